This is an optimization exercise on Yosys and OpenROAD, whose aim is a short achievable clock period and few clock cycles per item, not a production implementation. The RTL was checked by simulation tests, not by an equivalence proof against the original design. Order is by start time. A run may have started before the one above it ended, and the first run may already hold edits. Some runs may be left out. An edit can pass the tests and still lose a function that they never use. Power is estimated from default activity; no workload was simulated.

--- run.sh ---
#!/bin/bash
# synth_recipe.tcl (not shown) runs the flow's synth.tcl, then flattens the netlist and writes it again
# the make line also repeats each setting of config.mk as NAME=value (left out here)
make -C /OpenROAD-flow-scripts/flow DESIGN_CONFIG=/design/flow/config.mk WORK_HOME=/design/flow/orfs CLKGATE_MAP_FILE= SYNTH_SCRIPT=/design/flow/synth_recipe.tcl finish
--- config.mk ---
export PLATFORM = sky130hd
export DESIGN_NAME = compute_tile
export DESIGN_NICKNAME = compute_tile
export VERILOG_FILES = /design/flow/design.v
export SDC_FILE = /design/flow/constraint.sdc
export NUM_CORES = 4
export LEC_CHECK = 0
export CAP_MARGIN = 20
export CORE_MARGIN = 2
export CORE_UTILIZATION = 25
export SLEW_MARGIN = 20
--- constraint.sdc ---
create_clock -name core_clock -period 5.5 [get_ports {clock}]
set_input_delay 1.1000 -clock core_clock [delete_from_list [all_inputs] [get_ports {clock}]]
set_output_delay 1.1000 -clock core_clock [all_outputs]
set_load 0.01 [all_outputs]
--- design.v ---
`timescale 1ns/100ps
module route_element (
	input  logic                         clock,
	input  logic                         rst_n,
	input  logic [4*(32 + 4)-1:0] in_tok,
	output logic [3:0]                   in_hold,
	output logic [4*(32 + 4)-1:0] out_tok,
	input  logic [3:0]                   out_hold
);
	localparam TW = (32 + 4);
	logic [3:0] in_valid;
	logic [1:0] in_dest [0:3];
	logic [3:0] out_valid;
	logic [3:0] grant;
	logic [3:0] claimed;
	logic [3:0] drain;
	for (genvar g = 0; g < 4; g++) begin : g_side
		assign in_valid[g]  = in_tok[g*TW + TW-1];
		assign in_dest[g]   = in_tok[g*TW + TW-3 -: 2];
		assign out_valid[g] = out_tok[g*TW + TW-1];
		assign drain[g]     = out_valid[g] && !out_hold[g];
	end
	always_comb begin
		claimed = 4'b0;
		grant   = 4'b0;
		for (int i = 0; i < 4; i++) begin
			if (in_valid[i] && !claimed[in_dest[i]]) begin
				claimed[in_dest[i]] = 1'b1;
				grant[i] = !out_valid[in_dest[i]];
			end
		end
		in_hold = in_valid & ~grant;
	end
	always_ff @(posedge clock) begin
		if (!rst_n) begin
			for (int s = 0; s < 4; s++) begin
				out_tok[s*TW + TW-1] <= 1'b0;
			end
		end else begin
			for (int s = 0; s < 4; s++) begin
				if (drain[s]) begin
					out_tok[s*TW + TW-1] <= 1'b0;
				end
			end
			for (int s = 0; s < 4; s++) begin
				for (int i = 0; i < 4; i++) begin
					if (grant[i] && in_dest[i] == s) begin
						out_tok[s*TW +: TW] <= in_tok[i*TW +: TW];
					end
				end
			end
		end
	end
endmodule
`timescale 1ns/100ps
module process_element (
	input  logic                         clock,
	input  logic                         rst_n,
	input  logic [4*(32 + 4)-1:0] in_tok,
	output logic [3:0]                   in_hold,
	output logic [4*(32 + 4)-1:0] out_tok,
	input  logic [3:0]                   out_hold
);
	localparam TW = (32 + 4);
	localparam DW = 32;
	localparam CW = 8;
	logic [1:0]    cfg_opcode;
	logic [1:0]    cfg_out_side;
	logic [CW-1:0] cfg_constant;
	logic          out_valid_q;
	logic          out_is_config_q;
	logic [1:0]    out_dest_q;
	logic [DW-1:0] out_data_q;
	logic [3:0]    in_valid;
	logic [TW-1:0] sel_tok;
	logic          found;
	logic          take;
	logic [3:0]    grant;
	logic [DW-1:0] operand;
	logic [DW-1:0] result;
	for (genvar g = 0; g < 4; g++) begin : g_side
		assign in_valid[g] = in_tok[g*TW + TW-1];
	end
	always_comb begin
		found   = 1'b0;
		grant   = 4'b0;
		sel_tok = in_tok[0 +: TW];
		for (int i = 0; i < 4; i++) begin
			if (in_valid[i] && !found) begin
				found    = 1'b1;
				grant[i] = !out_valid_q;
				sel_tok  = in_tok[i*TW +: TW];
			end
		end
		take    = found && !out_valid_q;
		in_hold = in_valid & ~grant;
	end
	assign operand = {{(DW - CW){1'b0}}, cfg_constant};
	always_comb begin
		case (cfg_opcode)
			2'd1:    result = sel_tok[DW-1:0] + operand;
			2'd2:    result = sel_tok[DW-1:0] - operand;
			2'd3:    result = sel_tok[DW-1:0] ^ operand;
			default: result = sel_tok[DW-1:0];
		endcase
	end
	always_ff @(posedge clock) begin
		if (!rst_n) begin
			cfg_opcode   <= 2'd0;
			cfg_out_side <= 2'd3;
			cfg_constant <= '0;
			out_valid_q  <= 1'b0;
		end else begin
			if (out_valid_q && !out_hold[out_dest_q]) begin
				out_valid_q <= 1'b0;
			end
			if (take) begin
				if (sel_tok[TW-2]) begin
					cfg_opcode   <= sel_tok[DW-1 -: 2];
					cfg_out_side <= sel_tok[DW-3 -: 2];
					cfg_constant <= sel_tok[DW-5 -: CW];
				end else begin
					out_valid_q     <= 1'b1;
					out_is_config_q <= 1'b0;
					out_dest_q      <= cfg_out_side;
					out_data_q      <= result;
				end
			end
		end
	end
	for (genvar s = 0; s < 4; s++) begin : g_out
		assign out_tok[s*TW +: TW] = {out_valid_q && (out_dest_q == s), out_is_config_q,
			out_dest_q, out_data_q};
	end
endmodule
`timescale 1ns/100ps
module compute_tile (
	input  logic                                       clock,
	input  logic                                       rst_n,
	input  logic [4*4*(32 + 4)-1:0] edge_in,
	output logic [4*4-1:0]                 edge_hold_out,
	output logic [4*4*(32 + 4)-1:0] edge_out,
	input  logic [4*4-1:0]                 edge_hold_in
);
	localparam N  = 4;
	localparam TW = (32 + 4);
	localparam NO = 0;
	localparam EA = 1;
	localparam WE = 2;
	localparam SO = 3;
	logic [N*N*4*TW-1:0] el_in;
	logic [N*N*4*TW-1:0] el_out;
	logic [N*N*4-1:0]    el_in_hold;
	logic [N*N*4-1:0]    el_out_hold;
	for (genvar r = 0; r < N; r++) begin : g_row
		for (genvar c = 0; c < N; c++) begin : g_col
			localparam E = (r*N + c)*4;
			if (r == 0) begin : g_north_edge
				assign el_in[(E+NO)*TW +: TW]           = edge_in[(NO*N + c)*TW +: TW];
				assign el_out_hold[E+NO]                = edge_hold_in[NO*N + c];
				assign edge_out[(NO*N + c)*TW +: TW]    = el_out[(E+NO)*TW +: TW];
				assign edge_hold_out[NO*N + c]          = el_in_hold[E+NO];
			end else begin : g_north_mesh
				assign el_in[(E+NO)*TW +: TW]           = el_out[(E-4*N+SO)*TW +: TW];
				assign el_out_hold[E+NO]                = el_in_hold[E-4*N+SO];
			end
			if (r == N - 1) begin : g_south_edge
				assign el_in[(E+SO)*TW +: TW]           = edge_in[(SO*N + c)*TW +: TW];
				assign el_out_hold[E+SO]                = edge_hold_in[SO*N + c];
				assign edge_out[(SO*N + c)*TW +: TW]    = el_out[(E+SO)*TW +: TW];
				assign edge_hold_out[SO*N + c]          = el_in_hold[E+SO];
			end else begin : g_south_mesh
				assign el_in[(E+SO)*TW +: TW]           = el_out[(E+4*N+NO)*TW +: TW];
				assign el_out_hold[E+SO]                = el_in_hold[E+4*N+NO];
			end
			if (c == 0) begin : g_west_edge
				assign el_in[(E+WE)*TW +: TW]           = edge_in[(WE*N + r)*TW +: TW];
				assign el_out_hold[E+WE]                = edge_hold_in[WE*N + r];
				assign edge_out[(WE*N + r)*TW +: TW]    = el_out[(E+WE)*TW +: TW];
				assign edge_hold_out[WE*N + r]          = el_in_hold[E+WE];
			end else begin : g_west_mesh
				assign el_in[(E+WE)*TW +: TW]           = el_out[(E-4+EA)*TW +: TW];
				assign el_out_hold[E+WE]                = el_in_hold[E-4+EA];
			end
			if (c == N - 1) begin : g_east_edge
				assign el_in[(E+EA)*TW +: TW]           = edge_in[(EA*N + r)*TW +: TW];
				assign el_out_hold[E+EA]                = edge_hold_in[EA*N + r];
				assign edge_out[(EA*N + r)*TW +: TW]    = el_out[(E+EA)*TW +: TW];
				assign edge_hold_out[EA*N + r]          = el_in_hold[E+EA];
			end else begin : g_east_mesh
				assign el_in[(E+EA)*TW +: TW]           = el_out[(E+4+WE)*TW +: TW];
				assign el_out_hold[E+EA]                = el_in_hold[E+4+WE];
			end
			if (((r + c) % 2) == 0) begin : g_re
				route_element route_element_inst (
					.clock    (clock),
					.rst_n    (rst_n),
					.in_tok   (el_in[E*TW +: 4*TW]),
					.in_hold  (el_in_hold[E +: 4]),
					.out_tok  (el_out[E*TW +: 4*TW]),
					.out_hold (el_out_hold[E +: 4])
				);
			end else begin : g_pe
				process_element process_element_inst (
					.clock    (clock),
					.rst_n    (rst_n),
					.in_tok   (el_in[E*TW +: 4*TW]),
					.in_hold  (el_in_hold[E +: 4]),
					.out_tok  (el_out[E*TW +: 4*TW]),
					.out_hold (el_out_hold[E +: 4])
				);
			end
		end
	end
endmodule
==> flow_metrics.env, run 1 <==
export IMPL_power_clock_fraction_pct=32.7
export IMPL_seqPwrFrac_pct=34.1
export IMPL_crit_type="reg2reg"
export IMPL_gp_congestion=1.025
export IMPL_first_iter_violations=11400
export IMPL_grt_use_total_pct=29.30
export IMPL_syn2layout_area_growth_pct=29.78
export IMPL_combPwrFrac_pct=33.2
export IMPL_tightest_slew_ns=1.298
export IMPL_period_minus_slack_ns=5.020
export IMPL_clock_path_buffers=4
export IMPL_worstPathRequired_ns=6.18
export IMPL_async_flop_share_pct=0
export IMPL_cts_hold_buf=0
export IMPL_p_int_mw=26.47
export IMPL_h_tree_depth=4
export IMPL_yosysTopAreaCell="edfxtp_1"
export IMPL_clock_sinks=1472
export IMPL_grt_pass1_wl_mm=704.6
export IMPL_post_cts_resized=0
export IMPL_finClkSkew_ns=0.06292
export IMPL_synth_seq_area_share_pct=48.04
export IMPL_fin_tns_setup_ns=0
export IMPL_ys_warn_count=3
export IMPL_ys_flop_type="edfxtp_1"
export IMPL_first_global_vias=72250
export IMPL_dp_hpwl_mm=428.0
export IMPL_drc_errors=0
export IMPL_grt_max_degree=68
export IMPL_crit_fanout=15
export IMPL_r2r_cells=17
export IMPL_postRouteAntennaNets=0
export IMPL_die_h_um=601.3
export IMPL_overflow=0
export IMPL_seq_area_mm2=0.04284
export IMPL_cts_tree="built"
export IMPL_initial_utilization_pct=25.09
export IMPL_drv_cap=0
export IMPL_synth_distinct_cells=103
export IMPL_synth_edff_count=1336
export IMPL_p_switching_mw=14.51
export IMPL_routed_wl_mm=554.0
export IMPL_multi_input_comb_area_mm2=0.04187
export IMPL_syn_area_mm2=0.08918
export IMPL_io_buffers=1161
export IMPL_cp_arrival_ns=5.70
export IMPL_fmax_ghz=0.1992
export IMPL_first_pass_iters=7
export IMPL_clkLatencyLatePin_ns=0.93
export IMPL_clk_root_buffer_cell="clkbuf_16"
export IMPL_status="timing/DRC/antenna clean"
export IMPL_ir_drop_v=0.0002727
export IMPL_finalNetCount=10670
export IMPL_fin_ws_ns=0.4803
export IMPL_synth_common_cells="edfxtp_1, nand2_1, nor2_1, o21ai_0, mux2i_1"
export IMPL_swShare_pct=35.40
export IMPL_power_mw=40.97
export IMPL_coreArea_mm2=0.3554
export IMPL_ios=1186
export IMPL_antenna_found_initial=160
export IMPL_post_route_util_pct=32.56
export IMPL_fillCellCount=36450
export IMPL_setup_viol=0
export IMPL_leakage_nw=43.18
export IMPL_yosys_top_cells_area="edfxtp_1, mux2i_1, mux2_2"
export IMPL_rsz0062_at_grt="no"
export IMPL_r2r_slack_ns=0.48
export IMPL_cts_setup_buffers=0
export IMPL_holdCritPathClass="reg2reg"
export IMPL_path_clk_slew_ns=0.06
export IMPL_syn_inst=8526
export IMPL_pre_cts_ws_ns=-0.2699
export IMPL_synth_most_common_cell="edfxtp_1"
export IMPL_row_count=219
export IMPL_drv_slew=0
export IMPL_synth_area_per_cell_um2=10.46
export IMPL_finalHoldViolCount=0
export IMPL_cts_buffers=188
export IMPL_max_slew_margin_pct=13.44
export IMPL_die_x_um=601.3
export IMPL_drive_gt1_share_pct=18.52
export IMPL_critPathLaunchType="flip-flop"
export IMPL_fp_dieArea_mm2=0.3615
export IMPL_synth_top_area_share_pct=44.99
export IMPL_vias_per_cell=5.362
export IMPL_num_vias=79390
export IMPL_synth_seq_cells=1472
export IMPL_fin_crit_sh_pct=91.27
export IMPL_endpoint_kind="flip-flop"
export IMPL_p_per_area_mw_per_mm2=354.0
export IMPL_post_drt_wl_per_cell_um=37.42
## routing by layer
layer  global-route usage, %  part of all wire [%]
met5                       0                 0.059
met4                   21.82                   7.9
met3                   8.294                    10
met2                   43.47                    43
met1                   36.07                    38
## layout make-up
type | count | area share, %
antenna | 113 | 0.2443
clock buffer | 236 | 4.389
clock inverter | 114 | 1.195
inverter | 155 | 0.5070
multi-input combinational | 6038 | 36.18
sequential | 1472 | 37.02
tap | 4751 | 5.136
timing repair buffer | 1926 | 15.33
## power by group through the flow
stage | combinational, mW | sequential, mW | clock [mW]
4_1_cts | 13.3 | 13.9 | 13.5
5_1_grt | 14.5 | 13.9 | 13.9
3_3_place_gp | 13.3 | 14.1 | 0
6_report | 13.6 | 14.0 | 13.4
2_1_floorplan | 7.99 | 13.5 | 0
3_5_place_dp | 13.2 | 14.1 | 0
## stage by stage
step | std cells | cell area [um^2] | hold slack [ns]
after floorplan | 8533 | 89230 | 0.4076
after global placement | 14340 | 108900 | 0.4112
after detailed placement | 14340 | 108900 | 0.4175
after CTS | 14690 | 115400 | 0.4239
after global routing | 14720 | 115500 | 0.4323
final | 14810 | 115700 | 0.4221
## layout by cell type (no fill, tap or decap), drive strengths merged, types with 158 or more instances in the layout
master / count
nor2: 767
inv: 167
o21ai: 771
mux2i: 692
ha: 288
clkdlybuf4s50: 1160
nand2: 859
a21o: 158
a21oi: 646
buf: 766
mux2: 600
edfxtp: 1336
clkbuf: 236
## registers in the layout (all words and copies together), names as in the netlist
signal,count
g_row.g_col.g_re.route_element_inst.out_tok,1096
g_row.g_col.g_pe.process_element_inst.out_data_q,256
g_row.g_col.g_pe.process_element_inst.out_valid_q,8
g_row.g_col.g_pe.process_element_inst.out_dest_q,16
g_row.g_col.g_pe.process_element_inst.cfg_out_side,16
g_row.g_col.g_pe.process_element_inst.cfg_constant,64
g_row.g_col.g_pe.process_element_inst.cfg_opcode,16
## worst min-delay path by stage
stage | startpoint | endpoint | slack [ns] | depth (start not counted)
after floorplan | flip-flop | flip-flop | 0.41 | 0
after global placement | flip-flop | flip-flop | 0.41 | 0
after detailed placement | flip-flop | flip-flop | 0.42 | 0
after CTS | flip-flop | flip-flop | 0.42 | 0
after global routing | flip-flop | flip-flop | 0.43 | 0
final | flip-flop | flip-flop | 0.42 | 0
## worst max-delay path, stage by stage, from the launching register on
cell	delay (ns)
dfxtp_1	0.73
nand2b_2	0.31
buf_12	0.18
mux2i_1	0.36
nor2_1	0.07
a21oi_1	0.24
o21ai_0	0.19
ha_1	0.35
a21o_1	0.16
a21oi_1	0.19
o21bai_1	0.12
or3_1	0.36
a31oi_4	0.22
nor3_1	0.12
o41ai_2	0.40
a21boi_1	0.22
buf_4	0.18
o31ai_1	0.37
## kinds of logic (layout without fill, tap and decap cells)
group	after synthesis	after routing	synth area share (%)
other	1	121	0.004205
adder cells (fa/ha/maj)	296	296	4.220
XOR/XNOR	246	246	2.416
flip-flops	1472	1472	48.04
AO/OA/AOI/OAI	2063	2063	13.84
multiplexers	1296	1296	15.44
buffers and inverters	1023	2431	5.602
AND/OR/NAND/NOR	2129	2129	10.43
Testbench counts, summed over its fixed seeds: cycles 5,870, items 8,192.
==> run 2: changes to the inputs <==
==> design.v (replaced) <==
`timescale 1ns/100ps
module compute_tile (
	input  logic                                       clock,
	input  logic                                       rst_n,
	input  logic [4*4*(32 + 4)-1:0] edge_in,
	output logic [4*4-1:0]                 edge_hold_out,
	output logic [4*4*(32 + 4)-1:0] edge_out,
	input  logic [4*4-1:0]                 edge_hold_in
);
	localparam NL = 16;   
	localparam NP = 8;    
	localparam M  = 1;    
	localparam NS = 8;    
	localparam logic [18:0] PASS = {3'b100, 8'h00, 8'hff};
	logic [NL-1:0] ln_v;
	logic [NL-1:0] ln_pop;
	logic [34:0]   ln_t [NL];
	assign edge_hold_out = ln_v;
	always_ff @(posedge clock) begin
		for (int i = 0; i < NL; i++) begin
			if (!rst_n) ln_v[i] <= 1'b0;
			else if (ln_pop[i]) ln_v[i] <= 1'b0;
			else if (edge_in[i*36+35]) ln_v[i] <= 1'b1;
			if (!ln_v[i]) ln_t[i] <= edge_in[i*36 +: 35];
		end
	end
	logic [1:0]    cfg_op   [NP];
	logic [1:0]    cfg_side [NP];
	logic [7:0]    cfg_k    [NP];
	logic [NP-1:0] cfg_we;
	logic [31:0]   cfg_pl   [NP];
	logic [3:0]    settle;
	logic          busy;
	assign busy = settle != 4'd0;
	always_ff @(posedge clock) begin
		if (!rst_n) begin
			settle <= 4'd15;
			for (int p = 0; p < NP; p++) begin
				cfg_op[p]   <= 2'd0;
				cfg_side[p] <= 2'd3;
				cfg_k[p]    <= 8'd0;
			end
		end else begin
			if (|cfg_we) settle <= 4'd15;
			else if (busy) settle <= settle - 4'd1;
			for (int p = 0; p < NP; p++) begin
				if (cfg_we[p]) begin
					cfg_op[p]   <= cfg_pl[p][31:30];
					cfg_side[p] <= cfg_pl[p][29:28];
					cfg_k[p]    <= cfg_pl[p][27:20];
				end
			end
		end
	end
	logic [4:0]  pe_next [NP];
	logic [18:0] pe_op   [NP];
	always_comb begin
		case (cfg_side[0])
			2'd0: pe_next[0] = 5'd17;
			2'd1: pe_next[0] = 5'd1;
			2'd2: pe_next[0] = 5'd24;
			2'd3: pe_next[0] = 5'd4;
		endcase
		case (cfg_side[1])
			2'd0: pe_next[1] = 5'd19;
			2'd1: pe_next[1] = 5'd20;
			2'd2: pe_next[1] = 5'd0;
			2'd3: pe_next[1] = 5'd5;
		endcase
		case (cfg_side[2])
			2'd0: pe_next[2] = 5'd16;
			2'd1: pe_next[2] = 5'd3;
			2'd2: pe_next[2] = 5'd25;
			2'd3: pe_next[2] = 5'd6;
		endcase
		case (cfg_side[3])
			2'd0: pe_next[3] = 5'd18;
			2'd1: pe_next[3] = 5'd21;
			2'd2: pe_next[3] = 5'd2;
			2'd3: pe_next[3] = 5'd7;
		endcase
		case (cfg_side[4])
			2'd0: pe_next[4] = 5'd0;
			2'd1: pe_next[4] = 5'd5;
			2'd2: pe_next[4] = 5'd26;
			2'd3: pe_next[4] = 5'd29;
		endcase
		case (cfg_side[5])
			2'd0: pe_next[5] = 5'd1;
			2'd1: pe_next[5] = 5'd22;
			2'd2: pe_next[5] = 5'd4;
			2'd3: pe_next[5] = 5'd31;
		endcase
		case (cfg_side[6])
			2'd0: pe_next[6] = 5'd2;
			2'd1: pe_next[6] = 5'd7;
			2'd2: pe_next[6] = 5'd27;
			2'd3: pe_next[6] = 5'd28;
		endcase
		case (cfg_side[7])
			2'd0: pe_next[7] = 5'd3;
			2'd1: pe_next[7] = 5'd23;
			2'd2: pe_next[7] = 5'd6;
			2'd3: pe_next[7] = 5'd30;
		endcase
		for (int p = 0; p < NP; p++) begin
			case (cfg_op[p])
				2'd1:    pe_op[p] = {3'b000, cfg_k[p], ~cfg_k[p]};
				2'd2:    pe_op[p] = {2'b01, cfg_k[p] == 8'd0, 8'd0 - cfg_k[p], cfg_k[p] - 8'd1};
				2'd3:    pe_op[p] = {3'b100, cfg_k[p], ~cfg_k[p]};
				default: pe_op[p] = PASS;
			endcase
		end
	end
	logic [4:0]    ch   [NP][1:NP];
	logic [3:0]    npe  [NP];
	logic [NL-1:0] gsel [NP];
	logic [M*19-1:0] stg [NP][NS];
	logic [NS-1:0] inj  [NP];
	always_ff @(posedge clock) begin
		for (int p = 0; p < NP; p++) begin
			ch[p][1] <= pe_next[p];
			for (int j = 2; j <= NP; j++) begin
				ch[p][j] <= ch[p][j-1][4] ? ch[p][j-1] : pe_next[ch[p][j-1][2:0]];
			end
			npe[p] <= 4'd1;
			for (int j = 1; j < NP; j++) begin
				if (!ch[p][j][4]) npe[p] <= 4'(j + 1);
			end
			gsel[p] <= NL'(1) << ch[p][NP][3:0];
			for (int s = 0; s < NS; s++) begin
				inj[p][s] <= 4'(NS - s) == (npe[p] + 4'(M - 1)) / 4'(M);
				for (int t = 0; t < M; t++) begin
					stg[p][s][t*19 +: 19] <= PASS;
					for (int n = 1; n <= NP; n++) begin
						if (npe[p] == 4'(n) && s*M + t + n >= NS*M) begin
							if (s*M + t + n == NS*M) stg[p][s][t*19 +: 19] <= pe_op[p];
							else stg[p][s][t*19 +: 19] <= pe_op[ch[p][s*M + t + n - NS*M][2:0]];
						end
					end
				end
			end
		end
	end
	logic [NP-1:0] gf_pop;
	logic [NP-1:0] gf_hv;
	logic [31:0]   gf_hd [NP];
	logic        g0_full;
	logic [3:0] ga0_req, ga0_gnt;
	assign ga0_req[0] = ln_v[0] && (ln_t[0][33:32] == 2'd1);
	assign ga0_req[1] = ln_v[1];
	assign ga0_req[2] = ln_v[2] && (ln_t[2][33:32] == 2'd2);
	assign ga0_req[3] = ln_v[8] && (ln_t[8][33:32] == 2'd1);
	logic [3:0] ga0_msk, ga0_hi;
	assign ga0_hi = ga0_req & ~ga0_msk;
	always_comb begin
		for (int i = 0; i < 4; i++) begin
			ga0_gnt[i] = (|ga0_hi) ? ga0_hi[i] && !(|(ga0_hi << (4 - i)))
			                         : ga0_req[i] && !(|(ga0_req << (4 - i)));
		end
		if (!(!g0_full && !busy)) ga0_gnt = '0;
	end
	always_ff @(posedge clock) begin
		if (!rst_n) ga0_msk <= '0;
		else if (|ga0_gnt) begin
			for (int i = 0; i < 4; i++) ga0_msk[i] <= |(ga0_gnt >> i);
		end
	end
	logic [34:0] g0_in;
	always_comb begin
		g0_in = '0;
		if (ga0_gnt[0]) g0_in = g0_in | ln_t[0];
		if (ga0_gnt[1]) g0_in = g0_in | ln_t[1];
		if (ga0_gnt[2]) g0_in = g0_in | ln_t[2];
		if (ga0_gnt[3]) g0_in = g0_in | ln_t[8];
	end
	assign cfg_we[0] = (|ga0_gnt) && g0_in[34];
	assign cfg_pl[0] = g0_in[31:0];
	logic        g0_new;
	assign g0_new = (|ga0_gnt) && !g0_in[34];
	logic        g0_v [NS];
	logic [47:0] g0_d [NS];
	logic [47:0] g0_o [NS];
	for (genvar s = 0; s < NS; s++) begin : g_hops0
		assign g0_o[s] = hops(g0_d[s], stg[0][s]);
	end
	always_ff @(posedge clock) begin
		if (!rst_n) begin
			for (int s = 0; s < NS; s++) g0_v[s] <= 1'b0;
		end else if (!g0_full) begin
			g0_v[0] <= inj[0][0] && g0_new;
			for (int s = 1; s < NS; s++) g0_v[s] <= inj[0][s] ? g0_new : g0_v[s-1];
		end
	end
	always_ff @(posedge clock) begin
		if (!g0_full) begin
			g0_d[0] <= {g0_in[31:0], 16'd0};
			for (int s = 1; s < NS; s++) g0_d[s] <= inj[0][s] ? {g0_in[31:0], 16'd0} : g0_o[s-1];
		end
	end
	logic        g0_fv, g0_vo;
	logic [47:0] g0_f;
	logic [31:0] g0_fo;
	always_ff @(posedge clock) begin
		if (!rst_n) g0_fv <= 1'b0;
		else if (!g0_full) g0_fv <= g0_v[NS-1];
		if (!g0_full) g0_f <= g0_o[NS-1];
	end
	assign g0_vo = g0_fv;
	assign g0_fo = {g0_f[47:24] + {{19{1'b0}}, therm(g0_f[15:8])} - {{19{1'b0}}, therm(g0_f[7:0])}, g0_f[23:16]};
	logic        gf0_tv;
	logic [31:0] gf0_h, gf0_t;
	assign g0_full = gf0_tv;
	always_ff @(posedge clock) begin
		if (!rst_n) begin
			gf_hv[0] <= 1'b0;
			gf0_tv   <= 1'b0;
		end else if (gf_pop[0]) begin
			if (gf0_tv) gf0_tv <= 1'b0;
			else gf_hv[0] <= g0_vo;
		end else if (!g0_full && g0_vo) begin
			if (gf_hv[0]) gf0_tv <= 1'b1;
			else gf_hv[0] <= 1'b1;
		end
		if (gf_pop[0]) begin
			gf0_h <= gf0_tv ? gf0_t : g0_fo;
			gf0_t <= g0_fo;
		end else if (!g0_full) begin
			if (!gf_hv[0]) gf0_h <= g0_fo;
			gf0_t <= g0_fo;
		end
	end
	assign gf_hd[0] = gf0_h;
	logic        g1_full;
	logic [3:0] ga1_req, ga1_gnt;
	assign ga1_req[0] = ln_v[2] && (ln_t[2][33:32] == 2'd1);
	assign ga1_req[1] = ln_v[3];
	assign ga1_req[2] = ln_v[4];
	assign ga1_req[3] = ln_v[5] && (ln_t[5][33:32] == 2'd0);
	logic [3:0] ga1_msk, ga1_hi;
	assign ga1_hi = ga1_req & ~ga1_msk;
	always_comb begin
		for (int i = 0; i < 4; i++) begin
			ga1_gnt[i] = (|ga1_hi) ? ga1_hi[i] && !(|(ga1_hi << (4 - i)))
			                         : ga1_req[i] && !(|(ga1_req << (4 - i)));
		end
		if (!(!g1_full && !busy)) ga1_gnt = '0;
	end
	always_ff @(posedge clock) begin
		if (!rst_n) ga1_msk <= '0;
		else if (|ga1_gnt) begin
			for (int i = 0; i < 4; i++) ga1_msk[i] <= |(ga1_gnt >> i);
		end
	end
	logic [34:0] g1_in;
	always_comb begin
		g1_in = '0;
		if (ga1_gnt[0]) g1_in = g1_in | ln_t[2];
		if (ga1_gnt[1]) g1_in = g1_in | ln_t[3];
		if (ga1_gnt[2]) g1_in = g1_in | ln_t[4];
		if (ga1_gnt[3]) g1_in = g1_in | ln_t[5];
	end
	assign cfg_we[1] = (|ga1_gnt) && g1_in[34];
	assign cfg_pl[1] = g1_in[31:0];
	logic        g1_new;
	assign g1_new = (|ga1_gnt) && !g1_in[34];
	logic        g1_v [NS];
	logic [47:0] g1_d [NS];
	logic [47:0] g1_o [NS];
	for (genvar s = 0; s < NS; s++) begin : g_hops1
		assign g1_o[s] = hops(g1_d[s], stg[1][s]);
	end
	always_ff @(posedge clock) begin
		if (!rst_n) begin
			for (int s = 0; s < NS; s++) g1_v[s] <= 1'b0;
		end else if (!g1_full) begin
			g1_v[0] <= inj[1][0] && g1_new;
			for (int s = 1; s < NS; s++) g1_v[s] <= inj[1][s] ? g1_new : g1_v[s-1];
		end
	end
	always_ff @(posedge clock) begin
		if (!g1_full) begin
			g1_d[0] <= {g1_in[31:0], 16'd0};
			for (int s = 1; s < NS; s++) g1_d[s] <= inj[1][s] ? {g1_in[31:0], 16'd0} : g1_o[s-1];
		end
	end
	logic        g1_fv, g1_vo;
	logic [47:0] g1_f;
	logic [31:0] g1_fo;
	always_ff @(posedge clock) begin
		if (!rst_n) g1_fv <= 1'b0;
		else if (!g1_full) g1_fv <= g1_v[NS-1];
		if (!g1_full) g1_f <= g1_o[NS-1];
	end
	assign g1_vo = g1_fv;
	assign g1_fo = {g1_f[47:24] + {{19{1'b0}}, therm(g1_f[15:8])} - {{19{1'b0}}, therm(g1_f[7:0])}, g1_f[23:16]};
	logic        gf1_tv;
	logic [31:0] gf1_h, gf1_t;
	assign g1_full = gf1_tv;
	always_ff @(posedge clock) begin
		if (!rst_n) begin
			gf_hv[1] <= 1'b0;
			gf1_tv   <= 1'b0;
		end else if (gf_pop[1]) begin
			if (gf1_tv) gf1_tv <= 1'b0;
			else gf_hv[1] <= g1_vo;
		end else if (!g1_full && g1_vo) begin
			if (gf_hv[1]) gf1_tv <= 1'b1;
			else gf_hv[1] <= 1'b1;
		end
		if (gf_pop[1]) begin
			gf1_h <= gf1_tv ? gf1_t : g1_fo;
			gf1_t <= g1_fo;
		end else if (!g1_full) begin
			if (!gf_hv[1]) gf1_h <= g1_fo;
			gf1_t <= g1_fo;
		end
	end
	assign gf_hd[1] = gf1_h;
	logic        g2_full;
	logic [3:0] ga2_req, ga2_gnt;
	assign ga2_req[0] = ln_v[0] && (ln_t[0][33:32] == 2'd3);
	assign ga2_req[1] = ln_v[8] && (ln_t[8][33:32] == 2'd3);
	assign ga2_req[2] = ln_v[9];
	assign ga2_req[3] = ln_v[10] && (ln_t[10][33:32] == 2'd0);
	logic [3:0] ga2_msk, ga2_hi;
	assign ga2_hi = ga2_req & ~ga2_msk;
	always_comb begin
		for (int i = 0; i < 4; i++) begin
			ga2_gnt[i] = (|ga2_hi) ? ga2_hi[i] && !(|(ga2_hi << (4 - i)))
			                         : ga2_req[i] && !(|(ga2_req << (4 - i)));
		end
		if (!(!g2_full && !busy)) ga2_gnt = '0;
	end
	always_ff @(posedge clock) begin
		if (!rst_n) ga2_msk <= '0;
		else if (|ga2_gnt) begin
			for (int i = 0; i < 4; i++) ga2_msk[i] <= |(ga2_gnt >> i);
		end
	end
	logic [34:0] g2_in;
	always_comb begin
		g2_in = '0;
		if (ga2_gnt[0]) g2_in = g2_in | ln_t[0];
		if (ga2_gnt[1]) g2_in = g2_in | ln_t[8];
		if (ga2_gnt[2]) g2_in = g2_in | ln_t[9];
		if (ga2_gnt[3]) g2_in = g2_in | ln_t[10];
	end
	assign cfg_we[2] = (|ga2_gnt) && g2_in[34];
	assign cfg_pl[2] = g2_in[31:0];
	logic        g2_new;
	assign g2_new = (|ga2_gnt) && !g2_in[34];
	logic        g2_v [NS];
	logic [47:0] g2_d [NS];
	logic [47:0] g2_o [NS];
	for (genvar s = 0; s < NS; s++) begin : g_hops2
		assign g2_o[s] = hops(g2_d[s], stg[2][s]);
	end
	always_ff @(posedge clock) begin
		if (!rst_n) begin
			for (int s = 0; s < NS; s++) g2_v[s] <= 1'b0;
		end else if (!g2_full) begin
			g2_v[0] <= inj[2][0] && g2_new;
			for (int s = 1; s < NS; s++) g2_v[s] <= inj[2][s] ? g2_new : g2_v[s-1];
		end
	end
	always_ff @(posedge clock) begin
		if (!g2_full) begin
			g2_d[0] <= {g2_in[31:0], 16'd0};
			for (int s = 1; s < NS; s++) g2_d[s] <= inj[2][s] ? {g2_in[31:0], 16'd0} : g2_o[s-1];
		end
	end
	logic        g2_fv, g2_vo;
	logic [47:0] g2_f;
	logic [31:0] g2_fo;
	always_ff @(posedge clock) begin
		if (!rst_n) g2_fv <= 1'b0;
		else if (!g2_full) g2_fv <= g2_v[NS-1];
		if (!g2_full) g2_f <= g2_o[NS-1];
	end
	assign g2_vo = g2_fv;
	assign g2_fo = {g2_f[47:24] + {{19{1'b0}}, therm(g2_f[15:8])} - {{19{1'b0}}, therm(g2_f[7:0])}, g2_f[23:16]};
	logic        gf2_tv;
	logic [31:0] gf2_h, gf2_t;
	assign g2_full = gf2_tv;
	always_ff @(posedge clock) begin
		if (!rst_n) begin
			gf_hv[2] <= 1'b0;
			gf2_tv   <= 1'b0;
		end else if (gf_pop[2]) begin
			if (gf2_tv) gf2_tv <= 1'b0;
			else gf_hv[2] <= g2_vo;
		end else if (!g2_full && g2_vo) begin
			if (gf_hv[2]) gf2_tv <= 1'b1;
			else gf_hv[2] <= 1'b1;
		end
		if (gf_pop[2]) begin
			gf2_h <= gf2_tv ? gf2_t : g2_fo;
			gf2_t <= g2_fo;
		end else if (!g2_full) begin
			if (!gf_hv[2]) gf2_h <= g2_fo;
			gf2_t <= g2_fo;
		end
	end
	assign gf_hd[2] = gf2_h;
	logic        g3_full;
	logic [1:0] ga3_req, ga3_gnt;
	assign ga3_req[0] = ln_v[2] && (ln_t[2][33:32] == 2'd3);
	assign ga3_req[1] = ln_v[5] && (ln_t[5][33:32] == 2'd2);
	logic [1:0] ga3_msk, ga3_hi;
	assign ga3_hi = ga3_req & ~ga3_msk;
	always_comb begin
		for (int i = 0; i < 2; i++) begin
			ga3_gnt[i] = (|ga3_hi) ? ga3_hi[i] && !(|(ga3_hi << (2 - i)))
			                         : ga3_req[i] && !(|(ga3_req << (2 - i)));
		end
		if (!(!g3_full && !busy)) ga3_gnt = '0;
	end
	always_ff @(posedge clock) begin
		if (!rst_n) ga3_msk <= '0;
		else if (|ga3_gnt) begin
			for (int i = 0; i < 2; i++) ga3_msk[i] <= |(ga3_gnt >> i);
		end
	end
	logic [34:0] g3_in;
	always_comb begin
		g3_in = '0;
		if (ga3_gnt[0]) g3_in = g3_in | ln_t[2];
		if (ga3_gnt[1]) g3_in = g3_in | ln_t[5];
	end
	assign cfg_we[3] = (|ga3_gnt) && g3_in[34];
	assign cfg_pl[3] = g3_in[31:0];
	logic        g3_new;
	assign g3_new = (|ga3_gnt) && !g3_in[34];
	logic        g3_v [NS];
	logic [47:0] g3_d [NS];
	logic [47:0] g3_o [NS];
	for (genvar s = 0; s < NS; s++) begin : g_hops3
		assign g3_o[s] = hops(g3_d[s], stg[3][s]);
	end
	always_ff @(posedge clock) begin
		if (!rst_n) begin
			for (int s = 0; s < NS; s++) g3_v[s] <= 1'b0;
		end else if (!g3_full) begin
			g3_v[0] <= inj[3][0] && g3_new;
			for (int s = 1; s < NS; s++) g3_v[s] <= inj[3][s] ? g3_new : g3_v[s-1];
		end
	end
	always_ff @(posedge clock) begin
		if (!g3_full) begin
			g3_d[0] <= {g3_in[31:0], 16'd0};
			for (int s = 1; s < NS; s++) g3_d[s] <= inj[3][s] ? {g3_in[31:0], 16'd0} : g3_o[s-1];
		end
	end
	logic        g3_fv, g3_vo;
	logic [47:0] g3_f;
	logic [31:0] g3_fo;
	always_ff @(posedge clock) begin
		if (!rst_n) g3_fv <= 1'b0;
		else if (!g3_full) g3_fv <= g3_v[NS-1];
		if (!g3_full) g3_f <= g3_o[NS-1];
	end
	assign g3_vo = g3_fv;
	assign g3_fo = {g3_f[47:24] + {{19{1'b0}}, therm(g3_f[15:8])} - {{19{1'b0}}, therm(g3_f[7:0])}, g3_f[23:16]};
	logic        gf3_tv;
	logic [31:0] gf3_h, gf3_t;
	assign g3_full = gf3_tv;
	always_ff @(posedge clock) begin
		if (!rst_n) begin
			gf_hv[3] <= 1'b0;
			gf3_tv   <= 1'b0;
		end else if (gf_pop[3]) begin
			if (gf3_tv) gf3_tv <= 1'b0;
			else gf_hv[3] <= g3_vo;
		end else if (!g3_full && g3_vo) begin
			if (gf_hv[3]) gf3_tv <= 1'b1;
			else gf_hv[3] <= 1'b1;
		end
		if (gf_pop[3]) begin
			gf3_h <= gf3_tv ? gf3_t : g3_fo;
			gf3_t <= g3_fo;
		end else if (!g3_full) begin
			if (!gf_hv[3]) gf3_h <= g3_fo;
			gf3_t <= g3_fo;
		end
	end
	assign gf_hd[3] = gf3_h;
	logic        g4_full;
	logic [1:0] ga4_req, ga4_gnt;
	assign ga4_req[0] = ln_v[10] && (ln_t[10][33:32] == 2'd1);
	assign ga4_req[1] = ln_v[13] && (ln_t[13][33:32] == 2'd0);
	logic [1:0] ga4_msk, ga4_hi;
	assign ga4_hi = ga4_req & ~ga4_msk;
	always_comb begin
		for (int i = 0; i < 2; i++) begin
			ga4_gnt[i] = (|ga4_hi) ? ga4_hi[i] && !(|(ga4_hi << (2 - i)))
			                         : ga4_req[i] && !(|(ga4_req << (2 - i)));
		end
		if (!(!g4_full && !busy)) ga4_gnt = '0;
	end
	always_ff @(posedge clock) begin
		if (!rst_n) ga4_msk <= '0;
		else if (|ga4_gnt) begin
			for (int i = 0; i < 2; i++) ga4_msk[i] <= |(ga4_gnt >> i);
		end
	end
	logic [34:0] g4_in;
	always_comb begin
		g4_in = '0;
		if (ga4_gnt[0]) g4_in = g4_in | ln_t[10];
		if (ga4_gnt[1]) g4_in = g4_in | ln_t[13];
	end
	assign cfg_we[4] = (|ga4_gnt) && g4_in[34];
	assign cfg_pl[4] = g4_in[31:0];
	logic        g4_new;
	assign g4_new = (|ga4_gnt) && !g4_in[34];
	logic        g4_v [NS];
	logic [47:0] g4_d [NS];
	logic [47:0] g4_o [NS];
	for (genvar s = 0; s < NS; s++) begin : g_hops4
		assign g4_o[s] = hops(g4_d[s], stg[4][s]);
	end
	always_ff @(posedge clock) begin
		if (!rst_n) begin
			for (int s = 0; s < NS; s++) g4_v[s] <= 1'b0;
		end else if (!g4_full) begin
			g4_v[0] <= inj[4][0] && g4_new;
			for (int s = 1; s < NS; s++) g4_v[s] <= inj[4][s] ? g4_new : g4_v[s-1];
		end
	end
	always_ff @(posedge clock) begin
		if (!g4_full) begin
			g4_d[0] <= {g4_in[31:0], 16'd0};
			for (int s = 1; s < NS; s++) g4_d[s] <= inj[4][s] ? {g4_in[31:0], 16'd0} : g4_o[s-1];
		end
	end
	logic        g4_fv, g4_vo;
	logic [47:0] g4_f;
	logic [31:0] g4_fo;
	always_ff @(posedge clock) begin
		if (!rst_n) g4_fv <= 1'b0;
		else if (!g4_full) g4_fv <= g4_v[NS-1];
		if (!g4_full) g4_f <= g4_o[NS-1];
	end
	assign g4_vo = g4_fv;
	assign g4_fo = {g4_f[47:24] + {{19{1'b0}}, therm(g4_f[15:8])} - {{19{1'b0}}, therm(g4_f[7:0])}, g4_f[23:16]};
	logic        gf4_tv;
	logic [31:0] gf4_h, gf4_t;
	assign g4_full = gf4_tv;
	always_ff @(posedge clock) begin
		if (!rst_n) begin
			gf_hv[4] <= 1'b0;
			gf4_tv   <= 1'b0;
		end else if (gf_pop[4]) begin
			if (gf4_tv) gf4_tv <= 1'b0;
			else gf_hv[4] <= g4_vo;
		end else if (!g4_full && g4_vo) begin
			if (gf_hv[4]) gf4_tv <= 1'b1;
			else gf_hv[4] <= 1'b1;
		end
		if (gf_pop[4]) begin
			gf4_h <= gf4_tv ? gf4_t : g4_fo;
			gf4_t <= g4_fo;
		end else if (!g4_full) begin
			if (!gf_hv[4]) gf4_h <= g4_fo;
			gf4_t <= g4_fo;
		end
	end
	assign gf_hd[4] = gf4_h;
	logic        g5_full;
	logic [3:0] ga5_req, ga5_gnt;
	assign ga5_req[0] = ln_v[5] && (ln_t[5][33:32] == 2'd3);
	assign ga5_req[1] = ln_v[6];
	assign ga5_req[2] = ln_v[7] && (ln_t[7][33:32] == 2'd0);
	assign ga5_req[3] = ln_v[15] && (ln_t[15][33:32] == 2'd0);
	logic [3:0] ga5_msk, ga5_hi;
	assign ga5_hi = ga5_req & ~ga5_msk;
	always_comb begin
		for (int i = 0; i < 4; i++) begin
			ga5_gnt[i] = (|ga5_hi) ? ga5_hi[i] && !(|(ga5_hi << (4 - i)))
			                         : ga5_req[i] && !(|(ga5_req << (4 - i)));
		end
		if (!(!g5_full && !busy)) ga5_gnt = '0;
	end
	always_ff @(posedge clock) begin
		if (!rst_n) ga5_msk <= '0;
		else if (|ga5_gnt) begin
			for (int i = 0; i < 4; i++) ga5_msk[i] <= |(ga5_gnt >> i);
		end
	end
	logic [34:0] g5_in;
	always_comb begin
		g5_in = '0;
		if (ga5_gnt[0]) g5_in = g5_in | ln_t[5];
		if (ga5_gnt[1]) g5_in = g5_in | ln_t[6];
		if (ga5_gnt[2]) g5_in = g5_in | ln_t[7];
		if (ga5_gnt[3]) g5_in = g5_in | ln_t[15];
	end
	assign cfg_we[5] = (|ga5_gnt) && g5_in[34];
	assign cfg_pl[5] = g5_in[31:0];
	logic        g5_new;
	assign g5_new = (|ga5_gnt) && !g5_in[34];
	logic        g5_v [NS];
	logic [47:0] g5_d [NS];
	logic [47:0] g5_o [NS];
	for (genvar s = 0; s < NS; s++) begin : g_hops5
		assign g5_o[s] = hops(g5_d[s], stg[5][s]);
	end
	always_ff @(posedge clock) begin
		if (!rst_n) begin
			for (int s = 0; s < NS; s++) g5_v[s] <= 1'b0;
		end else if (!g5_full) begin
			g5_v[0] <= inj[5][0] && g5_new;
			for (int s = 1; s < NS; s++) g5_v[s] <= inj[5][s] ? g5_new : g5_v[s-1];
		end
	end
	always_ff @(posedge clock) begin
		if (!g5_full) begin
			g5_d[0] <= {g5_in[31:0], 16'd0};
			for (int s = 1; s < NS; s++) g5_d[s] <= inj[5][s] ? {g5_in[31:0], 16'd0} : g5_o[s-1];
		end
	end
	logic        g5_fv, g5_vo;
	logic [47:0] g5_f;
	logic [31:0] g5_fo;
	always_ff @(posedge clock) begin
		if (!rst_n) g5_fv <= 1'b0;
		else if (!g5_full) g5_fv <= g5_v[NS-1];
		if (!g5_full) g5_f <= g5_o[NS-1];
	end
	assign g5_vo = g5_fv;
	assign g5_fo = {g5_f[47:24] + {{19{1'b0}}, therm(g5_f[15:8])} - {{19{1'b0}}, therm(g5_f[7:0])}, g5_f[23:16]};
	logic        gf5_tv;
	logic [31:0] gf5_h, gf5_t;
	assign g5_full = gf5_tv;
	always_ff @(posedge clock) begin
		if (!rst_n) begin
			gf_hv[5] <= 1'b0;
			gf5_tv   <= 1'b0;
		end else if (gf_pop[5]) begin
			if (gf5_tv) gf5_tv <= 1'b0;
			else gf_hv[5] <= g5_vo;
		end else if (!g5_full && g5_vo) begin
			if (gf_hv[5]) gf5_tv <= 1'b1;
			else gf_hv[5] <= 1'b1;
		end
		if (gf_pop[5]) begin
			gf5_h <= gf5_tv ? gf5_t : g5_fo;
			gf5_t <= g5_fo;
		end else if (!g5_full) begin
			if (!gf_hv[5]) gf5_h <= g5_fo;
			gf5_t <= g5_fo;
		end
	end
	assign gf_hd[5] = gf5_h;
	logic        g6_full;
	logic [3:0] ga6_req, ga6_gnt;
	assign ga6_req[0] = ln_v[10] && (ln_t[10][33:32] == 2'd3);
	assign ga6_req[1] = ln_v[11];
	assign ga6_req[2] = ln_v[12];
	assign ga6_req[3] = ln_v[13] && (ln_t[13][33:32] == 2'd2);
	logic [3:0] ga6_msk, ga6_hi;
	assign ga6_hi = ga6_req & ~ga6_msk;
	always_comb begin
		for (int i = 0; i < 4; i++) begin
			ga6_gnt[i] = (|ga6_hi) ? ga6_hi[i] && !(|(ga6_hi << (4 - i)))
			                         : ga6_req[i] && !(|(ga6_req << (4 - i)));
		end
		if (!(!g6_full && !busy)) ga6_gnt = '0;
	end
	always_ff @(posedge clock) begin
		if (!rst_n) ga6_msk <= '0;
		else if (|ga6_gnt) begin
			for (int i = 0; i < 4; i++) ga6_msk[i] <= |(ga6_gnt >> i);
		end
	end
	logic [34:0] g6_in;
	always_comb begin
		g6_in = '0;
		if (ga6_gnt[0]) g6_in = g6_in | ln_t[10];
		if (ga6_gnt[1]) g6_in = g6_in | ln_t[11];
		if (ga6_gnt[2]) g6_in = g6_in | ln_t[12];
		if (ga6_gnt[3]) g6_in = g6_in | ln_t[13];
	end
	assign cfg_we[6] = (|ga6_gnt) && g6_in[34];
	assign cfg_pl[6] = g6_in[31:0];
	logic        g6_new;
	assign g6_new = (|ga6_gnt) && !g6_in[34];
	logic        g6_v [NS];
	logic [47:0] g6_d [NS];
	logic [47:0] g6_o [NS];
	for (genvar s = 0; s < NS; s++) begin : g_hops6
		assign g6_o[s] = hops(g6_d[s], stg[6][s]);
	end
	always_ff @(posedge clock) begin
		if (!rst_n) begin
			for (int s = 0; s < NS; s++) g6_v[s] <= 1'b0;
		end else if (!g6_full) begin
			g6_v[0] <= inj[6][0] && g6_new;
			for (int s = 1; s < NS; s++) g6_v[s] <= inj[6][s] ? g6_new : g6_v[s-1];
		end
	end
	always_ff @(posedge clock) begin
		if (!g6_full) begin
			g6_d[0] <= {g6_in[31:0], 16'd0};
			for (int s = 1; s < NS; s++) g6_d[s] <= inj[6][s] ? {g6_in[31:0], 16'd0} : g6_o[s-1];
		end
	end
	logic        g6_fv, g6_vo;
	logic [47:0] g6_f;
	logic [31:0] g6_fo;
	always_ff @(posedge clock) begin
		if (!rst_n) g6_fv <= 1'b0;
		else if (!g6_full) g6_fv <= g6_v[NS-1];
		if (!g6_full) g6_f <= g6_o[NS-1];
	end
	assign g6_vo = g6_fv;
	assign g6_fo = {g6_f[47:24] + {{19{1'b0}}, therm(g6_f[15:8])} - {{19{1'b0}}, therm(g6_f[7:0])}, g6_f[23:16]};
	logic        gf6_tv;
	logic [31:0] gf6_h, gf6_t;
	assign g6_full = gf6_tv;
	always_ff @(posedge clock) begin
		if (!rst_n) begin
			gf_hv[6] <= 1'b0;
			gf6_tv   <= 1'b0;
		end else if (gf_pop[6]) begin
			if (gf6_tv) gf6_tv <= 1'b0;
			else gf_hv[6] <= g6_vo;
		end else if (!g6_full && g6_vo) begin
			if (gf_hv[6]) gf6_tv <= 1'b1;
			else gf_hv[6] <= 1'b1;
		end
		if (gf_pop[6]) begin
			gf6_h <= gf6_tv ? gf6_t : g6_fo;
			gf6_t <= g6_fo;
		end else if (!g6_full) begin
			if (!gf_hv[6]) gf6_h <= g6_fo;
			gf6_t <= g6_fo;
		end
	end
	assign gf_hd[6] = gf6_h;
	logic        g7_full;
	logic [3:0] ga7_req, ga7_gnt;
	assign ga7_req[0] = ln_v[7] && (ln_t[7][33:32] == 2'd2);
	assign ga7_req[1] = ln_v[13] && (ln_t[13][33:32] == 2'd1);
	assign ga7_req[2] = ln_v[14];
	assign ga7_req[3] = ln_v[15] && (ln_t[15][33:32] == 2'd2);
	logic [3:0] ga7_msk, ga7_hi;
	assign ga7_hi = ga7_req & ~ga7_msk;
	always_comb begin
		for (int i = 0; i < 4; i++) begin
			ga7_gnt[i] = (|ga7_hi) ? ga7_hi[i] && !(|(ga7_hi << (4 - i)))
			                         : ga7_req[i] && !(|(ga7_req << (4 - i)));
		end
		if (!(!g7_full && !busy)) ga7_gnt = '0;
	end
	always_ff @(posedge clock) begin
		if (!rst_n) ga7_msk <= '0;
		else if (|ga7_gnt) begin
			for (int i = 0; i < 4; i++) ga7_msk[i] <= |(ga7_gnt >> i);
		end
	end
	logic [34:0] g7_in;
	always_comb begin
		g7_in = '0;
		if (ga7_gnt[0]) g7_in = g7_in | ln_t[7];
		if (ga7_gnt[1]) g7_in = g7_in | ln_t[13];
		if (ga7_gnt[2]) g7_in = g7_in | ln_t[14];
		if (ga7_gnt[3]) g7_in = g7_in | ln_t[15];
	end
	assign cfg_we[7] = (|ga7_gnt) && g7_in[34];
	assign cfg_pl[7] = g7_in[31:0];
	logic        g7_new;
	assign g7_new = (|ga7_gnt) && !g7_in[34];
	logic        g7_v [NS];
	logic [47:0] g7_d [NS];
	logic [47:0] g7_o [NS];
	for (genvar s = 0; s < NS; s++) begin : g_hops7
		assign g7_o[s] = hops(g7_d[s], stg[7][s]);
	end
	always_ff @(posedge clock) begin
		if (!rst_n) begin
			for (int s = 0; s < NS; s++) g7_v[s] <= 1'b0;
		end else if (!g7_full) begin
			g7_v[0] <= inj[7][0] && g7_new;
			for (int s = 1; s < NS; s++) g7_v[s] <= inj[7][s] ? g7_new : g7_v[s-1];
		end
	end
	always_ff @(posedge clock) begin
		if (!g7_full) begin
			g7_d[0] <= {g7_in[31:0], 16'd0};
			for (int s = 1; s < NS; s++) g7_d[s] <= inj[7][s] ? {g7_in[31:0], 16'd0} : g7_o[s-1];
		end
	end
	logic        g7_fv, g7_vo;
	logic [47:0] g7_f;
	logic [31:0] g7_fo;
	always_ff @(posedge clock) begin
		if (!rst_n) g7_fv <= 1'b0;
		else if (!g7_full) g7_fv <= g7_v[NS-1];
		if (!g7_full) g7_f <= g7_o[NS-1];
	end
	assign g7_vo = g7_fv;
	assign g7_fo = {g7_f[47:24] + {{19{1'b0}}, therm(g7_f[15:8])} - {{19{1'b0}}, therm(g7_f[7:0])}, g7_f[23:16]};
	logic        gf7_tv;
	logic [31:0] gf7_h, gf7_t;
	assign g7_full = gf7_tv;
	always_ff @(posedge clock) begin
		if (!rst_n) begin
			gf_hv[7] <= 1'b0;
			gf7_tv   <= 1'b0;
		end else if (gf_pop[7]) begin
			if (gf7_tv) gf7_tv <= 1'b0;
			else gf_hv[7] <= g7_vo;
		end else if (!g7_full && g7_vo) begin
			if (gf_hv[7]) gf7_tv <= 1'b1;
			else gf_hv[7] <= 1'b1;
		end
		if (gf_pop[7]) begin
			gf7_h <= gf7_tv ? gf7_t : g7_fo;
			gf7_t <= g7_fo;
		end else if (!g7_full) begin
			if (!gf_hv[7]) gf7_h <= g7_fo;
			gf7_t <= g7_fo;
		end
	end
	assign gf_hd[7] = gf7_h;
	logic        x0_v, x0_c, x0_free;
	logic [31:0] x0_d;
	assign x0_free = !x0_v || !edge_hold_in[0];
	logic [9:0] xa0_req, xa0_gnt;
	assign xa0_req[0] = gf_hv[0] && gsel[0][0];
	assign xa0_req[1] = gf_hv[1] && gsel[1][0];
	assign xa0_req[2] = gf_hv[2] && gsel[2][0];
	assign xa0_req[3] = gf_hv[3] && gsel[3][0];
	assign xa0_req[4] = gf_hv[4] && gsel[4][0];
	assign xa0_req[5] = gf_hv[5] && gsel[5][0];
	assign xa0_req[6] = gf_hv[6] && gsel[6][0];
	assign xa0_req[7] = gf_hv[7] && gsel[7][0];
	assign xa0_req[8] = ln_v[0] && ln_t[0][33:32] == 2'd0;
	assign xa0_req[9] = ln_v[8] && ln_t[8][33:32] == 2'd0;
	logic [9:0] xa0_msk, xa0_hi;
	assign xa0_hi = xa0_req & ~xa0_msk;
	always_comb begin
		for (int i = 0; i < 10; i++) begin
			xa0_gnt[i] = (|xa0_hi) ? xa0_hi[i] && !(|(xa0_hi << (10 - i)))
			                         : xa0_req[i] && !(|(xa0_req << (10 - i)));
		end
		if (!(x0_free)) xa0_gnt = '0;
	end
	always_ff @(posedge clock) begin
		if (!rst_n) xa0_msk <= '0;
		else if (|xa0_gnt) begin
			for (int i = 0; i < 10; i++) xa0_msk[i] <= |(xa0_gnt >> i);
		end
	end
	logic [32:0] x0_in;
	always_comb begin
		x0_in = '0;
		if (xa0_gnt[0]) x0_in = x0_in | {1'b0, gf_hd[0]};
		if (xa0_gnt[1]) x0_in = x0_in | {1'b0, gf_hd[1]};
		if (xa0_gnt[2]) x0_in = x0_in | {1'b0, gf_hd[2]};
		if (xa0_gnt[3]) x0_in = x0_in | {1'b0, gf_hd[3]};
		if (xa0_gnt[4]) x0_in = x0_in | {1'b0, gf_hd[4]};
		if (xa0_gnt[5]) x0_in = x0_in | {1'b0, gf_hd[5]};
		if (xa0_gnt[6]) x0_in = x0_in | {1'b0, gf_hd[6]};
		if (xa0_gnt[7]) x0_in = x0_in | {1'b0, gf_hd[7]};
		if (xa0_gnt[8]) x0_in = x0_in | {ln_t[0][34], ln_t[0][31:0]};
		if (xa0_gnt[9]) x0_in = x0_in | {ln_t[8][34], ln_t[8][31:0]};
	end
	always_ff @(posedge clock) begin
		if (!rst_n) x0_v <= 1'b0;
		else if (x0_free) x0_v <= |xa0_gnt;
		if (x0_free) {x0_c, x0_d} <= x0_in;
	end
	assign edge_out[0*36 +: 36] = {x0_v, x0_c, 2'd0, x0_d};
	logic        x1_v, x1_c, x1_free;
	logic [31:0] x1_d;
	assign x1_free = !x1_v || !edge_hold_in[1];
	logic [7:0] xa1_req, xa1_gnt;
	assign xa1_req[0] = gf_hv[0] && gsel[0][1];
	assign xa1_req[1] = gf_hv[1] && gsel[1][1];
	assign xa1_req[2] = gf_hv[2] && gsel[2][1];
	assign xa1_req[3] = gf_hv[3] && gsel[3][1];
	assign xa1_req[4] = gf_hv[4] && gsel[4][1];
	assign xa1_req[5] = gf_hv[5] && gsel[5][1];
	assign xa1_req[6] = gf_hv[6] && gsel[6][1];
	assign xa1_req[7] = gf_hv[7] && gsel[7][1];
	logic [7:0] xa1_msk, xa1_hi;
	assign xa1_hi = xa1_req & ~xa1_msk;
	always_comb begin
		for (int i = 0; i < 8; i++) begin
			xa1_gnt[i] = (|xa1_hi) ? xa1_hi[i] && !(|(xa1_hi << (8 - i)))
			                         : xa1_req[i] && !(|(xa1_req << (8 - i)));
		end
		if (!(x1_free)) xa1_gnt = '0;
	end
	always_ff @(posedge clock) begin
		if (!rst_n) xa1_msk <= '0;
		else if (|xa1_gnt) begin
			for (int i = 0; i < 8; i++) xa1_msk[i] <= |(xa1_gnt >> i);
		end
	end
	logic [32:0] x1_in;
	always_comb begin
		x1_in = '0;
		if (xa1_gnt[0]) x1_in = x1_in | {1'b0, gf_hd[0]};
		if (xa1_gnt[1]) x1_in = x1_in | {1'b0, gf_hd[1]};
		if (xa1_gnt[2]) x1_in = x1_in | {1'b0, gf_hd[2]};
		if (xa1_gnt[3]) x1_in = x1_in | {1'b0, gf_hd[3]};
		if (xa1_gnt[4]) x1_in = x1_in | {1'b0, gf_hd[4]};
		if (xa1_gnt[5]) x1_in = x1_in | {1'b0, gf_hd[5]};
		if (xa1_gnt[6]) x1_in = x1_in | {1'b0, gf_hd[6]};
		if (xa1_gnt[7]) x1_in = x1_in | {1'b0, gf_hd[7]};
	end
	always_ff @(posedge clock) begin
		if (!rst_n) x1_v <= 1'b0;
		else if (x1_free) x1_v <= |xa1_gnt;
		if (x1_free) {x1_c, x1_d} <= x1_in;
	end
	assign edge_out[1*36 +: 36] = {x1_v, x1_c, 2'd0, x1_d};
	logic        x2_v, x2_c, x2_free;
	logic [31:0] x2_d;
	assign x2_free = !x2_v || !edge_hold_in[2];
	logic [8:0] xa2_req, xa2_gnt;
	assign xa2_req[0] = gf_hv[0] && gsel[0][2];
	assign xa2_req[1] = gf_hv[1] && gsel[1][2];
	assign xa2_req[2] = gf_hv[2] && gsel[2][2];
	assign xa2_req[3] = gf_hv[3] && gsel[3][2];
	assign xa2_req[4] = gf_hv[4] && gsel[4][2];
	assign xa2_req[5] = gf_hv[5] && gsel[5][2];
	assign xa2_req[6] = gf_hv[6] && gsel[6][2];
	assign xa2_req[7] = gf_hv[7] && gsel[7][2];
	assign xa2_req[8] = ln_v[2] && ln_t[2][33:32] == 2'd0;
	logic [8:0] xa2_msk, xa2_hi;
	assign xa2_hi = xa2_req & ~xa2_msk;
	always_comb begin
		for (int i = 0; i < 9; i++) begin
			xa2_gnt[i] = (|xa2_hi) ? xa2_hi[i] && !(|(xa2_hi << (9 - i)))
			                         : xa2_req[i] && !(|(xa2_req << (9 - i)));
		end
		if (!(x2_free)) xa2_gnt = '0;
	end
	always_ff @(posedge clock) begin
		if (!rst_n) xa2_msk <= '0;
		else if (|xa2_gnt) begin
			for (int i = 0; i < 9; i++) xa2_msk[i] <= |(xa2_gnt >> i);
		end
	end
	logic [32:0] x2_in;
	always_comb begin
		x2_in = '0;
		if (xa2_gnt[0]) x2_in = x2_in | {1'b0, gf_hd[0]};
		if (xa2_gnt[1]) x2_in = x2_in | {1'b0, gf_hd[1]};
		if (xa2_gnt[2]) x2_in = x2_in | {1'b0, gf_hd[2]};
		if (xa2_gnt[3]) x2_in = x2_in | {1'b0, gf_hd[3]};
		if (xa2_gnt[4]) x2_in = x2_in | {1'b0, gf_hd[4]};
		if (xa2_gnt[5]) x2_in = x2_in | {1'b0, gf_hd[5]};
		if (xa2_gnt[6]) x2_in = x2_in | {1'b0, gf_hd[6]};
		if (xa2_gnt[7]) x2_in = x2_in | {1'b0, gf_hd[7]};
		if (xa2_gnt[8]) x2_in = x2_in | {ln_t[2][34], ln_t[2][31:0]};
	end
	always_ff @(posedge clock) begin
		if (!rst_n) x2_v <= 1'b0;
		else if (x2_free) x2_v <= |xa2_gnt;
		if (x2_free) {x2_c, x2_d} <= x2_in;
	end
	assign edge_out[2*36 +: 36] = {x2_v, x2_c, 2'd0, x2_d};
	logic        x3_v, x3_c, x3_free;
	logic [31:0] x3_d;
	assign x3_free = !x3_v || !edge_hold_in[3];
	logic [7:0] xa3_req, xa3_gnt;
	assign xa3_req[0] = gf_hv[0] && gsel[0][3];
	assign xa3_req[1] = gf_hv[1] && gsel[1][3];
	assign xa3_req[2] = gf_hv[2] && gsel[2][3];
	assign xa3_req[3] = gf_hv[3] && gsel[3][3];
	assign xa3_req[4] = gf_hv[4] && gsel[4][3];
	assign xa3_req[5] = gf_hv[5] && gsel[5][3];
	assign xa3_req[6] = gf_hv[6] && gsel[6][3];
	assign xa3_req[7] = gf_hv[7] && gsel[7][3];
	logic [7:0] xa3_msk, xa3_hi;
	assign xa3_hi = xa3_req & ~xa3_msk;
	always_comb begin
		for (int i = 0; i < 8; i++) begin
			xa3_gnt[i] = (|xa3_hi) ? xa3_hi[i] && !(|(xa3_hi << (8 - i)))
			                         : xa3_req[i] && !(|(xa3_req << (8 - i)));
		end
		if (!(x3_free)) xa3_gnt = '0;
	end
	always_ff @(posedge clock) begin
		if (!rst_n) xa3_msk <= '0;
		else if (|xa3_gnt) begin
			for (int i = 0; i < 8; i++) xa3_msk[i] <= |(xa3_gnt >> i);
		end
	end
	logic [32:0] x3_in;
	always_comb begin
		x3_in = '0;
		if (xa3_gnt[0]) x3_in = x3_in | {1'b0, gf_hd[0]};
		if (xa3_gnt[1]) x3_in = x3_in | {1'b0, gf_hd[1]};
		if (xa3_gnt[2]) x3_in = x3_in | {1'b0, gf_hd[2]};
		if (xa3_gnt[3]) x3_in = x3_in | {1'b0, gf_hd[3]};
		if (xa3_gnt[4]) x3_in = x3_in | {1'b0, gf_hd[4]};
		if (xa3_gnt[5]) x3_in = x3_in | {1'b0, gf_hd[5]};
		if (xa3_gnt[6]) x3_in = x3_in | {1'b0, gf_hd[6]};
		if (xa3_gnt[7]) x3_in = x3_in | {1'b0, gf_hd[7]};
	end
	always_ff @(posedge clock) begin
		if (!rst_n) x3_v <= 1'b0;
		else if (x3_free) x3_v <= |xa3_gnt;
		if (x3_free) {x3_c, x3_d} <= x3_in;
	end
	assign edge_out[3*36 +: 36] = {x3_v, x3_c, 2'd0, x3_d};
	logic        x4_v, x4_c, x4_free;
	logic [31:0] x4_d;
	assign x4_free = !x4_v || !edge_hold_in[4];
	logic [7:0] xa4_req, xa4_gnt;
	assign xa4_req[0] = gf_hv[0] && gsel[0][4];
	assign xa4_req[1] = gf_hv[1] && gsel[1][4];
	assign xa4_req[2] = gf_hv[2] && gsel[2][4];
	assign xa4_req[3] = gf_hv[3] && gsel[3][4];
	assign xa4_req[4] = gf_hv[4] && gsel[4][4];
	assign xa4_req[5] = gf_hv[5] && gsel[5][4];
	assign xa4_req[6] = gf_hv[6] && gsel[6][4];
	assign xa4_req[7] = gf_hv[7] && gsel[7][4];
	logic [7:0] xa4_msk, xa4_hi;
	assign xa4_hi = xa4_req & ~xa4_msk;
	always_comb begin
		for (int i = 0; i < 8; i++) begin
			xa4_gnt[i] = (|xa4_hi) ? xa4_hi[i] && !(|(xa4_hi << (8 - i)))
			                         : xa4_req[i] && !(|(xa4_req << (8 - i)));
		end
		if (!(x4_free)) xa4_gnt = '0;
	end
	always_ff @(posedge clock) begin
		if (!rst_n) xa4_msk <= '0;
		else if (|xa4_gnt) begin
			for (int i = 0; i < 8; i++) xa4_msk[i] <= |(xa4_gnt >> i);
		end
	end
	logic [32:0] x4_in;
	always_comb begin
		x4_in = '0;
		if (xa4_gnt[0]) x4_in = x4_in | {1'b0, gf_hd[0]};
		if (xa4_gnt[1]) x4_in = x4_in | {1'b0, gf_hd[1]};
		if (xa4_gnt[2]) x4_in = x4_in | {1'b0, gf_hd[2]};
		if (xa4_gnt[3]) x4_in = x4_in | {1'b0, gf_hd[3]};
		if (xa4_gnt[4]) x4_in = x4_in | {1'b0, gf_hd[4]};
		if (xa4_gnt[5]) x4_in = x4_in | {1'b0, gf_hd[5]};
		if (xa4_gnt[6]) x4_in = x4_in | {1'b0, gf_hd[6]};
		if (xa4_gnt[7]) x4_in = x4_in | {1'b0, gf_hd[7]};
	end
	always_ff @(posedge clock) begin
		if (!rst_n) x4_v <= 1'b0;
		else if (x4_free) x4_v <= |xa4_gnt;
		if (x4_free) {x4_c, x4_d} <= x4_in;
	end
	assign edge_out[4*36 +: 36] = {x4_v, x4_c, 2'd1, x4_d};
	logic        x5_v, x5_c, x5_free;
	logic [31:0] x5_d;
	assign x5_free = !x5_v || !edge_hold_in[5];
	logic [8:0] xa5_req, xa5_gnt;
	assign xa5_req[0] = gf_hv[0] && gsel[0][5];
	assign xa5_req[1] = gf_hv[1] && gsel[1][5];
	assign xa5_req[2] = gf_hv[2] && gsel[2][5];
	assign xa5_req[3] = gf_hv[3] && gsel[3][5];
	assign xa5_req[4] = gf_hv[4] && gsel[4][5];
	assign xa5_req[5] = gf_hv[5] && gsel[5][5];
	assign xa5_req[6] = gf_hv[6] && gsel[6][5];
	assign xa5_req[7] = gf_hv[7] && gsel[7][5];
	assign xa5_req[8] = ln_v[5] && ln_t[5][33:32] == 2'd1;
	logic [8:0] xa5_msk, xa5_hi;
	assign xa5_hi = xa5_req & ~xa5_msk;
	always_comb begin
		for (int i = 0; i < 9; i++) begin
			xa5_gnt[i] = (|xa5_hi) ? xa5_hi[i] && !(|(xa5_hi << (9 - i)))
			                         : xa5_req[i] && !(|(xa5_req << (9 - i)));
		end
		if (!(x5_free)) xa5_gnt = '0;
	end
	always_ff @(posedge clock) begin
		if (!rst_n) xa5_msk <= '0;
		else if (|xa5_gnt) begin
			for (int i = 0; i < 9; i++) xa5_msk[i] <= |(xa5_gnt >> i);
		end
	end
	logic [32:0] x5_in;
	always_comb begin
		x5_in = '0;
		if (xa5_gnt[0]) x5_in = x5_in | {1'b0, gf_hd[0]};
		if (xa5_gnt[1]) x5_in = x5_in | {1'b0, gf_hd[1]};
		if (xa5_gnt[2]) x5_in = x5_in | {1'b0, gf_hd[2]};
		if (xa5_gnt[3]) x5_in = x5_in | {1'b0, gf_hd[3]};
		if (xa5_gnt[4]) x5_in = x5_in | {1'b0, gf_hd[4]};
		if (xa5_gnt[5]) x5_in = x5_in | {1'b0, gf_hd[5]};
		if (xa5_gnt[6]) x5_in = x5_in | {1'b0, gf_hd[6]};
		if (xa5_gnt[7]) x5_in = x5_in | {1'b0, gf_hd[7]};
		if (xa5_gnt[8]) x5_in = x5_in | {ln_t[5][34], ln_t[5][31:0]};
	end
	always_ff @(posedge clock) begin
		if (!rst_n) x5_v <= 1'b0;
		else if (x5_free) x5_v <= |xa5_gnt;
		if (x5_free) {x5_c, x5_d} <= x5_in;
	end
	assign edge_out[5*36 +: 36] = {x5_v, x5_c, 2'd1, x5_d};
	logic        x6_v, x6_c, x6_free;
	logic [31:0] x6_d;
	assign x6_free = !x6_v || !edge_hold_in[6];
	logic [7:0] xa6_req, xa6_gnt;
	assign xa6_req[0] = gf_hv[0] && gsel[0][6];
	assign xa6_req[1] = gf_hv[1] && gsel[1][6];
	assign xa6_req[2] = gf_hv[2] && gsel[2][6];
	assign xa6_req[3] = gf_hv[3] && gsel[3][6];
	assign xa6_req[4] = gf_hv[4] && gsel[4][6];
	assign xa6_req[5] = gf_hv[5] && gsel[5][6];
	assign xa6_req[6] = gf_hv[6] && gsel[6][6];
	assign xa6_req[7] = gf_hv[7] && gsel[7][6];
	logic [7:0] xa6_msk, xa6_hi;
	assign xa6_hi = xa6_req & ~xa6_msk;
	always_comb begin
		for (int i = 0; i < 8; i++) begin
			xa6_gnt[i] = (|xa6_hi) ? xa6_hi[i] && !(|(xa6_hi << (8 - i)))
			                         : xa6_req[i] && !(|(xa6_req << (8 - i)));
		end
		if (!(x6_free)) xa6_gnt = '0;
	end
	always_ff @(posedge clock) begin
		if (!rst_n) xa6_msk <= '0;
		else if (|xa6_gnt) begin
			for (int i = 0; i < 8; i++) xa6_msk[i] <= |(xa6_gnt >> i);
		end
	end
	logic [32:0] x6_in;
	always_comb begin
		x6_in = '0;
		if (xa6_gnt[0]) x6_in = x6_in | {1'b0, gf_hd[0]};
		if (xa6_gnt[1]) x6_in = x6_in | {1'b0, gf_hd[1]};
		if (xa6_gnt[2]) x6_in = x6_in | {1'b0, gf_hd[2]};
		if (xa6_gnt[3]) x6_in = x6_in | {1'b0, gf_hd[3]};
		if (xa6_gnt[4]) x6_in = x6_in | {1'b0, gf_hd[4]};
		if (xa6_gnt[5]) x6_in = x6_in | {1'b0, gf_hd[5]};
		if (xa6_gnt[6]) x6_in = x6_in | {1'b0, gf_hd[6]};
		if (xa6_gnt[7]) x6_in = x6_in | {1'b0, gf_hd[7]};
	end
	always_ff @(posedge clock) begin
		if (!rst_n) x6_v <= 1'b0;
		else if (x6_free) x6_v <= |xa6_gnt;
		if (x6_free) {x6_c, x6_d} <= x6_in;
	end
	assign edge_out[6*36 +: 36] = {x6_v, x6_c, 2'd1, x6_d};
	logic        x7_v, x7_c, x7_free;
	logic [31:0] x7_d;
	assign x7_free = !x7_v || !edge_hold_in[7];
	logic [9:0] xa7_req, xa7_gnt;
	assign xa7_req[0] = gf_hv[0] && gsel[0][7];
	assign xa7_req[1] = gf_hv[1] && gsel[1][7];
	assign xa7_req[2] = gf_hv[2] && gsel[2][7];
	assign xa7_req[3] = gf_hv[3] && gsel[3][7];
	assign xa7_req[4] = gf_hv[4] && gsel[4][7];
	assign xa7_req[5] = gf_hv[5] && gsel[5][7];
	assign xa7_req[6] = gf_hv[6] && gsel[6][7];
	assign xa7_req[7] = gf_hv[7] && gsel[7][7];
	assign xa7_req[8] = ln_v[7] && ln_t[7][33:32] == 2'd1;
	assign xa7_req[9] = ln_v[15] && ln_t[15][33:32] == 2'd1;
	logic [9:0] xa7_msk, xa7_hi;
	assign xa7_hi = xa7_req & ~xa7_msk;
	always_comb begin
		for (int i = 0; i < 10; i++) begin
			xa7_gnt[i] = (|xa7_hi) ? xa7_hi[i] && !(|(xa7_hi << (10 - i)))
			                         : xa7_req[i] && !(|(xa7_req << (10 - i)));
		end
		if (!(x7_free)) xa7_gnt = '0;
	end
	always_ff @(posedge clock) begin
		if (!rst_n) xa7_msk <= '0;
		else if (|xa7_gnt) begin
			for (int i = 0; i < 10; i++) xa7_msk[i] <= |(xa7_gnt >> i);
		end
	end
	logic [32:0] x7_in;
	always_comb begin
		x7_in = '0;
		if (xa7_gnt[0]) x7_in = x7_in | {1'b0, gf_hd[0]};
		if (xa7_gnt[1]) x7_in = x7_in | {1'b0, gf_hd[1]};
		if (xa7_gnt[2]) x7_in = x7_in | {1'b0, gf_hd[2]};
		if (xa7_gnt[3]) x7_in = x7_in | {1'b0, gf_hd[3]};
		if (xa7_gnt[4]) x7_in = x7_in | {1'b0, gf_hd[4]};
		if (xa7_gnt[5]) x7_in = x7_in | {1'b0, gf_hd[5]};
		if (xa7_gnt[6]) x7_in = x7_in | {1'b0, gf_hd[6]};
		if (xa7_gnt[7]) x7_in = x7_in | {1'b0, gf_hd[7]};
		if (xa7_gnt[8]) x7_in = x7_in | {ln_t[7][34], ln_t[7][31:0]};
		if (xa7_gnt[9]) x7_in = x7_in | {ln_t[15][34], ln_t[15][31:0]};
	end
	always_ff @(posedge clock) begin
		if (!rst_n) x7_v <= 1'b0;
		else if (x7_free) x7_v <= |xa7_gnt;
		if (x7_free) {x7_c, x7_d} <= x7_in;
	end
	assign edge_out[7*36 +: 36] = {x7_v, x7_c, 2'd1, x7_d};
	logic        x8_v, x8_c, x8_free;
	logic [31:0] x8_d;
	assign x8_free = !x8_v || !edge_hold_in[8];
	logic [9:0] xa8_req, xa8_gnt;
	assign xa8_req[0] = gf_hv[0] && gsel[0][8];
	assign xa8_req[1] = gf_hv[1] && gsel[1][8];
	assign xa8_req[2] = gf_hv[2] && gsel[2][8];
	assign xa8_req[3] = gf_hv[3] && gsel[3][8];
	assign xa8_req[4] = gf_hv[4] && gsel[4][8];
	assign xa8_req[5] = gf_hv[5] && gsel[5][8];
	assign xa8_req[6] = gf_hv[6] && gsel[6][8];
	assign xa8_req[7] = gf_hv[7] && gsel[7][8];
	assign xa8_req[8] = ln_v[0] && ln_t[0][33:32] == 2'd2;
	assign xa8_req[9] = ln_v[8] && ln_t[8][33:32] == 2'd2;
	logic [9:0] xa8_msk, xa8_hi;
	assign xa8_hi = xa8_req & ~xa8_msk;
	always_comb begin
		for (int i = 0; i < 10; i++) begin
			xa8_gnt[i] = (|xa8_hi) ? xa8_hi[i] && !(|(xa8_hi << (10 - i)))
			                         : xa8_req[i] && !(|(xa8_req << (10 - i)));
		end
		if (!(x8_free)) xa8_gnt = '0;
	end
	always_ff @(posedge clock) begin
		if (!rst_n) xa8_msk <= '0;
		else if (|xa8_gnt) begin
			for (int i = 0; i < 10; i++) xa8_msk[i] <= |(xa8_gnt >> i);
		end
	end
	logic [32:0] x8_in;
	always_comb begin
		x8_in = '0;
		if (xa8_gnt[0]) x8_in = x8_in | {1'b0, gf_hd[0]};
		if (xa8_gnt[1]) x8_in = x8_in | {1'b0, gf_hd[1]};
		if (xa8_gnt[2]) x8_in = x8_in | {1'b0, gf_hd[2]};
		if (xa8_gnt[3]) x8_in = x8_in | {1'b0, gf_hd[3]};
		if (xa8_gnt[4]) x8_in = x8_in | {1'b0, gf_hd[4]};
		if (xa8_gnt[5]) x8_in = x8_in | {1'b0, gf_hd[5]};
		if (xa8_gnt[6]) x8_in = x8_in | {1'b0, gf_hd[6]};
		if (xa8_gnt[7]) x8_in = x8_in | {1'b0, gf_hd[7]};
		if (xa8_gnt[8]) x8_in = x8_in | {ln_t[0][34], ln_t[0][31:0]};
		if (xa8_gnt[9]) x8_in = x8_in | {ln_t[8][34], ln_t[8][31:0]};
	end
	always_ff @(posedge clock) begin
		if (!rst_n) x8_v <= 1'b0;
		else if (x8_free) x8_v <= |xa8_gnt;
		if (x8_free) {x8_c, x8_d} <= x8_in;
	end
	assign edge_out[8*36 +: 36] = {x8_v, x8_c, 2'd2, x8_d};
	logic        x9_v, x9_c, x9_free;
	logic [31:0] x9_d;
	assign x9_free = !x9_v || !edge_hold_in[9];
	logic [7:0] xa9_req, xa9_gnt;
	assign xa9_req[0] = gf_hv[0] && gsel[0][9];
	assign xa9_req[1] = gf_hv[1] && gsel[1][9];
	assign xa9_req[2] = gf_hv[2] && gsel[2][9];
	assign xa9_req[3] = gf_hv[3] && gsel[3][9];
	assign xa9_req[4] = gf_hv[4] && gsel[4][9];
	assign xa9_req[5] = gf_hv[5] && gsel[5][9];
	assign xa9_req[6] = gf_hv[6] && gsel[6][9];
	assign xa9_req[7] = gf_hv[7] && gsel[7][9];
	logic [7:0] xa9_msk, xa9_hi;
	assign xa9_hi = xa9_req & ~xa9_msk;
	always_comb begin
		for (int i = 0; i < 8; i++) begin
			xa9_gnt[i] = (|xa9_hi) ? xa9_hi[i] && !(|(xa9_hi << (8 - i)))
			                         : xa9_req[i] && !(|(xa9_req << (8 - i)));
		end
		if (!(x9_free)) xa9_gnt = '0;
	end
	always_ff @(posedge clock) begin
		if (!rst_n) xa9_msk <= '0;
		else if (|xa9_gnt) begin
			for (int i = 0; i < 8; i++) xa9_msk[i] <= |(xa9_gnt >> i);
		end
	end
	logic [32:0] x9_in;
	always_comb begin
		x9_in = '0;
		if (xa9_gnt[0]) x9_in = x9_in | {1'b0, gf_hd[0]};
		if (xa9_gnt[1]) x9_in = x9_in | {1'b0, gf_hd[1]};
		if (xa9_gnt[2]) x9_in = x9_in | {1'b0, gf_hd[2]};
		if (xa9_gnt[3]) x9_in = x9_in | {1'b0, gf_hd[3]};
		if (xa9_gnt[4]) x9_in = x9_in | {1'b0, gf_hd[4]};
		if (xa9_gnt[5]) x9_in = x9_in | {1'b0, gf_hd[5]};
		if (xa9_gnt[6]) x9_in = x9_in | {1'b0, gf_hd[6]};
		if (xa9_gnt[7]) x9_in = x9_in | {1'b0, gf_hd[7]};
	end
	always_ff @(posedge clock) begin
		if (!rst_n) x9_v <= 1'b0;
		else if (x9_free) x9_v <= |xa9_gnt;
		if (x9_free) {x9_c, x9_d} <= x9_in;
	end
	assign edge_out[9*36 +: 36] = {x9_v, x9_c, 2'd2, x9_d};
	logic        x10_v, x10_c, x10_free;
	logic [31:0] x10_d;
	assign x10_free = !x10_v || !edge_hold_in[10];
	logic [8:0] xa10_req, xa10_gnt;
	assign xa10_req[0] = gf_hv[0] && gsel[0][10];
	assign xa10_req[1] = gf_hv[1] && gsel[1][10];
	assign xa10_req[2] = gf_hv[2] && gsel[2][10];
	assign xa10_req[3] = gf_hv[3] && gsel[3][10];
	assign xa10_req[4] = gf_hv[4] && gsel[4][10];
	assign xa10_req[5] = gf_hv[5] && gsel[5][10];
	assign xa10_req[6] = gf_hv[6] && gsel[6][10];
	assign xa10_req[7] = gf_hv[7] && gsel[7][10];
	assign xa10_req[8] = ln_v[10] && ln_t[10][33:32] == 2'd2;
	logic [8:0] xa10_msk, xa10_hi;
	assign xa10_hi = xa10_req & ~xa10_msk;
	always_comb begin
		for (int i = 0; i < 9; i++) begin
			xa10_gnt[i] = (|xa10_hi) ? xa10_hi[i] && !(|(xa10_hi << (9 - i)))
			                         : xa10_req[i] && !(|(xa10_req << (9 - i)));
		end
		if (!(x10_free)) xa10_gnt = '0;
	end
	always_ff @(posedge clock) begin
		if (!rst_n) xa10_msk <= '0;
		else if (|xa10_gnt) begin
			for (int i = 0; i < 9; i++) xa10_msk[i] <= |(xa10_gnt >> i);
		end
	end
	logic [32:0] x10_in;
	always_comb begin
		x10_in = '0;
		if (xa10_gnt[0]) x10_in = x10_in | {1'b0, gf_hd[0]};
		if (xa10_gnt[1]) x10_in = x10_in | {1'b0, gf_hd[1]};
		if (xa10_gnt[2]) x10_in = x10_in | {1'b0, gf_hd[2]};
		if (xa10_gnt[3]) x10_in = x10_in | {1'b0, gf_hd[3]};
		if (xa10_gnt[4]) x10_in = x10_in | {1'b0, gf_hd[4]};
		if (xa10_gnt[5]) x10_in = x10_in | {1'b0, gf_hd[5]};
		if (xa10_gnt[6]) x10_in = x10_in | {1'b0, gf_hd[6]};
		if (xa10_gnt[7]) x10_in = x10_in | {1'b0, gf_hd[7]};
		if (xa10_gnt[8]) x10_in = x10_in | {ln_t[10][34], ln_t[10][31:0]};
	end
	always_ff @(posedge clock) begin
		if (!rst_n) x10_v <= 1'b0;
		else if (x10_free) x10_v <= |xa10_gnt;
		if (x10_free) {x10_c, x10_d} <= x10_in;
	end
	assign edge_out[10*36 +: 36] = {x10_v, x10_c, 2'd2, x10_d};
	logic        x11_v, x11_c, x11_free;
	logic [31:0] x11_d;
	assign x11_free = !x11_v || !edge_hold_in[11];
	logic [7:0] xa11_req, xa11_gnt;
	assign xa11_req[0] = gf_hv[0] && gsel[0][11];
	assign xa11_req[1] = gf_hv[1] && gsel[1][11];
	assign xa11_req[2] = gf_hv[2] && gsel[2][11];
	assign xa11_req[3] = gf_hv[3] && gsel[3][11];
	assign xa11_req[4] = gf_hv[4] && gsel[4][11];
	assign xa11_req[5] = gf_hv[5] && gsel[5][11];
	assign xa11_req[6] = gf_hv[6] && gsel[6][11];
	assign xa11_req[7] = gf_hv[7] && gsel[7][11];
	logic [7:0] xa11_msk, xa11_hi;
	assign xa11_hi = xa11_req & ~xa11_msk;
	always_comb begin
		for (int i = 0; i < 8; i++) begin
			xa11_gnt[i] = (|xa11_hi) ? xa11_hi[i] && !(|(xa11_hi << (8 - i)))
			                         : xa11_req[i] && !(|(xa11_req << (8 - i)));
		end
		if (!(x11_free)) xa11_gnt = '0;
	end
	always_ff @(posedge clock) begin
		if (!rst_n) xa11_msk <= '0;
		else if (|xa11_gnt) begin
			for (int i = 0; i < 8; i++) xa11_msk[i] <= |(xa11_gnt >> i);
		end
	end
	logic [32:0] x11_in;
	always_comb begin
		x11_in = '0;
		if (xa11_gnt[0]) x11_in = x11_in | {1'b0, gf_hd[0]};
		if (xa11_gnt[1]) x11_in = x11_in | {1'b0, gf_hd[1]};
		if (xa11_gnt[2]) x11_in = x11_in | {1'b0, gf_hd[2]};
		if (xa11_gnt[3]) x11_in = x11_in | {1'b0, gf_hd[3]};
		if (xa11_gnt[4]) x11_in = x11_in | {1'b0, gf_hd[4]};
		if (xa11_gnt[5]) x11_in = x11_in | {1'b0, gf_hd[5]};
		if (xa11_gnt[6]) x11_in = x11_in | {1'b0, gf_hd[6]};
		if (xa11_gnt[7]) x11_in = x11_in | {1'b0, gf_hd[7]};
	end
	always_ff @(posedge clock) begin
		if (!rst_n) x11_v <= 1'b0;
		else if (x11_free) x11_v <= |xa11_gnt;
		if (x11_free) {x11_c, x11_d} <= x11_in;
	end
	assign edge_out[11*36 +: 36] = {x11_v, x11_c, 2'd2, x11_d};
	logic        x12_v, x12_c, x12_free;
	logic [31:0] x12_d;
	assign x12_free = !x12_v || !edge_hold_in[12];
	logic [7:0] xa12_req, xa12_gnt;
	assign xa12_req[0] = gf_hv[0] && gsel[0][12];
	assign xa12_req[1] = gf_hv[1] && gsel[1][12];
	assign xa12_req[2] = gf_hv[2] && gsel[2][12];
	assign xa12_req[3] = gf_hv[3] && gsel[3][12];
	assign xa12_req[4] = gf_hv[4] && gsel[4][12];
	assign xa12_req[5] = gf_hv[5] && gsel[5][12];
	assign xa12_req[6] = gf_hv[6] && gsel[6][12];
	assign xa12_req[7] = gf_hv[7] && gsel[7][12];
	logic [7:0] xa12_msk, xa12_hi;
	assign xa12_hi = xa12_req & ~xa12_msk;
	always_comb begin
		for (int i = 0; i < 8; i++) begin
			xa12_gnt[i] = (|xa12_hi) ? xa12_hi[i] && !(|(xa12_hi << (8 - i)))
			                         : xa12_req[i] && !(|(xa12_req << (8 - i)));
		end
		if (!(x12_free)) xa12_gnt = '0;
	end
	always_ff @(posedge clock) begin
		if (!rst_n) xa12_msk <= '0;
		else if (|xa12_gnt) begin
			for (int i = 0; i < 8; i++) xa12_msk[i] <= |(xa12_gnt >> i);
		end
	end
	logic [32:0] x12_in;
	always_comb begin
		x12_in = '0;
		if (xa12_gnt[0]) x12_in = x12_in | {1'b0, gf_hd[0]};
		if (xa12_gnt[1]) x12_in = x12_in | {1'b0, gf_hd[1]};
		if (xa12_gnt[2]) x12_in = x12_in | {1'b0, gf_hd[2]};
		if (xa12_gnt[3]) x12_in = x12_in | {1'b0, gf_hd[3]};
		if (xa12_gnt[4]) x12_in = x12_in | {1'b0, gf_hd[4]};
		if (xa12_gnt[5]) x12_in = x12_in | {1'b0, gf_hd[5]};
		if (xa12_gnt[6]) x12_in = x12_in | {1'b0, gf_hd[6]};
		if (xa12_gnt[7]) x12_in = x12_in | {1'b0, gf_hd[7]};
	end
	always_ff @(posedge clock) begin
		if (!rst_n) x12_v <= 1'b0;
		else if (x12_free) x12_v <= |xa12_gnt;
		if (x12_free) {x12_c, x12_d} <= x12_in;
	end
	assign edge_out[12*36 +: 36] = {x12_v, x12_c, 2'd3, x12_d};
	logic        x13_v, x13_c, x13_free;
	logic [31:0] x13_d;
	assign x13_free = !x13_v || !edge_hold_in[13];
	logic [8:0] xa13_req, xa13_gnt;
	assign xa13_req[0] = gf_hv[0] && gsel[0][13];
	assign xa13_req[1] = gf_hv[1] && gsel[1][13];
	assign xa13_req[2] = gf_hv[2] && gsel[2][13];
	assign xa13_req[3] = gf_hv[3] && gsel[3][13];
	assign xa13_req[4] = gf_hv[4] && gsel[4][13];
	assign xa13_req[5] = gf_hv[5] && gsel[5][13];
	assign xa13_req[6] = gf_hv[6] && gsel[6][13];
	assign xa13_req[7] = gf_hv[7] && gsel[7][13];
	assign xa13_req[8] = ln_v[13] && ln_t[13][33:32] == 2'd3;
	logic [8:0] xa13_msk, xa13_hi;
	assign xa13_hi = xa13_req & ~xa13_msk;
	always_comb begin
		for (int i = 0; i < 9; i++) begin
			xa13_gnt[i] = (|xa13_hi) ? xa13_hi[i] && !(|(xa13_hi << (9 - i)))
			                         : xa13_req[i] && !(|(xa13_req << (9 - i)));
		end
		if (!(x13_free)) xa13_gnt = '0;
	end
	always_ff @(posedge clock) begin
		if (!rst_n) xa13_msk <= '0;
		else if (|xa13_gnt) begin
			for (int i = 0; i < 9; i++) xa13_msk[i] <= |(xa13_gnt >> i);
		end
	end
	logic [32:0] x13_in;
	always_comb begin
		x13_in = '0;
		if (xa13_gnt[0]) x13_in = x13_in | {1'b0, gf_hd[0]};
		if (xa13_gnt[1]) x13_in = x13_in | {1'b0, gf_hd[1]};
		if (xa13_gnt[2]) x13_in = x13_in | {1'b0, gf_hd[2]};
		if (xa13_gnt[3]) x13_in = x13_in | {1'b0, gf_hd[3]};
		if (xa13_gnt[4]) x13_in = x13_in | {1'b0, gf_hd[4]};
		if (xa13_gnt[5]) x13_in = x13_in | {1'b0, gf_hd[5]};
		if (xa13_gnt[6]) x13_in = x13_in | {1'b0, gf_hd[6]};
		if (xa13_gnt[7]) x13_in = x13_in | {1'b0, gf_hd[7]};
		if (xa13_gnt[8]) x13_in = x13_in | {ln_t[13][34], ln_t[13][31:0]};
	end
	always_ff @(posedge clock) begin
		if (!rst_n) x13_v <= 1'b0;
		else if (x13_free) x13_v <= |xa13_gnt;
		if (x13_free) {x13_c, x13_d} <= x13_in;
	end
	assign edge_out[13*36 +: 36] = {x13_v, x13_c, 2'd3, x13_d};
	logic        x14_v, x14_c, x14_free;
	logic [31:0] x14_d;
	assign x14_free = !x14_v || !edge_hold_in[14];
	logic [7:0] xa14_req, xa14_gnt;
	assign xa14_req[0] = gf_hv[0] && gsel[0][14];
	assign xa14_req[1] = gf_hv[1] && gsel[1][14];
	assign xa14_req[2] = gf_hv[2] && gsel[2][14];
	assign xa14_req[3] = gf_hv[3] && gsel[3][14];
	assign xa14_req[4] = gf_hv[4] && gsel[4][14];
	assign xa14_req[5] = gf_hv[5] && gsel[5][14];
	assign xa14_req[6] = gf_hv[6] && gsel[6][14];
	assign xa14_req[7] = gf_hv[7] && gsel[7][14];
	logic [7:0] xa14_msk, xa14_hi;
	assign xa14_hi = xa14_req & ~xa14_msk;
	always_comb begin
		for (int i = 0; i < 8; i++) begin
			xa14_gnt[i] = (|xa14_hi) ? xa14_hi[i] && !(|(xa14_hi << (8 - i)))
			                         : xa14_req[i] && !(|(xa14_req << (8 - i)));
		end
		if (!(x14_free)) xa14_gnt = '0;
	end
	always_ff @(posedge clock) begin
		if (!rst_n) xa14_msk <= '0;
		else if (|xa14_gnt) begin
			for (int i = 0; i < 8; i++) xa14_msk[i] <= |(xa14_gnt >> i);
		end
	end
	logic [32:0] x14_in;
	always_comb begin
		x14_in = '0;
		if (xa14_gnt[0]) x14_in = x14_in | {1'b0, gf_hd[0]};
		if (xa14_gnt[1]) x14_in = x14_in | {1'b0, gf_hd[1]};
		if (xa14_gnt[2]) x14_in = x14_in | {1'b0, gf_hd[2]};
		if (xa14_gnt[3]) x14_in = x14_in | {1'b0, gf_hd[3]};
		if (xa14_gnt[4]) x14_in = x14_in | {1'b0, gf_hd[4]};
		if (xa14_gnt[5]) x14_in = x14_in | {1'b0, gf_hd[5]};
		if (xa14_gnt[6]) x14_in = x14_in | {1'b0, gf_hd[6]};
		if (xa14_gnt[7]) x14_in = x14_in | {1'b0, gf_hd[7]};
	end
	always_ff @(posedge clock) begin
		if (!rst_n) x14_v <= 1'b0;
		else if (x14_free) x14_v <= |xa14_gnt;
		if (x14_free) {x14_c, x14_d} <= x14_in;
	end
	assign edge_out[14*36 +: 36] = {x14_v, x14_c, 2'd3, x14_d};
	logic        x15_v, x15_c, x15_free;
	logic [31:0] x15_d;
	assign x15_free = !x15_v || !edge_hold_in[15];
	logic [9:0] xa15_req, xa15_gnt;
	assign xa15_req[0] = gf_hv[0] && gsel[0][15];
	assign xa15_req[1] = gf_hv[1] && gsel[1][15];
	assign xa15_req[2] = gf_hv[2] && gsel[2][15];
	assign xa15_req[3] = gf_hv[3] && gsel[3][15];
	assign xa15_req[4] = gf_hv[4] && gsel[4][15];
	assign xa15_req[5] = gf_hv[5] && gsel[5][15];
	assign xa15_req[6] = gf_hv[6] && gsel[6][15];
	assign xa15_req[7] = gf_hv[7] && gsel[7][15];
	assign xa15_req[8] = ln_v[7] && ln_t[7][33:32] == 2'd3;
	assign xa15_req[9] = ln_v[15] && ln_t[15][33:32] == 2'd3;
	logic [9:0] xa15_msk, xa15_hi;
	assign xa15_hi = xa15_req & ~xa15_msk;
	always_comb begin
		for (int i = 0; i < 10; i++) begin
			xa15_gnt[i] = (|xa15_hi) ? xa15_hi[i] && !(|(xa15_hi << (10 - i)))
			                         : xa15_req[i] && !(|(xa15_req << (10 - i)));
		end
		if (!(x15_free)) xa15_gnt = '0;
	end
	always_ff @(posedge clock) begin
		if (!rst_n) xa15_msk <= '0;
		else if (|xa15_gnt) begin
			for (int i = 0; i < 10; i++) xa15_msk[i] <= |(xa15_gnt >> i);
		end
	end
	logic [32:0] x15_in;
	always_comb begin
		x15_in = '0;
		if (xa15_gnt[0]) x15_in = x15_in | {1'b0, gf_hd[0]};
		if (xa15_gnt[1]) x15_in = x15_in | {1'b0, gf_hd[1]};
		if (xa15_gnt[2]) x15_in = x15_in | {1'b0, gf_hd[2]};
		if (xa15_gnt[3]) x15_in = x15_in | {1'b0, gf_hd[3]};
		if (xa15_gnt[4]) x15_in = x15_in | {1'b0, gf_hd[4]};
		if (xa15_gnt[5]) x15_in = x15_in | {1'b0, gf_hd[5]};
		if (xa15_gnt[6]) x15_in = x15_in | {1'b0, gf_hd[6]};
		if (xa15_gnt[7]) x15_in = x15_in | {1'b0, gf_hd[7]};
		if (xa15_gnt[8]) x15_in = x15_in | {ln_t[7][34], ln_t[7][31:0]};
		if (xa15_gnt[9]) x15_in = x15_in | {ln_t[15][34], ln_t[15][31:0]};
	end
	always_ff @(posedge clock) begin
		if (!rst_n) x15_v <= 1'b0;
		else if (x15_free) x15_v <= |xa15_gnt;
		if (x15_free) {x15_c, x15_d} <= x15_in;
	end
	assign edge_out[15*36 +: 36] = {x15_v, x15_c, 2'd3, x15_d};
	assign gf_pop[0] = xa0_gnt[0] | xa1_gnt[0] | xa2_gnt[0] | xa3_gnt[0] | xa4_gnt[0] | xa5_gnt[0] | xa6_gnt[0] | xa7_gnt[0] | xa8_gnt[0] | xa9_gnt[0] | xa10_gnt[0] | xa11_gnt[0] | xa12_gnt[0] | xa13_gnt[0] | xa14_gnt[0] | xa15_gnt[0];
	assign gf_pop[1] = xa0_gnt[1] | xa1_gnt[1] | xa2_gnt[1] | xa3_gnt[1] | xa4_gnt[1] | xa5_gnt[1] | xa6_gnt[1] | xa7_gnt[1] | xa8_gnt[1] | xa9_gnt[1] | xa10_gnt[1] | xa11_gnt[1] | xa12_gnt[1] | xa13_gnt[1] | xa14_gnt[1] | xa15_gnt[1];
	assign gf_pop[2] = xa0_gnt[2] | xa1_gnt[2] | xa2_gnt[2] | xa3_gnt[2] | xa4_gnt[2] | xa5_gnt[2] | xa6_gnt[2] | xa7_gnt[2] | xa8_gnt[2] | xa9_gnt[2] | xa10_gnt[2] | xa11_gnt[2] | xa12_gnt[2] | xa13_gnt[2] | xa14_gnt[2] | xa15_gnt[2];
	assign gf_pop[3] = xa0_gnt[3] | xa1_gnt[3] | xa2_gnt[3] | xa3_gnt[3] | xa4_gnt[3] | xa5_gnt[3] | xa6_gnt[3] | xa7_gnt[3] | xa8_gnt[3] | xa9_gnt[3] | xa10_gnt[3] | xa11_gnt[3] | xa12_gnt[3] | xa13_gnt[3] | xa14_gnt[3] | xa15_gnt[3];
	assign gf_pop[4] = xa0_gnt[4] | xa1_gnt[4] | xa2_gnt[4] | xa3_gnt[4] | xa4_gnt[4] | xa5_gnt[4] | xa6_gnt[4] | xa7_gnt[4] | xa8_gnt[4] | xa9_gnt[4] | xa10_gnt[4] | xa11_gnt[4] | xa12_gnt[4] | xa13_gnt[4] | xa14_gnt[4] | xa15_gnt[4];
	assign gf_pop[5] = xa0_gnt[5] | xa1_gnt[5] | xa2_gnt[5] | xa3_gnt[5] | xa4_gnt[5] | xa5_gnt[5] | xa6_gnt[5] | xa7_gnt[5] | xa8_gnt[5] | xa9_gnt[5] | xa10_gnt[5] | xa11_gnt[5] | xa12_gnt[5] | xa13_gnt[5] | xa14_gnt[5] | xa15_gnt[5];
	assign gf_pop[6] = xa0_gnt[6] | xa1_gnt[6] | xa2_gnt[6] | xa3_gnt[6] | xa4_gnt[6] | xa5_gnt[6] | xa6_gnt[6] | xa7_gnt[6] | xa8_gnt[6] | xa9_gnt[6] | xa10_gnt[6] | xa11_gnt[6] | xa12_gnt[6] | xa13_gnt[6] | xa14_gnt[6] | xa15_gnt[6];
	assign gf_pop[7] = xa0_gnt[7] | xa1_gnt[7] | xa2_gnt[7] | xa3_gnt[7] | xa4_gnt[7] | xa5_gnt[7] | xa6_gnt[7] | xa7_gnt[7] | xa8_gnt[7] | xa9_gnt[7] | xa10_gnt[7] | xa11_gnt[7] | xa12_gnt[7] | xa13_gnt[7] | xa14_gnt[7] | xa15_gnt[7];
	assign ln_pop[0] = ga0_gnt[0] | ga2_gnt[0] | xa0_gnt[8] | xa8_gnt[8];
	assign ln_pop[1] = ga0_gnt[1];
	assign ln_pop[2] = ga0_gnt[2] | ga1_gnt[0] | ga3_gnt[0] | xa2_gnt[8];
	assign ln_pop[3] = ga1_gnt[1];
	assign ln_pop[4] = ga1_gnt[2];
	assign ln_pop[5] = ga1_gnt[3] | ga3_gnt[1] | ga5_gnt[0] | xa5_gnt[8];
	assign ln_pop[6] = ga5_gnt[1];
	assign ln_pop[7] = ga5_gnt[2] | ga7_gnt[0] | xa7_gnt[8] | xa15_gnt[8];
	assign ln_pop[8] = ga0_gnt[3] | ga2_gnt[1] | xa0_gnt[9] | xa8_gnt[9];
	assign ln_pop[9] = ga2_gnt[2];
	assign ln_pop[10] = ga2_gnt[3] | ga4_gnt[0] | ga6_gnt[0] | xa10_gnt[8];
	assign ln_pop[11] = ga6_gnt[1];
	assign ln_pop[12] = ga6_gnt[2];
	assign ln_pop[13] = ga4_gnt[1] | ga6_gnt[3] | ga7_gnt[1] | xa13_gnt[8];
	assign ln_pop[14] = ga7_gnt[2];
	assign ln_pop[15] = ga5_gnt[3] | ga7_gnt[3] | xa7_gnt[9] | xa15_gnt[9];
	function automatic logic [47:0] hops(input logic [47:0] x, input logic [M*19-1:0] ops);
		logic [18:0] op;
		logic [7:0]  lo, up, dn, a, b, g, p, gg, pp;
		logic        c8;
		lo = x[23:16];
		up = x[15:8];
		dn = x[7:0];
		for (int t = 0; t < M; t++) begin
			op = ops[t*19 +: 19];
			a = op[15:8];
			b = op[7:0];
			g = lo & a;
			p = (lo & b) | (~lo & a);
			gg = g;
			pp = p;
			for (int d = 1; d < 8; d = d * 2) begin
				for (int i = 7; i >= d; i--) begin
					gg[i] = gg[i] | (pp[i] & gg[i-d]);
					pp[i] = pp[i] & pp[i-d];
				end
			end
			c8 = gg[7] || op[16];
			if (op[18]) lo = p;
			else begin
				lo = p ^ {gg[6:0], 1'b0};
				if (!op[17] && c8) up = {up[6:0], 1'b1};
				if (op[17] && !c8) dn = {dn[6:0], 1'b1};
			end
		end
		hops = {x[47:24], lo, up, dn};
	endfunction
	function automatic logic [4:0] therm(input logic [7:0] t);
		therm = {1'b0, t[7], t[3] && !t[7], (t[1] && !t[3]) || (t[5] && !t[7]),
			(t[0] && !t[1]) || (t[2] && !t[3]) || (t[4] && !t[5]) || (t[6] && !t[7])};
	endfunction
endmodule
--- a/config.mk
+++ b/config.mk
@@ -7,5 +7,6 @@
 export LEC_CHECK = 0
 export CAP_MARGIN = 20
 export CORE_MARGIN = 2
-export CORE_UTILIZATION = 25
+export CORE_UTILIZATION = 45
+export SETUP_SLACK_MARGIN = 2.7
 export SLEW_MARGIN = 20
==> flow_metrics.env, run 2 <==
export IMPL_haltStage="global routing (5_1_grt)"
export IMPL_status="did not finish"
export IMPL_grt_max_degree=178
export IMPL_dp_hpwl_mm=2365
export IMPL_ys_flop_type="edfxtp_1"
export IMPL_first_global_vias=572100
export IMPL_h_tree_depth=6
export IMPL_synth_seq_cells=6587
export IMPL_syn_area_mm2=0.4013
export IMPL_overflow=11000
export IMPL_ios=1186
export IMPL_row_count=346
export IMPL_first_error="[ERROR GRT-0116] Global routing finished with congestion. Check the congestion regions in the DRC Viewer."
export IMPL_synth_distinct_cells=130
export IMPL_clock_sinks=6587
export IMPL_synth_top_area_share_pct=31.43
export IMPL_synth_edff_count=4200
export IMPL_initial_utilization_pct=45.18
export IMPL_die_h_um=948.4
export IMPL_yosys_top_cells_area="edfxtp_1, dfxtp_1, a21oi_1"
export IMPL_grt_pass1_wl_mm=5901
export IMPL_ys_warn_count=38
export IMPL_place_inst=55590
export IMPL_syn_inst=43350
export IMPL_synth_seq_area_share_pct=43.33
export IMPL_grt_use_total_pct=92.60
export IMPL_io_buffers=1129
export IMPL_yosysTopAreaCell="edfxtp_1"
export IMPL_synth_most_common_cell="nor2_1"
export IMPL_die_x_um=948.4
export IMPL_gp_congestion=1.254
export IMPL_clk_root_buffer_cell="clkbuf_16"
export IMPL_synth_common_cells="nor2_1, a21oi_1, edfxtp_1"
export IMPL_clock_path_buffers=5
export IMPL_cts_buffers=711
export IMPL_synth_area_per_cell_um2=9.259
export IMPL_async_flop_share_pct=0
## run 2: cell count changes after synthesis, moves of 1097 or more
cell,change
nor2_1,+3855
inv_1,+1168
dfxtp_1,+2251
nand2_1,+3009
a21oi_1,+3611
clkbuf_1,+3487
o21ai_0,+1907
edfxtp_1,+2864
a22oi_1,+1097
## run 2: how the worst min path moves through the flow
stage	to	slack, ns	depth (start not counted)
2_1_floorplan	g0_f[24]	0.40	0
3_3_place_gp	g3_f[47]	0.40	0
3_5_place_dp	g0_f[30]	0.40	0
4_1_cts	g0_f[42]	0.37	0
## run 2: kinds of logic after synthesis
logic type	after synthesis	synth area share, %
flip-flops	6587	43.33
XOR/XNOR	549	1.198
buffers and inverters	6148	5.911
AO/OA/AOI/OAI	15350	25.89
adder cells (fa/ha/maj)	346	1.139
multiplexers	2755	9.818
AND/OR/NAND/NOR	11620	12.71
other	2	0.001871
## run 2: per-stage QoR
stage	setup WS (ns)	TNS (ns)	cell area (um^2)
after floorplan	1.470	0	401900
after global placement	-0.2095	-14.36	449500
after detailed placement	-0.2285	-15.40	450000
after CTS	1.248	0	560700
## run 2: power by group through the flow
stage | Sequential, mW | Combinational, mW | Clock, mW
after floorplan | 54.1 | 0.628 | 0
after detailed placement | 54.7 | 2.75 | 0
after global placement | 54.7 | 2.74 | 0
after CTS | 53.7 | 3.05 | 51.3
## run 2: per-layer routing
layer | global-route usage, % | overflow
met1 | 91.49 | 1012
met2 | 99.66 | 5145
met3 | 87.00 | 1260
met4 | 93.39 | 3426
met5 | 74.19 | 152
## run 2: what timing repair did
item                         CTS
setup endpoints to repair   6184
setup buffers               3726
pin swaps                   3708
cloned                       291
resized for setup          13560
hold buffers                   0
Testbench counts for the RTL of run 2, summed over its fixed seeds: cycles 2,896, items 8,192.
==> run 3: changes to the inputs <==
==> design.v (replaced) <==
`timescale 1ns/100ps
module compute_tile (
	input  logic                                       clock,
	input  logic                                       rst_n,
	input  logic [4*4*(32 + 4)-1:0] edge_in,
	output logic [4*4-1:0]                 edge_hold_out,
	output logic [4*4*(32 + 4)-1:0] edge_out,
	input  logic [4*4-1:0]                 edge_hold_in
);
	localparam NL = 16;   
	localparam NP = 8;    
	logic [NL-1:0] ln_v;
	logic [NL-1:0] ln_pop;
	logic [34:0]   ln_t [NL];
	logic [3:0]    ln_r [NL];   
	logic [3:0]    ln_dec [NL];
	assign edge_hold_out = ln_v;
	always_comb begin
		ln_dec[0] = 4'd0;
		if (edge_in[0*36+32 +: 2] == 2'd1) ln_dec[0][0] = 1'b1;
		if (edge_in[0*36+32 +: 2] == 2'd3) ln_dec[0][1] = 1'b1;
		if (edge_in[0*36+32 +: 2] == 2'd0) ln_dec[0][2] = 1'b1;
		if (edge_in[0*36+32 +: 2] == 2'd2) ln_dec[0][3] = 1'b1;
		ln_dec[1] = 4'd0;
		if (edge_in[1*36+32 +: 2] == 2'd0 || edge_in[1*36+32 +: 2] == 2'd1 || edge_in[1*36+32 +: 2] == 2'd2 || edge_in[1*36+32 +: 2] == 2'd3) ln_dec[1][0] = 1'b1;
		ln_dec[2] = 4'd0;
		if (edge_in[2*36+32 +: 2] == 2'd2) ln_dec[2][0] = 1'b1;
		if (edge_in[2*36+32 +: 2] == 2'd1) ln_dec[2][1] = 1'b1;
		if (edge_in[2*36+32 +: 2] == 2'd3) ln_dec[2][2] = 1'b1;
		if (edge_in[2*36+32 +: 2] == 2'd0) ln_dec[2][3] = 1'b1;
		ln_dec[3] = 4'd0;
		if (edge_in[3*36+32 +: 2] == 2'd0 || edge_in[3*36+32 +: 2] == 2'd1 || edge_in[3*36+32 +: 2] == 2'd2 || edge_in[3*36+32 +: 2] == 2'd3) ln_dec[3][0] = 1'b1;
		ln_dec[4] = 4'd0;
		if (edge_in[4*36+32 +: 2] == 2'd0 || edge_in[4*36+32 +: 2] == 2'd1 || edge_in[4*36+32 +: 2] == 2'd2 || edge_in[4*36+32 +: 2] == 2'd3) ln_dec[4][0] = 1'b1;
		ln_dec[5] = 4'd0;
		if (edge_in[5*36+32 +: 2] == 2'd0) ln_dec[5][0] = 1'b1;
		if (edge_in[5*36+32 +: 2] == 2'd2) ln_dec[5][1] = 1'b1;
		if (edge_in[5*36+32 +: 2] == 2'd3) ln_dec[5][2] = 1'b1;
		if (edge_in[5*36+32 +: 2] == 2'd1) ln_dec[5][3] = 1'b1;
		ln_dec[6] = 4'd0;
		if (edge_in[6*36+32 +: 2] == 2'd0 || edge_in[6*36+32 +: 2] == 2'd1 || edge_in[6*36+32 +: 2] == 2'd2 || edge_in[6*36+32 +: 2] == 2'd3) ln_dec[6][0] = 1'b1;
		ln_dec[7] = 4'd0;
		if (edge_in[7*36+32 +: 2] == 2'd0) ln_dec[7][0] = 1'b1;
		if (edge_in[7*36+32 +: 2] == 2'd2) ln_dec[7][1] = 1'b1;
		if (edge_in[7*36+32 +: 2] == 2'd1) ln_dec[7][2] = 1'b1;
		if (edge_in[7*36+32 +: 2] == 2'd3) ln_dec[7][3] = 1'b1;
		ln_dec[8] = 4'd0;
		if (edge_in[8*36+32 +: 2] == 2'd1) ln_dec[8][0] = 1'b1;
		if (edge_in[8*36+32 +: 2] == 2'd3) ln_dec[8][1] = 1'b1;
		if (edge_in[8*36+32 +: 2] == 2'd0) ln_dec[8][2] = 1'b1;
		if (edge_in[8*36+32 +: 2] == 2'd2) ln_dec[8][3] = 1'b1;
		ln_dec[9] = 4'd0;
		if (edge_in[9*36+32 +: 2] == 2'd0 || edge_in[9*36+32 +: 2] == 2'd1 || edge_in[9*36+32 +: 2] == 2'd2 || edge_in[9*36+32 +: 2] == 2'd3) ln_dec[9][0] = 1'b1;
		ln_dec[10] = 4'd0;
		if (edge_in[10*36+32 +: 2] == 2'd0) ln_dec[10][0] = 1'b1;
		if (edge_in[10*36+32 +: 2] == 2'd1) ln_dec[10][1] = 1'b1;
		if (edge_in[10*36+32 +: 2] == 2'd3) ln_dec[10][2] = 1'b1;
		if (edge_in[10*36+32 +: 2] == 2'd2) ln_dec[10][3] = 1'b1;
		ln_dec[11] = 4'd0;
		if (edge_in[11*36+32 +: 2] == 2'd0 || edge_in[11*36+32 +: 2] == 2'd1 || edge_in[11*36+32 +: 2] == 2'd2 || edge_in[11*36+32 +: 2] == 2'd3) ln_dec[11][0] = 1'b1;
		ln_dec[12] = 4'd0;
		if (edge_in[12*36+32 +: 2] == 2'd0 || edge_in[12*36+32 +: 2] == 2'd1 || edge_in[12*36+32 +: 2] == 2'd2 || edge_in[12*36+32 +: 2] == 2'd3) ln_dec[12][0] = 1'b1;
		ln_dec[13] = 4'd0;
		if (edge_in[13*36+32 +: 2] == 2'd0) ln_dec[13][0] = 1'b1;
		if (edge_in[13*36+32 +: 2] == 2'd2) ln_dec[13][1] = 1'b1;
		if (edge_in[13*36+32 +: 2] == 2'd1) ln_dec[13][2] = 1'b1;
		if (edge_in[13*36+32 +: 2] == 2'd3) ln_dec[13][3] = 1'b1;
		ln_dec[14] = 4'd0;
		if (edge_in[14*36+32 +: 2] == 2'd0 || edge_in[14*36+32 +: 2] == 2'd1 || edge_in[14*36+32 +: 2] == 2'd2 || edge_in[14*36+32 +: 2] == 2'd3) ln_dec[14][0] = 1'b1;
		ln_dec[15] = 4'd0;
		if (edge_in[15*36+32 +: 2] == 2'd0) ln_dec[15][0] = 1'b1;
		if (edge_in[15*36+32 +: 2] == 2'd2) ln_dec[15][1] = 1'b1;
		if (edge_in[15*36+32 +: 2] == 2'd1) ln_dec[15][2] = 1'b1;
		if (edge_in[15*36+32 +: 2] == 2'd3) ln_dec[15][3] = 1'b1;
	end
	always_ff @(posedge clock) begin
		for (int i = 0; i < NL; i++) begin
			if (!rst_n) ln_v[i] <= 1'b0;
			else if (ln_pop[i]) ln_v[i] <= 1'b0;
			else if (edge_in[i*36+35]) ln_v[i] <= 1'b1;
			if (!ln_v[i]) begin
				ln_t[i] <= edge_in[i*36 +: 35];
				ln_r[i] <= ln_dec[i];
			end
		end
	end
	logic [1:0]    cfg_side [NP];
	logic [10:0]   pe_op    [NP];
	logic [NP-1:0] pe_v;         
	logic [NP-1:0] pe_full;      
	logic [NP-1:0] pe_pop;
	logic [36:0]   pe_hd [NP];   
	logic [5:0] pa0_req, pa0_gnt;
	assign pa0_req[0] = pe_v[1] && cfg_side[1] == 2'd2;
	assign pa0_req[1] = pe_v[4] && cfg_side[4] == 2'd0;
	assign pa0_req[2] = ln_v[0] && ln_r[0][0];
	assign pa0_req[3] = ln_v[1] && ln_r[1][0];
	assign pa0_req[4] = ln_v[2] && ln_r[2][0];
	assign pa0_req[5] = ln_v[8] && ln_r[8][0];
	logic [5:0] pa0_msk, pa0_hi;
	assign pa0_hi = pa0_req & ~pa0_msk;
	always_comb begin
		for (int i = 0; i < 6; i++) begin
			pa0_gnt[i] = (|pa0_hi) ? pa0_hi[i] && !(|(pa0_hi << (6 - i)))
			                         : pa0_req[i] && !(|(pa0_req << (6 - i)));
		end
		if (!(!pe_full[0])) pa0_gnt = '0;
	end
	always_ff @(posedge clock) begin
		if (!rst_n) pa0_msk <= '0;
		else if (|pa0_gnt) begin
			for (int i = 0; i < 6; i++) pa0_msk[i] <= |(pa0_gnt >> i);
		end
	end
	logic [37:0] p0_in;   
	always_comb begin
		p0_in = '0;
		if (pa0_gnt[0]) p0_in = p0_in | {1'b0, pe_hd[1]};
		if (pa0_gnt[1]) p0_in = p0_in | {1'b0, pe_hd[4]};
		if (pa0_gnt[2]) p0_in = p0_in | {ln_t[0][34], ln_t[0][31:0], 5'd0};
		if (pa0_gnt[3]) p0_in = p0_in | {ln_t[1][34], ln_t[1][31:0], 5'd0};
		if (pa0_gnt[4]) p0_in = p0_in | {ln_t[2][34], ln_t[2][31:0], 5'd0};
		if (pa0_gnt[5]) p0_in = p0_in | {ln_t[8][34], ln_t[8][31:0], 5'd0};
	end
	logic        p0_push, p0_wr, p0_rd, p0_rv;
	logic [36:0] p0_e [2];
	logic [37:0] p0_r;
	assign p0_push = p0_rv && !p0_r[37] && !pe_full[0];
	always_ff @(posedge clock) begin
		if (!rst_n) begin
			cfg_side[0] <= 2'd3;
			pe_op[0]    <= {3'b100, 8'd0};
			p0_wr       <= 1'b0;
			p0_rd       <= 1'b0;
			pe_v[0]     <= 1'b0;
			pe_full[0]  <= 1'b0;
			p0_rv       <= 1'b0;
		end else begin
			if (!pe_full[0]) p0_rv <= |pa0_gnt;
			if (p0_rv && p0_r[37] && !pe_full[0]) begin
				cfg_side[0] <= p0_r[34:33];
				case (p0_r[36:35])
					2'd1:    pe_op[0] <= {3'b000, p0_r[32:25]};
					2'd2:    pe_op[0] <= {3'b010, ~p0_r[32:25]};
					2'd3:    pe_op[0] <= {3'b100, p0_r[32:25]};
					default: pe_op[0] <= {3'b100, 8'd0};
				endcase
			end
			if (p0_push) p0_wr <= !p0_wr;
			if (pe_pop[0]) p0_rd <= !p0_rd;
			pe_v[0]    <= pe_full[0] || p0_push || (pe_v[0] && !pe_pop[0]);
			pe_full[0] <= (pe_full[0] || (pe_v[0] && p0_push)) && !pe_pop[0];
		end
		if (!pe_full[0]) p0_r <= p0_in;
		if (p0_push) p0_e[p0_wr] <= hop(p0_r[36:0], pe_op[0]);
	end
	assign pe_hd[0] = p0_e[p0_rd];
	assign pe_pop[0] = pa1_gnt[0] | pa4_gnt[0] | xa1_gnt[0] | xa8_gnt[0];
	logic [5:0] pa1_req, pa1_gnt;
	assign pa1_req[0] = pe_v[0] && cfg_side[0] == 2'd1;
	assign pa1_req[1] = pe_v[5] && cfg_side[5] == 2'd0;
	assign pa1_req[2] = ln_v[2] && ln_r[2][1];
	assign pa1_req[3] = ln_v[3] && ln_r[3][0];
	assign pa1_req[4] = ln_v[4] && ln_r[4][0];
	assign pa1_req[5] = ln_v[5] && ln_r[5][0];
	logic [5:0] pa1_msk, pa1_hi;
	assign pa1_hi = pa1_req & ~pa1_msk;
	always_comb begin
		for (int i = 0; i < 6; i++) begin
			pa1_gnt[i] = (|pa1_hi) ? pa1_hi[i] && !(|(pa1_hi << (6 - i)))
			                         : pa1_req[i] && !(|(pa1_req << (6 - i)));
		end
		if (!(!pe_full[1])) pa1_gnt = '0;
	end
	always_ff @(posedge clock) begin
		if (!rst_n) pa1_msk <= '0;
		else if (|pa1_gnt) begin
			for (int i = 0; i < 6; i++) pa1_msk[i] <= |(pa1_gnt >> i);
		end
	end
	logic [37:0] p1_in;   
	always_comb begin
		p1_in = '0;
		if (pa1_gnt[0]) p1_in = p1_in | {1'b0, pe_hd[0]};
		if (pa1_gnt[1]) p1_in = p1_in | {1'b0, pe_hd[5]};
		if (pa1_gnt[2]) p1_in = p1_in | {ln_t[2][34], ln_t[2][31:0], 5'd0};
		if (pa1_gnt[3]) p1_in = p1_in | {ln_t[3][34], ln_t[3][31:0], 5'd0};
		if (pa1_gnt[4]) p1_in = p1_in | {ln_t[4][34], ln_t[4][31:0], 5'd0};
		if (pa1_gnt[5]) p1_in = p1_in | {ln_t[5][34], ln_t[5][31:0], 5'd0};
	end
	logic        p1_push, p1_wr, p1_rd, p1_rv;
	logic [36:0] p1_e [2];
	logic [37:0] p1_r;
	assign p1_push = p1_rv && !p1_r[37] && !pe_full[1];
	always_ff @(posedge clock) begin
		if (!rst_n) begin
			cfg_side[1] <= 2'd3;
			pe_op[1]    <= {3'b100, 8'd0};
			p1_wr       <= 1'b0;
			p1_rd       <= 1'b0;
			pe_v[1]     <= 1'b0;
			pe_full[1]  <= 1'b0;
			p1_rv       <= 1'b0;
		end else begin
			if (!pe_full[1]) p1_rv <= |pa1_gnt;
			if (p1_rv && p1_r[37] && !pe_full[1]) begin
				cfg_side[1] <= p1_r[34:33];
				case (p1_r[36:35])
					2'd1:    pe_op[1] <= {3'b000, p1_r[32:25]};
					2'd2:    pe_op[1] <= {3'b010, ~p1_r[32:25]};
					2'd3:    pe_op[1] <= {3'b100, p1_r[32:25]};
					default: pe_op[1] <= {3'b100, 8'd0};
				endcase
			end
			if (p1_push) p1_wr <= !p1_wr;
			if (pe_pop[1]) p1_rd <= !p1_rd;
			pe_v[1]    <= pe_full[1] || p1_push || (pe_v[1] && !pe_pop[1]);
			pe_full[1] <= (pe_full[1] || (pe_v[1] && p1_push)) && !pe_pop[1];
		end
		if (!pe_full[1]) p1_r <= p1_in;
		if (p1_push) p1_e[p1_wr] <= hop(p1_r[36:0], pe_op[1]);
	end
	assign pe_hd[1] = p1_e[p1_rd];
	assign pe_pop[1] = pa0_gnt[0] | pa5_gnt[0] | xa3_gnt[0] | xa4_gnt[0];
	logic [5:0] pa2_req, pa2_gnt;
	assign pa2_req[0] = pe_v[3] && cfg_side[3] == 2'd2;
	assign pa2_req[1] = pe_v[6] && cfg_side[6] == 2'd0;
	assign pa2_req[2] = ln_v[0] && ln_r[0][1];
	assign pa2_req[3] = ln_v[8] && ln_r[8][1];
	assign pa2_req[4] = ln_v[9] && ln_r[9][0];
	assign pa2_req[5] = ln_v[10] && ln_r[10][0];
	logic [5:0] pa2_msk, pa2_hi;
	assign pa2_hi = pa2_req & ~pa2_msk;
	always_comb begin
		for (int i = 0; i < 6; i++) begin
			pa2_gnt[i] = (|pa2_hi) ? pa2_hi[i] && !(|(pa2_hi << (6 - i)))
			                         : pa2_req[i] && !(|(pa2_req << (6 - i)));
		end
		if (!(!pe_full[2])) pa2_gnt = '0;
	end
	always_ff @(posedge clock) begin
		if (!rst_n) pa2_msk <= '0;
		else if (|pa2_gnt) begin
			for (int i = 0; i < 6; i++) pa2_msk[i] <= |(pa2_gnt >> i);
		end
	end
	logic [37:0] p2_in;   
	always_comb begin
		p2_in = '0;
		if (pa2_gnt[0]) p2_in = p2_in | {1'b0, pe_hd[3]};
		if (pa2_gnt[1]) p2_in = p2_in | {1'b0, pe_hd[6]};
		if (pa2_gnt[2]) p2_in = p2_in | {ln_t[0][34], ln_t[0][31:0], 5'd0};
		if (pa2_gnt[3]) p2_in = p2_in | {ln_t[8][34], ln_t[8][31:0], 5'd0};
		if (pa2_gnt[4]) p2_in = p2_in | {ln_t[9][34], ln_t[9][31:0], 5'd0};
		if (pa2_gnt[5]) p2_in = p2_in | {ln_t[10][34], ln_t[10][31:0], 5'd0};
	end
	logic        p2_push, p2_wr, p2_rd, p2_rv;
	logic [36:0] p2_e [2];
	logic [37:0] p2_r;
	assign p2_push = p2_rv && !p2_r[37] && !pe_full[2];
	always_ff @(posedge clock) begin
		if (!rst_n) begin
			cfg_side[2] <= 2'd3;
			pe_op[2]    <= {3'b100, 8'd0};
			p2_wr       <= 1'b0;
			p2_rd       <= 1'b0;
			pe_v[2]     <= 1'b0;
			pe_full[2]  <= 1'b0;
			p2_rv       <= 1'b0;
		end else begin
			if (!pe_full[2]) p2_rv <= |pa2_gnt;
			if (p2_rv && p2_r[37] && !pe_full[2]) begin
				cfg_side[2] <= p2_r[34:33];
				case (p2_r[36:35])
					2'd1:    pe_op[2] <= {3'b000, p2_r[32:25]};
					2'd2:    pe_op[2] <= {3'b010, ~p2_r[32:25]};
					2'd3:    pe_op[2] <= {3'b100, p2_r[32:25]};
					default: pe_op[2] <= {3'b100, 8'd0};
				endcase
			end
			if (p2_push) p2_wr <= !p2_wr;
			if (pe_pop[2]) p2_rd <= !p2_rd;
			pe_v[2]    <= pe_full[2] || p2_push || (pe_v[2] && !pe_pop[2]);
			pe_full[2] <= (pe_full[2] || (pe_v[2] && p2_push)) && !pe_pop[2];
		end
		if (!pe_full[2]) p2_r <= p2_in;
		if (p2_push) p2_e[p2_wr] <= hop(p2_r[36:0], pe_op[2]);
	end
	assign pe_hd[2] = p2_e[p2_rd];
	assign pe_pop[2] = pa3_gnt[0] | pa6_gnt[0] | xa0_gnt[0] | xa9_gnt[0];
	logic [3:0] pa3_req, pa3_gnt;
	assign pa3_req[0] = pe_v[2] && cfg_side[2] == 2'd1;
	assign pa3_req[1] = pe_v[7] && cfg_side[7] == 2'd0;
	assign pa3_req[2] = ln_v[2] && ln_r[2][2];
	assign pa3_req[3] = ln_v[5] && ln_r[5][1];
	logic [3:0] pa3_msk, pa3_hi;
	assign pa3_hi = pa3_req & ~pa3_msk;
	always_comb begin
		for (int i = 0; i < 4; i++) begin
			pa3_gnt[i] = (|pa3_hi) ? pa3_hi[i] && !(|(pa3_hi << (4 - i)))
			                         : pa3_req[i] && !(|(pa3_req << (4 - i)));
		end
		if (!(!pe_full[3])) pa3_gnt = '0;
	end
	always_ff @(posedge clock) begin
		if (!rst_n) pa3_msk <= '0;
		else if (|pa3_gnt) begin
			for (int i = 0; i < 4; i++) pa3_msk[i] <= |(pa3_gnt >> i);
		end
	end
	logic [37:0] p3_in;   
	always_comb begin
		p3_in = '0;
		if (pa3_gnt[0]) p3_in = p3_in | {1'b0, pe_hd[2]};
		if (pa3_gnt[1]) p3_in = p3_in | {1'b0, pe_hd[7]};
		if (pa3_gnt[2]) p3_in = p3_in | {ln_t[2][34], ln_t[2][31:0], 5'd0};
		if (pa3_gnt[3]) p3_in = p3_in | {ln_t[5][34], ln_t[5][31:0], 5'd0};
	end
	logic        p3_push, p3_wr, p3_rd, p3_rv;
	logic [36:0] p3_e [2];
	logic [37:0] p3_r;
	assign p3_push = p3_rv && !p3_r[37] && !pe_full[3];
	always_ff @(posedge clock) begin
		if (!rst_n) begin
			cfg_side[3] <= 2'd3;
			pe_op[3]    <= {3'b100, 8'd0};
			p3_wr       <= 1'b0;
			p3_rd       <= 1'b0;
			pe_v[3]     <= 1'b0;
			pe_full[3]  <= 1'b0;
			p3_rv       <= 1'b0;
		end else begin
			if (!pe_full[3]) p3_rv <= |pa3_gnt;
			if (p3_rv && p3_r[37] && !pe_full[3]) begin
				cfg_side[3] <= p3_r[34:33];
				case (p3_r[36:35])
					2'd1:    pe_op[3] <= {3'b000, p3_r[32:25]};
					2'd2:    pe_op[3] <= {3'b010, ~p3_r[32:25]};
					2'd3:    pe_op[3] <= {3'b100, p3_r[32:25]};
					default: pe_op[3] <= {3'b100, 8'd0};
				endcase
			end
			if (p3_push) p3_wr <= !p3_wr;
			if (pe_pop[3]) p3_rd <= !p3_rd;
			pe_v[3]    <= pe_full[3] || p3_push || (pe_v[3] && !pe_pop[3]);
			pe_full[3] <= (pe_full[3] || (pe_v[3] && p3_push)) && !pe_pop[3];
		end
		if (!pe_full[3]) p3_r <= p3_in;
		if (p3_push) p3_e[p3_wr] <= hop(p3_r[36:0], pe_op[3]);
	end
	assign pe_hd[3] = p3_e[p3_rd];
	assign pe_pop[3] = pa2_gnt[0] | pa7_gnt[0] | xa2_gnt[0] | xa5_gnt[0];
	logic [3:0] pa4_req, pa4_gnt;
	assign pa4_req[0] = pe_v[0] && cfg_side[0] == 2'd3;
	assign pa4_req[1] = pe_v[5] && cfg_side[5] == 2'd2;
	assign pa4_req[2] = ln_v[10] && ln_r[10][1];
	assign pa4_req[3] = ln_v[13] && ln_r[13][0];
	logic [3:0] pa4_msk, pa4_hi;
	assign pa4_hi = pa4_req & ~pa4_msk;
	always_comb begin
		for (int i = 0; i < 4; i++) begin
			pa4_gnt[i] = (|pa4_hi) ? pa4_hi[i] && !(|(pa4_hi << (4 - i)))
			                         : pa4_req[i] && !(|(pa4_req << (4 - i)));
		end
		if (!(!pe_full[4])) pa4_gnt = '0;
	end
	always_ff @(posedge clock) begin
		if (!rst_n) pa4_msk <= '0;
		else if (|pa4_gnt) begin
			for (int i = 0; i < 4; i++) pa4_msk[i] <= |(pa4_gnt >> i);
		end
	end
	logic [37:0] p4_in;   
	always_comb begin
		p4_in = '0;
		if (pa4_gnt[0]) p4_in = p4_in | {1'b0, pe_hd[0]};
		if (pa4_gnt[1]) p4_in = p4_in | {1'b0, pe_hd[5]};
		if (pa4_gnt[2]) p4_in = p4_in | {ln_t[10][34], ln_t[10][31:0], 5'd0};
		if (pa4_gnt[3]) p4_in = p4_in | {ln_t[13][34], ln_t[13][31:0], 5'd0};
	end
	logic        p4_push, p4_wr, p4_rd, p4_rv;
	logic [36:0] p4_e [2];
	logic [37:0] p4_r;
	assign p4_push = p4_rv && !p4_r[37] && !pe_full[4];
	always_ff @(posedge clock) begin
		if (!rst_n) begin
			cfg_side[4] <= 2'd3;
			pe_op[4]    <= {3'b100, 8'd0};
			p4_wr       <= 1'b0;
			p4_rd       <= 1'b0;
			pe_v[4]     <= 1'b0;
			pe_full[4]  <= 1'b0;
			p4_rv       <= 1'b0;
		end else begin
			if (!pe_full[4]) p4_rv <= |pa4_gnt;
			if (p4_rv && p4_r[37] && !pe_full[4]) begin
				cfg_side[4] <= p4_r[34:33];
				case (p4_r[36:35])
					2'd1:    pe_op[4] <= {3'b000, p4_r[32:25]};
					2'd2:    pe_op[4] <= {3'b010, ~p4_r[32:25]};
					2'd3:    pe_op[4] <= {3'b100, p4_r[32:25]};
					default: pe_op[4] <= {3'b100, 8'd0};
				endcase
			end
			if (p4_push) p4_wr <= !p4_wr;
			if (pe_pop[4]) p4_rd <= !p4_rd;
			pe_v[4]    <= pe_full[4] || p4_push || (pe_v[4] && !pe_pop[4]);
			pe_full[4] <= (pe_full[4] || (pe_v[4] && p4_push)) && !pe_pop[4];
		end
		if (!pe_full[4]) p4_r <= p4_in;
		if (p4_push) p4_e[p4_wr] <= hop(p4_r[36:0], pe_op[4]);
	end
	assign pe_hd[4] = p4_e[p4_rd];
	assign pe_pop[4] = pa0_gnt[1] | pa5_gnt[1] | xa10_gnt[0] | xa13_gnt[0];
	logic [5:0] pa5_req, pa5_gnt;
	assign pa5_req[0] = pe_v[1] && cfg_side[1] == 2'd3;
	assign pa5_req[1] = pe_v[4] && cfg_side[4] == 2'd1;
	assign pa5_req[2] = ln_v[5] && ln_r[5][2];
	assign pa5_req[3] = ln_v[6] && ln_r[6][0];
	assign pa5_req[4] = ln_v[7] && ln_r[7][0];
	assign pa5_req[5] = ln_v[15] && ln_r[15][0];
	logic [5:0] pa5_msk, pa5_hi;
	assign pa5_hi = pa5_req & ~pa5_msk;
	always_comb begin
		for (int i = 0; i < 6; i++) begin
			pa5_gnt[i] = (|pa5_hi) ? pa5_hi[i] && !(|(pa5_hi << (6 - i)))
			                         : pa5_req[i] && !(|(pa5_req << (6 - i)));
		end
		if (!(!pe_full[5])) pa5_gnt = '0;
	end
	always_ff @(posedge clock) begin
		if (!rst_n) pa5_msk <= '0;
		else if (|pa5_gnt) begin
			for (int i = 0; i < 6; i++) pa5_msk[i] <= |(pa5_gnt >> i);
		end
	end
	logic [37:0] p5_in;   
	always_comb begin
		p5_in = '0;
		if (pa5_gnt[0]) p5_in = p5_in | {1'b0, pe_hd[1]};
		if (pa5_gnt[1]) p5_in = p5_in | {1'b0, pe_hd[4]};
		if (pa5_gnt[2]) p5_in = p5_in | {ln_t[5][34], ln_t[5][31:0], 5'd0};
		if (pa5_gnt[3]) p5_in = p5_in | {ln_t[6][34], ln_t[6][31:0], 5'd0};
		if (pa5_gnt[4]) p5_in = p5_in | {ln_t[7][34], ln_t[7][31:0], 5'd0};
		if (pa5_gnt[5]) p5_in = p5_in | {ln_t[15][34], ln_t[15][31:0], 5'd0};
	end
	logic        p5_push, p5_wr, p5_rd, p5_rv;
	logic [36:0] p5_e [2];
	logic [37:0] p5_r;
	assign p5_push = p5_rv && !p5_r[37] && !pe_full[5];
	always_ff @(posedge clock) begin
		if (!rst_n) begin
			cfg_side[5] <= 2'd3;
			pe_op[5]    <= {3'b100, 8'd0};
			p5_wr       <= 1'b0;
			p5_rd       <= 1'b0;
			pe_v[5]     <= 1'b0;
			pe_full[5]  <= 1'b0;
			p5_rv       <= 1'b0;
		end else begin
			if (!pe_full[5]) p5_rv <= |pa5_gnt;
			if (p5_rv && p5_r[37] && !pe_full[5]) begin
				cfg_side[5] <= p5_r[34:33];
				case (p5_r[36:35])
					2'd1:    pe_op[5] <= {3'b000, p5_r[32:25]};
					2'd2:    pe_op[5] <= {3'b010, ~p5_r[32:25]};
					2'd3:    pe_op[5] <= {3'b100, p5_r[32:25]};
					default: pe_op[5] <= {3'b100, 8'd0};
				endcase
			end
			if (p5_push) p5_wr <= !p5_wr;
			if (pe_pop[5]) p5_rd <= !p5_rd;
			pe_v[5]    <= pe_full[5] || p5_push || (pe_v[5] && !pe_pop[5]);
			pe_full[5] <= (pe_full[5] || (pe_v[5] && p5_push)) && !pe_pop[5];
		end
		if (!pe_full[5]) p5_r <= p5_in;
		if (p5_push) p5_e[p5_wr] <= hop(p5_r[36:0], pe_op[5]);
	end
	assign pe_hd[5] = p5_e[p5_rd];
	assign pe_pop[5] = pa1_gnt[1] | pa4_gnt[1] | xa6_gnt[0] | xa15_gnt[0];
	logic [5:0] pa6_req, pa6_gnt;
	assign pa6_req[0] = pe_v[2] && cfg_side[2] == 2'd3;
	assign pa6_req[1] = pe_v[7] && cfg_side[7] == 2'd2;
	assign pa6_req[2] = ln_v[10] && ln_r[10][2];
	assign pa6_req[3] = ln_v[11] && ln_r[11][0];
	assign pa6_req[4] = ln_v[12] && ln_r[12][0];
	assign pa6_req[5] = ln_v[13] && ln_r[13][1];
	logic [5:0] pa6_msk, pa6_hi;
	assign pa6_hi = pa6_req & ~pa6_msk;
	always_comb begin
		for (int i = 0; i < 6; i++) begin
			pa6_gnt[i] = (|pa6_hi) ? pa6_hi[i] && !(|(pa6_hi << (6 - i)))
			                         : pa6_req[i] && !(|(pa6_req << (6 - i)));
		end
		if (!(!pe_full[6])) pa6_gnt = '0;
	end
	always_ff @(posedge clock) begin
		if (!rst_n) pa6_msk <= '0;
		else if (|pa6_gnt) begin
			for (int i = 0; i < 6; i++) pa6_msk[i] <= |(pa6_gnt >> i);
		end
	end
	logic [37:0] p6_in;   
	always_comb begin
		p6_in = '0;
		if (pa6_gnt[0]) p6_in = p6_in | {1'b0, pe_hd[2]};
		if (pa6_gnt[1]) p6_in = p6_in | {1'b0, pe_hd[7]};
		if (pa6_gnt[2]) p6_in = p6_in | {ln_t[10][34], ln_t[10][31:0], 5'd0};
		if (pa6_gnt[3]) p6_in = p6_in | {ln_t[11][34], ln_t[11][31:0], 5'd0};
		if (pa6_gnt[4]) p6_in = p6_in | {ln_t[12][34], ln_t[12][31:0], 5'd0};
		if (pa6_gnt[5]) p6_in = p6_in | {ln_t[13][34], ln_t[13][31:0], 5'd0};
	end
	logic        p6_push, p6_wr, p6_rd, p6_rv;
	logic [36:0] p6_e [2];
	logic [37:0] p6_r;
	assign p6_push = p6_rv && !p6_r[37] && !pe_full[6];
	always_ff @(posedge clock) begin
		if (!rst_n) begin
			cfg_side[6] <= 2'd3;
			pe_op[6]    <= {3'b100, 8'd0};
			p6_wr       <= 1'b0;
			p6_rd       <= 1'b0;
			pe_v[6]     <= 1'b0;
			pe_full[6]  <= 1'b0;
			p6_rv       <= 1'b0;
		end else begin
			if (!pe_full[6]) p6_rv <= |pa6_gnt;
			if (p6_rv && p6_r[37] && !pe_full[6]) begin
				cfg_side[6] <= p6_r[34:33];
				case (p6_r[36:35])
					2'd1:    pe_op[6] <= {3'b000, p6_r[32:25]};
					2'd2:    pe_op[6] <= {3'b010, ~p6_r[32:25]};
					2'd3:    pe_op[6] <= {3'b100, p6_r[32:25]};
					default: pe_op[6] <= {3'b100, 8'd0};
				endcase
			end
			if (p6_push) p6_wr <= !p6_wr;
			if (pe_pop[6]) p6_rd <= !p6_rd;
			pe_v[6]    <= pe_full[6] || p6_push || (pe_v[6] && !pe_pop[6]);
			pe_full[6] <= (pe_full[6] || (pe_v[6] && p6_push)) && !pe_pop[6];
		end
		if (!pe_full[6]) p6_r <= p6_in;
		if (p6_push) p6_e[p6_wr] <= hop(p6_r[36:0], pe_op[6]);
	end
	assign pe_hd[6] = p6_e[p6_rd];
	assign pe_pop[6] = pa2_gnt[1] | pa7_gnt[1] | xa11_gnt[0] | xa12_gnt[0];
	logic [5:0] pa7_req, pa7_gnt;
	assign pa7_req[0] = pe_v[3] && cfg_side[3] == 2'd3;
	assign pa7_req[1] = pe_v[6] && cfg_side[6] == 2'd1;
	assign pa7_req[2] = ln_v[7] && ln_r[7][1];
	assign pa7_req[3] = ln_v[13] && ln_r[13][2];
	assign pa7_req[4] = ln_v[14] && ln_r[14][0];
	assign pa7_req[5] = ln_v[15] && ln_r[15][1];
	logic [5:0] pa7_msk, pa7_hi;
	assign pa7_hi = pa7_req & ~pa7_msk;
	always_comb begin
		for (int i = 0; i < 6; i++) begin
			pa7_gnt[i] = (|pa7_hi) ? pa7_hi[i] && !(|(pa7_hi << (6 - i)))
			                         : pa7_req[i] && !(|(pa7_req << (6 - i)));
		end
		if (!(!pe_full[7])) pa7_gnt = '0;
	end
	always_ff @(posedge clock) begin
		if (!rst_n) pa7_msk <= '0;
		else if (|pa7_gnt) begin
			for (int i = 0; i < 6; i++) pa7_msk[i] <= |(pa7_gnt >> i);
		end
	end
	logic [37:0] p7_in;   
	always_comb begin
		p7_in = '0;
		if (pa7_gnt[0]) p7_in = p7_in | {1'b0, pe_hd[3]};
		if (pa7_gnt[1]) p7_in = p7_in | {1'b0, pe_hd[6]};
		if (pa7_gnt[2]) p7_in = p7_in | {ln_t[7][34], ln_t[7][31:0], 5'd0};
		if (pa7_gnt[3]) p7_in = p7_in | {ln_t[13][34], ln_t[13][31:0], 5'd0};
		if (pa7_gnt[4]) p7_in = p7_in | {ln_t[14][34], ln_t[14][31:0], 5'd0};
		if (pa7_gnt[5]) p7_in = p7_in | {ln_t[15][34], ln_t[15][31:0], 5'd0};
	end
	logic        p7_push, p7_wr, p7_rd, p7_rv;
	logic [36:0] p7_e [2];
	logic [37:0] p7_r;
	assign p7_push = p7_rv && !p7_r[37] && !pe_full[7];
	always_ff @(posedge clock) begin
		if (!rst_n) begin
			cfg_side[7] <= 2'd3;
			pe_op[7]    <= {3'b100, 8'd0};
			p7_wr       <= 1'b0;
			p7_rd       <= 1'b0;
			pe_v[7]     <= 1'b0;
			pe_full[7]  <= 1'b0;
			p7_rv       <= 1'b0;
		end else begin
			if (!pe_full[7]) p7_rv <= |pa7_gnt;
			if (p7_rv && p7_r[37] && !pe_full[7]) begin
				cfg_side[7] <= p7_r[34:33];
				case (p7_r[36:35])
					2'd1:    pe_op[7] <= {3'b000, p7_r[32:25]};
					2'd2:    pe_op[7] <= {3'b010, ~p7_r[32:25]};
					2'd3:    pe_op[7] <= {3'b100, p7_r[32:25]};
					default: pe_op[7] <= {3'b100, 8'd0};
				endcase
			end
			if (p7_push) p7_wr <= !p7_wr;
			if (pe_pop[7]) p7_rd <= !p7_rd;
			pe_v[7]    <= pe_full[7] || p7_push || (pe_v[7] && !pe_pop[7]);
			pe_full[7] <= (pe_full[7] || (pe_v[7] && p7_push)) && !pe_pop[7];
		end
		if (!pe_full[7]) p7_r <= p7_in;
		if (p7_push) p7_e[p7_wr] <= hop(p7_r[36:0], pe_op[7]);
	end
	assign pe_hd[7] = p7_e[p7_rd];
	assign pe_pop[7] = pa3_gnt[1] | pa6_gnt[1] | xa7_gnt[0] | xa14_gnt[0];
	logic        x0_v, x0_c, x0_free, x0_rv, x0_sv;
	logic [31:0] x0_d;
	logic [37:0] x0_r;
	logic [34:0] x0_s;   
	assign x0_free = !x0_v || !edge_hold_in[0];
	logic [2:0] xa0_req, xa0_gnt;
	assign xa0_req[0] = pe_v[2] && cfg_side[2] == 2'd0;
	assign xa0_req[1] = ln_v[0] && ln_r[0][2];
	assign xa0_req[2] = ln_v[8] && ln_r[8][2];
	logic [2:0] xa0_msk, xa0_hi;
	assign xa0_hi = xa0_req & ~xa0_msk;
	always_comb begin
		for (int i = 0; i < 3; i++) begin
			xa0_gnt[i] = (|xa0_hi) ? xa0_hi[i] && !(|(xa0_hi << (3 - i)))
			                         : xa0_req[i] && !(|(xa0_req << (3 - i)));
		end
		if (!(x0_free)) xa0_gnt = '0;
	end
	always_ff @(posedge clock) begin
		if (!rst_n) xa0_msk <= '0;
		else if (|xa0_gnt) begin
			for (int i = 0; i < 3; i++) xa0_msk[i] <= |(xa0_gnt >> i);
		end
	end
	logic [37:0] x0_in;
	always_comb begin
		x0_in = '0;
		if (xa0_gnt[0]) x0_in = x0_in | {1'b0, pe_hd[2]};
		if (xa0_gnt[1]) x0_in = x0_in | {ln_t[0][34], ln_t[0][31:0], 5'd0};
		if (xa0_gnt[2]) x0_in = x0_in | {ln_t[8][34], ln_t[8][31:0], 5'd0};
	end
	always_ff @(posedge clock) begin
		if (!rst_n) begin
			x0_v  <= 1'b0;
			x0_rv <= 1'b0;
			x0_sv <= 1'b0;
		end else if (x0_free) begin
			x0_v  <= x0_sv;
			x0_sv <= x0_rv;
			x0_rv <= |xa0_gnt;
		end
		if (x0_free) begin
			x0_r <= x0_in;
			x0_s <= {x0_r[37], resolve_lo(x0_r[36:0])};
			{x0_c, x0_d} <= {x0_s[34], resolve_hi(x0_s[33:0])};
		end
	end
	assign edge_out[0*36 +: 36] = {x0_v, x0_c, 2'd0, x0_d};
	logic        x1_v, x1_c, x1_free, x1_rv, x1_sv;
	logic [31:0] x1_d;
	logic [37:0] x1_r;
	logic [34:0] x1_s;   
	assign x1_free = !x1_v || !edge_hold_in[1];
	logic [0:0] xa1_req, xa1_gnt;
	assign xa1_req[0] = pe_v[0] && cfg_side[0] == 2'd0;
	assign xa1_gnt = xa1_req & {1{x1_free}};
	logic [37:0] x1_in;
	always_comb begin
		x1_in = '0;
		if (xa1_gnt[0]) x1_in = x1_in | {1'b0, pe_hd[0]};
	end
	always_ff @(posedge clock) begin
		if (!rst_n) begin
			x1_v  <= 1'b0;
			x1_rv <= 1'b0;
			x1_sv <= 1'b0;
		end else if (x1_free) begin
			x1_v  <= x1_sv;
			x1_sv <= x1_rv;
			x1_rv <= |xa1_gnt;
		end
		if (x1_free) begin
			x1_r <= x1_in;
			x1_s <= {x1_r[37], resolve_lo(x1_r[36:0])};
			{x1_c, x1_d} <= {x1_s[34], resolve_hi(x1_s[33:0])};
		end
	end
	assign edge_out[1*36 +: 36] = {x1_v, x1_c, 2'd0, x1_d};
	logic        x2_v, x2_c, x2_free, x2_rv, x2_sv;
	logic [31:0] x2_d;
	logic [37:0] x2_r;
	logic [34:0] x2_s;   
	assign x2_free = !x2_v || !edge_hold_in[2];
	logic [1:0] xa2_req, xa2_gnt;
	assign xa2_req[0] = pe_v[3] && cfg_side[3] == 2'd0;
	assign xa2_req[1] = ln_v[2] && ln_r[2][3];
	logic [1:0] xa2_msk, xa2_hi;
	assign xa2_hi = xa2_req & ~xa2_msk;
	always_comb begin
		for (int i = 0; i < 2; i++) begin
			xa2_gnt[i] = (|xa2_hi) ? xa2_hi[i] && !(|(xa2_hi << (2 - i)))
			                         : xa2_req[i] && !(|(xa2_req << (2 - i)));
		end
		if (!(x2_free)) xa2_gnt = '0;
	end
	always_ff @(posedge clock) begin
		if (!rst_n) xa2_msk <= '0;
		else if (|xa2_gnt) begin
			for (int i = 0; i < 2; i++) xa2_msk[i] <= |(xa2_gnt >> i);
		end
	end
	logic [37:0] x2_in;
	always_comb begin
		x2_in = '0;
		if (xa2_gnt[0]) x2_in = x2_in | {1'b0, pe_hd[3]};
		if (xa2_gnt[1]) x2_in = x2_in | {ln_t[2][34], ln_t[2][31:0], 5'd0};
	end
	always_ff @(posedge clock) begin
		if (!rst_n) begin
			x2_v  <= 1'b0;
			x2_rv <= 1'b0;
			x2_sv <= 1'b0;
		end else if (x2_free) begin
			x2_v  <= x2_sv;
			x2_sv <= x2_rv;
			x2_rv <= |xa2_gnt;
		end
		if (x2_free) begin
			x2_r <= x2_in;
			x2_s <= {x2_r[37], resolve_lo(x2_r[36:0])};
			{x2_c, x2_d} <= {x2_s[34], resolve_hi(x2_s[33:0])};
		end
	end
	assign edge_out[2*36 +: 36] = {x2_v, x2_c, 2'd0, x2_d};
	logic        x3_v, x3_c, x3_free, x3_rv, x3_sv;
	logic [31:0] x3_d;
	logic [37:0] x3_r;
	logic [34:0] x3_s;   
	assign x3_free = !x3_v || !edge_hold_in[3];
	logic [0:0] xa3_req, xa3_gnt;
	assign xa3_req[0] = pe_v[1] && cfg_side[1] == 2'd0;
	assign xa3_gnt = xa3_req & {1{x3_free}};
	logic [37:0] x3_in;
	always_comb begin
		x3_in = '0;
		if (xa3_gnt[0]) x3_in = x3_in | {1'b0, pe_hd[1]};
	end
	always_ff @(posedge clock) begin
		if (!rst_n) begin
			x3_v  <= 1'b0;
			x3_rv <= 1'b0;
			x3_sv <= 1'b0;
		end else if (x3_free) begin
			x3_v  <= x3_sv;
			x3_sv <= x3_rv;
			x3_rv <= |xa3_gnt;
		end
		if (x3_free) begin
			x3_r <= x3_in;
			x3_s <= {x3_r[37], resolve_lo(x3_r[36:0])};
			{x3_c, x3_d} <= {x3_s[34], resolve_hi(x3_s[33:0])};
		end
	end
	assign edge_out[3*36 +: 36] = {x3_v, x3_c, 2'd0, x3_d};
	logic        x4_v, x4_c, x4_free, x4_rv, x4_sv;
	logic [31:0] x4_d;
	logic [37:0] x4_r;
	logic [34:0] x4_s;   
	assign x4_free = !x4_v || !edge_hold_in[4];
	logic [0:0] xa4_req, xa4_gnt;
	assign xa4_req[0] = pe_v[1] && cfg_side[1] == 2'd1;
	assign xa4_gnt = xa4_req & {1{x4_free}};
	logic [37:0] x4_in;
	always_comb begin
		x4_in = '0;
		if (xa4_gnt[0]) x4_in = x4_in | {1'b0, pe_hd[1]};
	end
	always_ff @(posedge clock) begin
		if (!rst_n) begin
			x4_v  <= 1'b0;
			x4_rv <= 1'b0;
			x4_sv <= 1'b0;
		end else if (x4_free) begin
			x4_v  <= x4_sv;
			x4_sv <= x4_rv;
			x4_rv <= |xa4_gnt;
		end
		if (x4_free) begin
			x4_r <= x4_in;
			x4_s <= {x4_r[37], resolve_lo(x4_r[36:0])};
			{x4_c, x4_d} <= {x4_s[34], resolve_hi(x4_s[33:0])};
		end
	end
	assign edge_out[4*36 +: 36] = {x4_v, x4_c, 2'd1, x4_d};
	logic        x5_v, x5_c, x5_free, x5_rv, x5_sv;
	logic [31:0] x5_d;
	logic [37:0] x5_r;
	logic [34:0] x5_s;   
	assign x5_free = !x5_v || !edge_hold_in[5];
	logic [1:0] xa5_req, xa5_gnt;
	assign xa5_req[0] = pe_v[3] && cfg_side[3] == 2'd1;
	assign xa5_req[1] = ln_v[5] && ln_r[5][3];
	logic [1:0] xa5_msk, xa5_hi;
	assign xa5_hi = xa5_req & ~xa5_msk;
	always_comb begin
		for (int i = 0; i < 2; i++) begin
			xa5_gnt[i] = (|xa5_hi) ? xa5_hi[i] && !(|(xa5_hi << (2 - i)))
			                         : xa5_req[i] && !(|(xa5_req << (2 - i)));
		end
		if (!(x5_free)) xa5_gnt = '0;
	end
	always_ff @(posedge clock) begin
		if (!rst_n) xa5_msk <= '0;
		else if (|xa5_gnt) begin
			for (int i = 0; i < 2; i++) xa5_msk[i] <= |(xa5_gnt >> i);
		end
	end
	logic [37:0] x5_in;
	always_comb begin
		x5_in = '0;
		if (xa5_gnt[0]) x5_in = x5_in | {1'b0, pe_hd[3]};
		if (xa5_gnt[1]) x5_in = x5_in | {ln_t[5][34], ln_t[5][31:0], 5'd0};
	end
	always_ff @(posedge clock) begin
		if (!rst_n) begin
			x5_v  <= 1'b0;
			x5_rv <= 1'b0;
			x5_sv <= 1'b0;
		end else if (x5_free) begin
			x5_v  <= x5_sv;
			x5_sv <= x5_rv;
			x5_rv <= |xa5_gnt;
		end
		if (x5_free) begin
			x5_r <= x5_in;
			x5_s <= {x5_r[37], resolve_lo(x5_r[36:0])};
			{x5_c, x5_d} <= {x5_s[34], resolve_hi(x5_s[33:0])};
		end
	end
	assign edge_out[5*36 +: 36] = {x5_v, x5_c, 2'd1, x5_d};
	logic        x6_v, x6_c, x6_free, x6_rv, x6_sv;
	logic [31:0] x6_d;
	logic [37:0] x6_r;
	logic [34:0] x6_s;   
	assign x6_free = !x6_v || !edge_hold_in[6];
	logic [0:0] xa6_req, xa6_gnt;
	assign xa6_req[0] = pe_v[5] && cfg_side[5] == 2'd1;
	assign xa6_gnt = xa6_req & {1{x6_free}};
	logic [37:0] x6_in;
	always_comb begin
		x6_in = '0;
		if (xa6_gnt[0]) x6_in = x6_in | {1'b0, pe_hd[5]};
	end
	always_ff @(posedge clock) begin
		if (!rst_n) begin
			x6_v  <= 1'b0;
			x6_rv <= 1'b0;
			x6_sv <= 1'b0;
		end else if (x6_free) begin
			x6_v  <= x6_sv;
			x6_sv <= x6_rv;
			x6_rv <= |xa6_gnt;
		end
		if (x6_free) begin
			x6_r <= x6_in;
			x6_s <= {x6_r[37], resolve_lo(x6_r[36:0])};
			{x6_c, x6_d} <= {x6_s[34], resolve_hi(x6_s[33:0])};
		end
	end
	assign edge_out[6*36 +: 36] = {x6_v, x6_c, 2'd1, x6_d};
	logic        x7_v, x7_c, x7_free, x7_rv, x7_sv;
	logic [31:0] x7_d;
	logic [37:0] x7_r;
	logic [34:0] x7_s;   
	assign x7_free = !x7_v || !edge_hold_in[7];
	logic [2:0] xa7_req, xa7_gnt;
	assign xa7_req[0] = pe_v[7] && cfg_side[7] == 2'd1;
	assign xa7_req[1] = ln_v[7] && ln_r[7][2];
	assign xa7_req[2] = ln_v[15] && ln_r[15][2];
	logic [2:0] xa7_msk, xa7_hi;
	assign xa7_hi = xa7_req & ~xa7_msk;
	always_comb begin
		for (int i = 0; i < 3; i++) begin
			xa7_gnt[i] = (|xa7_hi) ? xa7_hi[i] && !(|(xa7_hi << (3 - i)))
			                         : xa7_req[i] && !(|(xa7_req << (3 - i)));
		end
		if (!(x7_free)) xa7_gnt = '0;
	end
	always_ff @(posedge clock) begin
		if (!rst_n) xa7_msk <= '0;
		else if (|xa7_gnt) begin
			for (int i = 0; i < 3; i++) xa7_msk[i] <= |(xa7_gnt >> i);
		end
	end
	logic [37:0] x7_in;
	always_comb begin
		x7_in = '0;
		if (xa7_gnt[0]) x7_in = x7_in | {1'b0, pe_hd[7]};
		if (xa7_gnt[1]) x7_in = x7_in | {ln_t[7][34], ln_t[7][31:0], 5'd0};
		if (xa7_gnt[2]) x7_in = x7_in | {ln_t[15][34], ln_t[15][31:0], 5'd0};
	end
	always_ff @(posedge clock) begin
		if (!rst_n) begin
			x7_v  <= 1'b0;
			x7_rv <= 1'b0;
			x7_sv <= 1'b0;
		end else if (x7_free) begin
			x7_v  <= x7_sv;
			x7_sv <= x7_rv;
			x7_rv <= |xa7_gnt;
		end
		if (x7_free) begin
			x7_r <= x7_in;
			x7_s <= {x7_r[37], resolve_lo(x7_r[36:0])};
			{x7_c, x7_d} <= {x7_s[34], resolve_hi(x7_s[33:0])};
		end
	end
	assign edge_out[7*36 +: 36] = {x7_v, x7_c, 2'd1, x7_d};
	logic        x8_v, x8_c, x8_free, x8_rv, x8_sv;
	logic [31:0] x8_d;
	logic [37:0] x8_r;
	logic [34:0] x8_s;   
	assign x8_free = !x8_v || !edge_hold_in[8];
	logic [2:0] xa8_req, xa8_gnt;
	assign xa8_req[0] = pe_v[0] && cfg_side[0] == 2'd2;
	assign xa8_req[1] = ln_v[0] && ln_r[0][3];
	assign xa8_req[2] = ln_v[8] && ln_r[8][3];
	logic [2:0] xa8_msk, xa8_hi;
	assign xa8_hi = xa8_req & ~xa8_msk;
	always_comb begin
		for (int i = 0; i < 3; i++) begin
			xa8_gnt[i] = (|xa8_hi) ? xa8_hi[i] && !(|(xa8_hi << (3 - i)))
			                         : xa8_req[i] && !(|(xa8_req << (3 - i)));
		end
		if (!(x8_free)) xa8_gnt = '0;
	end
	always_ff @(posedge clock) begin
		if (!rst_n) xa8_msk <= '0;
		else if (|xa8_gnt) begin
			for (int i = 0; i < 3; i++) xa8_msk[i] <= |(xa8_gnt >> i);
		end
	end
	logic [37:0] x8_in;
	always_comb begin
		x8_in = '0;
		if (xa8_gnt[0]) x8_in = x8_in | {1'b0, pe_hd[0]};
		if (xa8_gnt[1]) x8_in = x8_in | {ln_t[0][34], ln_t[0][31:0], 5'd0};
		if (xa8_gnt[2]) x8_in = x8_in | {ln_t[8][34], ln_t[8][31:0], 5'd0};
	end
	always_ff @(posedge clock) begin
		if (!rst_n) begin
			x8_v  <= 1'b0;
			x8_rv <= 1'b0;
			x8_sv <= 1'b0;
		end else if (x8_free) begin
			x8_v  <= x8_sv;
			x8_sv <= x8_rv;
			x8_rv <= |xa8_gnt;
		end
		if (x8_free) begin
			x8_r <= x8_in;
			x8_s <= {x8_r[37], resolve_lo(x8_r[36:0])};
			{x8_c, x8_d} <= {x8_s[34], resolve_hi(x8_s[33:0])};
		end
	end
	assign edge_out[8*36 +: 36] = {x8_v, x8_c, 2'd2, x8_d};
	logic        x9_v, x9_c, x9_free, x9_rv, x9_sv;
	logic [31:0] x9_d;
	logic [37:0] x9_r;
	logic [34:0] x9_s;   
	assign x9_free = !x9_v || !edge_hold_in[9];
	logic [0:0] xa9_req, xa9_gnt;
	assign xa9_req[0] = pe_v[2] && cfg_side[2] == 2'd2;
	assign xa9_gnt = xa9_req & {1{x9_free}};
	logic [37:0] x9_in;
	always_comb begin
		x9_in = '0;
		if (xa9_gnt[0]) x9_in = x9_in | {1'b0, pe_hd[2]};
	end
	always_ff @(posedge clock) begin
		if (!rst_n) begin
			x9_v  <= 1'b0;
			x9_rv <= 1'b0;
			x9_sv <= 1'b0;
		end else if (x9_free) begin
			x9_v  <= x9_sv;
			x9_sv <= x9_rv;
			x9_rv <= |xa9_gnt;
		end
		if (x9_free) begin
			x9_r <= x9_in;
			x9_s <= {x9_r[37], resolve_lo(x9_r[36:0])};
			{x9_c, x9_d} <= {x9_s[34], resolve_hi(x9_s[33:0])};
		end
	end
	assign edge_out[9*36 +: 36] = {x9_v, x9_c, 2'd2, x9_d};
	logic        x10_v, x10_c, x10_free, x10_rv, x10_sv;
	logic [31:0] x10_d;
	logic [37:0] x10_r;
	logic [34:0] x10_s;   
	assign x10_free = !x10_v || !edge_hold_in[10];
	logic [1:0] xa10_req, xa10_gnt;
	assign xa10_req[0] = pe_v[4] && cfg_side[4] == 2'd2;
	assign xa10_req[1] = ln_v[10] && ln_r[10][3];
	logic [1:0] xa10_msk, xa10_hi;
	assign xa10_hi = xa10_req & ~xa10_msk;
	always_comb begin
		for (int i = 0; i < 2; i++) begin
			xa10_gnt[i] = (|xa10_hi) ? xa10_hi[i] && !(|(xa10_hi << (2 - i)))
			                         : xa10_req[i] && !(|(xa10_req << (2 - i)));
		end
		if (!(x10_free)) xa10_gnt = '0;
	end
	always_ff @(posedge clock) begin
		if (!rst_n) xa10_msk <= '0;
		else if (|xa10_gnt) begin
			for (int i = 0; i < 2; i++) xa10_msk[i] <= |(xa10_gnt >> i);
		end
	end
	logic [37:0] x10_in;
	always_comb begin
		x10_in = '0;
		if (xa10_gnt[0]) x10_in = x10_in | {1'b0, pe_hd[4]};
		if (xa10_gnt[1]) x10_in = x10_in | {ln_t[10][34], ln_t[10][31:0], 5'd0};
	end
	always_ff @(posedge clock) begin
		if (!rst_n) begin
			x10_v  <= 1'b0;
			x10_rv <= 1'b0;
			x10_sv <= 1'b0;
		end else if (x10_free) begin
			x10_v  <= x10_sv;
			x10_sv <= x10_rv;
			x10_rv <= |xa10_gnt;
		end
		if (x10_free) begin
			x10_r <= x10_in;
			x10_s <= {x10_r[37], resolve_lo(x10_r[36:0])};
			{x10_c, x10_d} <= {x10_s[34], resolve_hi(x10_s[33:0])};
		end
	end
	assign edge_out[10*36 +: 36] = {x10_v, x10_c, 2'd2, x10_d};
	logic        x11_v, x11_c, x11_free, x11_rv, x11_sv;
	logic [31:0] x11_d;
	logic [37:0] x11_r;
	logic [34:0] x11_s;   
	assign x11_free = !x11_v || !edge_hold_in[11];
	logic [0:0] xa11_req, xa11_gnt;
	assign xa11_req[0] = pe_v[6] && cfg_side[6] == 2'd2;
	assign xa11_gnt = xa11_req & {1{x11_free}};
	logic [37:0] x11_in;
	always_comb begin
		x11_in = '0;
		if (xa11_gnt[0]) x11_in = x11_in | {1'b0, pe_hd[6]};
	end
	always_ff @(posedge clock) begin
		if (!rst_n) begin
			x11_v  <= 1'b0;
			x11_rv <= 1'b0;
			x11_sv <= 1'b0;
		end else if (x11_free) begin
			x11_v  <= x11_sv;
			x11_sv <= x11_rv;
			x11_rv <= |xa11_gnt;
		end
		if (x11_free) begin
			x11_r <= x11_in;
			x11_s <= {x11_r[37], resolve_lo(x11_r[36:0])};
			{x11_c, x11_d} <= {x11_s[34], resolve_hi(x11_s[33:0])};
		end
	end
	assign edge_out[11*36 +: 36] = {x11_v, x11_c, 2'd2, x11_d};
	logic        x12_v, x12_c, x12_free, x12_rv, x12_sv;
	logic [31:0] x12_d;
	logic [37:0] x12_r;
	logic [34:0] x12_s;   
	assign x12_free = !x12_v || !edge_hold_in[12];
	logic [0:0] xa12_req, xa12_gnt;
	assign xa12_req[0] = pe_v[6] && cfg_side[6] == 2'd3;
	assign xa12_gnt = xa12_req & {1{x12_free}};
	logic [37:0] x12_in;
	always_comb begin
		x12_in = '0;
		if (xa12_gnt[0]) x12_in = x12_in | {1'b0, pe_hd[6]};
	end
	always_ff @(posedge clock) begin
		if (!rst_n) begin
			x12_v  <= 1'b0;
			x12_rv <= 1'b0;
			x12_sv <= 1'b0;
		end else if (x12_free) begin
			x12_v  <= x12_sv;
			x12_sv <= x12_rv;
			x12_rv <= |xa12_gnt;
		end
		if (x12_free) begin
			x12_r <= x12_in;
			x12_s <= {x12_r[37], resolve_lo(x12_r[36:0])};
			{x12_c, x12_d} <= {x12_s[34], resolve_hi(x12_s[33:0])};
		end
	end
	assign edge_out[12*36 +: 36] = {x12_v, x12_c, 2'd3, x12_d};
	logic        x13_v, x13_c, x13_free, x13_rv, x13_sv;
	logic [31:0] x13_d;
	logic [37:0] x13_r;
	logic [34:0] x13_s;   
	assign x13_free = !x13_v || !edge_hold_in[13];
	logic [1:0] xa13_req, xa13_gnt;
	assign xa13_req[0] = pe_v[4] && cfg_side[4] == 2'd3;
	assign xa13_req[1] = ln_v[13] && ln_r[13][3];
	logic [1:0] xa13_msk, xa13_hi;
	assign xa13_hi = xa13_req & ~xa13_msk;
	always_comb begin
		for (int i = 0; i < 2; i++) begin
			xa13_gnt[i] = (|xa13_hi) ? xa13_hi[i] && !(|(xa13_hi << (2 - i)))
			                         : xa13_req[i] && !(|(xa13_req << (2 - i)));
		end
		if (!(x13_free)) xa13_gnt = '0;
	end
	always_ff @(posedge clock) begin
		if (!rst_n) xa13_msk <= '0;
		else if (|xa13_gnt) begin
			for (int i = 0; i < 2; i++) xa13_msk[i] <= |(xa13_gnt >> i);
		end
	end
	logic [37:0] x13_in;
	always_comb begin
		x13_in = '0;
		if (xa13_gnt[0]) x13_in = x13_in | {1'b0, pe_hd[4]};
		if (xa13_gnt[1]) x13_in = x13_in | {ln_t[13][34], ln_t[13][31:0], 5'd0};
	end
	always_ff @(posedge clock) begin
		if (!rst_n) begin
			x13_v  <= 1'b0;
			x13_rv <= 1'b0;
			x13_sv <= 1'b0;
		end else if (x13_free) begin
			x13_v  <= x13_sv;
			x13_sv <= x13_rv;
			x13_rv <= |xa13_gnt;
		end
		if (x13_free) begin
			x13_r <= x13_in;
			x13_s <= {x13_r[37], resolve_lo(x13_r[36:0])};
			{x13_c, x13_d} <= {x13_s[34], resolve_hi(x13_s[33:0])};
		end
	end
	assign edge_out[13*36 +: 36] = {x13_v, x13_c, 2'd3, x13_d};
	logic        x14_v, x14_c, x14_free, x14_rv, x14_sv;
	logic [31:0] x14_d;
	logic [37:0] x14_r;
	logic [34:0] x14_s;   
	assign x14_free = !x14_v || !edge_hold_in[14];
	logic [0:0] xa14_req, xa14_gnt;
	assign xa14_req[0] = pe_v[7] && cfg_side[7] == 2'd3;
	assign xa14_gnt = xa14_req & {1{x14_free}};
	logic [37:0] x14_in;
	always_comb begin
		x14_in = '0;
		if (xa14_gnt[0]) x14_in = x14_in | {1'b0, pe_hd[7]};
	end
	always_ff @(posedge clock) begin
		if (!rst_n) begin
			x14_v  <= 1'b0;
			x14_rv <= 1'b0;
			x14_sv <= 1'b0;
		end else if (x14_free) begin
			x14_v  <= x14_sv;
			x14_sv <= x14_rv;
			x14_rv <= |xa14_gnt;
		end
		if (x14_free) begin
			x14_r <= x14_in;
			x14_s <= {x14_r[37], resolve_lo(x14_r[36:0])};
			{x14_c, x14_d} <= {x14_s[34], resolve_hi(x14_s[33:0])};
		end
	end
	assign edge_out[14*36 +: 36] = {x14_v, x14_c, 2'd3, x14_d};
	logic        x15_v, x15_c, x15_free, x15_rv, x15_sv;
	logic [31:0] x15_d;
	logic [37:0] x15_r;
	logic [34:0] x15_s;   
	assign x15_free = !x15_v || !edge_hold_in[15];
	logic [2:0] xa15_req, xa15_gnt;
	assign xa15_req[0] = pe_v[5] && cfg_side[5] == 2'd3;
	assign xa15_req[1] = ln_v[7] && ln_r[7][3];
	assign xa15_req[2] = ln_v[15] && ln_r[15][3];
	logic [2:0] xa15_msk, xa15_hi;
	assign xa15_hi = xa15_req & ~xa15_msk;
	always_comb begin
		for (int i = 0; i < 3; i++) begin
			xa15_gnt[i] = (|xa15_hi) ? xa15_hi[i] && !(|(xa15_hi << (3 - i)))
			                         : xa15_req[i] && !(|(xa15_req << (3 - i)));
		end
		if (!(x15_free)) xa15_gnt = '0;
	end
	always_ff @(posedge clock) begin
		if (!rst_n) xa15_msk <= '0;
		else if (|xa15_gnt) begin
			for (int i = 0; i < 3; i++) xa15_msk[i] <= |(xa15_gnt >> i);
		end
	end
	logic [37:0] x15_in;
	always_comb begin
		x15_in = '0;
		if (xa15_gnt[0]) x15_in = x15_in | {1'b0, pe_hd[5]};
		if (xa15_gnt[1]) x15_in = x15_in | {ln_t[7][34], ln_t[7][31:0], 5'd0};
		if (xa15_gnt[2]) x15_in = x15_in | {ln_t[15][34], ln_t[15][31:0], 5'd0};
	end
	always_ff @(posedge clock) begin
		if (!rst_n) begin
			x15_v  <= 1'b0;
			x15_rv <= 1'b0;
			x15_sv <= 1'b0;
		end else if (x15_free) begin
			x15_v  <= x15_sv;
			x15_sv <= x15_rv;
			x15_rv <= |xa15_gnt;
		end
		if (x15_free) begin
			x15_r <= x15_in;
			x15_s <= {x15_r[37], resolve_lo(x15_r[36:0])};
			{x15_c, x15_d} <= {x15_s[34], resolve_hi(x15_s[33:0])};
		end
	end
	assign edge_out[15*36 +: 36] = {x15_v, x15_c, 2'd3, x15_d};
	assign ln_pop[0] = pa0_gnt[2] | pa2_gnt[2] | xa0_gnt[1] | xa8_gnt[1];
	assign ln_pop[1] = pa0_gnt[3];
	assign ln_pop[2] = pa0_gnt[4] | pa1_gnt[2] | pa3_gnt[2] | xa2_gnt[1];
	assign ln_pop[3] = pa1_gnt[3];
	assign ln_pop[4] = pa1_gnt[4];
	assign ln_pop[5] = pa1_gnt[5] | pa3_gnt[3] | pa5_gnt[2] | xa5_gnt[1];
	assign ln_pop[6] = pa5_gnt[3];
	assign ln_pop[7] = pa5_gnt[4] | pa7_gnt[2] | xa7_gnt[1] | xa15_gnt[1];
	assign ln_pop[8] = pa0_gnt[5] | pa2_gnt[3] | xa0_gnt[2] | xa8_gnt[2];
	assign ln_pop[9] = pa2_gnt[4];
	assign ln_pop[10] = pa2_gnt[5] | pa4_gnt[2] | pa6_gnt[2] | xa10_gnt[1];
	assign ln_pop[11] = pa6_gnt[3];
	assign ln_pop[12] = pa6_gnt[4];
	assign ln_pop[13] = pa4_gnt[3] | pa6_gnt[5] | pa7_gnt[3] | xa13_gnt[1];
	assign ln_pop[14] = pa7_gnt[4];
	assign ln_pop[15] = pa5_gnt[5] | pa7_gnt[5] | xa7_gnt[2] | xa15_gnt[2];
	function automatic logic [36:0] hop(input logic [36:0] x, input logic [10:0] op);
		logic [7:0] lo, g, p, gg, pp;
		logic [4:0] dl;
		logic       c8;
		lo = x[12:5];
		dl = x[4:0];
		g = lo & op[7:0];
		p = lo ^ op[7:0];
		g[0] = g[0] | (p[0] & op[9]);
		gg = g;
		pp = p;
		for (int d = 1; d < 8; d = d * 2) begin
			for (int i = 7; i >= d; i--) begin
				gg[i] = gg[i] | (pp[i] & gg[i-d]);
				pp[i] = pp[i] & pp[i-d];
			end
		end
		c8 = gg[7];
		if (op[10]) hop = {x[36:13], p, dl};
		else if (op[9]) hop = {x[36:13], p ^ {gg[6:0], 1'b1}, c8 ? dl : dl - 5'd1};
		else hop = {x[36:13], p ^ {gg[6:0], 1'b0}, c8 ? dl + 5'd1 : dl};
	endfunction
	function automatic logic [33:0] resolve_lo(input logic [36:0] x);
		logic [12:0] m;
		m = {1'b0, x[24:13]} + {{8{x[4]}}, x[4:0]};
		resolve_lo = {x[36:25], m[12] && !x[4], m[12] && x[4], m[11:0], x[12:5]};
	endfunction
	function automatic logic [31:0] resolve_hi(input logic [33:0] s);
		if (s[21]) resolve_hi = {s[33:22] + 12'd1, s[19:0]};
		else if (s[20]) resolve_hi = {s[33:22] - 12'd1, s[19:0]};
		else resolve_hi = {s[33:22], s[19:0]};
	endfunction
endmodule
--- a/config.mk
+++ b/config.mk
@@ -7,6 +7,6 @@
 export LEC_CHECK = 0
 export CAP_MARGIN = 20
 export CORE_MARGIN = 2
-export CORE_UTILIZATION = 45
-export SETUP_SLACK_MARGIN = 2.7
+export CORE_UTILIZATION = 50
+export SETUP_SLACK_MARGIN = 2.8
 export SLEW_MARGIN = 20
==> flow_metrics.env, run 3 <==
export IMPL_r2r_start="ln_r[7][1]"
export IMPL_top_regs="ln_t (528), pe_op (80)"
export IMPL_drive_gt1_share_pct=19.28
export IMPL_synth_top_area_share_pct=65.94
export IMPL_finClkSkew_ns=0.05733
export IMPL_crit_start="x15_d[18]"
export IMPL_rsz0062_at_grt="yes"
export IMPL_cts_tree="built"
export IMPL_num_vias=106700
export IMPL_crit_type="reg2out"
export IMPL_synth_area_per_cell_um2=14.13
export IMPL_fin_tns_setup_ns=0
export IMPL_worstPathRequired_ns=4.40
export IMPL_grt_max_degree=106
export IMPL_syn2layout_area_growth_pct=23.85
export IMPL_syn_area_mm2=0.1428
export IMPL_seq_area_mm2=0.09982
export IMPL_power_clock_fraction_pct=28.6
export IMPL_combPwrFrac_pct=26.3
export IMPL_synth_seq_area_share_pct=69.75
export IMPL_coreArea_mm2=0.2847
export IMPL_ir_drop_v=0.0003075
export IMPL_dpl_cell_area_mm2=0.1612
export IMPL_vias_per_cell=6.684
export IMPL_fp_dieArea_mm2=0.2899
export IMPL_synth_most_common_cell="edfxtp_1"
export IMPL_leakage_nw=69.80
export IMPL_die_x_um=538.5
export IMPL_tightest_slew_ns=1.421
export IMPL_synth_distinct_cells=117
export IMPL_regMostFlops="ln_t"
export IMPL_syn_inst=10110
export IMPL_synth_seq_cells=3408
export IMPL_largest_register_ffs=528
export IMPL_ys_warn_count=7
export IMPL_clock_sinks=3408
export IMPL_min_from="x1_s[3]"
export IMPL_crit_fanout=1
export IMPL_drc_errors=0
export IMPL_ios=1186
export IMPL_drv_slew=0
export IMPL_layout_commonest_cell="edfxtp_1"
export IMPL_antenna_found_initial=97
export IMPL_first_global_vias=95940
export IMPL_finalHoldViolCount=0
export IMPL_endpoint_kind="output port"
export IMPL_ys_flop_type="edfxtp_1"
export IMPL_post_drt_wl_per_cell_um=39.80
export IMPL_dp_hpwl_mm=463.3
export IMPL_yosys_top_cells_area="edfxtp_1, dfxtp_1, ha_1"
export IMPL_io_buffers=1129
export IMPL_critPathLaunchType="flip-flop"
export IMPL_first_iter_violations=18540
export IMPL_fin_crit_sh_pct=53.56
export IMPL_clkLatencyLatePin_ns=0.97
export IMPL_drv_cap=0
export IMPL_fin_area_mm2=0.1769
export IMPL_max_slew_margin_pct=5.242
export IMPL_p_int_mw=56.30
export IMPL_row_count=196
export IMPL_final_cells=15960
export IMPL_async_flop_share_pct=0
export IMPL_holdCritPathClass="reg2reg"
export IMPL_clk_root_buffer_cell="clkbuf_16"
export IMPL_p_per_area_mw_per_mm2=494.3
export IMPL_p_switching_mw=31.13
export IMPL_status="timing/DRC/antenna clean"
export IMPL_cp_arrival_ns=1.85
export IMPL_h_tree_depth=5
export IMPL_layout_common_cells="edfxtp_1, nor2_1, clkdlybuf4s50_1"
export IMPL_synth_edff_count=3136
export IMPL_initial_utilization_pct=50.16
export IMPL_fillCellCount=21440
export IMPL_setup_viol=0
export IMPL_overflow=0
export IMPL_postRouteAntennaNets=0
export IMPL_place_inst=14980
export IMPL_finalNetCount=12750
export IMPL_path_clk_slew_ns=0.07
export IMPL_grt_use_total_pct=42.27
export IMPL_seqPwrFrac_pct=45.2
export IMPL_cp_num_buf_inv=1
export IMPL_first_pass_iters=14
export IMPL_grt_pass1_wl_mm=825.0
export IMPL_clock_path_buffers=4
export IMPL_critical_path_max_stage_delay_ns=0.65
export IMPL_power_mw=87.43
export IMPL_crit_chain="buf_2"
export IMPL_synth_common_cells="edfxtp_1, nor2_1, nand2_1"
export IMPL_routed_wl_mm=635.1
export IMPL_multi_input_comb_area_mm2=0.04364
export IMPL_cts_buffers=361
export IMPL_yosysTopAreaCell="edfxtp_1"
export IMPL_swShare_pct=35.60
export IMPL_die_h_um=538.5
export IMPL_cts_hold_buf=0
export IMPL_fmax_ghz=0.3395
export IMPL_critPathTopFamily="flip-flops"
export IMPL_cp_slowest_cell="edfxtp_1"
export IMPL_period_minus_slack_ns=2.946
export IMPL_gp_congestion=1.109
==> run 3: cell types whose count changed after synthesis, sizes merged, moves of 1064 or more <==
cell / change
a21oi: -3979
clkbuf: -3654
dfxtp: -2115
edfxtp: -1064
nand2: -3302
nor2: -3535
o21ai: -2394
==> run 3: worst reg2reg max path, delay by kind of cell (launching register included) <==
kind                   cells  cell delay (ns)
buffers and inverters      2             0.37
AOI/OAI and AO/OA          4             1.36
DFF                        1             0.53
and+or+nand+nor            2             0.35
==> run 3: layout make-up <==
class | count | share of cell area [%]
clock buffer | 463 | 5.473
sequential | 3408 | 56.44
antenna | 107 | 0.1514
inverter | 488 | 1.068
tap | 3762 | 2.661
timing repair buffer | 1731 | 8.229
clock inverter | 206 | 1.304
multi-input combinational | 5791 | 24.67
timing repair inverter | 1 | 0.002829
==> run 3: worst paths after layout <==
kind | to | slack, ns | cells after the start
min | x1_d[3] | 0.41 | 0
max reg2reg | p7_r[13] | 2.63 | 8
max | edge_out[558] | 2.55 | 1
min reg2reg | x1_d[3] | 0.41 | 0
==> run 3: layer usage <==
layer | up-vias | track usage, % | share of wire, %
met5 | - | 1.775 | 0.24
li1 | 42350 | - | -
met1 | 52930 | 54.08 | 36
met3 | 1975 | 18.02 | 15
met4 | 64 | 29.45 | 8.4
met2 | 9335 | 57.53 | 40
==> run 3: logic make-up after synthesis <==
family                   Yosys count  share of synthesized area, %
multiplexers                     340                         2.393
AND/OR/NAND/NOR                 2608                         8.663
XOR/XNOR                         349                         2.140
adder cells (fa/ha/maj)          372                         3.427
buffers and inverters            972                         2.853
other                              2                      0.005258
AO/OA/AOI/OAI                   2057                         10.77
flip-flops                      3408                         69.75
==> run 3: through the flow <==
| step | util [%] | worst slack (ns) | hold slack (ns) |
|---|---|---|---|
| final | 62.12 | 2.554 | 0.4069 |
| after global routing | 62.04 | 2.530 | 0.4098 |
| after CTS | 61.37 | 2.506 | 0.4042 |
| after detailed placement | 56.63 | 1.688 | 0.4045 |
| after global placement | 56.58 | 1.743 | 0.4019 |
| after floorplan | - | 1.485 | 0.4003 |
==> run 3: power groups by stage <==
stage	logic (mW)	clock network, mW	registers, mW
after global placement	19.8	0	39.4
after global routing	22.9	26.0	39.5
final	23.0	25.0	39.5
after CTS	20.9	25.1	39.1
after floorplan	9.21	0	37.0
after detailed placement	20.0	0	39.6
==> run 3: repair_timing <==
| action | CTS | global route |
|---|---|---|
| endpoints found under the setup margin | 1352 | 661 |
| pin swaps | 86 | 119 |
| resized for setup | 2515 | 218 |
| cloned | 13 | 13 |
| setup buffers | 101 | 67 |
Testbench counts for the RTL of run 3, summed over its fixed seeds: cycles 3,024, items 8,192.
==> run 4: changes to the inputs <==
--- a/design.v
+++ b/design.v
@@ -12,9 +12,10 @@
 	logic [NL-1:0] ln_v;
 	logic [NL-1:0] ln_pop;
 	logic [34:0]   ln_t [NL];
-	logic [3:0]    ln_r [NL];   
 	logic [3:0]    ln_dec [NL];
-	assign edge_hold_out = ln_v;
+	logic [3:0]    ln_q [NL];   
+	logic [NL-1:0] ln_ho;
+	assign edge_hold_out = ln_ho;
 	always_comb begin
 		ln_dec[0] = 4'd0;
 		if (edge_in[0*36+32 +: 2] == 2'd1) ln_dec[0][0] = 1'b1;
@@ -78,9 +79,11 @@
 			if (!rst_n) ln_v[i] <= 1'b0;
 			else if (ln_pop[i]) ln_v[i] <= 1'b0;
 			else if (edge_in[i*36+35]) ln_v[i] <= 1'b1;
+			ln_ho[i] <= rst_n && (ln_v[i] ? !ln_pop[i] : edge_in[i*36+35]);
+			if (!rst_n || ln_pop[i]) ln_q[i] <= 4'd0;
+			else if (!ln_v[i] && edge_in[i*36+35]) ln_q[i] <= ln_dec[i];
 			if (!ln_v[i]) begin
 				ln_t[i] <= edge_in[i*36 +: 35];
-				ln_r[i] <= ln_dec[i];
 			end
 		end
 	end
@@ -89,14 +92,15 @@
 	logic [NP-1:0] pe_v;         
 	logic [NP-1:0] pe_full;      
 	logic [NP-1:0] pe_pop;
+	logic [3:0]    pe_d [NP];   
 	logic [36:0]   pe_hd [NP];   
 	logic [5:0] pa0_req, pa0_gnt;
-	assign pa0_req[0] = pe_v[1] && cfg_side[1] == 2'd2;
-	assign pa0_req[1] = pe_v[4] && cfg_side[4] == 2'd0;
-	assign pa0_req[2] = ln_v[0] && ln_r[0][0];
-	assign pa0_req[3] = ln_v[1] && ln_r[1][0];
-	assign pa0_req[4] = ln_v[2] && ln_r[2][0];
-	assign pa0_req[5] = ln_v[8] && ln_r[8][0];
+	assign pa0_req[0] = pe_d[1][2];
+	assign pa0_req[1] = pe_d[4][0];
+	assign pa0_req[2] = ln_q[0][0];
+	assign pa0_req[3] = ln_q[1][0];
+	assign pa0_req[4] = ln_q[2][0];
+	assign pa0_req[5] = ln_q[8][0];
 	logic [5:0] pa0_msk, pa0_hi;
 	assign pa0_hi = pa0_req & ~pa0_msk;
 	always_comb begin
@@ -124,8 +128,8 @@
 	end
 	logic        p0_push, p0_wr, p0_rd, p0_rv;
 	logic [36:0] p0_e [2];
-	logic [37:0] p0_r;
-	assign p0_push = p0_rv && !p0_r[37] && !pe_full[0];
+	logic [45:0] p0_r;   
+	assign p0_push = p0_rv && !p0_r[45] && !pe_full[0];
 	always_ff @(posedge clock) begin
 		if (!rst_n) begin
 			cfg_side[0] <= 2'd3;
@@ -134,35 +138,37 @@
 			p0_rd       <= 1'b0;
 			pe_v[0]     <= 1'b0;
 			pe_full[0]  <= 1'b0;
+			pe_d[0]     <= 4'd0;
 			p0_rv       <= 1'b0;
 		end else begin
 			if (!pe_full[0]) p0_rv <= |pa0_gnt;
-			if (p0_rv && p0_r[37] && !pe_full[0]) begin
-				cfg_side[0] <= p0_r[34:33];
-				case (p0_r[36:35])
-					2'd1:    pe_op[0] <= {3'b000, p0_r[32:25]};
-					2'd2:    pe_op[0] <= {3'b010, ~p0_r[32:25]};
-					2'd3:    pe_op[0] <= {3'b100, p0_r[32:25]};
+			if (p0_rv && p0_r[45] && !pe_full[0]) begin
+				cfg_side[0] <= p0_r[42:41];
+				case (p0_r[44:43])
+					2'd1:    pe_op[0] <= {3'b000, p0_r[40:33]};
+					2'd2:    pe_op[0] <= {3'b010, ~p0_r[40:33]};
+					2'd3:    pe_op[0] <= {3'b100, p0_r[40:33]};
 					default: pe_op[0] <= {3'b100, 8'd0};
 				endcase
 			end
 			if (p0_push) p0_wr <= !p0_wr;
 			if (pe_pop[0]) p0_rd <= !p0_rd;
 			pe_v[0]    <= pe_full[0] || p0_push || (pe_v[0] && !pe_pop[0]);
+			pe_d[0]    <= (pe_full[0] || p0_push || (pe_v[0] && !pe_pop[0])) ? 4'd1 << cfg_side[0] : 4'd0;
 			pe_full[0] <= (pe_full[0] || (pe_v[0] && p0_push)) && !pe_pop[0];
 		end
-		if (!pe_full[0]) p0_r <= p0_in;
-		if (p0_push) p0_e[p0_wr] <= hop(p0_r[36:0], pe_op[0]);
+		if (!pe_full[0]) p0_r <= {p0_in[37:13], p0_in[12:5] ^ pe_op[0][7:0], p0_in[12:5] & pe_op[0][7:0], p0_in[4:0]};
+		if (p0_push) p0_e[p0_wr] <= hop(p0_r[44:0], pe_op[0]);
 	end
 	assign pe_hd[0] = p0_e[p0_rd];
 	assign pe_pop[0] = pa1_gnt[0] | pa4_gnt[0] | xa1_gnt[0] | xa8_gnt[0];
 	logic [5:0] pa1_req, pa1_gnt;
-	assign pa1_req[0] = pe_v[0] && cfg_side[0] == 2'd1;
-	assign pa1_req[1] = pe_v[5] && cfg_side[5] == 2'd0;
-	assign pa1_req[2] = ln_v[2] && ln_r[2][1];
-	assign pa1_req[3] = ln_v[3] && ln_r[3][0];
-	assign pa1_req[4] = ln_v[4] && ln_r[4][0];
-	assign pa1_req[5] = ln_v[5] && ln_r[5][0];
+	assign pa1_req[0] = pe_d[0][1];
+	assign pa1_req[1] = pe_d[5][0];
+	assign pa1_req[2] = ln_q[2][1];
+	assign pa1_req[3] = ln_q[3][0];
+	assign pa1_req[4] = ln_q[4][0];
+	assign pa1_req[5] = ln_q[5][0];
 	logic [5:0] pa1_msk, pa1_hi;
 	assign pa1_hi = pa1_req & ~pa1_msk;
 	always_comb begin
@@ -190,8 +196,8 @@
 	end
 	logic        p1_push, p1_wr, p1_rd, p1_rv;
 	logic [36:0] p1_e [2];
-	logic [37:0] p1_r;
-	assign p1_push = p1_rv && !p1_r[37] && !pe_full[1];
+	logic [45:0] p1_r;   
+	assign p1_push = p1_rv && !p1_r[45] && !pe_full[1];
 	always_ff @(posedge clock) begin
 		if (!rst_n) begin
 			cfg_side[1] <= 2'd3;
@@ -200,35 +206,37 @@
 			p1_rd       <= 1'b0;
 			pe_v[1]     <= 1'b0;
 			pe_full[1]  <= 1'b0;
+			pe_d[1]     <= 4'd0;
 			p1_rv       <= 1'b0;
 		end else begin
 			if (!pe_full[1]) p1_rv <= |pa1_gnt;
-			if (p1_rv && p1_r[37] && !pe_full[1]) begin
-				cfg_side[1] <= p1_r[34:33];
-				case (p1_r[36:35])
-					2'd1:    pe_op[1] <= {3'b000, p1_r[32:25]};
-					2'd2:    pe_op[1] <= {3'b010, ~p1_r[32:25]};
-					2'd3:    pe_op[1] <= {3'b100, p1_r[32:25]};
+			if (p1_rv && p1_r[45] && !pe_full[1]) begin
+				cfg_side[1] <= p1_r[42:41];
+				case (p1_r[44:43])
+					2'd1:    pe_op[1] <= {3'b000, p1_r[40:33]};
+					2'd2:    pe_op[1] <= {3'b010, ~p1_r[40:33]};
+					2'd3:    pe_op[1] <= {3'b100, p1_r[40:33]};
 					default: pe_op[1] <= {3'b100, 8'd0};
 				endcase
 			end
 			if (p1_push) p1_wr <= !p1_wr;
 			if (pe_pop[1]) p1_rd <= !p1_rd;
 			pe_v[1]    <= pe_full[1] || p1_push || (pe_v[1] && !pe_pop[1]);
+			pe_d[1]    <= (pe_full[1] || p1_push || (pe_v[1] && !pe_pop[1])) ? 4'd1 << cfg_side[1] : 4'd0;
 			pe_full[1] <= (pe_full[1] || (pe_v[1] && p1_push)) && !pe_pop[1];
 		end
-		if (!pe_full[1]) p1_r <= p1_in;
-		if (p1_push) p1_e[p1_wr] <= hop(p1_r[36:0], pe_op[1]);
+		if (!pe_full[1]) p1_r <= {p1_in[37:13], p1_in[12:5] ^ pe_op[1][7:0], p1_in[12:5] & pe_op[1][7:0], p1_in[4:0]};
+		if (p1_push) p1_e[p1_wr] <= hop(p1_r[44:0], pe_op[1]);
 	end
 	assign pe_hd[1] = p1_e[p1_rd];
 	assign pe_pop[1] = pa0_gnt[0] | pa5_gnt[0] | xa3_gnt[0] | xa4_gnt[0];
 	logic [5:0] pa2_req, pa2_gnt;
-	assign pa2_req[0] = pe_v[3] && cfg_side[3] == 2'd2;
-	assign pa2_req[1] = pe_v[6] && cfg_side[6] == 2'd0;
-	assign pa2_req[2] = ln_v[0] && ln_r[0][1];
-	assign pa2_req[3] = ln_v[8] && ln_r[8][1];
-	assign pa2_req[4] = ln_v[9] && ln_r[9][0];
-	assign pa2_req[5] = ln_v[10] && ln_r[10][0];
+	assign pa2_req[0] = pe_d[3][2];
+	assign pa2_req[1] = pe_d[6][0];
+	assign pa2_req[2] = ln_q[0][1];
+	assign pa2_req[3] = ln_q[8][1];
+	assign pa2_req[4] = ln_q[9][0];
+	assign pa2_req[5] = ln_q[10][0];
 	logic [5:0] pa2_msk, pa2_hi;
 	assign pa2_hi = pa2_req & ~pa2_msk;
 	always_comb begin
@@ -256,8 +264,8 @@
 	end
 	logic        p2_push, p2_wr, p2_rd, p2_rv;
 	logic [36:0] p2_e [2];
-	logic [37:0] p2_r;
-	assign p2_push = p2_rv && !p2_r[37] && !pe_full[2];
+	logic [45:0] p2_r;   
+	assign p2_push = p2_rv && !p2_r[45] && !pe_full[2];
 	always_ff @(posedge clock) begin
 		if (!rst_n) begin
 			cfg_side[2] <= 2'd3;
@@ -266,33 +274,35 @@
 			p2_rd       <= 1'b0;
 			pe_v[2]     <= 1'b0;
 			pe_full[2]  <= 1'b0;
+			pe_d[2]     <= 4'd0;
 			p2_rv       <= 1'b0;
 		end else begin
 			if (!pe_full[2]) p2_rv <= |pa2_gnt;
-			if (p2_rv && p2_r[37] && !pe_full[2]) begin
-				cfg_side[2] <= p2_r[34:33];
-				case (p2_r[36:35])
-					2'd1:    pe_op[2] <= {3'b000, p2_r[32:25]};
-					2'd2:    pe_op[2] <= {3'b010, ~p2_r[32:25]};
-					2'd3:    pe_op[2] <= {3'b100, p2_r[32:25]};
+			if (p2_rv && p2_r[45] && !pe_full[2]) begin
+				cfg_side[2] <= p2_r[42:41];
+				case (p2_r[44:43])
+					2'd1:    pe_op[2] <= {3'b000, p2_r[40:33]};
+					2'd2:    pe_op[2] <= {3'b010, ~p2_r[40:33]};
+					2'd3:    pe_op[2] <= {3'b100, p2_r[40:33]};
 					default: pe_op[2] <= {3'b100, 8'd0};
 				endcase
 			end
 			if (p2_push) p2_wr <= !p2_wr;
 			if (pe_pop[2]) p2_rd <= !p2_rd;
 			pe_v[2]    <= pe_full[2] || p2_push || (pe_v[2] && !pe_pop[2]);
+			pe_d[2]    <= (pe_full[2] || p2_push || (pe_v[2] && !pe_pop[2])) ? 4'd1 << cfg_side[2] : 4'd0;
 			pe_full[2] <= (pe_full[2] || (pe_v[2] && p2_push)) && !pe_pop[2];
 		end
-		if (!pe_full[2]) p2_r <= p2_in;
-		if (p2_push) p2_e[p2_wr] <= hop(p2_r[36:0], pe_op[2]);
+		if (!pe_full[2]) p2_r <= {p2_in[37:13], p2_in[12:5] ^ pe_op[2][7:0], p2_in[12:5] & pe_op[2][7:0], p2_in[4:0]};
+		if (p2_push) p2_e[p2_wr] <= hop(p2_r[44:0], pe_op[2]);
 	end
 	assign pe_hd[2] = p2_e[p2_rd];
 	assign pe_pop[2] = pa3_gnt[0] | pa6_gnt[0] | xa0_gnt[0] | xa9_gnt[0];
 	logic [3:0] pa3_req, pa3_gnt;
-	assign pa3_req[0] = pe_v[2] && cfg_side[2] == 2'd1;
-	assign pa3_req[1] = pe_v[7] && cfg_side[7] == 2'd0;
-	assign pa3_req[2] = ln_v[2] && ln_r[2][2];
-	assign pa3_req[3] = ln_v[5] && ln_r[5][1];
+	assign pa3_req[0] = pe_d[2][1];
+	assign pa3_req[1] = pe_d[7][0];
+	assign pa3_req[2] = ln_q[2][2];
+	assign pa3_req[3] = ln_q[5][1];
 	logic [3:0] pa3_msk, pa3_hi;
 	assign pa3_hi = pa3_req & ~pa3_msk;
 	always_comb begin
@@ -318,8 +328,8 @@
 	end
 	logic        p3_push, p3_wr, p3_rd, p3_rv;
 	logic [36:0] p3_e [2];
-	logic [37:0] p3_r;
-	assign p3_push = p3_rv && !p3_r[37] && !pe_full[3];
+	logic [45:0] p3_r;   
+	assign p3_push = p3_rv && !p3_r[45] && !pe_full[3];
 	always_ff @(posedge clock) begin
 		if (!rst_n) begin
 			cfg_side[3] <= 2'd3;
@@ -328,33 +338,35 @@
 			p3_rd       <= 1'b0;
 			pe_v[3]     <= 1'b0;
 			pe_full[3]  <= 1'b0;
+			pe_d[3]     <= 4'd0;
 			p3_rv       <= 1'b0;
 		end else begin
 			if (!pe_full[3]) p3_rv <= |pa3_gnt;
-			if (p3_rv && p3_r[37] && !pe_full[3]) begin
-				cfg_side[3] <= p3_r[34:33];
-				case (p3_r[36:35])
-					2'd1:    pe_op[3] <= {3'b000, p3_r[32:25]};
-					2'd2:    pe_op[3] <= {3'b010, ~p3_r[32:25]};
-					2'd3:    pe_op[3] <= {3'b100, p3_r[32:25]};
+			if (p3_rv && p3_r[45] && !pe_full[3]) begin
+				cfg_side[3] <= p3_r[42:41];
+				case (p3_r[44:43])
+					2'd1:    pe_op[3] <= {3'b000, p3_r[40:33]};
+					2'd2:    pe_op[3] <= {3'b010, ~p3_r[40:33]};
+					2'd3:    pe_op[3] <= {3'b100, p3_r[40:33]};
 					default: pe_op[3] <= {3'b100, 8'd0};
 				endcase
 			end
 			if (p3_push) p3_wr <= !p3_wr;
 			if (pe_pop[3]) p3_rd <= !p3_rd;
 			pe_v[3]    <= pe_full[3] || p3_push || (pe_v[3] && !pe_pop[3]);
+			pe_d[3]    <= (pe_full[3] || p3_push || (pe_v[3] && !pe_pop[3])) ? 4'd1 << cfg_side[3] : 4'd0;
 			pe_full[3] <= (pe_full[3] || (pe_v[3] && p3_push)) && !pe_pop[3];
 		end
-		if (!pe_full[3]) p3_r <= p3_in;
-		if (p3_push) p3_e[p3_wr] <= hop(p3_r[36:0], pe_op[3]);
+		if (!pe_full[3]) p3_r <= {p3_in[37:13], p3_in[12:5] ^ pe_op[3][7:0], p3_in[12:5] & pe_op[3][7:0], p3_in[4:0]};
+		if (p3_push) p3_e[p3_wr] <= hop(p3_r[44:0], pe_op[3]);
 	end
 	assign pe_hd[3] = p3_e[p3_rd];
 	assign pe_pop[3] = pa2_gnt[0] | pa7_gnt[0] | xa2_gnt[0] | xa5_gnt[0];
 	logic [3:0] pa4_req, pa4_gnt;
-	assign pa4_req[0] = pe_v[0] && cfg_side[0] == 2'd3;
-	assign pa4_req[1] = pe_v[5] && cfg_side[5] == 2'd2;
-	assign pa4_req[2] = ln_v[10] && ln_r[10][1];
-	assign pa4_req[3] = ln_v[13] && ln_r[13][0];
+	assign pa4_req[0] = pe_d[0][3];
+	assign pa4_req[1] = pe_d[5][2];
+	assign pa4_req[2] = ln_q[10][1];
+	assign pa4_req[3] = ln_q[13][0];
 	logic [3:0] pa4_msk, pa4_hi;
 	assign pa4_hi = pa4_req & ~pa4_msk;
 	always_comb begin
@@ -380,8 +392,8 @@
 	end
 	logic        p4_push, p4_wr, p4_rd, p4_rv;
 	logic [36:0] p4_e [2];
-	logic [37:0] p4_r;
-	assign p4_push = p4_rv && !p4_r[37] && !pe_full[4];
+	logic [45:0] p4_r;   
+	assign p4_push = p4_rv && !p4_r[45] && !pe_full[4];
 	always_ff @(posedge clock) begin
 		if (!rst_n) begin
 			cfg_side[4] <= 2'd3;
@@ -390,35 +402,37 @@
 			p4_rd       <= 1'b0;
 			pe_v[4]     <= 1'b0;
 			pe_full[4]  <= 1'b0;
+			pe_d[4]     <= 4'd0;
 			p4_rv       <= 1'b0;
 		end else begin
 			if (!pe_full[4]) p4_rv <= |pa4_gnt;
-			if (p4_rv && p4_r[37] && !pe_full[4]) begin
-				cfg_side[4] <= p4_r[34:33];
-				case (p4_r[36:35])
-					2'd1:    pe_op[4] <= {3'b000, p4_r[32:25]};
-					2'd2:    pe_op[4] <= {3'b010, ~p4_r[32:25]};
-					2'd3:    pe_op[4] <= {3'b100, p4_r[32:25]};
+			if (p4_rv && p4_r[45] && !pe_full[4]) begin
+				cfg_side[4] <= p4_r[42:41];
+				case (p4_r[44:43])
+					2'd1:    pe_op[4] <= {3'b000, p4_r[40:33]};
+					2'd2:    pe_op[4] <= {3'b010, ~p4_r[40:33]};
+					2'd3:    pe_op[4] <= {3'b100, p4_r[40:33]};
 					default: pe_op[4] <= {3'b100, 8'd0};
 				endcase
 			end
 			if (p4_push) p4_wr <= !p4_wr;
 			if (pe_pop[4]) p4_rd <= !p4_rd;
 			pe_v[4]    <= pe_full[4] || p4_push || (pe_v[4] && !pe_pop[4]);
+			pe_d[4]    <= (pe_full[4] || p4_push || (pe_v[4] && !pe_pop[4])) ? 4'd1 << cfg_side[4] : 4'd0;
 			pe_full[4] <= (pe_full[4] || (pe_v[4] && p4_push)) && !pe_pop[4];
 		end
-		if (!pe_full[4]) p4_r <= p4_in;
-		if (p4_push) p4_e[p4_wr] <= hop(p4_r[36:0], pe_op[4]);
+		if (!pe_full[4]) p4_r <= {p4_in[37:13], p4_in[12:5] ^ pe_op[4][7:0], p4_in[12:5] & pe_op[4][7:0], p4_in[4:0]};
+		if (p4_push) p4_e[p4_wr] <= hop(p4_r[44:0], pe_op[4]);
 	end
 	assign pe_hd[4] = p4_e[p4_rd];
 	assign pe_pop[4] = pa0_gnt[1] | pa5_gnt[1] | xa10_gnt[0] | xa13_gnt[0];
 	logic [5:0] pa5_req, pa5_gnt;
-	assign pa5_req[0] = pe_v[1] && cfg_side[1] == 2'd3;
-	assign pa5_req[1] = pe_v[4] && cfg_side[4] == 2'd1;
-	assign pa5_req[2] = ln_v[5] && ln_r[5][2];
-	assign pa5_req[3] = ln_v[6] && ln_r[6][0];
-	assign pa5_req[4] = ln_v[7] && ln_r[7][0];
-	assign pa5_req[5] = ln_v[15] && ln_r[15][0];
+	assign pa5_req[0] = pe_d[1][3];
+	assign pa5_req[1] = pe_d[4][1];
+	assign pa5_req[2] = ln_q[5][2];
+	assign pa5_req[3] = ln_q[6][0];
+	assign pa5_req[4] = ln_q[7][0];
+	assign pa5_req[5] = ln_q[15][0];
 	logic [5:0] pa5_msk, pa5_hi;
 	assign pa5_hi = pa5_req & ~pa5_msk;
 	always_comb begin
@@ -446,8 +460,8 @@
 	end
 	logic        p5_push, p5_wr, p5_rd, p5_rv;
 	logic [36:0] p5_e [2];
-	logic [37:0] p5_r;
-	assign p5_push = p5_rv && !p5_r[37] && !pe_full[5];
+	logic [45:0] p5_r;   
+	assign p5_push = p5_rv && !p5_r[45] && !pe_full[5];
 	always_ff @(posedge clock) begin
 		if (!rst_n) begin
 			cfg_side[5] <= 2'd3;
@@ -456,35 +470,37 @@
 			p5_rd       <= 1'b0;
 			pe_v[5]     <= 1'b0;
 			pe_full[5]  <= 1'b0;
+			pe_d[5]     <= 4'd0;
 			p5_rv       <= 1'b0;
 		end else begin
 			if (!pe_full[5]) p5_rv <= |pa5_gnt;
-			if (p5_rv && p5_r[37] && !pe_full[5]) begin
-				cfg_side[5] <= p5_r[34:33];
-				case (p5_r[36:35])
-					2'd1:    pe_op[5] <= {3'b000, p5_r[32:25]};
-					2'd2:    pe_op[5] <= {3'b010, ~p5_r[32:25]};
-					2'd3:    pe_op[5] <= {3'b100, p5_r[32:25]};
+			if (p5_rv && p5_r[45] && !pe_full[5]) begin
+				cfg_side[5] <= p5_r[42:41];
+				case (p5_r[44:43])
+					2'd1:    pe_op[5] <= {3'b000, p5_r[40:33]};
+					2'd2:    pe_op[5] <= {3'b010, ~p5_r[40:33]};
+					2'd3:    pe_op[5] <= {3'b100, p5_r[40:33]};
 					default: pe_op[5] <= {3'b100, 8'd0};
 				endcase
 			end
 			if (p5_push) p5_wr <= !p5_wr;
 			if (pe_pop[5]) p5_rd <= !p5_rd;
 			pe_v[5]    <= pe_full[5] || p5_push || (pe_v[5] && !pe_pop[5]);
+			pe_d[5]    <= (pe_full[5] || p5_push || (pe_v[5] && !pe_pop[5])) ? 4'd1 << cfg_side[5] : 4'd0;
 			pe_full[5] <= (pe_full[5] || (pe_v[5] && p5_push)) && !pe_pop[5];
 		end
-		if (!pe_full[5]) p5_r <= p5_in;
-		if (p5_push) p5_e[p5_wr] <= hop(p5_r[36:0], pe_op[5]);
+		if (!pe_full[5]) p5_r <= {p5_in[37:13], p5_in[12:5] ^ pe_op[5][7:0], p5_in[12:5] & pe_op[5][7:0], p5_in[4:0]};
+		if (p5_push) p5_e[p5_wr] <= hop(p5_r[44:0], pe_op[5]);
 	end
 	assign pe_hd[5] = p5_e[p5_rd];
 	assign pe_pop[5] = pa1_gnt[1] | pa4_gnt[1] | xa6_gnt[0] | xa15_gnt[0];
 	logic [5:0] pa6_req, pa6_gnt;
-	assign pa6_req[0] = pe_v[2] && cfg_side[2] == 2'd3;
-	assign pa6_req[1] = pe_v[7] && cfg_side[7] == 2'd2;
-	assign pa6_req[2] = ln_v[10] && ln_r[10][2];
-	assign pa6_req[3] = ln_v[11] && ln_r[11][0];
-	assign pa6_req[4] = ln_v[12] && ln_r[12][0];
-	assign pa6_req[5] = ln_v[13] && ln_r[13][1];
+	assign pa6_req[0] = pe_d[2][3];
+	assign pa6_req[1] = pe_d[7][2];
+	assign pa6_req[2] = ln_q[10][2];
+	assign pa6_req[3] = ln_q[11][0];
+	assign pa6_req[4] = ln_q[12][0];
+	assign pa6_req[5] = ln_q[13][1];
 	logic [5:0] pa6_msk, pa6_hi;
 	assign pa6_hi = pa6_req & ~pa6_msk;
 	always_comb begin
@@ -512,8 +528,8 @@
 	end
 	logic        p6_push, p6_wr, p6_rd, p6_rv;
 	logic [36:0] p6_e [2];
-	logic [37:0] p6_r;
-	assign p6_push = p6_rv && !p6_r[37] && !pe_full[6];
+	logic [45:0] p6_r;   
+	assign p6_push = p6_rv && !p6_r[45] && !pe_full[6];
 	always_ff @(posedge clock) begin
 		if (!rst_n) begin
 			cfg_side[6] <= 2'd3;
@@ -522,35 +538,37 @@
 			p6_rd       <= 1'b0;
 			pe_v[6]     <= 1'b0;
 			pe_full[6]  <= 1'b0;
+			pe_d[6]     <= 4'd0;
 			p6_rv       <= 1'b0;
 		end else begin
 			if (!pe_full[6]) p6_rv <= |pa6_gnt;
-			if (p6_rv && p6_r[37] && !pe_full[6]) begin
-				cfg_side[6] <= p6_r[34:33];
-				case (p6_r[36:35])
-					2'd1:    pe_op[6] <= {3'b000, p6_r[32:25]};
-					2'd2:    pe_op[6] <= {3'b010, ~p6_r[32:25]};
-					2'd3:    pe_op[6] <= {3'b100, p6_r[32:25]};
+			if (p6_rv && p6_r[45] && !pe_full[6]) begin
+				cfg_side[6] <= p6_r[42:41];
+				case (p6_r[44:43])
+					2'd1:    pe_op[6] <= {3'b000, p6_r[40:33]};
+					2'd2:    pe_op[6] <= {3'b010, ~p6_r[40:33]};
+					2'd3:    pe_op[6] <= {3'b100, p6_r[40:33]};
 					default: pe_op[6] <= {3'b100, 8'd0};
 				endcase
 			end
 			if (p6_push) p6_wr <= !p6_wr;
 			if (pe_pop[6]) p6_rd <= !p6_rd;
 			pe_v[6]    <= pe_full[6] || p6_push || (pe_v[6] && !pe_pop[6]);
+			pe_d[6]    <= (pe_full[6] || p6_push || (pe_v[6] && !pe_pop[6])) ? 4'd1 << cfg_side[6] : 4'd0;
 			pe_full[6] <= (pe_full[6] || (pe_v[6] && p6_push)) && !pe_pop[6];
 		end
-		if (!pe_full[6]) p6_r <= p6_in;
-		if (p6_push) p6_e[p6_wr] <= hop(p6_r[36:0], pe_op[6]);
+		if (!pe_full[6]) p6_r <= {p6_in[37:13], p6_in[12:5] ^ pe_op[6][7:0], p6_in[12:5] & pe_op[6][7:0], p6_in[4:0]};
+		if (p6_push) p6_e[p6_wr] <= hop(p6_r[44:0], pe_op[6]);
 	end
 	assign pe_hd[6] = p6_e[p6_rd];
 	assign pe_pop[6] = pa2_gnt[1] | pa7_gnt[1] | xa11_gnt[0] | xa12_gnt[0];
 	logic [5:0] pa7_req, pa7_gnt;
-	assign pa7_req[0] = pe_v[3] && cfg_side[3] == 2'd3;
-	assign pa7_req[1] = pe_v[6] && cfg_side[6] == 2'd1;
-	assign pa7_req[2] = ln_v[7] && ln_r[7][1];
-	assign pa7_req[3] = ln_v[13] && ln_r[13][2];
-	assign pa7_req[4] = ln_v[14] && ln_r[14][0];
-	assign pa7_req[5] = ln_v[15] && ln_r[15][1];
+	assign pa7_req[0] = pe_d[3][3];
+	assign pa7_req[1] = pe_d[6][1];
+	assign pa7_req[2] = ln_q[7][1];
+	assign pa7_req[3] = ln_q[13][2];
+	assign pa7_req[4] = ln_q[14][0];
+	assign pa7_req[5] = ln_q[15][1];
 	logic [5:0] pa7_msk, pa7_hi;
 	assign pa7_hi = pa7_req & ~pa7_msk;
 	always_comb begin
@@ -578,8 +596,8 @@
 	end
 	logic        p7_push, p7_wr, p7_rd, p7_rv;
 	logic [36:0] p7_e [2];
-	logic [37:0] p7_r;
-	assign p7_push = p7_rv && !p7_r[37] && !pe_full[7];
+	logic [45:0] p7_r;   
+	assign p7_push = p7_rv && !p7_r[45] && !pe_full[7];
 	always_ff @(posedge clock) begin
 		if (!rst_n) begin
 			cfg_side[7] <= 2'd3;
@@ -588,37 +606,39 @@
 			p7_rd       <= 1'b0;
 			pe_v[7]     <= 1'b0;
 			pe_full[7]  <= 1'b0;
+			pe_d[7]     <= 4'd0;
 			p7_rv       <= 1'b0;
 		end else begin
 			if (!pe_full[7]) p7_rv <= |pa7_gnt;
-			if (p7_rv && p7_r[37] && !pe_full[7]) begin
-				cfg_side[7] <= p7_r[34:33];
-				case (p7_r[36:35])
-					2'd1:    pe_op[7] <= {3'b000, p7_r[32:25]};
-					2'd2:    pe_op[7] <= {3'b010, ~p7_r[32:25]};
-					2'd3:    pe_op[7] <= {3'b100, p7_r[32:25]};
+			if (p7_rv && p7_r[45] && !pe_full[7]) begin
+				cfg_side[7] <= p7_r[42:41];
+				case (p7_r[44:43])
+					2'd1:    pe_op[7] <= {3'b000, p7_r[40:33]};
+					2'd2:    pe_op[7] <= {3'b010, ~p7_r[40:33]};
+					2'd3:    pe_op[7] <= {3'b100, p7_r[40:33]};
 					default: pe_op[7] <= {3'b100, 8'd0};
 				endcase
 			end
 			if (p7_push) p7_wr <= !p7_wr;
 			if (pe_pop[7]) p7_rd <= !p7_rd;
 			pe_v[7]    <= pe_full[7] || p7_push || (pe_v[7] && !pe_pop[7]);
+			pe_d[7]    <= (pe_full[7] || p7_push || (pe_v[7] && !pe_pop[7])) ? 4'd1 << cfg_side[7] : 4'd0;
 			pe_full[7] <= (pe_full[7] || (pe_v[7] && p7_push)) && !pe_pop[7];
 		end
-		if (!pe_full[7]) p7_r <= p7_in;
-		if (p7_push) p7_e[p7_wr] <= hop(p7_r[36:0], pe_op[7]);
+		if (!pe_full[7]) p7_r <= {p7_in[37:13], p7_in[12:5] ^ pe_op[7][7:0], p7_in[12:5] & pe_op[7][7:0], p7_in[4:0]};
+		if (p7_push) p7_e[p7_wr] <= hop(p7_r[44:0], pe_op[7]);
 	end
 	assign pe_hd[7] = p7_e[p7_rd];
 	assign pe_pop[7] = pa3_gnt[1] | pa6_gnt[1] | xa7_gnt[0] | xa14_gnt[0];
-	logic        x0_v, x0_c, x0_free, x0_rv, x0_sv;
+	logic        x0_v, x0_vo, x0_c, x0_free, x0_rv, x0_sv;
 	logic [31:0] x0_d;
 	logic [37:0] x0_r;
 	logic [34:0] x0_s;   
 	assign x0_free = !x0_v || !edge_hold_in[0];
 	logic [2:0] xa0_req, xa0_gnt;
-	assign xa0_req[0] = pe_v[2] && cfg_side[2] == 2'd0;
-	assign xa0_req[1] = ln_v[0] && ln_r[0][2];
-	assign xa0_req[2] = ln_v[8] && ln_r[8][2];
+	assign xa0_req[0] = pe_d[2][0];
+	assign xa0_req[1] = ln_q[0][2];
+	assign xa0_req[2] = ln_q[8][2];
 	logic [2:0] xa0_msk, xa0_hi;
 	assign xa0_hi = xa0_req & ~xa0_msk;
 	always_comb begin
@@ -657,14 +677,20 @@
 			{x0_c, x0_d} <= {x0_s[34], resolve_hi(x0_s[33:0])};
 		end
 	end
-	assign edge_out[0*36 +: 36] = {x0_v, x0_c, 2'd0, x0_d};
-	logic        x1_v, x1_c, x1_free, x1_rv, x1_sv;
+	logic        x0_co;
+	logic [31:0] x0_do;
+	always_ff @(posedge clock) begin
+		x0_vo <= rst_n && (x0_free ? x0_sv : x0_v);
+		{x0_co, x0_do} <= x0_free ? {x0_s[34], resolve_hi(x0_s[33:0])} : {x0_c, x0_d};
+	end
+	assign edge_out[0*36 +: 36] = {x0_vo, x0_co, 2'd0, x0_do};
+	logic        x1_v, x1_vo, x1_c, x1_free, x1_rv, x1_sv;
 	logic [31:0] x1_d;
 	logic [37:0] x1_r;
 	logic [34:0] x1_s;   
 	assign x1_free = !x1_v || !edge_hold_in[1];
 	logic [0:0] xa1_req, xa1_gnt;
-	assign xa1_req[0] = pe_v[0] && cfg_side[0] == 2'd0;
+	assign xa1_req[0] = pe_d[0][0];
 	assign xa1_gnt = xa1_req & {1{x1_free}};
 	logic [37:0] x1_in;
 	always_comb begin
@@ -687,15 +713,21 @@
 			{x1_c, x1_d} <= {x1_s[34], resolve_hi(x1_s[33:0])};
 		end
 	end
-	assign edge_out[1*36 +: 36] = {x1_v, x1_c, 2'd0, x1_d};
-	logic        x2_v, x2_c, x2_free, x2_rv, x2_sv;
+	logic        x1_co;
+	logic [31:0] x1_do;
+	always_ff @(posedge clock) begin
+		x1_vo <= rst_n && (x1_free ? x1_sv : x1_v);
+		{x1_co, x1_do} <= x1_free ? {x1_s[34], resolve_hi(x1_s[33:0])} : {x1_c, x1_d};
+	end
+	assign edge_out[1*36 +: 36] = {x1_vo, x1_co, 2'd0, x1_do};
+	logic        x2_v, x2_vo, x2_c, x2_free, x2_rv, x2_sv;
 	logic [31:0] x2_d;
 	logic [37:0] x2_r;
 	logic [34:0] x2_s;   
 	assign x2_free = !x2_v || !edge_hold_in[2];
 	logic [1:0] xa2_req, xa2_gnt;
-	assign xa2_req[0] = pe_v[3] && cfg_side[3] == 2'd0;
-	assign xa2_req[1] = ln_v[2] && ln_r[2][3];
+	assign xa2_req[0] = pe_d[3][0];
+	assign xa2_req[1] = ln_q[2][3];
 	logic [1:0] xa2_msk, xa2_hi;
 	assign xa2_hi = xa2_req & ~xa2_msk;
 	always_comb begin
@@ -733,14 +765,20 @@
 			{x2_c, x2_d} <= {x2_s[34], resolve_hi(x2_s[33:0])};
 		end
 	end
-	assign edge_out[2*36 +: 36] = {x2_v, x2_c, 2'd0, x2_d};
-	logic        x3_v, x3_c, x3_free, x3_rv, x3_sv;
+	logic        x2_co;
+	logic [31:0] x2_do;
+	always_ff @(posedge clock) begin
+		x2_vo <= rst_n && (x2_free ? x2_sv : x2_v);
+		{x2_co, x2_do} <= x2_free ? {x2_s[34], resolve_hi(x2_s[33:0])} : {x2_c, x2_d};
+	end
+	assign edge_out[2*36 +: 36] = {x2_vo, x2_co, 2'd0, x2_do};
+	logic        x3_v, x3_vo, x3_c, x3_free, x3_rv, x3_sv;
 	logic [31:0] x3_d;
 	logic [37:0] x3_r;
 	logic [34:0] x3_s;   
 	assign x3_free = !x3_v || !edge_hold_in[3];
 	logic [0:0] xa3_req, xa3_gnt;
-	assign xa3_req[0] = pe_v[1] && cfg_side[1] == 2'd0;
+	assign xa3_req[0] = pe_d[1][0];
 	assign xa3_gnt = xa3_req & {1{x3_free}};
 	logic [37:0] x3_in;
 	always_comb begin
@@ -763,14 +801,20 @@
 			{x3_c, x3_d} <= {x3_s[34], resolve_hi(x3_s[33:0])};
 		end
 	end
-	assign edge_out[3*36 +: 36] = {x3_v, x3_c, 2'd0, x3_d};
-	logic        x4_v, x4_c, x4_free, x4_rv, x4_sv;
+	logic        x3_co;
+	logic [31:0] x3_do;
+	always_ff @(posedge clock) begin
+		x3_vo <= rst_n && (x3_free ? x3_sv : x3_v);
+		{x3_co, x3_do} <= x3_free ? {x3_s[34], resolve_hi(x3_s[33:0])} : {x3_c, x3_d};
+	end
+	assign edge_out[3*36 +: 36] = {x3_vo, x3_co, 2'd0, x3_do};
+	logic        x4_v, x4_vo, x4_c, x4_free, x4_rv, x4_sv;
 	logic [31:0] x4_d;
 	logic [37:0] x4_r;
 	logic [34:0] x4_s;   
 	assign x4_free = !x4_v || !edge_hold_in[4];
 	logic [0:0] xa4_req, xa4_gnt;
-	assign xa4_req[0] = pe_v[1] && cfg_side[1] == 2'd1;
+	assign xa4_req[0] = pe_d[1][1];
 	assign xa4_gnt = xa4_req & {1{x4_free}};
 	logic [37:0] x4_in;
 	always_comb begin
@@ -793,15 +837,21 @@
 			{x4_c, x4_d} <= {x4_s[34], resolve_hi(x4_s[33:0])};
 		end
 	end
-	assign edge_out[4*36 +: 36] = {x4_v, x4_c, 2'd1, x4_d};
-	logic        x5_v, x5_c, x5_free, x5_rv, x5_sv;
+	logic        x4_co;
+	logic [31:0] x4_do;
+	always_ff @(posedge clock) begin
+		x4_vo <= rst_n && (x4_free ? x4_sv : x4_v);
+		{x4_co, x4_do} <= x4_free ? {x4_s[34], resolve_hi(x4_s[33:0])} : {x4_c, x4_d};
+	end
+	assign edge_out[4*36 +: 36] = {x4_vo, x4_co, 2'd1, x4_do};
+	logic        x5_v, x5_vo, x5_c, x5_free, x5_rv, x5_sv;
 	logic [31:0] x5_d;
 	logic [37:0] x5_r;
 	logic [34:0] x5_s;   
 	assign x5_free = !x5_v || !edge_hold_in[5];
 	logic [1:0] xa5_req, xa5_gnt;
-	assign xa5_req[0] = pe_v[3] && cfg_side[3] == 2'd1;
-	assign xa5_req[1] = ln_v[5] && ln_r[5][3];
+	assign xa5_req[0] = pe_d[3][1];
+	assign xa5_req[1] = ln_q[5][3];
 	logic [1:0] xa5_msk, xa5_hi;
 	assign xa5_hi = xa5_req & ~xa5_msk;
 	always_comb begin
@@ -839,14 +889,20 @@
 			{x5_c, x5_d} <= {x5_s[34], resolve_hi(x5_s[33:0])};
 		end
 	end
-	assign edge_out[5*36 +: 36] = {x5_v, x5_c, 2'd1, x5_d};
-	logic        x6_v, x6_c, x6_free, x6_rv, x6_sv;
+	logic        x5_co;
+	logic [31:0] x5_do;
+	always_ff @(posedge clock) begin
+		x5_vo <= rst_n && (x5_free ? x5_sv : x5_v);
+		{x5_co, x5_do} <= x5_free ? {x5_s[34], resolve_hi(x5_s[33:0])} : {x5_c, x5_d};
+	end
+	assign edge_out[5*36 +: 36] = {x5_vo, x5_co, 2'd1, x5_do};
+	logic        x6_v, x6_vo, x6_c, x6_free, x6_rv, x6_sv;
 	logic [31:0] x6_d;
 	logic [37:0] x6_r;
 	logic [34:0] x6_s;   
 	assign x6_free = !x6_v || !edge_hold_in[6];
 	logic [0:0] xa6_req, xa6_gnt;
-	assign xa6_req[0] = pe_v[5] && cfg_side[5] == 2'd1;
+	assign xa6_req[0] = pe_d[5][1];
 	assign xa6_gnt = xa6_req & {1{x6_free}};
 	logic [37:0] x6_in;
 	always_comb begin
@@ -869,16 +925,22 @@
 			{x6_c, x6_d} <= {x6_s[34], resolve_hi(x6_s[33:0])};
 		end
 	end
-	assign edge_out[6*36 +: 36] = {x6_v, x6_c, 2'd1, x6_d};
-	logic        x7_v, x7_c, x7_free, x7_rv, x7_sv;
+	logic        x6_co;
+	logic [31:0] x6_do;
+	always_ff @(posedge clock) begin
+		x6_vo <= rst_n && (x6_free ? x6_sv : x6_v);
+		{x6_co, x6_do} <= x6_free ? {x6_s[34], resolve_hi(x6_s[33:0])} : {x6_c, x6_d};
+	end
+	assign edge_out[6*36 +: 36] = {x6_vo, x6_co, 2'd1, x6_do};
+	logic        x7_v, x7_vo, x7_c, x7_free, x7_rv, x7_sv;
 	logic [31:0] x7_d;
 	logic [37:0] x7_r;
 	logic [34:0] x7_s;   
 	assign x7_free = !x7_v || !edge_hold_in[7];
 	logic [2:0] xa7_req, xa7_gnt;
-	assign xa7_req[0] = pe_v[7] && cfg_side[7] == 2'd1;
-	assign xa7_req[1] = ln_v[7] && ln_r[7][2];
-	assign xa7_req[2] = ln_v[15] && ln_r[15][2];
+	assign xa7_req[0] = pe_d[7][1];
+	assign xa7_req[1] = ln_q[7][2];
+	assign xa7_req[2] = ln_q[15][2];
 	logic [2:0] xa7_msk, xa7_hi;
 	assign xa7_hi = xa7_req & ~xa7_msk;
 	always_comb begin
@@ -917,16 +979,22 @@
 			{x7_c, x7_d} <= {x7_s[34], resolve_hi(x7_s[33:0])};
 		end
 	end
-	assign edge_out[7*36 +: 36] = {x7_v, x7_c, 2'd1, x7_d};
-	logic        x8_v, x8_c, x8_free, x8_rv, x8_sv;
+	logic        x7_co;
+	logic [31:0] x7_do;
+	always_ff @(posedge clock) begin
+		x7_vo <= rst_n && (x7_free ? x7_sv : x7_v);
+		{x7_co, x7_do} <= x7_free ? {x7_s[34], resolve_hi(x7_s[33:0])} : {x7_c, x7_d};
+	end
+	assign edge_out[7*36 +: 36] = {x7_vo, x7_co, 2'd1, x7_do};
+	logic        x8_v, x8_vo, x8_c, x8_free, x8_rv, x8_sv;
 	logic [31:0] x8_d;
 	logic [37:0] x8_r;
 	logic [34:0] x8_s;   
 	assign x8_free = !x8_v || !edge_hold_in[8];
 	logic [2:0] xa8_req, xa8_gnt;
-	assign xa8_req[0] = pe_v[0] && cfg_side[0] == 2'd2;
-	assign xa8_req[1] = ln_v[0] && ln_r[0][3];
-	assign xa8_req[2] = ln_v[8] && ln_r[8][3];
+	assign xa8_req[0] = pe_d[0][2];
+	assign xa8_req[1] = ln_q[0][3];
+	assign xa8_req[2] = ln_q[8][3];
 	logic [2:0] xa8_msk, xa8_hi;
 	assign xa8_hi = xa8_req & ~xa8_msk;
 	always_comb begin
@@ -965,14 +1033,20 @@
 			{x8_c, x8_d} <= {x8_s[34], resolve_hi(x8_s[33:0])};
 		end
 	end
-	assign edge_out[8*36 +: 36] = {x8_v, x8_c, 2'd2, x8_d};
-	logic        x9_v, x9_c, x9_free, x9_rv, x9_sv;
+	logic        x8_co;
+	logic [31:0] x8_do;
+	always_ff @(posedge clock) begin
+		x8_vo <= rst_n && (x8_free ? x8_sv : x8_v);
+		{x8_co, x8_do} <= x8_free ? {x8_s[34], resolve_hi(x8_s[33:0])} : {x8_c, x8_d};
+	end
+	assign edge_out[8*36 +: 36] = {x8_vo, x8_co, 2'd2, x8_do};
+	logic        x9_v, x9_vo, x9_c, x9_free, x9_rv, x9_sv;
 	logic [31:0] x9_d;
 	logic [37:0] x9_r;
 	logic [34:0] x9_s;   
 	assign x9_free = !x9_v || !edge_hold_in[9];
 	logic [0:0] xa9_req, xa9_gnt;
-	assign xa9_req[0] = pe_v[2] && cfg_side[2] == 2'd2;
+	assign xa9_req[0] = pe_d[2][2];
 	assign xa9_gnt = xa9_req & {1{x9_free}};
 	logic [37:0] x9_in;
 	always_comb begin
@@ -995,15 +1069,21 @@
 			{x9_c, x9_d} <= {x9_s[34], resolve_hi(x9_s[33:0])};
 		end
 	end
-	assign edge_out[9*36 +: 36] = {x9_v, x9_c, 2'd2, x9_d};
-	logic        x10_v, x10_c, x10_free, x10_rv, x10_sv;
+	logic        x9_co;
+	logic [31:0] x9_do;
+	always_ff @(posedge clock) begin
+		x9_vo <= rst_n && (x9_free ? x9_sv : x9_v);
+		{x9_co, x9_do} <= x9_free ? {x9_s[34], resolve_hi(x9_s[33:0])} : {x9_c, x9_d};
+	end
+	assign edge_out[9*36 +: 36] = {x9_vo, x9_co, 2'd2, x9_do};
+	logic        x10_v, x10_vo, x10_c, x10_free, x10_rv, x10_sv;
 	logic [31:0] x10_d;
 	logic [37:0] x10_r;
 	logic [34:0] x10_s;   
 	assign x10_free = !x10_v || !edge_hold_in[10];
 	logic [1:0] xa10_req, xa10_gnt;
-	assign xa10_req[0] = pe_v[4] && cfg_side[4] == 2'd2;
-	assign xa10_req[1] = ln_v[10] && ln_r[10][3];
+	assign xa10_req[0] = pe_d[4][2];
+	assign xa10_req[1] = ln_q[10][3];
 	logic [1:0] xa10_msk, xa10_hi;
 	assign xa10_hi = xa10_req & ~xa10_msk;
 	always_comb begin
@@ -1041,14 +1121,20 @@
 			{x10_c, x10_d} <= {x10_s[34], resolve_hi(x10_s[33:0])};
 		end
 	end
-	assign edge_out[10*36 +: 36] = {x10_v, x10_c, 2'd2, x10_d};
-	logic        x11_v, x11_c, x11_free, x11_rv, x11_sv;
+	logic        x10_co;
+	logic [31:0] x10_do;
+	always_ff @(posedge clock) begin
+		x10_vo <= rst_n && (x10_free ? x10_sv : x10_v);
+		{x10_co, x10_do} <= x10_free ? {x10_s[34], resolve_hi(x10_s[33:0])} : {x10_c, x10_d};
+	end
+	assign edge_out[10*36 +: 36] = {x10_vo, x10_co, 2'd2, x10_do};
+	logic        x11_v, x11_vo, x11_c, x11_free, x11_rv, x11_sv;
 	logic [31:0] x11_d;
 	logic [37:0] x11_r;
 	logic [34:0] x11_s;   
 	assign x11_free = !x11_v || !edge_hold_in[11];
 	logic [0:0] xa11_req, xa11_gnt;
-	assign xa11_req[0] = pe_v[6] && cfg_side[6] == 2'd2;
+	assign xa11_req[0] = pe_d[6][2];
 	assign xa11_gnt = xa11_req & {1{x11_free}};
 	logic [37:0] x11_in;
 	always_comb begin
@@ -1071,14 +1157,20 @@
 			{x11_c, x11_d} <= {x11_s[34], resolve_hi(x11_s[33:0])};
 		end
 	end
-	assign edge_out[11*36 +: 36] = {x11_v, x11_c, 2'd2, x11_d};
-	logic        x12_v, x12_c, x12_free, x12_rv, x12_sv;
+	logic        x11_co;
+	logic [31:0] x11_do;
+	always_ff @(posedge clock) begin
+		x11_vo <= rst_n && (x11_free ? x11_sv : x11_v);
+		{x11_co, x11_do} <= x11_free ? {x11_s[34], resolve_hi(x11_s[33:0])} : {x11_c, x11_d};
+	end
+	assign edge_out[11*36 +: 36] = {x11_vo, x11_co, 2'd2, x11_do};
+	logic        x12_v, x12_vo, x12_c, x12_free, x12_rv, x12_sv;
 	logic [31:0] x12_d;
 	logic [37:0] x12_r;
 	logic [34:0] x12_s;   
 	assign x12_free = !x12_v || !edge_hold_in[12];
 	logic [0:0] xa12_req, xa12_gnt;
-	assign xa12_req[0] = pe_v[6] && cfg_side[6] == 2'd3;
+	assign xa12_req[0] = pe_d[6][3];
 	assign xa12_gnt = xa12_req & {1{x12_free}};
 	logic [37:0] x12_in;
 	always_comb begin
@@ -1101,15 +1193,21 @@
 			{x12_c, x12_d} <= {x12_s[34], resolve_hi(x12_s[33:0])};
 		end
 	end
-	assign edge_out[12*36 +: 36] = {x12_v, x12_c, 2'd3, x12_d};
-	logic        x13_v, x13_c, x13_free, x13_rv, x13_sv;
+	logic        x12_co;
+	logic [31:0] x12_do;
+	always_ff @(posedge clock) begin
+		x12_vo <= rst_n && (x12_free ? x12_sv : x12_v);
+		{x12_co, x12_do} <= x12_free ? {x12_s[34], resolve_hi(x12_s[33:0])} : {x12_c, x12_d};
+	end
+	assign edge_out[12*36 +: 36] = {x12_vo, x12_co, 2'd3, x12_do};
+	logic        x13_v, x13_vo, x13_c, x13_free, x13_rv, x13_sv;
 	logic [31:0] x13_d;
 	logic [37:0] x13_r;
 	logic [34:0] x13_s;   
 	assign x13_free = !x13_v || !edge_hold_in[13];
 	logic [1:0] xa13_req, xa13_gnt;
-	assign xa13_req[0] = pe_v[4] && cfg_side[4] == 2'd3;
-	assign xa13_req[1] = ln_v[13] && ln_r[13][3];
+	assign xa13_req[0] = pe_d[4][3];
+	assign xa13_req[1] = ln_q[13][3];
 	logic [1:0] xa13_msk, xa13_hi;
 	assign xa13_hi = xa13_req & ~xa13_msk;
 	always_comb begin
@@ -1147,14 +1245,20 @@
 			{x13_c, x13_d} <= {x13_s[34], resolve_hi(x13_s[33:0])};
 		end
 	end
-	assign edge_out[13*36 +: 36] = {x13_v, x13_c, 2'd3, x13_d};
-	logic        x14_v, x14_c, x14_free, x14_rv, x14_sv;
+	logic        x13_co;
+	logic [31:0] x13_do;
+	always_ff @(posedge clock) begin
+		x13_vo <= rst_n && (x13_free ? x13_sv : x13_v);
+		{x13_co, x13_do} <= x13_free ? {x13_s[34], resolve_hi(x13_s[33:0])} : {x13_c, x13_d};
+	end
+	assign edge_out[13*36 +: 36] = {x13_vo, x13_co, 2'd3, x13_do};
+	logic        x14_v, x14_vo, x14_c, x14_free, x14_rv, x14_sv;
 	logic [31:0] x14_d;
 	logic [37:0] x14_r;
 	logic [34:0] x14_s;   
 	assign x14_free = !x14_v || !edge_hold_in[14];
 	logic [0:0] xa14_req, xa14_gnt;
-	assign xa14_req[0] = pe_v[7] && cfg_side[7] == 2'd3;
+	assign xa14_req[0] = pe_d[7][3];
 	assign xa14_gnt = xa14_req & {1{x14_free}};
 	logic [37:0] x14_in;
 	always_comb begin
@@ -1177,16 +1281,22 @@
 			{x14_c, x14_d} <= {x14_s[34], resolve_hi(x14_s[33:0])};
 		end
 	end
-	assign edge_out[14*36 +: 36] = {x14_v, x14_c, 2'd3, x14_d};
-	logic        x15_v, x15_c, x15_free, x15_rv, x15_sv;
+	logic        x14_co;
+	logic [31:0] x14_do;
+	always_ff @(posedge clock) begin
+		x14_vo <= rst_n && (x14_free ? x14_sv : x14_v);
+		{x14_co, x14_do} <= x14_free ? {x14_s[34], resolve_hi(x14_s[33:0])} : {x14_c, x14_d};
+	end
+	assign edge_out[14*36 +: 36] = {x14_vo, x14_co, 2'd3, x14_do};
+	logic        x15_v, x15_vo, x15_c, x15_free, x15_rv, x15_sv;
 	logic [31:0] x15_d;
 	logic [37:0] x15_r;
 	logic [34:0] x15_s;   
 	assign x15_free = !x15_v || !edge_hold_in[15];
 	logic [2:0] xa15_req, xa15_gnt;
-	assign xa15_req[0] = pe_v[5] && cfg_side[5] == 2'd3;
-	assign xa15_req[1] = ln_v[7] && ln_r[7][3];
-	assign xa15_req[2] = ln_v[15] && ln_r[15][3];
+	assign xa15_req[0] = pe_d[5][3];
+	assign xa15_req[1] = ln_q[7][3];
+	assign xa15_req[2] = ln_q[15][3];
 	logic [2:0] xa15_msk, xa15_hi;
 	assign xa15_hi = xa15_req & ~xa15_msk;
 	always_comb begin
@@ -1225,7 +1335,13 @@
 			{x15_c, x15_d} <= {x15_s[34], resolve_hi(x15_s[33:0])};
 		end
 	end
-	assign edge_out[15*36 +: 36] = {x15_v, x15_c, 2'd3, x15_d};
+	logic        x15_co;
+	logic [31:0] x15_do;
+	always_ff @(posedge clock) begin
+		x15_vo <= rst_n && (x15_free ? x15_sv : x15_v);
+		{x15_co, x15_do} <= x15_free ? {x15_s[34], resolve_hi(x15_s[33:0])} : {x15_c, x15_d};
+	end
+	assign edge_out[15*36 +: 36] = {x15_vo, x15_co, 2'd3, x15_do};
 	assign ln_pop[0] = pa0_gnt[2] | pa2_gnt[2] | xa0_gnt[1] | xa8_gnt[1];
 	assign ln_pop[1] = pa0_gnt[3];
 	assign ln_pop[2] = pa0_gnt[4] | pa1_gnt[2] | pa3_gnt[2] | xa2_gnt[1];
@@ -1242,14 +1358,13 @@
 	assign ln_pop[13] = pa4_gnt[3] | pa6_gnt[5] | pa7_gnt[3] | xa13_gnt[1];
 	assign ln_pop[14] = pa7_gnt[4];
 	assign ln_pop[15] = pa5_gnt[5] | pa7_gnt[5] | xa7_gnt[2] | xa15_gnt[2];
-	function automatic logic [36:0] hop(input logic [36:0] x, input logic [10:0] op);
-		logic [7:0] lo, g, p, gg, pp;
+	function automatic logic [36:0] hop(input logic [44:0] x, input logic [10:0] op);
+		logic [7:0] g, p, gg, pp;
 		logic [4:0] dl;
 		logic       c8;
-		lo = x[12:5];
 		dl = x[4:0];
-		g = lo & op[7:0];
-		p = lo ^ op[7:0];
+		g = x[12:5];
+		p = x[20:13];
 		g[0] = g[0] | (p[0] & op[9]);
 		gg = g;
 		pp = p;
@@ -1260,9 +1375,9 @@
 			end
 		end
 		c8 = gg[7];
-		if (op[10]) hop = {x[36:13], p, dl};
-		else if (op[9]) hop = {x[36:13], p ^ {gg[6:0], 1'b1}, c8 ? dl : dl - 5'd1};
-		else hop = {x[36:13], p ^ {gg[6:0], 1'b0}, c8 ? dl + 5'd1 : dl};
+		if (op[10]) hop = {x[44:21], p, dl};
+		else if (op[9]) hop = {x[44:21], p ^ {gg[6:0], 1'b1}, c8 ? dl : dl - 5'd1};
+		else hop = {x[44:21], p ^ {gg[6:0], 1'b0}, c8 ? dl + 5'd1 : dl};
 	endfunction
 	function automatic logic [33:0] resolve_lo(input logic [36:0] x);
 		logic [12:0] m;
==> flow/run.sh (new file) <==
#!/bin/bash
# The standard layout, except that the port buffers are inserted as
# sky130_fd_sc_hd__buf_4 cells rather than the default slow delay buffers.
# Every port still gets its buffer. ORFS writes each step's log under
# orfs/logs; make's own output goes to standard.log here.
set -euo pipefail
cd "$(dirname "$0")/.."
export BUFFER_PORTS_ARGS="-buffer_cell sky130_fd_sc_hd__buf_4"
bash standard.sh finish > standard.log 2>&1
==> standard.sh (new file) <==
#!/bin/bash
# synth_recipe.tcl (not shown) runs the flow's synth.tcl, then flattens the netlist and writes it again
# the make line also repeats each setting of config.mk as NAME=value (left out here)
make -C /OpenROAD-flow-scripts/flow DESIGN_CONFIG=/design/flow/config.mk WORK_HOME=/design/flow/orfs CLKGATE_MAP_FILE= SYNTH_SCRIPT=/design/flow/synth_recipe.tcl "${@:-finish}"
--- a/config.mk
+++ b/config.mk
@@ -8,5 +8,5 @@
 export CAP_MARGIN = 20
 export CORE_MARGIN = 2
 export CORE_UTILIZATION = 50
-export SETUP_SLACK_MARGIN = 2.8
+export SETUP_SLACK_MARGIN = 2.9
 export SLEW_MARGIN = 20
removed: run.sh
==> flow_metrics.env, run 4 <==
export IMPL_reg2reg_to="x7_r[34]"
export IMPL_synth_area_per_cell_um2=14.28
export IMPL_regMostFlops="ln_t"
export IMPL_fin_tns_setup_ns=0
export IMPL_ir_drop_v=0.0003084
export IMPL_synth_seq_cells=4056
export IMPL_synth_most_common_cell="edfxtp_1"
export IMPL_syn_inst=11300
export IMPL_clock_path_buffers=4
export IMPL_setup_viol=0
export IMPL_worstPathRequired_ns=6.08
export IMPL_synth_common_cells="edfxtp_1, nor2_1, dfxtp_1"
export IMPL_h_tree_depth=5
export IMPL_top_regs="ln_t (528), pe_op (80)"
export IMPL_finalHoldViolCount=0
export IMPL_holdCritPathClass="in2reg"
export IMPL_first_iter_violations=20700
export IMPL_fp_dieArea_mm2=0.3272
export IMPL_period_minus_slack_ns=2.809
export IMPL_synth_seq_area_share_pct=69.93
export IMPL_dp_hpwl_mm=519.9
export IMPL_ys_warn_count=8
export IMPL_tightest_slew_ns=1.393
export IMPL_routed_wl_mm=706.3
export IMPL_grt_max_degree=96
export IMPL_ios=1186
export IMPL_cts_tree="built"
export IMPL_gp_congestion=1.047
export IMPL_min_from="edge_in[252]"
export IMPL_synth_edff_count=3160
export IMPL_finClkSkew_ns=0.04531
export IMPL_crit_fanout=24
export IMPL_ys_flop_type="edfxtp_1"
export IMPL_dpl_cell_area_mm2=0.1767
export IMPL_yosys_top_cells_area="edfxtp_1, dfxtp_1, mux2_2"
export IMPL_initial_utilization_pct=50.24
export IMPL_io_buffers=1129
export IMPL_largest_register_ffs=528
export IMPL_critPathLaunchType="flip-flop"
export IMPL_fmax_ghz=0.3560
export IMPL_drv_slew=0
export IMPL_r2r_slack_ns=2.69
export IMPL_crit_type="reg2reg"
export IMPL_layout_common_cells="edfxtp_1, buf_4, nor2_1"
export IMPL_clk_root_buffer_cell="clkbuf_16"
export IMPL_power_mw=84.71
export IMPL_cp_slowest_cell="mux2i_1"
export IMPL_coreArea_mm2=0.3211
export IMPL_cts_hold_buf=0
export IMPL_cp_arrival_ns=3.39
export IMPL_finalNetCount=13910
export IMPL_fillCellCount=24360
export IMPL_drc_errors=0
export IMPL_row_count=208
export IMPL_syn2layout_area_growth_pct=22.50
export IMPL_grt_pass1_wl_mm=907.1
export IMPL_synth_top_area_share_pct=58.81
export IMPL_max_slew_margin_pct=5.312
export IMPL_vias_per_cell=6.556
export IMPL_critical_path_max_stage_delay_ns=1.09
export IMPL_fin_crit_sh_pct=51.07
export IMPL_post_drt_wl_per_cell_um=39.70
export IMPL_layout_commonest_cell="edfxtp_1"
export IMPL_endpoint_kind="flip-flop"
export IMPL_drv_cap=0
export IMPL_first_global_vias=104000
export IMPL_die_h_um=572.1
export IMPL_final_cells=17790
export IMPL_fin_area_mm2=0.1976
export IMPL_clkLatencyLatePin_ns=1.01
export IMPL_cts_buffers=418
export IMPL_status="timing/DRC/antenna clean"
export IMPL_syn_area_mm2=0.1613
export IMPL_num_vias=116700
export IMPL_crit_chain="mux2i_1, o21ai_0"
export IMPL_rsz0062_at_grt="yes"
export IMPL_p_per_area_mw_per_mm2=428.6
export IMPL_postRouteAntennaNets=0
export IMPL_synth_distinct_cells=87
export IMPL_drive_gt1_share_pct=27.60
export IMPL_grt_use_total_pct=41.71
export IMPL_first_pass_iters=12
export IMPL_clock_sinks=4056
export IMPL_path_clk_slew_ns=0.06
export IMPL_overflow=0
export IMPL_hold_end="ln_t[7][0]"
export IMPL_yosysTopAreaCell="edfxtp_1"
export IMPL_r2r_cells=2
export IMPL_antenna_found_initial=156
export IMPL_worstHoldPathCells=1
export IMPL_leakage_nw=79.26
export IMPL_die_x_um=572.1
export IMPL_async_flop_share_pct=0
export IMPL_place_inst=16580
run 4: changes by cell type after synthesis, sizes merged, moves of 120 or more:
cell / delta
a221o: -230
mux2: +510
inv: -168
dfxtp: +624
a222oi: +127
a22oi: +186
o21ai: +120
run 4: power by group:
group / internal [mW] / total, mW / switching, mW / leakage (nW)
registers: 37.3 / 41.5 / 4.18 / 43.0
logic: 4.82 / 14.0 / 9.16 / 29.3
clock network: 16.8 / 29.2 / 12.5 / 6.92
total: 58.9 / 84.7 / 25.8 / 79.3
run 4: cell type report:
type	count	area (um^2)	area share, %
antenna	173	432.9	0.2190
clock buffer	587	12010	6.079
clock inverter	206	2145	1.085
inverter	327	1306	0.6609
multi-input combinational	6414	48710	24.65
sequential	4056	113200	57.26
tap	4305	5386	2.725
timing repair buffer	1724	14490	7.329
run 4: per-stage QoR:
step | setup WS (ns) | hold WS [ns] | util, %
after floorplan | 1.606 | 0.4003 | -
after global placement | 1.295 | 0.4027 | 54.97
after detailed placement | 1.284 | 0.4045 | 55.03
after CTS | 2.739 | 0.2176 | 60.67
after global routing | 2.740 | 0.2602 | 61.43
final | 2.691 | 0.2601 | 61.54
run 4: logic make-up after synthesis:
logic type / after synthesis / synth area share [%]
flip-flops: 4056 / 69.93
AO/OA/AOI/OAI: 2214 / 9.750
adder cells (fa/ha/maj): 370 / 2.944
XOR/XNOR: 357 / 1.938
AND/OR/NAND/NOR: 2551 / 7.422
multiplexers: 872 / 5.814
other: 2 / 0.004655
buffers and inverters: 877 / 2.196
run 4: repair_timing:
item / CTS / global route
resized for setup: 653 / 292
cloned: 18 / 9
pin swaps: 62 / 109
endpoints found under the setup margin: 1040 / 507
setup buffers: 110 / 105
run 4: metal layers:
| metal | share of wire, % | vias up | GRT usage (%) |
|---|---|---|---|
| met5 | 0.058 | - | 0 |
| met4 | 7.8 | 56 | 28.54 |
| met3 | 15 | 2154 | 16.05 |
| met2 | 40 | 9903 | 56.09 |
| met1 | 37 | 57920 | 55.46 |
| li1 | - | 46620 | - |
run 4: worst max path at each step:
stage | from | cells after the start | end
6_report | flip-flop | 2 | x7_r[34]
5_1_grt | ln_q[7][1] | 10 | p7_r[19]
4_1_cts | ln_q[7][0] | 7 | p5_r[16]
3_5_place_dp | edge_hold_in[2] | 9 | ln_q[2][1]
3_3_place_gp | edge_hold_in[2] | 9 | ln_q[2][1]
2_1_floorplan | p3_r[45] | 2 | p3_e[0][0]
run 4: critical path: cells and delay by family (launching register included):
family | cells | cell delay, ns
flip-flops | 1 | 0.67
multiplexers | 1 | 1.09
AO/OA/AOI/OAI | 1 | 0.61
Testbench counts for the RTL of run 4, summed over its fixed seeds: cycles 3,024, items 8,192.

## static timing again, ports no longer ideal
In the flow no input, the clock included, has a driving cell. The finished layouts below were timed again as built, in two steps. Step 1 (the two cells are an assumption about what drives the block):
set clk [get_ports {clock}]
set_driving_cell -lib_cell sky130_fd_sc_hd__clkbuf_16 $clk
set_driving_cell -lib_cell sky130_fd_sc_hd__buf_2 [delete_from_list [all_inputs] $clk]
Step 2 moves the port delays by t, midway between the first and last clock arrival at a register: inputs arrive t later, outputs are due t later. That takes back most of the time a late clock gives input paths. Slacks: ideal / step 1 / step 2; pairs: ideal / step 1.
run | t (ns) | setup slack, ns | worst data-port slew with drivers (ns) | pins driven straight from the clock port
run 1 | 1.009 | 0.480 / 0.428 / -0.410 | 0.26 | 1
run 3 | 1.058 | 2.554 / 2.439 / 1.854 | 0.20 | 1
run 4 | 1.112 | 2.691 / 2.691 / 1.988 | 0.22 | 1
With both steps, setup timing fails in run 1, where it was met with ideal ports. For run 1, which loses most, drivers alone change the setup slack by -0.052 ns; drivers and shift together by -0.890 ns.
